Background: an optimization exercise with open tools, aiming at small area and a short achievable clock period. Do not read the settings as production practice. At most, simulation tests tie the RTL to the original design; equivalence was not proved. The runs stand in the order in which they began. Some may have run side by side, so a run need not build on the results above it, and the first need not be the original design. Not every run is shown, and edits may drop behaviour that the tests do not exercise. The RTL of runs 2 to 4 and 17 was laid out without a check of its function. Power figures rest on the tool's default switching activity, not on a simulated workload.

$ cat design/flow/design.v
`default_nettype none
package simd_pkg;
    localparam int NUM_LANES = 4;
    typedef logic [7:0]  byte_t;
    typedef logic [15:0] wide_t;
    typedef logic [31:0] word_t;
    typedef logic [3:0] lane_op_t;
    typedef logic [2:0] red_op_t;
    localparam lane_op_t OP_PASS = 4'd0;
    localparam lane_op_t OP_ADD  = 4'd1;
    localparam lane_op_t OP_SUB  = 4'd2;
    localparam lane_op_t OP_MUL  = 4'd3;
    localparam lane_op_t OP_MOVB = 4'd4;
    localparam lane_op_t OP_MAX  = 4'd5;
    localparam lane_op_t OP_MIN  = 4'd6;
    localparam lane_op_t OP_AND  = 4'd7;
    localparam lane_op_t OP_OR   = 4'd8;
    localparam lane_op_t OP_XOR  = 4'd9;
    localparam lane_op_t OP_NAND = 4'd10;
    localparam lane_op_t OP_NOR  = 4'd11;
    localparam lane_op_t OP_XNOR = 4'd12;
    localparam red_op_t RED_NONE = 3'd0;
    localparam red_op_t RED_SUM  = 3'd1;
    localparam red_op_t RED_MAX  = 3'd2;
    localparam red_op_t RED_MIN  = 3'd3;
    localparam red_op_t RED_XOR  = 3'd4;
    localparam int SMAX = 127;
    localparam int SMIN = -128;
    localparam int UMAX = 255;
    localparam int UMIN = 0;
endpackage
`default_nettype wire
`default_nettype none
module operand_stage (
    input  logic        clk,
    input  logic        rstn,
    input  logic        holdn,
    input  logic [31:0] ra,
    input  logic [31:0] rb,
    input  logic [31:0] bpv,
    input  logic [1:0]  bp,
    input  logic [3:0]  lane_op,
    input  logic [2:0]  red_op,
    input  logic        is_unsigned,
    input  logic        sat,
    input  logic        wen,
    output logic [simd_pkg::NUM_LANES-1:0][7:0] lane_a,
    output logic [simd_pkg::NUM_LANES-1:0][7:0] lane_b,
    output logic [3:0]  s1_lane_op,
    output logic [2:0]  s1_red_op,
    output logic        s1_unsigned,
    output logic        s1_sat,
    output logic        s1_wen
);
    logic [31:0] s1_ra;
    logic [31:0] s1_rb;
    logic [31:0] op_a;
    logic [31:0] op_b;
    always_ff @(posedge clk) begin
        if (!rstn) begin
            s1_ra       <= '0;
            s1_rb       <= '0;
            s1_lane_op  <= simd_pkg::OP_PASS;
            s1_red_op   <= simd_pkg::RED_NONE;
            s1_unsigned <= 1'b0;
            s1_sat      <= 1'b0;
            s1_wen      <= 1'b0;
        end else if (holdn) begin
            s1_ra       <= ra;
            s1_rb       <= rb;
            s1_lane_op  <= lane_op;
            s1_red_op   <= red_op;
            s1_unsigned <= is_unsigned;
            s1_sat      <= sat;
            s1_wen      <= wen;
        end
    end
    assign op_a = bp[0] ? bpv : s1_ra;
    assign op_b = bp[1] ? bpv : s1_rb;
    always_comb begin
        for (int i = 0; i < simd_pkg::NUM_LANES; i++) begin
            lane_a[i] = op_a[8*i +: 8];
            lane_b[i] = op_b[8*i +: 8];
        end
    end
endmodule
`default_nettype wire
`default_nettype none
module lane_alu (
    input  logic        clk,
    input  logic        rstn,
    input  logic        holdn,
    input  logic [7:0]  a,
    input  logic [7:0]  b,
    input  logic [3:0]  lane_op,
    input  logic        is_unsigned,
    input  logic        sat,
    output logic [15:0] lane_res
);
    logic signed [17:0] xa;
    logic signed [17:0] xb;
    logic signed [17:0] add_x;
    logic signed [17:0] sub_x;
    logic signed [17:0] mul_x;
    logic [15:0]        res_d;
    function automatic logic [15:0] clip(input logic signed [17:0] v,
                                         input logic uns,
                                         input logic en);
        logic signed [17:0] hi;
        logic signed [17:0] lo;
        logic [15:0]        r;
        hi = uns ? simd_pkg::UMAX : simd_pkg::SMAX;
        lo = uns ? simd_pkg::UMIN : simd_pkg::SMIN;
        r  = v[15:0];
        if (en) begin
            if (v > hi)
                r = hi[15:0];
            else if (v < lo)
                r = lo[15:0];
        end
        clip = r;
    endfunction
    assign xa = is_unsigned ? $signed({10'd0, a}) : $signed({{10{a[7]}}, a});
    assign xb = is_unsigned ? $signed({10'd0, b}) : $signed({{10{b[7]}}, b});
    assign add_x = xa + xb;
    assign sub_x = xa - xb;
    assign mul_x = xa * xb;
    always_comb begin
        case (lane_op)
            simd_pkg::OP_PASS: res_d = xa[15:0];
            simd_pkg::OP_ADD:  res_d = clip(add_x, is_unsigned, sat);
            simd_pkg::OP_SUB:  res_d = clip(sub_x, is_unsigned, sat);
            simd_pkg::OP_MUL:  res_d = clip(mul_x, is_unsigned, sat);
            simd_pkg::OP_MOVB: res_d = xb[15:0];
            simd_pkg::OP_MAX:  res_d = (xa > xb) ? xa[15:0] : xb[15:0];
            simd_pkg::OP_MIN:  res_d = (xa > xb) ? xb[15:0] : xa[15:0];
            simd_pkg::OP_AND:  res_d = {8'h00, a & b};
            simd_pkg::OP_OR:   res_d = {8'h00, a | b};
            simd_pkg::OP_XOR:  res_d = {8'h00, a ^ b};
            simd_pkg::OP_NAND: res_d = {8'h00, ~(a & b)};
            simd_pkg::OP_NOR:  res_d = {8'h00, ~(a | b)};
            simd_pkg::OP_XNOR: res_d = {8'h00, ~(a ^ b)};
            default:           res_d = '0;
        endcase
    end
    always_ff @(posedge clk) begin
        if (!rstn)
            lane_res <= '0;
        else if (holdn)
            lane_res <= res_d;
    end
endmodule
`default_nettype wire
`default_nettype none
module reduction_stage (
    input  logic        clk,
    input  logic        rstn,
    input  logic        holdn,
    input  logic [simd_pkg::NUM_LANES-1:0][15:0] lane_res,
    input  logic [2:0]  red_op,
    input  logic        is_unsigned,
    input  logic        sat,
    input  logic        wen,
    output logic [31:0] result,
    output logic        result_valid
);
    logic [2:0] s2_red_op;
    logic       s2_unsigned;
    logic       s2_sat;
    logic       s2_wen;
    logic signed [31:0] lane_x [simd_pkg::NUM_LANES];
    logic signed [31:0] sum_x;
    logic signed [31:0] sum_c;
    logic signed [31:0] max_x;
    logic signed [31:0] min_x;
    logic [7:0]         xor_b;
    logic [31:0]        pack_w;
    logic [31:0]        res_d;
    always_ff @(posedge clk) begin
        if (!rstn) begin
            s2_red_op   <= simd_pkg::RED_NONE;
            s2_unsigned <= 1'b0;
            s2_sat      <= 1'b0;
            s2_wen      <= 1'b0;
        end else if (holdn) begin
            s2_red_op   <= red_op;
            s2_unsigned <= is_unsigned;
            s2_sat      <= sat;
            s2_wen      <= wen;
        end
    end
    always_comb begin
        for (int i = 0; i < simd_pkg::NUM_LANES; i++) begin
            if (s2_unsigned)
                lane_x[i] = $signed({16'd0, lane_res[i]});
            else
                lane_x[i] = $signed({{16{lane_res[i][15]}}, lane_res[i]});
            pack_w[8*i +: 8] = lane_res[i][7:0];
        end
        sum_x = '0;
        max_x = lane_x[0];
        min_x = lane_x[0];
        xor_b = '0;
        for (int i = 0; i < simd_pkg::NUM_LANES; i++) begin
            sum_x = sum_x + lane_x[i];
            xor_b = xor_b ^ lane_res[i][7:0];
            if (lane_x[i] > max_x)
                max_x = lane_x[i];
            if (lane_x[i] < min_x)
                min_x = lane_x[i];
        end
        sum_c = sum_x;
        if (s2_sat) begin
            if (sum_x > (s2_unsigned ? simd_pkg::UMAX : simd_pkg::SMAX))
                sum_c = s2_unsigned ? simd_pkg::UMAX : simd_pkg::SMAX;
            else if (sum_x < (s2_unsigned ? simd_pkg::UMIN : simd_pkg::SMIN))
                sum_c = s2_unsigned ? simd_pkg::UMIN : simd_pkg::SMIN;
        end
        case (s2_red_op)
            simd_pkg::RED_SUM: res_d = sum_c;
            simd_pkg::RED_MAX: res_d = max_x;
            simd_pkg::RED_MIN: res_d = min_x;
            simd_pkg::RED_XOR: res_d = {24'd0, xor_b};
            default:           res_d = pack_w;
        endcase
    end
    always_ff @(posedge clk) begin
        if (!rstn) begin
            result       <= '0;
            result_valid <= 1'b0;
        end else if (holdn) begin
            result       <= res_d;
            result_valid <= s2_wen;
        end
    end
endmodule
`default_nettype wire
`default_nettype none
module simd_unit (
    input  logic       clk,
    input  logic       rstn,
    input  logic       holdn,
    input  logic [31:0] ra,
    input  logic [31:0] rb,
    input  logic [3:0]  lane_op,
    input  logic [2:0]  red_op,
    input  logic       is_unsigned,
    input  logic       sat,
    input  logic       wen,
    input  logic [31:0] bpv,
    input  logic [1:0] bp,
    output logic [31:0] result,
    output logic       result_valid
);
    logic [simd_pkg::NUM_LANES-1:0][7:0]  lane_a;
    logic [simd_pkg::NUM_LANES-1:0][7:0]  lane_b;
    logic [simd_pkg::NUM_LANES-1:0][15:0] lane_res;
    logic [3:0] s1_lane_op;
    logic [2:0] s1_red_op;
    logic     s1_unsigned;
    logic     s1_sat;
    logic     s1_wen;
    operand_stage u_operand_stage (
        .clk         (clk),
        .rstn        (rstn),
        .holdn       (holdn),
        .ra          (ra),
        .rb          (rb),
        .bpv         (bpv),
        .bp          (bp),
        .lane_op     (lane_op),
        .red_op      (red_op),
        .is_unsigned (is_unsigned),
        .sat         (sat),
        .wen         (wen),
        .lane_a      (lane_a),
        .lane_b      (lane_b),
        .s1_lane_op  (s1_lane_op),
        .s1_red_op   (s1_red_op),
        .s1_unsigned (s1_unsigned),
        .s1_sat      (s1_sat),
        .s1_wen      (s1_wen)
    );
    for (genvar i = 0; i < simd_pkg::NUM_LANES; i++) begin : g_lane
        lane_alu u_lane_alu (
            .clk         (clk),
            .rstn        (rstn),
            .holdn       (holdn),
            .a           (lane_a[i]),
            .b           (lane_b[i]),
            .lane_op     (s1_lane_op),
            .is_unsigned (s1_unsigned),
            .sat         (s1_sat),
            .lane_res    (lane_res[i])
        );
    end
    reduction_stage u_reduction_stage (
        .clk          (clk),
        .rstn         (rstn),
        .holdn        (holdn),
        .lane_res     (lane_res),
        .red_op       (s1_red_op),
        .is_unsigned  (s1_unsigned),
        .sat          (s1_sat),
        .wen          (s1_wen),
        .result       (result),
        .result_valid (result_valid)
    );
endmodule
`default_nettype wire
$ cat design/flow/run.sh
#!/bin/bash
# synth_recipe.tcl (not shown) runs the flow's synth.tcl, then flattens the netlist and writes it again
# the make line also repeats each setting of config.mk as NAME=value (left out here)
make -C /OpenROAD-flow-scripts/flow DESIGN_CONFIG=/design/flow/config.mk WORK_HOME=/design/flow/orfs CLKGATE_MAP_FILE= SYNTH_SCRIPT=/design/flow/synth_recipe.tcl finish
$ cat design/flow/config.mk
export PLATFORM = sky130hd
export DESIGN_NAME = simd_unit
export DESIGN_NICKNAME = simd_unit
export VERILOG_FILES = /design/flow/design.v
export SDC_FILE = /design/flow/constraint.sdc
export NUM_CORES = 4
export LEC_CHECK = 0
export CAP_MARGIN = 20
export CORE_MARGIN = 2
export CORE_UTILIZATION = 40
export SLEW_MARGIN = 20
$ cat design/flow/constraint.sdc
create_clock -name core_clock -period 10.0 [get_ports {clk}]
set_input_delay 2.0000 -clock core_clock [delete_from_list [all_inputs] [get_ports {clk}]]
set_output_delay 2.0000 -clock core_clock [all_outputs]
set_load 0.01 [all_outputs]
==> results of run 1 <==
[path summary, 6_finish.rpt]
path | from | to | cells after the start | slack, ns
min | u_reduction_stage.result[19]$_SDFFE_PN0P_ | u_reduction_stage.result[19]$_SDFFE_PN0P_ | 2 | 0.46
max | bpv[7] | g_lane[0].u_lane_alu.lane_res[0]$_SDFFE_PN0P_ | 35 | 0.53
min reg2reg | u_reduction_stage.result[19]$_SDFFE_PN0P_ | u_reduction_stage.result[19]$_SDFFE_PN0P_ | 2 | 0.46
max reg2reg | g_lane[0].u_lane_alu.lane_res[7]$_SDFFE_PN0P_ | u_reduction_stage.result[22]$_SDFFE_PN0P_ | 24 | 0.94
[cells in the mapped netlist (all sizes together), types with 78 or more instances]
cell,number,share of area (%)
mux2i,195,4.7
inv,799,7.1
nand3,78,0.92
o21ai,305,3.7
nor2,504,4.5
xnor2,127,2.6
dfxtp,177,8.4
ha,636,19
a21oi,262,3.1
clkbuf,139,1.2
nand2,399,3.5
fa,427,20
[stage by stage]
| stage | TNS [ns] | hold WS [ns] | power [mW] | instances |
|---|---|---|---|---|
| floorplan | 0 | 0.4596 | 6.670 | 5220 |
| global placement | 0 | 0.4411 | 9.662 | 6953 |
| detailed placement | -3.049 | 0.4443 | 9.776 | 6953 |
| CTS | 0 | 0.4586 | 10.55 | 6985 |
| global route | 0 | 0.4686 | 11.68 | 6985 |
| finish | 0 | 0.4561 | 10.60 | 6985 |
[cells in the final DEF (no fill, tap or decap), types with 21 or more instances in the layout]
cell and count:
a211oi_1 55, a21o_1 63, a21oi_1 260, a221o_1 21, a221oi_1 34, a22oi_1 38, a31oi_1 53, buf_4 378
clkdlybuf4s50_1 140, dfxtp_1 175, fa_1 427, ha_1 636, inv_1 798, mux2i_1 176, nand2_1 399, nand2b_1 44
nand3_1 78, nand4_1 44, nor2_1 496, nor2b_1 53, nor3_1 51, o2111ai_1 26, o211ai_1 46, o21a_1 47
o21ai_0 293, o21bai_1 22, o221ai_1 22, o22ai_1 61, o31ai_1 24, or3_1 23, xnor2_1 125, xor2_1 34
[cell type report]
class	instances	area, µm²	area share [%]
multi-input combinational	4047	35060	72.57
timing repair buffer	525	4340	8.985
sequential	177	3548	7.345
inverter	813	3054	6.322
tap	1391	1740	3.603
clock buffer	18	429.2	0.8884
clock inverter	14	138.9	0.2875
[flip-flops by register name, summed over array words and instances, names as in the netlist]
name	flops
g_lane.u_lane_alu.lane_res	64
u_operand_stage.s1_ra	32
u_operand_stage.s1_rb	32
u_reduction_stage.result	32
u_operand_stage.s1_lane_op	4
u_operand_stage.s1_red_op	3
u_reduction_stage.s2_red_op	3
u_operand_stage.s1_sat	1
u_operand_stage.s1_unsigned	1
u_operand_stage.s1_wen	1
u_reduction_stage.result_valid	1
u_reduction_stage.s2_sat	1
u_reduction_stage.s2_unsigned	1
u_reduction_stage.s2_wen	1
[critical path: cells and delay by family]
kind	cells	cell delay [ns]
adder cells (fa/ha/maj)	7	3.30
multiplexers	1	0.23
AO/OA/AOI/OAI	5	0.79
XOR/XNOR	5	1.15
AND/OR/NAND/NOR	7	1.12
buffers and inverters	10	1.25
[kinds of logic after synthesis]
logic type                 Yosys count  share of synthesized area, %
and+or+nand+nor                   1325                         14.21
AOI/OAI and AO/OA                 1283                         20.52
adders and majority gates         1063                         39.07
buffers and inverters              996                         8.957
muxes                              206                         5.035
DFF                                177                         8.388
xor gates and xnor gates           170                         3.818
[metal layers]
metal,global-route usage [%],part of all wire (%),vias up
met4,11.29,4.2,2
li1,-,-,18770
met3,5.016,8.1,353
met2,45.99,45,1688
met1,38.16,43,19250
met5,0,0.0083,-
[what timing repair did]
item / CTS / global route
endpoints found under the hold margin: 0 / 0
resized for setup: 0 / 10
setup endpoints to repair: 0 / 31
[power groups by stage]
stage	Combinational [mW]	Sequential, mW	Clock, mW
floorplan	5.83	0.842	0
global placement	8.78	0.880	0
detailed placement	8.90	0.879	0
CTS	8.95	0.863	0.736
global route	10.1	0.871	0.757
finish	9.01	0.868	0.722
==> key figures, run 1 <==
Routing
  – DR pass1 iterations: 6
  – WL final: around 160 mm
  – Avg WL per Cell: between 20 and 25 µm
  – DRC violation count after routing: 0
  – Routed Antenna Nets: 0
  – Vias per Instance: 5.734
  – DRT iter0 DRCs: between 3,000 and 4,000
  – Vias: 40,050

Clock network
  – CTS tree: built
  – # clock sinks: between 150 and 200
  – Worst-Skew Late Latency: 0.53 ns
  – Post-CTS Setup Bufs: 0
  – Total CTS buffers: 17
  – Cts hold-fix bufs: 0
  – Clk root buf: clkbuf_16
  – Total number of H-tree levels: 4
  – Clock-pin slew on the worst setup and hold paths: roughly 0.090 ns
  – Clock tree buffer depth: 2

Worst setup path
  – Type of origin of the critical path: primary input
  – Worst setup path class: primary input to flop
  – CP dominant cell by count: inv_1
  – Crit path DAT: between 9 and 10 ns
  – CP Max Fanout: 8
  – CP max-delay cell: fa_1
  – Crit path required time: approximately 10 ns
  – CP peak stage delay: roughly 0.55 ns
  – Worst Setup End Kind: flop

Global routing
  – Vias in the first global route: between 30,000 and 40,000
  – Largest net degree at the start of global routing: 81
  – Total gr overflow: 0
  – Initial antenna violation count: 2
  – First-pass GRT wire length: between 200 and 250 mm
  – All-Layer GR Usage: between 20 and 30%

Synthesis
  – Async set-reset flop share out of synthesis: 0%
  – Synthesized net count: ~6,400
  – Ys flop type: dfxtp_1
  – Netlist Area Pre-Place: 42,240 µm²
  – Gate Count Post-Synth: approximately 5,200
  – Seq/Total Area, Yosys: under 10%
  – Distinct cells, synth: approximately 100
  – YS warnings: 4
  – Synthesized area per cell: around 8.1 µm²
  – Synthesis-stage register bit count: ~180
  – EDFF count, synth: 0

Power and ir drop
  – Leakage: about 24 nW
  – P per Cell Area: about 220 nW/µm²
  – Switching pwr: roughly 5.6 mW
  – Proportion of power drawn by the clock network: under 10%
  – Register share of total power: between 8 and 9%
  – Maximum vdd drop: about 0.18 mV
  – Comb pwr share: between 80% and 90%
  – P_int: about 5 mW
  – Sw Ratio: between 50% and 60%

Floorplan
  – Area of the core: approximately 100,000 µm²
  – Num rows: approximately 120
  – # IOs: between 100 and 150
  – Initial Util: approximately two fifths
  – Die height: roughly 330 µm
  – Die width: around 330 µm
  – Die ar.: ~110,000 µm²

Final layout
  – P&R area growth vs syn: 14.36%
  – Post-route cell area: between 40,000 and 50,000 µm²
  – Final core utilization: between 40% and 50%
  – ANT cells: 0
  – Number of fill cells: approximately 10,000
  – Fraction of layout cells with a size suffix above 1: about a tenth
  – Post-layout nets: about 6,800

Timing
  – Peak Freq: roughly 110 MHz
  – Unrepaired setup endpoints after global routing: no
  – Crit share post-route: 94.71%
  – Final setup violation count: 0
  – Worst slew margin relative to its limit: approximately 22%
  – Count of pins over their slew limit: 0
  – Final Hold Viols: 0
  – Pin slew with the least headroom to its limit: about 1.2 ns
  – Min Clock Period, post-route: ~9.5 ns
  – Final critical-path setup slack: about 0.53 ns
  – Skew final: 0.01334 ns

Placed design
  – Final GP Congestion: just over 1
  – DP Area: approximately 48,000 µm²
  – Post-Place Worst Slack: -0.1614 ns
  – PortBufs: between 100 and 150
  – Dpl hpwl: around 130 mm

Hold path
  – Min-delay worst type: flop to flop

Job
  – Max-cap viol count: 0

Run status
  – Outcome: timing/DRC/antenna clean
==> run 2: changes to the inputs <==
--- a/design/flow/design.v
+++ b/design/flow/design.v
@@ -55,16 +55,6 @@
     logic [31:0] s1_ra;
     logic [31:0] s1_rb;
-    logic [31:0] op_a;
-    logic [31:0] op_b;
     always_ff @(posedge clk) begin
-        if (!rstn) begin
-            s1_ra       <= '0;
-            s1_rb       <= '0;
-            s1_lane_op  <= simd_pkg::OP_PASS;
-            s1_red_op   <= simd_pkg::RED_NONE;
-            s1_unsigned <= 1'b0;
-            s1_sat      <= 1'b0;
-            s1_wen      <= 1'b0;
-        end else if (holdn) begin
+        if (holdn) begin
             s1_ra       <= ra;
             s1_rb       <= rb;
@@ -73,15 +63,14 @@
             s1_unsigned <= is_unsigned;
             s1_sat      <= sat;
-            s1_wen      <= wen;
         end
     end
-    assign op_a = bp[0] ? bpv : s1_ra;
-    assign op_b = bp[1] ? bpv : s1_rb;
-    always_comb begin
-        for (int i = 0; i < simd_pkg::NUM_LANES; i++) begin
-            lane_a[i] = op_a[8*i +: 8];
-            lane_b[i] = op_b[8*i +: 8];
-        end
+    always_ff @(posedge clk) begin
+        if (!rstn)
+            s1_wen <= 1'b0;
+        else if (holdn)
+            s1_wen <= wen;
     end
+    assign lane_a = bp[0] ? bpv : s1_ra;
+    assign lane_b = bp[1] ? bpv : s1_rb;
 endmodule
 `default_nettype wire
@@ -89,5 +78,4 @@
 module lane_alu (
     input  logic        clk,
-    input  logic        rstn,
     input  logic        holdn,
     input  logic [7:0]  a,
@@ -98,41 +86,70 @@
     output logic [15:0] lane_res
 );
-    logic signed [17:0] xa;
-    logic signed [17:0] xb;
-    logic signed [17:0] add_x;
-    logic signed [17:0] sub_x;
-    logic signed [17:0] mul_x;
-    logic [15:0]        res_d;
-    function automatic logic [15:0] clip(input logic signed [17:0] v,
-                                         input logic uns,
-                                         input logic en);
-        logic signed [17:0] hi;
-        logic signed [17:0] lo;
-        logic [15:0]        r;
-        hi = uns ? simd_pkg::UMAX : simd_pkg::SMAX;
-        lo = uns ? simd_pkg::UMIN : simd_pkg::SMIN;
-        r  = v[15:0];
-        if (en) begin
-            if (v > hi)
-                r = hi[15:0];
-            else if (v < lo)
-                r = lo[15:0];
-        end
-        clip = r;
-    endfunction
-    assign xa = is_unsigned ? $signed({10'd0, a}) : $signed({{10{a[7]}}, a});
-    assign xb = is_unsigned ? $signed({10'd0, b}) : $signed({{10{b[7]}}, b});
-    assign add_x = xa + xb;
-    assign sub_x = xa - xb;
-    assign mul_x = xa * xb;
+    logic        sg;
+    logic        ax, bx;
+    logic        is_add, is_sub, is_mul, is_max, is_min;
+    logic        do_sub;
+    logic [9:0]  r;
+    logic [15:0] p;
+    logic        lt;
+    logic [7:0]  v8;
+    logic        hi, lo;
+    logic [7:0]  c8;
+    logic [7:0]  lo8;
+    logic [7:0]  hi8;
+    logic [15:0] res_d;
+    assign sg = ~is_unsigned;
+    assign ax = sg & a[7];
+    assign bx = sg & b[7];
+    assign is_add = (lane_op == simd_pkg::OP_ADD);
+    assign is_sub = (lane_op == simd_pkg::OP_SUB);
+    assign is_mul = (lane_op == simd_pkg::OP_MUL);
+    assign is_max = (lane_op == simd_pkg::OP_MAX);
+    assign is_min = (lane_op == simd_pkg::OP_MIN);
+    assign do_sub = ~is_add;
+    assign r = {ax, ax, a} + ({bx, bx, b} ^ {10{do_sub}}) + {9'd0, do_sub};
+    assign lt = r[9];
+    always_comb begin
+        p = {7'd0, sg, 8'd0} + {sg, 15'd0};
+        for (int j = 0; j < 8; j++)
+            for (int i = 0; i < 8; i++)
+                if ((i == 7) != (j == 7))
+                    p = p + (16'((a[i] & b[j]) ^ sg) << (i + j));
+                else
+                    p = p + (16'(a[i] & b[j]) << (i + j));
+    end
+    always_comb begin
+        if (is_mul) begin
+            v8 = p[7:0];
+            if (is_unsigned) begin
+                hi = |p[15:8];
+                lo = 1'b0;
+            end else begin
+                hi = ~p[15] & (|p[14:7]);
+                lo = p[15] & ~(&p[14:7]);
+            end
+        end else begin
+            v8 = r[7:0];
+            if (is_unsigned) begin
+                hi = ~r[9] & r[8];
+                lo = r[9];
+            end else begin
+                hi = ~r[9] & (r[8] | r[7]);
+                lo = r[9] & ~(r[8] & r[7]);
+            end
+        end
+        hi8 = {is_unsigned, 7'h7f};
+        lo8 = {sg, 7'h00};
+        c8  = (sat & hi) ? hi8 : (sat & lo) ? lo8 : v8;
+    end
     always_comb begin
         case (lane_op)
-            simd_pkg::OP_PASS: res_d = xa[15:0];
-            simd_pkg::OP_ADD:  res_d = clip(add_x, is_unsigned, sat);
-            simd_pkg::OP_SUB:  res_d = clip(sub_x, is_unsigned, sat);
-            simd_pkg::OP_MUL:  res_d = clip(mul_x, is_unsigned, sat);
-            simd_pkg::OP_MOVB: res_d = xb[15:0];
-            simd_pkg::OP_MAX:  res_d = (xa > xb) ? xa[15:0] : xb[15:0];
-            simd_pkg::OP_MIN:  res_d = (xa > xb) ? xb[15:0] : xa[15:0];
+            simd_pkg::OP_PASS: res_d = {{8{ax}}, a};
+            simd_pkg::OP_ADD,
+            simd_pkg::OP_SUB:  res_d = sat ? {{8{sg & c8[7]}}, c8} : {{6{r[9]}}, r};
+            simd_pkg::OP_MUL:  res_d = sat ? {{8{sg & c8[7]}}, c8} : p;
+            simd_pkg::OP_MOVB: res_d = {{8{bx}}, b};
+            simd_pkg::OP_MAX:  res_d = lt ? {{8{bx}}, b} : {{8{ax}}, a};
+            simd_pkg::OP_MIN:  res_d = lt ? {{8{ax}}, a} : {{8{bx}}, b};
             simd_pkg::OP_AND:  res_d = {8'h00, a & b};
             simd_pkg::OP_OR:   res_d = {8'h00, a | b};
@@ -145,7 +162,5 @@
     end
     always_ff @(posedge clk) begin
-        if (!rstn)
-            lane_res <= '0;
-        else if (holdn)
+        if (holdn)
             lane_res <= res_d;
     end
@@ -169,56 +184,51 @@
     logic       s2_sat;
     logic       s2_wen;
-    logic signed [31:0] lane_x [simd_pkg::NUM_LANES];
-    logic signed [31:0] sum_x;
-    logic signed [31:0] sum_c;
-    logic signed [31:0] max_x;
-    logic signed [31:0] min_x;
+    logic signed [16:0] lane_x [simd_pkg::NUM_LANES];
+    logic signed [18:0] sum_x;
+    logic [7:0]         sum_c8;
+    logic               sum_hi, sum_lo;
+    logic               is_min;
+    logic signed [16:0] m01, m23, mx;
     logic [7:0]         xor_b;
     logic [31:0]        pack_w;
     logic [31:0]        res_d;
     always_ff @(posedge clk) begin
-        if (!rstn) begin
-            s2_red_op   <= simd_pkg::RED_NONE;
-            s2_unsigned <= 1'b0;
-            s2_sat      <= 1'b0;
-            s2_wen      <= 1'b0;
-        end else if (holdn) begin
+        if (holdn) begin
             s2_red_op   <= red_op;
             s2_unsigned <= is_unsigned;
             s2_sat      <= sat;
-            s2_wen      <= wen;
         end
     end
+    always_ff @(posedge clk) begin
+        if (!rstn)
+            s2_wen <= 1'b0;
+        else if (holdn)
+            s2_wen <= wen;
+    end
     always_comb begin
         for (int i = 0; i < simd_pkg::NUM_LANES; i++) begin
-            if (s2_unsigned)
-                lane_x[i] = $signed({16'd0, lane_res[i]});
-            else
-                lane_x[i] = $signed({{16{lane_res[i][15]}}, lane_res[i]});
+            lane_x[i] = $signed({~s2_unsigned & lane_res[i][15], lane_res[i]});
             pack_w[8*i +: 8] = lane_res[i][7:0];
         end
-        sum_x = '0;
-        max_x = lane_x[0];
-        min_x = lane_x[0];
-        xor_b = '0;
-        for (int i = 0; i < simd_pkg::NUM_LANES; i++) begin
-            sum_x = sum_x + lane_x[i];
-            xor_b = xor_b ^ lane_res[i][7:0];
-            if (lane_x[i] > max_x)
-                max_x = lane_x[i];
-            if (lane_x[i] < min_x)
-                min_x = lane_x[i];
-        end
-        sum_c = sum_x;
-        if (s2_sat) begin
-            if (sum_x > (s2_unsigned ? simd_pkg::UMAX : simd_pkg::SMAX))
-                sum_c = s2_unsigned ? simd_pkg::UMAX : simd_pkg::SMAX;
-            else if (sum_x < (s2_unsigned ? simd_pkg::UMIN : simd_pkg::SMIN))
-                sum_c = s2_unsigned ? simd_pkg::UMIN : simd_pkg::SMIN;
-        end
+        xor_b = lane_res[0][7:0] ^ lane_res[1][7:0] ^ lane_res[2][7:0] ^ lane_res[3][7:0];
+        sum_x = 19'(lane_x[0]) + 19'(lane_x[1]) + 19'(lane_x[2]) + 19'(lane_x[3]);
+        if (s2_unsigned) begin
+            sum_hi = |sum_x[17:8];
+            sum_lo = 1'b0;
+        end else begin
+            sum_hi = ~sum_x[18] & (|sum_x[17:7]);
+            sum_lo = sum_x[18] & ~(&sum_x[17:7]);
+        end
+        sum_c8 = sum_hi ? {s2_unsigned, 7'h7f} : sum_lo ? {~s2_unsigned, 7'h00} : sum_x[7:0];
+        is_min = (s2_red_op == simd_pkg::RED_MIN);
+        m01 = ((lane_x[0] < lane_x[1]) ^ is_min) ? lane_x[1] : lane_x[0];
+        m23 = ((lane_x[2] < lane_x[3]) ^ is_min) ? lane_x[3] : lane_x[2];
+        mx  = ((m01 < m23) ^ is_min) ? m23 : m01;
         case (s2_red_op)
-            simd_pkg::RED_SUM: res_d = sum_c;
-            simd_pkg::RED_MAX: res_d = max_x;
-            simd_pkg::RED_MIN: res_d = min_x;
+            simd_pkg::RED_SUM: res_d = (s2_sat && (sum_hi || sum_lo)) ?
+                                       {{24{~s2_unsigned & sum_c8[7]}}, sum_c8} :
+                                       {{13{sum_x[18]}}, sum_x};
+            simd_pkg::RED_MAX,
+            simd_pkg::RED_MIN: res_d = {{15{mx[16]}}, mx};
             simd_pkg::RED_XOR: res_d = {24'd0, xor_b};
             default:           res_d = pack_w;
@@ -226,11 +236,12 @@
     end
     always_ff @(posedge clk) begin
-        if (!rstn) begin
-            result       <= '0;
+        if (holdn)
+            result <= res_d;
+    end
+    always_ff @(posedge clk) begin
+        if (!rstn)
             result_valid <= 1'b0;
-        end else if (holdn) begin
-            result       <= res_d;
+        else if (holdn)
             result_valid <= s2_wen;
-        end
     end
 endmodule
@@ -285,5 +296,4 @@
         lane_alu u_lane_alu (
             .clk         (clk),
-            .rstn        (rstn),
             .holdn       (holdn),
             .a           (lane_a[i]),
==> run 2 against run 1 <==
Effect of this change:
- still clean
- clock skew decreased by 0.0025 ns
- maximum frequency increased by 7.6%
- first-iteration DRC count decreased by 38%
- global-route usage decreased by 1.8 points
- critical endpoint is now g_lane[2].u_lane_alu.lane_res[2]$_DFFE_PP_
- largest power group unchanged
- highest routed layer is now met4
==> key figures, run 2 <==
Power and ir drop
  – Comb pwr share: 78.8%
  – Switching pwr: approximately 4.6 mW
  – Leakage: 13.10 nW
  – P per Cell Area: slightly below 300 nW/µm²
  – Sw Ratio: around 53%
  – Design Power: a little under 9 mW
  – Proportion of power drawn by the clock network: 8.4%
  – P_int: 4.117 mW
  – Maximum vdd drop: 0.1867 mV
  – Register share of total power: around an eighth

Floorplan
  – Num rows: 94
  – Area of the core: 65,630 µm²
  – Die height: roughly 260 µm
  – Die width: between 200 and 300 µm
  – Initial Util: approximately two fifths
  – # IOs: 144
  – Die ar.: roughly 70,000 µm²

Timing
  – Skew final: 0.01087 ns
  – Final setup violation count: 0
  – Min Clock Period, post-route: between 8 and 9 ns
  – Pin slew with the least headroom to its limit: ~1.2 ns
  – Crit share post-route: 88.04%
  – Final Hold Viols: 0
  – Unrepaired setup endpoints after global routing: no
  – Final TNS setup: 0 ns
  – Worst slew margin relative to its limit: slightly above 20%
  – Peak Freq: ~110 MHz
  – Count of pins over their slew limit: 0

Global routing
  – Most used routing layer: met2
  – Vias in the first global route: approximately 24,000
  – First-pass GRT wire length: 140.3 mm
  – Initial antenna violation count: 1
  – Largest net degree at the start of global routing: roughly 110
  – Total gr overflow: 0
  – Met1 Usage GRT: 34.67%
  – Met2 GRT Util: between 40% and 50%
  – Grt met3 use: about 4.7%
  – All-Layer GR Usage: between 20% and 30%

Synthesis
  – Compound-Gate Fraction of Synth Area: approximately 20%
  – Ys flop type: edfxtp_1
  – Gate Count Post-Synth: roughly 3,100
  – Synth area leader: edfxtp_1
  – Synthesized net count: 3,676
  – Adder-cell area share of the yosys netlist: 28.23%
  – Area contributors post-synth: edfxtp_1, fa_1, ha_1
  – Simple-gate portion of the synthesized area: around 15%
  – Synthesized area per cell: 8.571 µm²
  – Xor/xnor share of the synthesized area: approximately 5.9%
  – Largest family of logic cells by synthesized area: adder cells
  – Synth top area share: ~20%
  – Async set-reset flop share out of synthesis: 0%
  – Netlist Area Pre-Place: around 26,000 µm²
  – Most frequent cell after synthesis: nor2_1
  – EDFF count, synth: ~170
  – Distinct cells, synth: 91
  – Synthesis-stage register bit count: 177
  – Multiplexer share of the synthesized area: under 10%
  – Top cells by count, synth: nor2_1, ha_1, nand2_1
  – YS warnings: 4
  – Seq/Total Area, Yosys: roughly a fifth

Clock network
  – Worst-Skew Late Latency: about 0.50 ns
  – Clock tree buffer depth: 2
  – Cts hold-fix bufs: 0
  – CTS tree: built
  – Post-cts gate resize count: 0
  – Total number of H-tree levels: 4
  – Total CTS buffers: 17
  – Post-CTS Setup Bufs: 0
  – Clk root buf: clkbuf_16
  – # clock sinks: approximately 180
  – Clock-pin slew on the worst setup and hold paths: about 0.07 ns

Routing
  – DR pass1 iterations: 6
  – Vias per Instance: about 6
  – WL final: about 92 mm
  – Avg WL per Cell: 22.66 µm
  – DRC violation count after routing: 0
  – Routed Antenna Nets: 0
  – Vias: approximately 24,000
  – DRT iter0 DRCs: around 2,300

Worst setup path
  – Type of origin of the critical path: primary input
  – Cell Chain, Critical Path: buf_2 -> buf_4 -> mux2i_1 -> inv_1 -> nand2_1 -> fa_1 -> inv_1 -> fa_1 -> fa_1 -> fa_1 -> ha_1 -> a21o_1 -> a21oi_1 -> o211ai_1 -> and2_1 -> a211oi_1 -> nand4_1 -> o2111ai_1 -> nand3_1 -> o21a_1 -> a211o_1
  – Worst Setup End Kind: flop
  – CP Max Fanout: 15
  – CP peak stage delay: slightly below 0.8 ns
  – Worst setup path class: primary input to flop
  – CP max-delay cell: mux2i_1
  – Crit path required time: approximately 10 ns
  – Crit-path leading delay family: adder cells
  – CP dominant cell by count: fa_1
  – Bufs and invs on worst path: 4
  – Crit path DAT: between 9 and 10 ns

Job
  – Max-cap viol count: 0

Placed design
  – Final GP Congestion: around 0.96
  – PortBufs: 143
  – DP Area: 29,100 µm²
  – Dpl hpwl: around 72 mm

Final layout
  – ANT cells: 0
  – Most frequent cells in the layout: nor2_1, ha_1, nand2_1, inv_1, a21oi_1
  – Post-route cell area: about 30,000 µm²
  – Most common cell after layout, fill and taps aside: nor2_1
  – Largest register FFs: 64
  – P&R area growth vs syn: 12.59%
  – Post-layout nets: ~3,800
  – Largest Register: g_lane.u_lane_alu.lane_res
  – Fraction of layout cells with a size suffix above 1: under 10%

Hold path
  – Min-delay worst type: flop to flop

Run status
  – Outcome: timing/DRC/antenna clean
run 2: logic make-up (layout without fill, tap and decap cells):
kind of cell    Yosys count  after routing
xor+xnor                176            176
flops                   177            177
mux                     121            121
compound gates          785            785
buf+inv                 418            530
simple gates            925            925
fa+ha+maj               482            482
run 2: through the flow:
step                hold WS [ns]  cells  setup slack [ns]  util, %
floorplan                 0.4003   3084            0.7240        -
global placement          0.4067   4027            0.6807    44.33
detailed placement        0.4056   4027            0.6965    44.34
CTS                       0.4247   4059             1.213    45.31
global route              0.4344   4060            0.8796    45.35
finish                    0.4253   4060             1.196    45.35
run 2: final timing paths:
path	to	from	cells after the start	slack, ns
setup / recovery	g_lane[2].u_lane_alu.lane_res[2]$_DFFE_PP_	bp[0]	21	1.20
hold / removal	u_reduction_stage.s2_red_op[2]$_DFFE_PP_	u_operand_stage.s1_red_op[2]$_DFFE_PP_	0	0.43
setup reg to reg	g_lane[2].u_lane_alu.lane_res[2]$_DFFE_PP_	u_operand_stage.s1_ra[17]$_DFFE_PP_	19	3.07
hold reg to reg	u_reduction_stage.s2_red_op[2]$_DFFE_PP_	u_operand_stage.s1_red_op[2]$_DFFE_PP_	0	0.43
run 2: cell type report:
cell class	instances	area, µm²
multi-input cells	2489	19610
repair buffers	245	2198
well taps	864	1081
clock inverters	15	212.7
fillers	6305	35870
flip-flops and latches	177	5285
clock buffers	17	425.4
inverters	253	949.7
run 2: per-layer routing:
| layer | up-vias | wire length [µm] | share of wire, % |
|---|---|---|---|
| met5 | - | 0 | 0 |
| met4 | 0 | 4134 | 4.5 |
| met3 | 231 | 6981 | 7.6 |
| li1 | 11140 | - | - |
| met2 | 1125 | 42660 | 46 |
| met1 | 11880 | 38240 | 42 |
run 2: power by group through the flow:
| stage | logic [mW] | registers (mW) | clock network (mW) |
|---|---|---|---|
| floorplan | 5.01 | 1.07 | 0 |
| global route | 7.61 | 1.13 | 0.776 |
| finish | 6.88 | 1.12 | 0.733 |
| global placement | 6.56 | 1.13 | 0 |
| detailed placement | 6.73 | 1.14 | 0 |
| CTS | 6.78 | 1.12 | 0.751 |
==> run 3: changes to the inputs <==
--- a/design/flow/design.v
+++ b/design/flow/design.v
@@ -51,4 +51,6 @@
     output logic        s1_unsigned,
     output logic        s1_sat,
+    output logic        s1_clip_en,
+    output logic        s1_clip_sub,
     output logic        s1_wen
 );
@@ -63,4 +65,8 @@
             s1_unsigned <= is_unsigned;
             s1_sat      <= sat;
+            s1_clip_en  <= sat & ((lane_op == simd_pkg::OP_ADD) |
+                                  (lane_op == simd_pkg::OP_SUB) |
+                                  (lane_op == simd_pkg::OP_MUL));
+            s1_clip_sub <= (lane_op == simd_pkg::OP_SUB);
         end
     end
@@ -83,70 +89,31 @@
     input  logic [3:0]  lane_op,
     input  logic        is_unsigned,
-    input  logic        sat,
     output logic [15:0] lane_res
 );
     logic        sg;
     logic        ax, bx;
-    logic        is_add, is_sub, is_mul, is_max, is_min;
     logic        do_sub;
     logic [9:0]  r;
     logic [15:0] p;
     logic        lt;
-    logic [7:0]  v8;
-    logic        hi, lo;
-    logic [7:0]  c8;
-    logic [7:0]  lo8;
-    logic [7:0]  hi8;
     logic [15:0] res_d;
     assign sg = ~is_unsigned;
     assign ax = sg & a[7];
     assign bx = sg & b[7];
-    assign is_add = (lane_op == simd_pkg::OP_ADD);
-    assign is_sub = (lane_op == simd_pkg::OP_SUB);
-    assign is_mul = (lane_op == simd_pkg::OP_MUL);
-    assign is_max = (lane_op == simd_pkg::OP_MAX);
-    assign is_min = (lane_op == simd_pkg::OP_MIN);
-    assign do_sub = ~is_add;
+    assign do_sub = (lane_op != simd_pkg::OP_ADD);
     assign r = {ax, ax, a} + ({bx, bx, b} ^ {10{do_sub}}) + {9'd0, do_sub};
     assign lt = r[9];
-    always_comb begin
-        p = {7'd0, sg, 8'd0} + {sg, 15'd0};
-        for (int j = 0; j < 8; j++)
-            for (int i = 0; i < 8; i++)
-                if ((i == 7) != (j == 7))
-                    p = p + (16'((a[i] & b[j]) ^ sg) << (i + j));
-                else
-                    p = p + (16'(a[i] & b[j]) << (i + j));
-    end
-    always_comb begin
-        if (is_mul) begin
-            v8 = p[7:0];
-            if (is_unsigned) begin
-                hi = |p[15:8];
-                lo = 1'b0;
-            end else begin
-                hi = ~p[15] & (|p[14:7]);
-                lo = p[15] & ~(&p[14:7]);
-            end
-        end else begin
-            v8 = r[7:0];
-            if (is_unsigned) begin
-                hi = ~r[9] & r[8];
-                lo = r[9];
-            end else begin
-                hi = ~r[9] & (r[8] | r[7]);
-                lo = r[9] & ~(r[8] & r[7]);
-            end
-        end
-        hi8 = {is_unsigned, 7'h7f};
-        lo8 = {sg, 7'h00};
-        c8  = (sat & hi) ? hi8 : (sat & lo) ? lo8 : v8;
-    end
+    lane_mul u_mul (
+        .a  (a),
+        .b  (b),
+        .sg (sg),
+        .p  (p)
+    );
     always_comb begin
         case (lane_op)
             simd_pkg::OP_PASS: res_d = {{8{ax}}, a};
             simd_pkg::OP_ADD,
-            simd_pkg::OP_SUB:  res_d = sat ? {{8{sg & c8[7]}}, c8} : {{6{r[9]}}, r};
-            simd_pkg::OP_MUL:  res_d = sat ? {{8{sg & c8[7]}}, c8} : p;
+            simd_pkg::OP_SUB:  res_d = {{6{r[9]}}, r};
+            simd_pkg::OP_MUL:  res_d = p;
             simd_pkg::OP_MOVB: res_d = {{8{bx}}, b};
             simd_pkg::OP_MAX:  res_d = lt ? {{8{bx}}, b} : {{8{ax}}, a};
@@ -168,4 +135,168 @@
 `default_nettype wire
 `default_nettype none
+module lane_mul (
+    input  logic [7:0]  a,
+    input  logic [7:0]  b,
+    input  logic        sg,
+    output logic [15:0] p
+);
+    logic t1, t2, t3, t4, t5, t6, t7, t8, t9, t10, t11, t12, t13, t14, t15, t16, t17, t18, t19, t20, t21, t22, t23, t24, t25, t26, t27, t28, t29, t30, t31, t32, t33, t34, t35, t36, t37, t38, t39, t40, t41, t42, t43, t44, t45, t46, t47, t48, t49, t50, t51, t52, t53, t54, t55, t56, t57, t58, t59, t60, t61, t62, t63, t64, t65, t66, t67, t68, t69, t70, t71, t72, t73, t74, t75, t76, t77, t78, t79, t80, t81, t82, t83, t84, t85, t86, t87, t88, t89, t90, t91, t92, t93, t94, t95, t96, t97, t98, t99, t100, t101, t102, t103, t104, t105, t106, t107, t108, t109, t110, t111, t112, t113, t114, t115, t116, t117, t118, t119, t120, t121, t122, t123, t124, t125, t126, t127, t128, t129, t130, t131, t132, t133, t134, t135, t136, t137, t138, t139, t140, t141, t142, t143, t144, t145, t146, t147, t148, t149, t150;
+    logic [15:0] ra, rb;
+    assign t1 = (a[0] & b[0]);
+    assign t2 = (a[1] & b[0]);
+    assign t3 = (a[0] & b[1]);
+    assign t4 = (a[2] & b[0]);
+    assign t5 = (a[1] & b[1]);
+    assign t6 = (a[0] & b[2]);
+    assign t7 = (a[3] & b[0]);
+    assign t8 = (a[2] & b[1]);
+    assign t9 = (a[1] & b[2]);
+    assign t10 = (a[0] & b[3]);
+    assign t11 = (a[4] & b[0]);
+    assign t12 = (a[3] & b[1]);
+    assign t13 = (a[2] & b[2]);
+    assign t14 = (a[1] & b[3]);
+    assign t15 = (a[0] & b[4]);
+    assign t16 = (a[5] & b[0]);
+    assign t17 = (a[4] & b[1]);
+    assign t18 = (a[3] & b[2]);
+    assign t19 = (a[2] & b[3]);
+    assign t20 = (a[1] & b[4]);
+    assign t21 = (a[0] & b[5]);
+    assign t22 = (a[6] & b[0]);
+    assign t23 = (a[5] & b[1]);
+    assign t24 = (a[4] & b[2]);
+    assign t25 = (a[3] & b[3]);
+    assign t26 = (a[2] & b[4]);
+    assign t27 = (a[1] & b[5]);
+    assign t28 = (a[0] & b[6]);
+    assign t29 = (a[7] & b[0] ^ sg);
+    assign t30 = (a[6] & b[1]);
+    assign t31 = (a[5] & b[2]);
+    assign t32 = (a[4] & b[3]);
+    assign t33 = (a[3] & b[4]);
+    assign t34 = (a[2] & b[5]);
+    assign t35 = (a[1] & b[6]);
+    assign t36 = (a[0] & b[7] ^ sg);
+    assign t37 = (a[7] & b[1] ^ sg);
+    assign t38 = (a[6] & b[2]);
+    assign t39 = (a[5] & b[3]);
+    assign t40 = (a[4] & b[4]);
+    assign t41 = (a[3] & b[5]);
+    assign t42 = (a[2] & b[6]);
+    assign t43 = (a[1] & b[7] ^ sg);
+    assign t44 = sg;
+    assign t45 = (a[7] & b[2] ^ sg);
+    assign t46 = (a[6] & b[3]);
+    assign t47 = (a[5] & b[4]);
+    assign t48 = (a[4] & b[5]);
+    assign t49 = (a[3] & b[6]);
+    assign t50 = (a[2] & b[7] ^ sg);
+    assign t51 = (a[7] & b[3] ^ sg);
+    assign t52 = (a[6] & b[4]);
+    assign t53 = (a[5] & b[5]);
+    assign t54 = (a[4] & b[6]);
+    assign t55 = (a[3] & b[7] ^ sg);
+    assign t56 = (a[7] & b[4] ^ sg);
+    assign t57 = (a[6] & b[5]);
+    assign t58 = (a[5] & b[6]);
+    assign t59 = (a[4] & b[7] ^ sg);
+    assign t60 = (a[7] & b[5] ^ sg);
+    assign t61 = (a[6] & b[6]);
+    assign t62 = (a[5] & b[7] ^ sg);
+    assign t63 = (a[7] & b[6] ^ sg);
+    assign t64 = (a[6] & b[7] ^ sg);
+    assign t65 = (a[7] & b[7]);
+    assign t66 = sg;
+    assign t67 = t22 ^ t23;
+    assign t68 = t22 & t23;
+    assign t69 = t29 ^ t30 ^ t31;
+    assign t70 = (t29 & t30) | (t29 & t31) | (t30 & t31);
+    assign t71 = t32 ^ t33;
+    assign t72 = t32 & t33;
+    assign t73 = t37 ^ t38 ^ t39;
+    assign t74 = (t37 & t38) | (t37 & t39) | (t38 & t39);
+    assign t75 = t40 ^ t41 ^ t42;
+    assign t76 = (t40 & t41) | (t40 & t42) | (t41 & t42);
+    assign t77 = t45 ^ t46 ^ t47;
+    assign t78 = (t45 & t46) | (t45 & t47) | (t46 & t47);
+    assign t79 = t11 ^ t12;
+    assign t80 = t11 & t12;
+    assign t81 = t16 ^ t17 ^ t18;
+    assign t82 = (t16 & t17) | (t16 & t18) | (t17 & t18);
+    assign t83 = t19 ^ t20;
+    assign t84 = t19 & t20;
+    assign t85 = t67 ^ t24 ^ t25;
+    assign t86 = (t67 & t24) | (t67 & t25) | (t24 & t25);
+    assign t87 = t26 ^ t27 ^ t28;
+    assign t88 = (t26 & t27) | (t26 & t28) | (t27 & t28);
+    assign t89 = t68 ^ t69 ^ t71;
+    assign t90 = (t68 & t69) | (t68 & t71) | (t69 & t71);
+    assign t91 = t34 ^ t35 ^ t36;
+    assign t92 = (t34 & t35) | (t34 & t36) | (t35 & t36);
+    assign t93 = t70 ^ t72 ^ t73;
+    assign t94 = (t70 & t72) | (t70 & t73) | (t72 & t73);
+    assign t95 = t75 ^ t43 ^ t44;
+    assign t96 = (t75 & t43) | (t75 & t44) | (t43 & t44);
+    assign t97 = t74 ^ t76 ^ t77;
+    assign t98 = (t74 & t76) | (t74 & t77) | (t76 & t77);
+    assign t99 = t48 ^ t49 ^ t50;
+    assign t100 = (t48 & t49) | (t48 & t50) | (t49 & t50);
+    assign t101 = t78 ^ t51 ^ t52;
+    assign t102 = (t78 & t51) | (t78 & t52) | (t51 & t52);
+    assign t103 = t53 ^ t54 ^ t55;
+    assign t104 = (t53 & t54) | (t53 & t55) | (t54 & t55);
+    assign t105 = t56 ^ t57 ^ t58;
+    assign t106 = (t56 & t57) | (t56 & t58) | (t57 & t58);
+    assign t107 = t7 ^ t8;
+    assign t108 = t7 & t8;
+    assign t109 = t79 ^ t13 ^ t14;
+    assign t110 = (t79 & t13) | (t79 & t14) | (t13 & t14);
+    assign t111 = t80 ^ t81 ^ t83;
+    assign t112 = (t80 & t81) | (t80 & t83) | (t81 & t83);
+    assign t113 = t82 ^ t84 ^ t85;
+    assign t114 = (t82 & t84) | (t82 & t85) | (t84 & t85);
+    assign t115 = t86 ^ t88 ^ t89;
+    assign t116 = (t86 & t88) | (t86 & t89) | (t88 & t89);
+    assign t117 = t90 ^ t92 ^ t93;
+    assign t118 = (t90 & t92) | (t90 & t93) | (t92 & t93);
+    assign t119 = t94 ^ t96 ^ t97;
+    assign t120 = (t94 & t96) | (t94 & t97) | (t96 & t97);
+    assign t121 = t98 ^ t100 ^ t101;
+    assign t122 = (t98 & t100) | (t98 & t101) | (t100 & t101);
+    assign t123 = t102 ^ t104 ^ t105;
+    assign t124 = (t102 & t104) | (t102 & t105) | (t104 & t105);
+    assign t125 = t106 ^ t60 ^ t61;
+    assign t126 = (t106 & t60) | (t106 & t61) | (t60 & t61);
+    assign t127 = t4 ^ t5;
+    assign t128 = t4 & t5;
+    assign t129 = t107 ^ t9 ^ t10;
+    assign t130 = (t107 & t9) | (t107 & t10) | (t9 & t10);
+    assign t131 = t108 ^ t109 ^ t15;
+    assign t132 = (t108 & t109) | (t108 & t15) | (t109 & t15);
+    assign t133 = t110 ^ t111 ^ t21;
+    assign t134 = (t110 & t111) | (t110 & t21) | (t111 & t21);
+    assign t135 = t112 ^ t113 ^ t87;
+    assign t136 = (t112 & t113) | (t112 & t87) | (t113 & t87);
+    assign t137 = t114 ^ t115 ^ t91;
+    assign t138 = (t114 & t115) | (t114 & t91) | (t115 & t91);
+    assign t139 = t116 ^ t117 ^ t95;
+    assign t140 = (t116 & t117) | (t116 & t95) | (t117 & t95);
+    assign t141 = t118 ^ t119 ^ t99;
+    assign t142 = (t118 & t119) | (t118 & t99) | (t119 & t99);
+    assign t143 = t120 ^ t121 ^ t103;
+    assign t144 = (t120 & t121) | (t120 & t103) | (t121 & t103);
+    assign t145 = t122 ^ t123 ^ t59;
+    assign t146 = (t122 & t123) | (t122 & t59) | (t123 & t59);
+    assign t147 = t124 ^ t125 ^ t62;
+    assign t148 = (t124 & t125) | (t124 & t62) | (t125 & t62);
+    assign t149 = t126 ^ t63 ^ t64;
+    assign t150 = (t126 & t63) | (t126 & t64) | (t63 & t64);
+    assign ra = {t66, t150, t148, t146, t144, t142, t140, t138, t136, t134, t132, t130, t128, t127, t2, t1};
+    assign rb = {1'b0, t65, t149, t147, t145, t143, t141, t139, t137, t135, t133, t131, t129, t6, t3, 1'b0};
+    assign p = ra + rb;
+endmodule
+`default_nettype wire
+`default_nettype none
 module reduction_stage (
     input  logic        clk,
@@ -176,4 +307,6 @@
     input  logic        is_unsigned,
     input  logic        sat,
+    input  logic        clip_en,
+    input  logic        clip_sub,
     input  logic        wen,
     output logic [31:0] result,
@@ -183,11 +316,14 @@
     logic       s2_unsigned;
     logic       s2_sat;
+    logic       s2_clip_en;
+    logic       s2_clip_sub;
     logic       s2_wen;
-    logic signed [16:0] lane_x [simd_pkg::NUM_LANES];
-    logic signed [18:0] sum_x;
+    logic [15:0]        lv [simd_pkg::NUM_LANES];
+    logic [16:0]        lane_x [simd_pkg::NUM_LANES];
+    logic [18:0]        sum_x;
     logic [7:0]         sum_c8;
     logic               sum_hi, sum_lo;
     logic               is_min;
-    logic signed [16:0] m01, m23, mx;
+    logic [16:0]        m01, m23, mx;
     logic [7:0]         xor_b;
     logic [31:0]        pack_w;
@@ -198,4 +334,6 @@
             s2_unsigned <= is_unsigned;
             s2_sat      <= sat;
+            s2_clip_en  <= clip_en;
+            s2_clip_sub <= clip_sub;
         end
     end
@@ -206,11 +344,34 @@
             s2_wen <= wen;
     end
+    function automatic logic lt17(input logic [16:0] x, input logic [16:0] y);
+        logic l;
+        l = 1'b0;
+        for (int k = 0; k < 17; k++)
+            if (k == 16)
+                l = (x[k] & ~y[k]) | (~(x[k] ^ y[k]) & l);
+            else
+                l = (~x[k] & y[k]) | (~(x[k] ^ y[k]) & l);
+        lt17 = l;
+    endfunction
     always_comb begin
         for (int i = 0; i < simd_pkg::NUM_LANES; i++) begin
-            lane_x[i] = $signed({~s2_unsigned & lane_res[i][15], lane_res[i]});
-            pack_w[8*i +: 8] = lane_res[i][7:0];
+            logic       ovf;
+            logic [7:0] c8;
+            if (s2_unsigned) begin
+                ovf = s2_clip_sub ? lane_res[i][15] : |lane_res[i][15:8];
+                c8  = s2_clip_sub ? 8'h00 : 8'hff;
+            end else begin
+                ovf = ~((&lane_res[i][15:7]) | ~(|lane_res[i][15:7]));
+                c8  = lane_res[i][15] ? 8'h80 : 8'h7f;
+            end
+            lv[i] = (s2_clip_en & ovf) ? {{8{~s2_unsigned & c8[7]}}, c8} : lane_res[i];
+        end
+        for (int i = 0; i < simd_pkg::NUM_LANES; i++) begin
+            lane_x[i] = {~s2_unsigned & lv[i][15], lv[i]};
+            pack_w[8*i +: 8] = lv[i][7:0];
         end
-        xor_b = lane_res[0][7:0] ^ lane_res[1][7:0] ^ lane_res[2][7:0] ^ lane_res[3][7:0];
-        sum_x = 19'(lane_x[0]) + 19'(lane_x[1]) + 19'(lane_x[2]) + 19'(lane_x[3]);
+        xor_b = lv[0][7:0] ^ lv[1][7:0] ^ lv[2][7:0] ^ lv[3][7:0];
+        sum_x = 19'($signed(lane_x[0])) + 19'($signed(lane_x[1])) +
+                19'($signed(lane_x[2])) + 19'($signed(lane_x[3]));
         if (s2_unsigned) begin
             sum_hi = |sum_x[17:8];
@@ -220,9 +381,9 @@
             sum_lo = sum_x[18] & ~(&sum_x[17:7]);
         end
-        sum_c8 = sum_hi ? {s2_unsigned, 7'h7f} : sum_lo ? {~s2_unsigned, 7'h00} : sum_x[7:0];
+        sum_c8 = sum_hi ? {s2_unsigned, 7'h7f} : {~s2_unsigned, 7'h00};
         is_min = (s2_red_op == simd_pkg::RED_MIN);
-        m01 = ((lane_x[0] < lane_x[1]) ^ is_min) ? lane_x[1] : lane_x[0];
-        m23 = ((lane_x[2] < lane_x[3]) ^ is_min) ? lane_x[3] : lane_x[2];
-        mx  = ((m01 < m23) ^ is_min) ? m23 : m01;
+        m01 = (lt17(lane_x[0], lane_x[1]) ^ is_min) ? lane_x[1] : lane_x[0];
+        m23 = (lt17(lane_x[2], lane_x[3]) ^ is_min) ? lane_x[3] : lane_x[2];
+        mx  = (lt17(m01, m23) ^ is_min) ? m23 : m01;
         case (s2_red_op)
             simd_pkg::RED_SUM: res_d = (s2_sat && (sum_hi || sum_lo)) ?
@@ -271,4 +432,6 @@
     logic     s1_unsigned;
     logic     s1_sat;
+    logic     s1_clip_en;
+    logic     s1_clip_sub;
     logic     s1_wen;
     operand_stage u_operand_stage (
@@ -291,4 +454,6 @@
         .s1_unsigned (s1_unsigned),
         .s1_sat      (s1_sat),
+        .s1_clip_en  (s1_clip_en),
+        .s1_clip_sub (s1_clip_sub),
         .s1_wen      (s1_wen)
     );
@@ -301,5 +466,4 @@
             .lane_op     (s1_lane_op),
             .is_unsigned (s1_unsigned),
-            .sat         (s1_sat),
             .lane_res    (lane_res[i])
         );
@@ -313,4 +477,6 @@
         .is_unsigned  (s1_unsigned),
         .sat          (s1_sat),
+        .clip_en      (s1_clip_en),
+        .clip_sub     (s1_clip_sub),
         .wen          (s1_wen),
         .result       (result),
==> run 3 against run 2 <==
Effect of this change:
- synthesized area is 4.9% lower
- sequential power down 5%
- largest power group unchanged
- clock-buffer cell count did not move
- routed wire length fell by 3.6%
- critical endpoint is now u_reduction_stage.result[26]$_DFFE_PP_
- worst hold slack got worse by 0.0021 ns
- setup slack improved by 0.26 ns
- sequential share of layout area up 1.2 points
- sequential cell count grew 4
==> key figures, run 3 <==
Worst setup path
  – Reg2Reg Launch Point: u_reduction_stage.s2_unsigned$_DFFE_PP_
  – Bufs and invs on worst path: 1
  – Crit path from: u_reduction_stage.s2_unsigned$_DFFE_PP_
  – R2R Setup Slk: ~1.5 ns
  – CP max-delay cell: o32ai_2
  – R2r endpoint: u_reduction_stage.result[26]$_DFFE_PP_
  – Worst setup path class: flop to flop
  – Cell Chain, Critical Path: nand2b_1 -> nor3_1 -> o32ai_2 -> inv_1 -> a21oi_1 -> ha_1 -> o21ai_0 -> a211oi_1 -> o22a_1 -> a221oi_1 -> and2_1 -> mux2_2 -> ha_1 -> a21o_1 -> a2111oi_0 -> nor2_1 -> a2111o_1 -> and3_1 -> a311o_1 -> nor4b_4 -> mux2i_1 -> o32a_1 -> o21ai_1
  – CP Max Fanout: 18
  – Crit path DAT: between 8 and 9 ns
  – Setup crit end: u_reduction_stage.result[26]$_DFFE_PP_
  – Worst Setup End Kind: flop
  – Crit-path leading delay family: compound AO/OA/AOI/OAI gates
  – CP Depth: 23
  – CP dominant cell by count: ha_1
  – R2R cell count: 23
  – Type of origin of the critical path: flop
  – Crit path required time: roughly 10 ns
  – CP peak stage delay: 0.71 ns

Clock network
  – Post-CTS Setup Bufs: 0
  – Clock-pin slew on the worst setup and hold paths: 0.07 ns
  – Clk root buf: clkbuf_16
  – Total CTS buffers: 17
  – CTS tree: built
  – Worst-Skew Late Latency: roughly 0.5 ns
  – Post-cts gate resize count: 0
  – # clock sinks: around 180
  – Total number of H-tree levels: 4
  – Clock tree buffer depth: 2
  – Cts hold-fix bufs: 0

Floorplan
  – Area of the core: 61,940 µm²
  – Die width: 254.7 µm
  – Die ar.: 64,880 µm²
  – Num rows: between 90 and 100
  – Initial Util: between 40% and 50%
  – Die height: 254.7 µm
  – # IOs: ~140

Timing
  – Peak Freq: approximately 120 MHz
  – Min Clock Period, post-route: 8.542 ns
  – Unrepaired setup endpoints after global routing: no
  – Final TNS setup: 0 ns
  – Pin slew with the least headroom to its limit: 1.094 ns
  – Count of pins over their slew limit: 0
  – Crit share post-route: approximately 85%
  – Worst slew margin relative to its limit: 26.29%
  – WHS: 0.4232 ns
  – Final Hold Viols: 0
  – Final setup violation count: 0
  – Skew final: roughly 0.019 ns

Global routing
  – First-pass GRT wire length: about 140 mm
  – All-Layer GR Usage: between 20 and 30%
  – Initial antenna violation count: 2
  – Vias in the first global route: approximately 23,000
  – Total gr overflow: 0
  – Largest net degree at the start of global routing: roughly 120

Power and ir drop
  – Maximum vdd drop: between 0.2 and 0.25 mV
  – Proportion of power drawn by the clock network: 8.9%
  – P_int: 3.630 mW
  – Design Power: ~7.6 mW
  – Comb pwr share: 77.2%
  – P per Cell Area: around 270 nW/µm²
  – Switching pwr: 4.013 mW
  – Sw Ratio: around 53%
  – Leakage: 12.91 nW
  – Register share of total power: between 10 and 15%

Routing
  – DR pass1 iterations: 9
  – Avg WL per Cell: between 20 and 25 µm
  – Vias: approximately 23,000
  – Vias per Instance: 5.773
  – WL final: roughly 89 mm
  – DRT iter0 DRCs: ~2,200
  – DRC violation count after routing: 0
  – Routed Antenna Nets: 0

Placed design
  – Final GP Congestion: approximately 0.99
  – PortBufs: roughly 140
  – Dpl hpwl: between 60 and 70 mm
  – Total placed cells including tap cells: between 3,000 and 4,000

Synthesis
  – Synthesized net count: roughly 3,500
  – Synthesized area per cell: ~8.6 µm²
  – Most frequent cell after synthesis: inv_1
  – YS warnings: 5
  – Area contributors post-synth: edfxtp_1, fa_1, ha_1
  – EDFF count, synth: between 150 and 200
  – Netlist Area Pre-Place: between 20,000 and 30,000 µm²
  – Distinct cells, synth: 80
  – Synthesis-stage register bit count: roughly 180
  – Ys flop type: edfxtp_1
  – Top cells by count, synth: inv_1, nor2_1, ha_1
  – Async set-reset flop share out of synthesis: 0%
  – Synth top area share: approximately a fifth
  – Synth area leader: edfxtp_1
  – Seq/Total Area, Yosys: 21.50%
  – Gate Count Post-Synth: 2,915

Job
  – Max-cap viol count: 0

Final layout
  – Largest Register: g_lane.u_lane_alu.lane_res
  – Post-layout nets: approximately 3,600
  – Most common cell after layout, fill and taps aside: inv_1
  – Layout Cells excl Fill: between 3,000 and 4,000
  – P&R area growth vs syn: 13.28%
  – Number of fill cells: 6,128
  – Most frequent cells in the layout: inv_1, nor2_1, ha_1, a21oi_1, nand2_1
  – Fraction of layout cells with a size suffix above 1: between 5 and 6%
  – Largest register FFs: 64

Hold path
  – Min-delay worst type: flop to flop
  – Hold Startpoint: u_operand_stage.s1_red_op[0]$_DFFE_PP_

Run status
  – Outcome: timing/DRC/antenna clean
run 3: layer usage:
| metal | global-route usage (%) | up-vias | part of all wire (%) |
|---|---|---|---|
| met5 | 0 | - | 0 |
| met4 | 10.84 | 0 | 3.4 |
| met3 | 4.378 | 181 | 7.1 |
| met2 | 46.31 | 974 | 48 |
| met1 | 35.85 | 10980 | 42 |
| li1 | - | 10400 | - |
run 3: cell type report:
type | count | area (µm²) | area share [%]
Multi-Input combinational cell | 2185 | 17720 | 62.21
Sequential cell | 181 | 5405 | 18.98
Timing Repair Buffer | 237 | 2131 | 7.481
Inverter | 431 | 1618 | 5.680
Tap cell | 837 | 1047 | 3.677
Clock buffer | 17 | 425.4 | 1.494
Clock inverter | 15 | 135.1 | 0.4744
Antenna cell | 1 | 2.502 | 0.008786
run 3: power by group through the flow:
| stage | clock (mW) | combinational (mW) | sequential [mW] |
|---|---|---|---|
| after global routing | 0.723 | 6.51 | 1.07 |
| after floorplan | 0 | 4.13 | 1.05 |
| after detailed placement | 0 | 5.81 | 1.08 |
| after CTS | 0.700 | 5.85 | 1.06 |
| final | 0.682 | 5.90 | 1.06 |
| after global placement | 0 | 5.74 | 1.07 |
run 3: cell families after synthesis:
kind of cell | share of synthesized area [%]
simple gates | 13.10
compound gates | 18.34
buf+inv | 8.231
fa+ha+maj | 26.81
xor+xnor | 6.723
flops | 21.50
mux | 5.295
run 3: worst min-delay path by stage:
stage                                          endpoint  cells past startpoint  slack [ns]
3_5_place_dp     u_reduction_stage.s2_clip_en$_DFFE_PP_                      0        0.40
4_1_cts          u_reduction_stage.s2_clip_en$_DFFE_PP_                      0        0.43
2_1_floorplan    u_reduction_stage.s2_clip_en$_DFFE_PP_                      0        0.40
6_report       u_reduction_stage.s2_red_op[0]$_DFFE_PP_                      0        0.42
5_1_grt        u_reduction_stage.s2_red_op[0]$_DFFE_PP_                      0        0.43
3_3_place_gp    u_reduction_stage.s2_clip_sub$_DFFE_PP_                      0        0.41
run 3: stage by stage:
step	util [%]	setup WS [ns]	area (µm²)
floorplan	-	1.862	25140
global placement	45.07	1.616	27920
detailed placement	45.08	1.466	27920
CTS	45.98	1.604	28480
global route	45.98	0.9093	28480
finish	45.98	1.458	28480
==> run 4: changes to the inputs <==
--- a/design/flow/config.mk
+++ b/design/flow/config.mk
@@ -9,3 +9,5 @@
 export CORE_MARGIN = 2
 export CORE_UTILIZATION = 40
+export SETUP_SLACK_MARGIN = 3
 export SLEW_MARGIN = 20
+export TNS_END_PERCENT = 100
==> run 4 against run 3 <==
Effect of this change:
- still clean
- clock skew grew 0.0018 ns
- maximum frequency grew 21%
- design area grew 8.3%
- worst hold slack is essentially flat
- critical endpoint is now u_reduction_stage.result[28]$_DFFE_PP_
- largest power group unchanged
==> key figures, run 4 <==
Synthesis
  – EDFF count, synth: roughly 180
  – YS warnings: 5
  – Synth top area share: approximately a fifth
  – Async set-reset flop share out of synthesis: 0%
  – Synthesized area per cell: between 8 and 9 µm²
  – Area contributors post-synth: edfxtp_1, fa_1, ha_1
  – Gate Count Post-Synth: 2,915
  – Synthesis-stage register bit count: 181
  – Distinct cells, synth: 80
  – Seq/Total Area, Yosys: a little over a fifth
  – Synth area leader: edfxtp_1
  – Ys flop type: edfxtp_1
  – Netlist Area Pre-Place: approximately 25,000 µm²
  – Top cells by count, synth: inv_1, nor2_1, ha_1
  – Most frequent cell after synthesis: inv_1
  – Synthesized net count: ~3,500

Global routing
  – Vias in the first global route: 23,350
  – All-Layer GR Usage: 28.20%
  – Total gr overflow: 0
  – Initial antenna violation count: 2
  – Largest net degree at the start of global routing: 77
  – First-pass GRT wire length: about 140 mm

Routing
  – DR pass1 iterations: 6
  – DRC violation count after routing: 0
  – Avg WL per Cell: ~23 µm
  – WL final: roughly 92 mm
  – Vias per Instance: just under 6
  – DRT iter0 DRCs: 2,251
  – Routed Antenna Nets: 0
  – Vias: roughly 23,000

Final layout
  – ANT cells: 0
  – Post-layout nets: 3,699
  – Most frequent cells in the layout: inv_1, nor2_1, ha_1, fa_1
  – Largest register FFs: 64
  – Number of fill cells: between 5,000 and 6,000
  – P&R area growth vs syn: 22.66%
  – Final core utilization: 49.79%
  – Fraction of layout cells with a size suffix above 1: around 14%
  – Layout Cells excl Fill: ~4,000
  – Largest Register: g_lane.u_lane_alu.lane_res
  – Most common cell after layout, fill and taps aside: inv_1

Timing
  – Pin slew with the least headroom to its limit: between 1 and 1.5 ns
  – Final setup violation count: 0
  – Min Clock Period, post-route: 7.061 ns
  – Unrepaired setup endpoints after global routing: yes
  – Skew final: 0.02099 ns
  – Count of pins over their slew limit: 0
  – Worst slew margin relative to its limit: between 10% and 20%
  – Peak Freq: 141.6 MHz
  – Final Hold Viols: 0
  – Crit share post-route: 70.61%
  – Final TNS setup: 0 ns

Hold path
  – Min-delay worst type: flop to flop
  – Hold Path End: u_reduction_stage.s2_red_op[0]$_DFFE_PP_
  – Hold Crit Depth: 0
  – Hold Startpoint: u_operand_stage.s1_red_op[0]$_DFFE_PP_

Worst setup path
  – R2r endpoint: u_reduction_stage.result[28]$_DFFE_PP_
  – R2R cell count: 27
  – Crit path DAT: slightly above 7 ns
  – Crit path required time: slightly above 10 ns
  – CP max-delay cell: or4_4
  – Bufs and invs on worst path: 4
  – Type of origin of the critical path: flop
  – R2R Setup Slk: slightly below 3 ns
  – CP Max Fanout: 10
  – Crit-path leading delay family: compound AO/OA/AOI/OAI gates
  – Reg2Reg Launch Point: g_lane[0].u_lane_alu.lane_res[11]$_DFFE_PP_
  – CP peak stage delay: 0.56 ns
  – Worst Setup End Kind: flop
  – Worst setup path class: flop to flop

Run status
  – Outcome: timing/DRC/antenna clean

Placed design
  – Final GP Congestion: a little over 1
  – Dpl hpwl: approximately 68 mm
  – PortBufs: ~140
  – Total placed cells including tap cells: about 3,900

Power and ir drop
  – Leakage: 13.65 nW
  – P per Cell Area: 269.3 nW/µm²
  – Maximum vdd drop: 0.1744 mV

Clock network
  – Total number of H-tree levels: 4
  – Worst-Skew Late Latency: approximately 0.5 ns
  – Clock tree buffer depth: 2
  – Total CTS buffers: 17
  – # clock sinks: around 180
  – Clock-pin slew on the worst setup and hold paths: approximately 0.09 ns
  – Cts hold-fix bufs: 0
  – CTS tree: built
  – Clk root buf: clkbuf_16

Job
  – Max-cap viol count: 0

Floorplan
  – Die height: between 200 and 300 µm
  – # IOs: roughly 140
  – Area of the core: 61,940 µm²
  – Num rows: a little over 90
  – Die ar.: 64,880 µm²
  – Die width: around 250 µm
  – Initial Util: between 40% and 50%
==> run 4: worst max-delay path by stage <==
stage,start,to,slack [ns],cells after the start
2_1_floorplan,bp[1],g_lane[0].u_lane_alu.lane_res[15]$_DFFE_PP_,2.99,22
3_3_place_gp,u_reduction_stage.s2_unsigned$_DFFE_PP_,u_reduction_stage.result[28]$_DFFE_PP_,1.35,24
3_5_place_dp,u_reduction_stage.s2_unsigned$_DFFE_PP_,u_reduction_stage.result[24]$_DFFE_PP_,1.18,24
4_1_cts,bpv[11],g_lane[1].u_lane_alu.lane_res[14]$_DFFE_PP_,2.75,18
5_1_grt,g_lane[0].u_lane_alu.lane_res[11]$_DFFE_PP_,u_reduction_stage.result[21]$_DFFE_PP_,2.82,27
6_report,g_lane[0].u_lane_alu.lane_res[11]$_DFFE_PP_,u_reduction_stage.result[28]$_DFFE_PP_,2.94,27
==> run 4: timing repair <==
item,CTS,global route
pin swaps,11,44
gates cloned,2,1
setup buffers,58,65
setup endpoints to repair,61,49
gates resized for setup,112,161
hold endpoints to repair,0,0
==> run 4: worst reg2reg max path: stages, from the launching register on <==
cell and delay, ns:
edfxtp_1 0.42, or4_4 0.56, nor4_4 0.25, o21ai_0 0.15, nand2_2 0.11, buf_4 0.19
a21oi_1 0.20, ha_1 0.25, a211o_1 0.29, a311o_1 0.38, a211o_1 0.32, a21o_1 0.20
and2_4 0.17, buf_6 0.13, buf_12 0.14, mux2i_4 0.20, ha_4 0.27, o21a_1 0.17
nor2_2 0.12, nor3_2 0.06, a2111o_1 0.46, and3_4 0.20, a311o_1 0.32, nor4b_4 0.28
buf_4 0.19, mux2i_4 0.33, o32a_4 0.34, o21ai_2 0.09
==> run 4: layout make-up <==
cell class                      count  area [µm²]  share of cell area (%)
Tap cell                          837        1047                   3.396
Clock buffer                       18       429.2                   1.392
Sequential cell                   181        5405                   17.53
Timing Repair Buffer              341        3047                   9.879
Clock inverter                     14       181.4                  0.5883
Inverter                          431        1624                   5.266
Multi-Input combinational cell   2187       19110                   61.95
==> run 4: per-layer routing <==
metal	global-route usage, %	part of all wire [%]
met5	0	0.012
met3	3.960	6.6
met2	46.72	48
met1	36.54	41
met4	12.80	4.5
==> run 4: logic make-up after synthesis <==
kind of cell	Yosys count	share of synthesized area, %
mux	130	5.295
fa+ha+maj	429	26.81
compound gates	698	18.34
buf+inv	549	8.231
flops	181	21.50
xor+xnor	193	6.723
simple gates	735	13.10
==> run 4: power breakdown <==
group | total, mW | internal, mW | switching, mW
clock | 0.741 | 0.361 | 0.380
combinational | 6.49 | 2.71 | 3.78
sequential | 1.07 | 0.989 | 0.0845
total | 8.31 | 4.06 | 4.25
==> run 4: through the flow <==
| step | worst slack, ns | cell area, µm² | total power, mW | hold slack, ns |
|---|---|---|---|---|
| after floorplan | 2.989 | 25490 | 5.275 | 0.4003 |
| after global placement | 1.348 | 27970 | 6.785 | 0.4064 |
| after detailed placement | 1.175 | 27980 | 6.901 | 0.4075 |
| after CTS | 2.747 | 29540 | 7.856 | 0.4198 |
| final | 2.939 | 30840 | 8.306 | 0.4233 |
| after global routing | 2.822 | 30840 | 9.000 | 0.4205 |
==> run 5: changes to the inputs <==
--- a/design/flow/design.v
+++ b/design/flow/design.v
@@ -51,6 +51,4 @@
     output logic        s1_unsigned,
     output logic        s1_sat,
-    output logic        s1_clip_en,
-    output logic        s1_clip_sub,
     output logic        s1_wen
 );
@@ -65,8 +63,4 @@
             s1_unsigned <= is_unsigned;
             s1_sat      <= sat;
-            s1_clip_en  <= sat & ((lane_op == simd_pkg::OP_ADD) |
-                                  (lane_op == simd_pkg::OP_SUB) |
-                                  (lane_op == simd_pkg::OP_MUL));
-            s1_clip_sub <= (lane_op == simd_pkg::OP_SUB);
         end
     end
@@ -111,20 +105,33 @@
     );
     always_comb begin
+        logic [3:0] tt;
+        logic       ext;
+        logic       sel_ab;
+        logic       is_logic;
+        is_logic = 1'b0;
+        sel_ab   = 1'b0;
         case (lane_op)
-            simd_pkg::OP_PASS: res_d = {{8{ax}}, a};
-            simd_pkg::OP_ADD,
-            simd_pkg::OP_SUB:  res_d = {{6{r[9]}}, r};
-            simd_pkg::OP_MUL:  res_d = p;
-            simd_pkg::OP_MOVB: res_d = {{8{bx}}, b};
-            simd_pkg::OP_MAX:  res_d = lt ? {{8{bx}}, b} : {{8{ax}}, a};
-            simd_pkg::OP_MIN:  res_d = lt ? {{8{ax}}, a} : {{8{bx}}, b};
-            simd_pkg::OP_AND:  res_d = {8'h00, a & b};
-            simd_pkg::OP_OR:   res_d = {8'h00, a | b};
-            simd_pkg::OP_XOR:  res_d = {8'h00, a ^ b};
-            simd_pkg::OP_NAND: res_d = {8'h00, ~(a & b)};
-            simd_pkg::OP_NOR:  res_d = {8'h00, ~(a | b)};
-            simd_pkg::OP_XNOR: res_d = {8'h00, ~(a ^ b)};
-            default:           res_d = '0;
+            simd_pkg::OP_PASS: begin tt = 4'b1100; sel_ab = 1'b1; end
+            simd_pkg::OP_MOVB: begin tt = 4'b1010; sel_ab = 1'b1; end
+            simd_pkg::OP_MAX:  begin tt = lt ? 4'b1010 : 4'b1100; sel_ab = 1'b1; end
+            simd_pkg::OP_MIN:  begin tt = lt ? 4'b1100 : 4'b1010; sel_ab = 1'b1; end
+            simd_pkg::OP_AND:  begin tt = 4'b1000; is_logic = 1'b1; end
+            simd_pkg::OP_OR:   begin tt = 4'b1110; is_logic = 1'b1; end
+            simd_pkg::OP_XOR:  begin tt = 4'b0110; is_logic = 1'b1; end
+            simd_pkg::OP_NAND: begin tt = 4'b0111; is_logic = 1'b1; end
+            simd_pkg::OP_NOR:  begin tt = 4'b0001; is_logic = 1'b1; end
+            simd_pkg::OP_XNOR: begin tt = 4'b1001; is_logic = 1'b1; end
+            default:           tt = 4'b0000;
         endcase
+        ext = sel_ab & tt[{ax, bx}];
+        if (lane_op == simd_pkg::OP_MUL)
+            res_d = p;
+        else if (lane_op == simd_pkg::OP_ADD || lane_op == simd_pkg::OP_SUB)
+            res_d = {{6{r[9]}}, r};
+        else begin
+            for (int k = 0; k < 8; k++)
+                res_d[k] = tt[{a[k], b[k]}];
+            res_d[15:8] = {8{ext}};
+        end
     end
     always_ff @(posedge clk) begin
@@ -295,5 +302,101 @@
     assign ra = {t66, t150, t148, t146, t144, t142, t140, t138, t136, t134, t132, t130, t128, t127, t2, t1};
     assign rb = {1'b0, t65, t149, t147, t145, t143, t141, t139, t137, t135, t133, t131, t129, t6, t3, 1'b0};
-    assign p = ra + rb;
+    logic [15:0] g0, p0;
+    assign g0 = ra & rb;
+    assign p0 = ra ^ rb;
+    logic gg1, pp1;
+    assign gg1 = g0[1] | (p0[1] & g0[0]);
+    assign pp1 = p0[1] & p0[0];
+    logic gg2, pp2;
+    assign gg2 = g0[3] | (p0[3] & g0[2]);
+    assign pp2 = p0[3] & p0[2];
+    logic gg3, pp3;
+    assign gg3 = g0[5] | (p0[5] & g0[4]);
+    assign pp3 = p0[5] & p0[4];
+    logic gg4, pp4;
+    assign gg4 = g0[7] | (p0[7] & g0[6]);
+    assign pp4 = p0[7] & p0[6];
+    logic gg5, pp5;
+    assign gg5 = g0[9] | (p0[9] & g0[8]);
+    assign pp5 = p0[9] & p0[8];
+    logic gg6, pp6;
+    assign gg6 = g0[11] | (p0[11] & g0[10]);
+    assign pp6 = p0[11] & p0[10];
+    logic gg7, pp7;
+    assign gg7 = g0[13] | (p0[13] & g0[12]);
+    assign pp7 = p0[13] & p0[12];
+    logic gg8, pp8;
+    assign gg8 = g0[15] | (p0[15] & g0[14]);
+    assign pp8 = p0[15] & p0[14];
+    logic gg9, pp9;
+    assign gg9 = gg2 | (pp2 & gg1);
+    assign pp9 = pp2 & pp1;
+    logic gg10, pp10;
+    assign gg10 = gg4 | (pp4 & gg3);
+    assign pp10 = pp4 & pp3;
+    logic gg11, pp11;
+    assign gg11 = gg6 | (pp6 & gg5);
+    assign pp11 = pp6 & pp5;
+    logic gg12, pp12;
+    assign gg12 = gg8 | (pp8 & gg7);
+    assign pp12 = pp8 & pp7;
+    logic gg13, pp13;
+    assign gg13 = gg10 | (pp10 & gg9);
+    assign pp13 = pp10 & pp9;
+    logic gg14, pp14;
+    assign gg14 = gg12 | (pp12 & gg11);
+    assign pp14 = pp12 & pp11;
+    logic gg15, pp15;
+    assign gg15 = gg14 | (pp14 & gg13);
+    assign pp15 = pp14 & pp13;
+    logic gg16, pp16;
+    assign gg16 = gg11 | (pp11 & gg13);
+    assign pp16 = pp11 & pp13;
+    logic gg17, pp17;
+    assign gg17 = gg3 | (pp3 & gg9);
+    assign pp17 = pp3 & pp9;
+    logic gg18, pp18;
+    assign gg18 = gg5 | (pp5 & gg13);
+    assign pp18 = pp5 & pp13;
+    logic gg19, pp19;
+    assign gg19 = gg7 | (pp7 & gg16);
+    assign pp19 = pp7 & pp16;
+    logic gg20, pp20;
+    assign gg20 = g0[2] | (p0[2] & gg1);
+    assign pp20 = p0[2] & pp1;
+    logic gg21, pp21;
+    assign gg21 = g0[4] | (p0[4] & gg9);
+    assign pp21 = p0[4] & pp9;
+    logic gg22, pp22;
+    assign gg22 = g0[6] | (p0[6] & gg17);
+    assign pp22 = p0[6] & pp17;
+    logic gg23, pp23;
+    assign gg23 = g0[8] | (p0[8] & gg13);
+    assign pp23 = p0[8] & pp13;
+    logic gg24, pp24;
+    assign gg24 = g0[10] | (p0[10] & gg18);
+    assign pp24 = p0[10] & pp18;
+    logic gg25, pp25;
+    assign gg25 = g0[12] | (p0[12] & gg16);
+    assign pp25 = p0[12] & pp16;
+    logic gg26, pp26;
+    assign gg26 = g0[14] | (p0[14] & gg19);
+    assign pp26 = p0[14] & pp19;
+    assign p[0] = p0[0];
+    assign p[1] = p0[1] ^ g0[0];
+    assign p[2] = p0[2] ^ gg1;
+    assign p[3] = p0[3] ^ gg20;
+    assign p[4] = p0[4] ^ gg9;
+    assign p[5] = p0[5] ^ gg21;
+    assign p[6] = p0[6] ^ gg17;
+    assign p[7] = p0[7] ^ gg22;
+    assign p[8] = p0[8] ^ gg13;
+    assign p[9] = p0[9] ^ gg23;
+    assign p[10] = p0[10] ^ gg18;
+    assign p[11] = p0[11] ^ gg24;
+    assign p[12] = p0[12] ^ gg16;
+    assign p[13] = p0[13] ^ gg25;
+    assign p[14] = p0[14] ^ gg19;
+    assign p[15] = p0[15] ^ gg26;
 endmodule
 `default_nettype wire
@@ -307,6 +410,5 @@
     input  logic        is_unsigned,
     input  logic        sat,
-    input  logic        clip_en,
-    input  logic        clip_sub,
+    input  logic [3:0]  lane_op,
     input  logic        wen,
     output logic [31:0] result,
@@ -334,6 +436,8 @@
             s2_unsigned <= is_unsigned;
             s2_sat      <= sat;
-            s2_clip_en  <= clip_en;
-            s2_clip_sub <= clip_sub;
+            s2_clip_en  <= sat & ((lane_op == simd_pkg::OP_ADD) |
+                                  (lane_op == simd_pkg::OP_SUB) |
+                                  (lane_op == simd_pkg::OP_MUL));
+            s2_clip_sub <= (lane_op == simd_pkg::OP_SUB);
         end
     end
@@ -432,6 +536,4 @@
     logic     s1_unsigned;
     logic     s1_sat;
-    logic     s1_clip_en;
-    logic     s1_clip_sub;
     logic     s1_wen;
     operand_stage u_operand_stage (
@@ -454,6 +556,4 @@
         .s1_unsigned (s1_unsigned),
         .s1_sat      (s1_sat),
-        .s1_clip_en  (s1_clip_en),
-        .s1_clip_sub (s1_clip_sub),
         .s1_wen      (s1_wen)
     );
@@ -477,6 +577,5 @@
         .is_unsigned  (s1_unsigned),
         .sat          (s1_sat),
-        .clip_en      (s1_clip_en),
-        .clip_sub     (s1_clip_sub),
+        .lane_op      (s1_lane_op),
         .wen          (s1_wen),
         .result       (result),
--- a/design/flow/config.mk
+++ b/design/flow/config.mk
@@ -6,8 +6,9 @@
 export NUM_CORES = 4
 export LEC_CHECK = 0
+export ABC_AREA = 1
 export CAP_MARGIN = 20
 export CORE_MARGIN = 2
 export CORE_UTILIZATION = 40
-export SETUP_SLACK_MARGIN = 3
+export SETUP_SLACK_MARGIN = 5
 export SLEW_MARGIN = 20
 export TNS_END_PERCENT = 100
==> run 5 against run 4 <==
Effect of this change:
- combinational power is 13% higher
- design area grew 5.1%
- maximum frequency shrank 1.2%
- sequential share of layout area is 1.0 points lower
- critical path depth rose by 58
- clock skew rose by 0.00065 ns
- die area decreased by 11%
- final cell count up 4.2%
- routed wire length shrank 12%
- sequential power barely moved
==> key figures, run 5 <==
Power and ir drop
  – P per Cell Area: around 280 nW/µm²
  – Maximum vdd drop: around 0.2 mV
  – Leakage: about 15 nW
  – Design Power: ~9.1 mW

Placed design
  – Final GP Congestion: 0.9844
  – PortBufs: ~140
  – Dpl hpwl: around 54 mm
  – Post-Place Worst Slack: about 1.8 ns

Timing
  – Worst slew margin relative to its limit: 27.61%
  – Final setup violation count: 0
  – Final critical-path setup slack: roughly 2.9 ns
  – Unrepaired setup endpoints after global routing: yes
  – Count of pins over their slew limit: 0
  – Skew final: roughly 0.022 ns
  – Final TNS setup: 0 ns
  – Peak Freq: around 140 MHz
  – Min Clock Period, post-route: a little over 7 ns
  – Final Hold Viols: 0
  – Pin slew with the least headroom to its limit: approximately 1.1 ns
  – WHS: around 0.43 ns
  – Crit share post-route: a little under three quarters

Synthesis
  – EDFF count, synth: around 180
  – Synthesis-stage register bit count: 179
  – Synthesized net count: between 3,000 and 4,000
  – Most frequent cell after synthesis: inv_1
  – Synthesized area per cell: 7.737 µm²
  – Top cells by count, synth: inv_1, nand2_1, o21ai_0
  – Synth area leader: edfxtp_1
  – Seq/Total Area, Yosys: about 24%
  – Ys flop type: edfxtp_1
  – Async set-reset flop share out of synthesis: 0%
  – YS warnings: 5
  – Synth top area share: a little under a quarter
  – Netlist Area Pre-Place: around 22,000 µm²
  – Gate Count Post-Synth: between 2,000 and 3,000
  – Area contributors post-synth: edfxtp_1, fa_1, ha_1
  – Distinct cells, synth: 46

Worst setup path
  – Worst setup path class: flop to flop
  – Crit-path leading delay family: simple AND/OR/NAND/NOR gates
  – Crit path DAT: 7.38 ns
  – Crit path required time: just over 10 ns
  – CP Max Fanout: 8
  – CP dominant cell by count: nand2_1
  – Bufs and invs on worst path: 5
  – CP peak stage delay: around 0.47 ns
  – Worst Setup End Kind: flop
  – CP max-delay cell: edfxtp_1
  – Type of origin of the critical path: flop

Global routing
  – Vias in the first global route: 22,340
  – First-pass GRT wire length: around 120 mm
  – Total gr overflow: 0
  – All-Layer GR Usage: between 20% and 30%
  – Initial antenna violation count: 0
  – Largest net degree at the start of global routing: 76

Clock network
  – # clock sinks: 179
  – Clock-pin slew on the worst setup and hold paths: approximately 0.070 ns
  – Worst-Skew Late Latency: 0.51 ns
  – Total number of H-tree levels: 4
  – Total CTS buffers: 17
  – CTS tree: built
  – Clock tree buffer depth: 2
  – Clk root buf: clkbuf_16

Floorplan
  – Die height: 239.7 µm
  – Initial Util: between 40% and 50%
  – # IOs: approximately 140
  – Num rows: 86
  – Die ar.: roughly 57,000 µm²
  – Area of the core: ~55,000 µm²
  – Die width: 239.7 µm

Routing
  – Vias: around 22,000
  – DRC violation count after routing: 0
  – WL final: about 81 mm
  – DR pass1 iterations: 5
  – Avg WL per Cell: between 15 and 20 µm
  – DRT iter0 DRCs: 1,893
  – Vias per Instance: ~5.3
  – Routed Antenna Nets: 0

Hold path
  – Min-delay worst type: flop to flop

Final layout
  – ANT cells: 0
  – Largest register FFs: 64
  – Fraction of layout cells with a size suffix above 1: 32.24%
  – P&R area growth vs syn: 45.87%
  – Most common cell after layout, fill and taps aside: inv_1
  – Final core utilization: between 50% and 60%
  – Most frequent cells in the layout: inv_1, nand2_1, buf_4, nor2_1, edfxtp_1
  – Largest Register: g_lane.u_lane_alu.lane_res
  – Post-layout nets: about 4,000

Job
  – Max-cap viol count: 0

Run status
  – Outcome: timing/DRC/antenna clean
-- run 5: area by class of cell --
cell class | instances | area (µm²)
clock buffer | 18 | 429.2
inverter | 591 | 2267
fill | 4610 | 22570
sequential | 179 | 5345
tap | 748 | 935.9
multi-input combinational | 2026 | 17490
clock inverter | 13 | 173.9
timing repair buffer | 602 | 5763
timing repair inverter | 1 | 6.256
-- run 5: path summary, 6_finish.rpt --
kind,endpoint,depth (start not counted),slack (ns),startpoint
worst max-delay path,u_reduction_stage.result[29]$_DFFE_PP_,85,2.86,u_reduction_stage.s2_unsigned$_DFFE_PP_
worst min-delay path,u_reduction_stage.s2_red_op[2]$_DFFE_PP_,0,0.43,u_operand_stage.s1_red_op[2]$_DFFE_PP_
worst max register to register,u_reduction_stage.result[29]$_DFFE_PP_,85,2.86,u_reduction_stage.s2_unsigned$_DFFE_PP_
worst min register to register,u_reduction_stage.s2_red_op[2]$_DFFE_PP_,0,0.43,u_operand_stage.s1_red_op[2]$_DFFE_PP_
-- run 5: metrics by stage --
step,instances,cell area (µm²)
final,4178,32410
after global routing,4178,32410
after CTS,4111,30900
after detailed placement,3713,25280
after global placement,3713,25280
after floorplan,2872,23350
-- run 5: timing repair --
item                       4_1_cts  5_1_grt
pin swaps                      257      228
setup buffers                  358       66
setup endpoints to repair       96       96
hold buffers                     0        0
gates resized for setup        586      239
cloned                           9        0
-- run 5: layer usage --
metal	global-route usage, %	part of all wire [%]	vias up	routed length [µm]
li1	-	-	10300	-
met1	34.77	41	10710	33060
met2	45.30	48	1057	38300
met3	5.313	7.0	282	5609
met4	12.12	4.5	0	3609
met5	0	0	-	0
-- run 5: cells by family (layout without fill, tap and decap cells) --
| logic type | after synthesis | count (layout) | synth area share, % |
|---|---|---|---|
| buffers and inverters | 669 | 1225 | 11.35 |
| and+or+nand+nor | 943 | 945 | 17.52 |
| xor gates and xnor gates | 110 | 110 | 4.336 |
| AOI/OAI and AO/OA | 585 | 585 | 14.01 |
| DFF | 179 | 179 | 24.06 |
| adders and majority gates | 386 | 386 | 28.73 |
-- run 5: where the power goes --
part | switching (mW) | internal, mW | leakage, nW
sequential | 0.0608 | 0.976 | 1.78
combinational | 3.84 | 3.47 | 13.1
clock | 0.330 | 0.396 | 0.290
total | 4.23 | 4.84 | 15.2
==> run 6: changes to the inputs <==
--- a/design/flow/config.mk
+++ b/design/flow/config.mk
@@ -10,5 +10,5 @@
 export CORE_MARGIN = 2
 export CORE_UTILIZATION = 40
-export SETUP_SLACK_MARGIN = 5
+export SETUP_SLACK_MARGIN = 3
 export SLEW_MARGIN = 20
 export TNS_END_PERCENT = 100
==> run 6 against run 5 <==
Effect of this change:
- still clean
- setup slack worse by 0.031 ns
- critical path depth down 43
- sequential power about the same
- design area down 18%
- clock-buffer cell count down 1
- final cell count down 8.2%
- die area unchanged
- global-route usage down 3.0 points
- synthesized cell count unchanged
- utilization down 10 points
- register-to-register slack worse by 0.03 ns
- largest power group unchanged
==> key figures, run 6 <==
Floorplan
  – Area of the core: between 50,000 and 60,000 µm²
  – Num rows: between 80 and 90
  – Die height: approximately 240 µm
  – Die ar.: ~57,000 µm²
  – Die width: about 240 µm
  – Initial Util: between 40% and 50%
  – # IOs: around 140

Hold path
  – Min-delay worst type: flop to flop
  – Hold Startpoint: u_operand_stage.s1_red_op[2]$_DFFE_PP_
  – Hold Path End: u_reduction_stage.s2_red_op[2]$_DFFE_PP_
  – Hold Crit Depth: 0

Final layout
  – Largest register FFs: 64
  – Most frequent cells in the layout: inv_1, nand2_1, o21ai_0, nor2_1, fa_1
  – Post-route cell area: around 27,000 µm²
  – Most common cell after layout, fill and taps aside: inv_1
  – Layout Cells excl Fill: around 3,800
  – Final core utilization: a little under 50%
  – Post-layout nets: around 3,600
  – ANT cells: 0
  – Fraction of layout cells with a size suffix above 1: between 10% and 20%
  – P&R area growth vs syn: 20.11%
  – Largest Register: g_lane.u_lane_alu.lane_res

Worst setup path
  – Crit path from: u_reduction_stage.s2_unsigned$_DFFE_PP_
  – Bufs and invs on worst path: 7
  – CP peak stage delay: ~0.49 ns
  – Reg2Reg Launch Point: u_reduction_stage.s2_unsigned$_DFFE_PP_
  – Crit path DAT: approximately 7.4 ns
  – Crit-path leading delay family: compound AO/OA/AOI/OAI gates
  – CP dominant cell by count: nand2_1
  – Type of origin of the critical path: flop
  – Crit path required time: approximately 10 ns
  – Worst setup path class: flop to flop
  – Worst Setup End Kind: flop
  – CP max-delay cell: edfxtp_1
  – R2r endpoint: u_reduction_stage.result[17]$_DFFE_PP_
  – R2R cell count: 42
  – R2R Setup Slk: 2.82 ns
  – CP Max Fanout: 14

Synthesis
  – EDFF count, synth: between 150 and 200
  – Async set-reset flop share out of synthesis: 0%
  – Synthesized area per cell: between 7 and 8 µm²
  – YS warnings: 5
  – Netlist Area Pre-Place: 22,220 µm²
  – Ys flop type: edfxtp_1
  – Top cells by count, synth: inv_1, nand2_1, o21ai_0
  – Distinct cells, synth: 46
  – Seq/Total Area, Yosys: about a quarter
  – Gate Count Post-Synth: about 2,900
  – Synth top area share: a little under a quarter
  – Area contributors post-synth: edfxtp_1, fa_1, ha_1
  – Synth area leader: edfxtp_1
  – Synthesis-stage register bit count: 179
  – Synthesized net count: roughly 3,400
  – Most frequent cell after synthesis: inv_1

Clock network
  – Total number of H-tree levels: 4
  – Clock-pin slew on the worst setup and hold paths: around 0.07 ns
  – # clock sinks: about 180
  – Clk root buf: clkbuf_16
  – Clock tree buffer depth: 2
  – Worst-Skew Late Latency: approximately 0.50 ns
  – CTS tree: built
  – Total CTS buffers: 17

Placed design
  – DP Area: ~25,000 µm²
  – Dpl hpwl: 53.79 mm
  – PortBufs: between 100 and 150
  – Total placed cells including tap cells: ~3,700
  – Final GP Congestion: between 0.9 and 1

Global routing
  – Initial antenna violation count: 0
  – First-pass GRT wire length: ~110 mm
  – Total gr overflow: 0
  – All-Layer GR Usage: about a quarter
  – Largest net degree at the start of global routing: 74
  – Vias in the first global route: about 20,000

Routing
  – DR pass1 iterations: 7
  – DRT iter0 DRCs: 1,793
  – Vias per Instance: around 5.2
  – Avg WL per Cell: ~18 µm
  – DRC violation count after routing: 0
  – Vias: between 20,000 and 25,000
  – WL final: slightly below 70 mm
  – Routed Antenna Nets: 0

Timing
  – Final Hold Viols: 0
  – Unrepaired setup endpoints after global routing: yes
  – Final setup violation count: 0
  – Count of pins over their slew limit: 0
  – Pin slew with the least headroom to its limit: roughly 1.2 ns
  – Worst slew margin relative to its limit: between 10% and 20%
  – Final TNS setup: 0 ns
  – Min Clock Period, post-route: between 7 and 8 ns
  – Skew final: roughly 0.017 ns
  – Peak Freq: about 140 MHz
  – Crit share post-route: a little under three quarters

Power and ir drop
  – Leakage: approximately 13 nW
  – P per Cell Area: between 200 and 250 nW/µm²
  – Maximum vdd drop: 0.1692 mV

Job
  – Max-cap viol count: 0

Run status
  – Outcome: timing/DRC/antenna clean
run 6: worst max path at each step:
stage	end	slack, ns	cells past startpoint
6_report	u_reduction_stage.result[17]$_DFFE_PP_	2.82	42
3_5_place_dp	u_reduction_stage.result[18]$_DFFE_PP_	1.28	85
4_1_cts	u_reduction_stage.result[26]$_DFFE_PP_	2.89	87
3_3_place_gp	u_reduction_stage.result[21]$_DFFE_PP_	1.41	85
5_1_grt	u_reduction_stage.result[26]$_DFFE_PP_	2.11	87
2_1_floorplan	g_lane[3].u_lane_alu.lane_res[14]$_DFFE_PP_	3.00	22
run 6: area by class of cell:
type                    count  area [µm²]
well taps                 748       935.9
flip-flops and latches    179        5345
multi-input cells        2026       15150
clock inverters            15       167.7
fillers                  5337       28300
repair inverters            2       10.01
clock buffers              17       425.4
inverters                 591        2245
repair buffers            258        2407
run 6: logic make-up (layout without fill, tap and decap cells):
kind of cell,count (synthesis),count (layout),synth area share [%]
simple gates,943,945,17.52
buf+inv,669,883,11.35
compound gates,585,585,14.01
fa+ha+maj,386,386,28.73
flops,179,179,24.06
xor+xnor,110,110,4.336
run 6: repair_timing:
item / CTS / global route
gates resized for setup: 138 / 78
setup buffers: 41 / 31
hold buffers: 0 / 0
endpoints found under the setup margin: 56 / 52
gates cloned: 4 / 1
pin swaps: 21 / 42
run 6: report_power, final:
| group | internal (mW) | total [mW] | switching, mW |
|---|---|---|---|
| clock | 0.375 | 0.716 | 0.341 |
| sequential | 0.975 | 1.03 | 0.0587 |
| combinational | 1.96 | 4.83 | 2.87 |
| total | 3.31 | 6.58 | 3.27 |
run 6: routing by layer:
| metal | global-route usage (%) | up-vias | wire length [µm] |
|---|---|---|---|
| met5 | 0 | - | 0 |
| met4 | 9.223 | 0 | 2231 |
| met3 | 3.112 | 128 | 4267 |
| met2 | 40.35 | 761 | 32830 |
| met1 | 32.74 | 9629 | 30220 |
| li1 | - | 9591 | - |
run 6: stage by stage:
| step | power [mW] | hold slack, ns | worst slack [ns] |
|---|---|---|---|
| finish | 6.576 | 0.4340 | 2.824 |
| global route | 7.232 | 0.4470 | 2.113 |
| CTS | 6.422 | 0.4392 | 2.887 |
| detailed placement | 5.483 | 0.4190 | 1.279 |
| global placement | 5.389 | 0.4108 | 1.412 |
| floorplan | 4.193 | 0.4003 | 3.001 |
run 6: worst register-to-register path, delay by kind of cell (launching register included):
kind            cells  cell delay [ns]
compound gates     13             2.32
simple gates       18             1.68
fa+ha+maj           3             1.26
buf+inv             7             1.02
flops               1             0.49
xor+xnor            1             0.19
==> run 7: changes to the inputs <==
==> design/flow/flow/run.sh (new file) <==
#!/bin/bash
# The standard layout, with plain buffers on the ports: buffer_ports
# otherwise picks a large delay-cell buffer for every input and output.
set -euo pipefail
export BUFFER_PORTS_ARGS="-buffer_cell sky130_fd_sc_hd__buf_1"
bash standard.sh > standard.log 2>&1
==> design/flow/standard.sh (new file) <==
#!/bin/bash
# synth_recipe.tcl (not shown) runs the flow's synth.tcl, then flattens the netlist and writes it again
# the make line also repeats each setting of config.mk as NAME=value (left out here)
make -C /OpenROAD-flow-scripts/flow DESIGN_CONFIG=/design/flow/config.mk WORK_HOME=/design/flow/orfs CLKGATE_MAP_FILE= SYNTH_SCRIPT=/design/flow/synth_recipe.tcl "${@:-finish}"
removed: design/flow/run.sh
==> run 7 against run 6 <==
Effect of this change:
- still clean on timing, DRC and antenna
- maximum frequency shrank 0.84%
- via count grew 0.58%
- utilization shrank 1.8 points
- sequential share of layout area grew 0.77 points
- synthesized cell count is the same
- design area shrank 3.7%
- highest routed layer unchanged
==> key figures, run 7 <==
Final layout
  – Largest Register: g_lane.u_lane_alu.lane_res
  – Number of fill cells: about 5,500
  – Largest register FFs: 64
  – P&R area growth vs syn: 15.67%
  – Post-layout nets: between 3,000 and 4,000
  – ANT cells: 0
  – Fraction of layout cells with a size suffix above 1: between 10% and 20%
  – Most common cell after layout, fill and taps aside: inv_1
  – Most frequent cells in the layout: inv_1, nand2_1, o21ai_0, nor2_1, fa_1

Synthesis
  – Ys flop type: edfxtp_1
  – Gate Count Post-Synth: 2,872
  – Synthesized net count: between 3,000 and 4,000
  – Async set-reset flop share out of synthesis: 0%
  – Netlist Area Pre-Place: roughly 22,000 µm²
  – Synthesis-stage register bit count: about 180
  – Synth area leader: edfxtp_1
  – Top cells by count, synth: inv_1, nand2_1, o21ai_0
  – Most frequent cell after synthesis: inv_1
  – Synthesized area per cell: around 7.7 µm²
  – Synth top area share: between 20% and 30%
  – YS warnings: 5
  – Distinct cells, synth: 46
  – EDFF count, synth: 176
  – Area contributors post-synth: edfxtp_1, fa_1, ha_1
  – Seq/Total Area, Yosys: around a quarter

Floorplan
  – # IOs: 144
  – Die width: 239.7 µm
  – Area of the core: approximately 55,000 µm²
  – Initial Util: about two fifths
  – Num rows: 86
  – Die ar.: 57,450 µm²
  – Die height: around 240 µm

Routing
  – Routed Antenna Nets: 0
  – Avg WL per Cell: ~18 µm
  – Vias per Instance: roughly 5.3
  – DRT iter0 DRCs: ~1,700
  – DRC violation count after routing: 0
  – WL final: between 70 and 80 mm
  – DR pass1 iterations: 5
  – Vias: 20,230

Placed design
  – PortBufs: about 140
  – Final GP Congestion: 0.9726
  – Dpl hpwl: 53.81 mm
  – Post-Place Worst Slack: approximately 1.3 ns

Clock network
  – Clk root buf: clkbuf_16
  – Clock tree buffer depth: 2
  – CTS tree: built
  – Clock-pin slew on the worst setup and hold paths: ~0.070 ns
  – Worst-Skew Late Latency: a little over 0.5 ns
  – # clock sinks: 179
  – Total number of H-tree levels: 4
  – Total CTS buffers: 17

Timing
  – Final critical-path setup slack: 2.764 ns
  – Pin slew with the least headroom to its limit: 1.149 ns
  – Unrepaired setup endpoints after global routing: yes
  – Count of pins over their slew limit: 0
  – Crit share post-route: about 72%
  – Final Hold Viols: 0
  – Final setup violation count: 0
  – Peak Freq: approximately 140 MHz
  – Min Clock Period, post-route: around 7.2 ns
  – Worst slew margin relative to its limit: 23.32%
  – Final TNS setup: 0 ns
  – Skew final: around 0.017 ns

Global routing
  – All-Layer GR Usage: ~25%
  – Total gr overflow: 0
  – Initial antenna violation count: 0
  – Largest net degree at the start of global routing: 82
  – First-pass GRT wire length: 109.1 mm
  – Vias in the first global route: 19,770

Worst setup path
  – CP max-delay cell: edfxtp_1
  – CP peak stage delay: approximately 0.43 ns
  – CP Max Fanout: 9
  – CP dominant cell by count: nand2_1
  – Type of origin of the critical path: flop
  – Worst setup path class: flop to flop
  – Crit path DAT: approximately 7.5 ns
  – Worst Setup End Kind: flop
  – Crit path required time: approximately 10 ns

Power and ir drop
  – Comb pwr share: around 73%
  – Leakage: 12.34 nW
  – P_int: 3.200 mW
  – P per Cell Area: between 200 and 300 nW/µm²
  – Maximum vdd drop: between 0.15 and 0.2 mV
  – Switching pwr: between 3 and 4 mW
  – Register share of total power: around 16%
  – Sw Ratio: roughly half
  – Proportion of power drawn by the clock network: between 10 and 15%

Hold path
  – Min-delay worst type: flop to flop

Run status
  – Outcome: timing/DRC/antenna clean

Job
  – Max-cap viol count: 0
## run 7: cell families after synthesis
family	synth area share [%]
simple gates	17.52
fa+ha+maj	28.73
xor+xnor	4.336
buf+inv	11.35
flops	24.06
compound gates	14.01
## run 7: final timing paths
kind / from / endpoint / slack [ns] / cells past startpoint
worst min register to register: u_operand_stage.s1_red_op[0]$_DFFE_PP_ / u_reduction_stage.s2_red_op[0]$_DFFE_PP_ / 0.42 / 0
worst max register to register: u_reduction_stage.s2_unsigned$_DFFE_PP_ / u_reduction_stage.result[11]$_DFFE_PP_ / 2.76 / 86
worst min-delay path: u_operand_stage.s1_red_op[0]$_DFFE_PP_ / u_reduction_stage.s2_red_op[0]$_DFFE_PP_ / 0.42 / 0
worst max-delay path: u_reduction_stage.s2_unsigned$_DFFE_PP_ / u_reduction_stage.result[11]$_DFFE_PP_ / 2.76 / 86
## run 7: through the flow
step                cells  utilization, %  total power, mW  hold slack, ns  area, µm²
floorplan            2872               -            4.193          0.4003      22380
global placement     3730           43.32            5.363          0.4147      23820
detailed placement   3730           43.33            5.471          0.4084      23820
CTS                  3800           45.59            6.357          0.4262      25070
global route         3828           46.74            7.133          0.4274      25700
finish               3828           46.74            6.496          0.4219      25700
## run 7: final cells by class
class                      instances  area [µm²]  area share [%]
sequential                       179        5345           20.80
tap                              748       935.9           3.641
clock inverter                    14       165.2          0.6426
timing repair inverter             2       11.26         0.04381
clock buffer                      18       429.2           1.670
inverter                         591        2242           8.724
timing repair buffer             250        1493           5.808
multi-input combinational       2026       15080           58.67
## run 7: power groups by stage
| stage | clock network (mW) | registers (mW) | logic [mW] |
|---|---|---|---|
| 2_1_floorplan | 0 | 1.04 | 3.16 |
| 4_1_cts | 0.740 | 1.03 | 4.59 |
| 3_5_place_dp | 0 | 1.05 | 4.42 |
| 3_3_place_gp | 0 | 1.04 | 4.32 |
| 6_report | 0.721 | 1.03 | 4.74 |
| 5_1_grt | 0.765 | 1.04 | 5.32 |
## run 7: worst max-delay path, delay by kind of cell, from the launching register on
kind	cells	cell delay, ns
and+or+nand+nor	71	4.20
DFF	1	0.43
adders and majority gates	2	0.55
buffers and inverters	10	1.29
AOI/OAI and AO/OA	3	0.45
## run 7: repair_timing
action,CTS,global route
pin swaps,22,37
endpoints found under the setup margin,58,51
resized for setup,100,103
gates cloned,5,1
setup buffers,33,27
hold buffers,0,0
## run 7: layer usage
metal,global-route usage [%],up-vias,part of all wire [%],routed length [µm]
li1,-,9581,-,-
met1,33.37,9714,44,30790
met2,40.76,811,47,32910
met3,3.861,120,6.5,4593
met4,8.030,0,2.8,1952
met5,0,-,0,0
==> run 8: changes to the inputs <==
==> design/flow/flow/run.sh (replaced) <==
#!/bin/bash
# The standard layout with two changes:
#  - plain buffers on the ports (buffer_ports otherwise picks a large
#    delay-cell buffer for every input and output);
#  - after the standard synthesis, polarity.py re-chooses the polarity of
#    the full-adder cells so that fewer inverters sit between them.
# Each step's full output goes to its own log file here.
set -euo pipefail
export BUFFER_PORTS_ARGS="-buffer_cell sky130_fd_sc_hd__buf_1"
R=orfs/results/sky130hd/simd_unit/base
bash standard.sh synth > synth.log 2>&1
cp $R/1_2_yosys.v $R/1_2_yosys.std.v
python3 flow/polarity.py $R/1_2_yosys.std.v $R/1_2_yosys.v > polarity.log 2>&1
rm -f $R/1_synth.odb $R/1_synth.sdc
bash standard.sh > layout.log 2>&1
==> design/flow/flow/polarity.py (new file) <==
#!/usr/bin/env python3
"""Re-choose the polarity of full-adder cells in a mapped sky130 netlist.

A full adder is self-dual: FA(~a, ~b, ~c) = (~sum, ~cout).  Yosys's
extract_fa leaves many inverters between adder cells; this pass removes
every plain inverter that does not drive a port, picks for each full adder
whether it computes its function on true or inverted signals (greedy, to
need the fewest inverters), and puts back one inverter per signal that some
load still needs inverted.  Registers and all other cells are untouched.

usage: polarity.py IN.v OUT.v
"""
import re
import sys

OUT_PINS = {"X", "Y", "Q", "Q_N", "SUM", "COUT", "HI", "LO", "GCLK"}

src = open(sys.argv[1]).read()
m = re.search(r"^module\s+(\w+)\s*\((.*?)\);", src, re.M | re.S)
head_end = m.end()
endm = src.rindex("endmodule")
body = src[head_end:endm]

cell_re = re.compile(r"^  (sky130_fd_sc_hd__\w+)\s+(\S+)\s*\((.*?)\);\n", re.M | re.S)
pin_re = re.compile(r"\.(\w+)\(([^()]*)\)")

cells = []
for cm in cell_re.finditer(body):
    pins = {p: n.strip() for p, n in pin_re.findall(cm.group(3))}
    cells.append({"type": cm.group(1), "name": cm.group(2), "pins": pins, "span": cm.span()})

decl_lines = [l for l in body.split("\n") if re.match(r"^  (input|output|wire)\b", l)]
outputs = set()
for l in decl_lines:
    mm = re.match(r"^  output\s+(\[(\d+):(\d+)\]\s+)?(\S+);", l)
    if mm:
        if mm.group(1):
            hi, lo = int(mm.group(2)), int(mm.group(3))
            for i in range(min(hi, lo), max(hi, lo) + 1):
                outputs.add(f"{mm.group(4)}[{i}]")
        else:
            outputs.add(mm.group(4))

def is_inv(c):
    return re.match(r"sky130_fd_sc_hd__inv_\d+$", c["type"]) is not None

def is_fa(c):
    return re.match(r"sky130_fd_sc_hd__fa_\d+$", c["type"]) is not None

driver = {}
for i, c in enumerate(cells):
    for p, n in c["pins"].items():
        if p in OUT_PINS:
            driver[n] = (i, p)

removable = set()
for i, c in enumerate(cells):
    if is_inv(c) and c["pins"]["Y"] not in outputs:
        removable.add(i)

def root(n):
    q = 0
    seen = 0
    while n in driver and driver[n][0] in removable:
        n = cells[driver[n][0]]["pins"]["A"]
        q ^= 1
        seen += 1
        if seen > 100:
            raise SystemExit("inverter loop")
    return n, q

# loads: (cell index, pin, root net, parity)
loads = []
for i, c in enumerate(cells):
    if i in removable:
        continue
    for p, n in c["pins"].items():
        if p in OUT_PINS:
            continue
        r, q = root(n)
        loads.append((i, p, r, q))
# a removed inverter's output that is an output port cannot happen (kept)
flippable = set()
for i, c in enumerate(cells):
    if is_fa(c) and c["pins"]["SUM"] not in outputs and c["pins"]["COUT"] not in outputs:
        flippable.add(i)

flip = {i: 0 for i in flippable}
by_root = {}
for k, (i, p, r, q) in enumerate(loads):
    by_root.setdefault(r, []).append(k)

def phys(r):
    d = driver.get(r)
    if d and d[0] in flip:
        return flip[d[0]]
    return 0

def root_cost(r):
    ph = phys(r)
    for k in by_root.get(r, ()):
        i, p, _, q = loads[k]
        if (q ^ flip.get(i, 0)) != ph:
            return 1
    return 0

def affected(i):
    rs = set()
    c = cells[i]
    for p, n in c["pins"].items():
        if p in OUT_PINS:
            rs.add(n)
        else:
            rs.add(root(n)[0])
    return rs

aff = {i: affected(i) for i in flippable}
before = sum(root_cost(r) for r in by_root)
improved = True
passes = 0
while improved and passes < 50:
    improved = False
    passes += 1
    for i in sorted(flippable):
        rs = aff[i]
        c0 = sum(root_cost(r) for r in rs)
        flip[i] ^= 1
        c1 = sum(root_cost(r) for r in rs)
        if c1 < c0:
            improved = True
        else:
            flip[i] ^= 1
after = sum(root_cost(r) for r in by_root)

# rebuild
conn = {}          # (cell, pin) -> net
new_inv = {}       # root -> inverted net
for (i, p, r, q) in loads:
    want = q ^ flip.get(i, 0)
    if want == phys(r):
        conn[(i, p)] = r
    else:
        if r not in new_inv:
            new_inv[r] = f"_pinv{len(new_inv)}_"
        conn[(i, p)] = new_inv[r]

def fmt(n):
    return n + " " if n.startswith("\\") else n


used = set()
out_cells = []
for i, c in enumerate(cells):
    if i in removable:
        continue
    pins = []
    for p, n in c["pins"].items():
        net = n if p in OUT_PINS else conn[(i, p)]
        used.add(net)
        pins.append(f"    .{p}({fmt(net)})")
    out_cells.append(f"  {c['type']} {c['name']} (\n" + ",\n".join(pins) + "\n  );\n")
for k, (r, n) in enumerate(new_inv.items()):
    fan = sum(1 for v in conn.values() if v == n)
    t = "sky130_fd_sc_hd__inv_2" if fan > 6 else "sky130_fd_sc_hd__inv_1"
    out_cells.append(f"  {t} _polinv{k}_ (\n    .A({fmt(r)}),\n    .Y({n})\n  );\n")
    used.add(r)
    used.add(n)

removed_nets = set(cells[i]["pins"]["Y"] for i in removable) - used
decl_out = []
for l in decl_lines:
    mm = re.match(r"^  wire\s+(\\\S+\s|[^\s\[;]+);", l)
    if mm and mm.group(1).strip() in {x.strip() for x in removed_nets} and not l.startswith("  wire ["):
        continue
    decl_out.append(l)
for n in new_inv.values():
    decl_out.append(f"  wire {n};")

out = src[:head_end] + "\n" + "\n".join(decl_out) + "\n" + "".join(out_cells) + src[endm:]
open(sys.argv[2], "w").write(out)
sys.stderr.write(f"polarity: {len(removable)} inverters removed, {len(new_inv)} added; "
                 f"cost {before} -> {after}; {sum(flip.values())} of {len(flippable)} adders flipped\n")
==> run 8 against run 7 <==
Effect of this change:
- non-clock buffer count fell by 23
- critical path type unchanged
- global-route usage fell by 0.94 points
- combinational power fell by 3%
- routed wire length fell by 5.2%
- register-to-register slack improved by 0.05 ns
- first-iteration DRC count rose by 6.5%
- utilization fell by 0.44 points
- setup slack improved by 0.046 ns
- largest cell class unchanged
- final cell count fell by 5.2%
- sequential power barely moved
- worst hold slack improved by 0.0054 ns
- synthesized cell count fell by 4.2%
==> key figures, run 8 <==
Routing
  – DRT iter0 DRCs: between 1,500 and 2,000
  – DR pass1 iterations: 6
  – Routed Antenna Nets: 0
  – WL final: 66.57 mm
  – Vias: a little under 20,000
  – Avg WL per Cell: about 18 µm
  – Vias per Instance: 5.384
  – DRC violation count after routing: 0

Global routing
  – First-pass GRT wire length: 104.8 mm
  – Vias in the first global route: slightly below 20,000
  – Largest net degree at the start of global routing: 70
  – Total gr overflow: 0
  – Initial antenna violation count: 1
  – All-Layer GR Usage: approximately a quarter

Synthesis
  – YS warnings: 5
  – Synthesized area per cell: roughly 7.9 µm²
  – Netlist Area Pre-Place: about 22,000 µm²
  – Gate Count Post-Synth: 2,751
  – Synthesized net count: roughly 3,200

Final layout
  – Most common cell after layout, fill and taps aside: nand2_1
  – Largest register FFs: 64
  – Largest Register: g_lane.u_lane_alu.lane_res
  – Final core utilization: between 40 and 50%
  – Post-route cell area: roughly 25,000 µm²
  – Multi-input gate area: roughly 15,000 µm²
  – P&R area growth vs syn: 14.49%
  – Post-layout nets: around 3,400
  – Seq. cell area: roughly 5300 µm²
  – Fraction of layout cells with a size suffix above 1: slightly below 10%
  – ANT cells: 0
  – Most frequent cells in the layout: nand2_1, inv_1, o21ai_0, nor2_1, fa_1
  – Number of fill cells: between 5,000 and 6,000

Placed design
  – DP Area: between 20,000 and 25,000 µm²
  – Dpl hpwl: a little over 50 mm
  – Final GP Congestion: 0.9664
  – PortBufs: 143

Timing
  – Worst slew margin relative to its limit: 19.43%
  – Unrepaired setup endpoints after global routing: yes
  – Final Hold Viols: 0
  – Skew final: 0.02252 ns
  – Peak Freq: roughly 140 MHz
  – Count of pins over their slew limit: 0
  – Min Clock Period, post-route: between 7 and 8 ns
  – Crit share post-route: 71.90%
  – Final setup violation count: 0
  – Final TNS setup: 0 ns
  – Pin slew with the least headroom to its limit: between 1 and 1.5 ns

Floorplan
  – Num rows: 85
  – Initial Util: slightly above 40%
  – Die width: about 240 µm
  – Die ar.: approximately 56,000 µm²
  – # IOs: ~140
  – Die height: about 240 µm
  – Area of the core: 53,810 µm²

Power and ir drop
  – Leakage: 11.65 nW
  – Maximum vdd drop: 0.1621 mV
  – Design Power: around 6.4 mW
  – P per Cell Area: about 260 nW/µm²

Clock network
  – Total number of H-tree levels: 4
  – Clock-pin slew on the worst setup and hold paths: around 0.08 ns
  – Worst-Skew Late Latency: slightly above 0.5 ns
  – Clock tree buffer depth: 2
  – # clock sinks: between 150 and 200
  – CTS tree: built
  – Total CTS buffers: 17
  – Clk root buf: clkbuf_16

Worst setup path
  – Bufs and invs on worst path: 8
  – CP max-delay cell: edfxtp_1
  – Crit path required time: about 10 ns
  – Crit-path leading delay family: simple AND/OR/NAND/NOR gates
  – CP dominant cell by count: nand2_1
  – CP Max Fanout: 11
  – Worst Setup End Kind: flop
  – Crit path DAT: ~7.4 ns
  – Worst setup path class: flop to flop
  – Type of origin of the critical path: flop
  – CP peak stage delay: 0.43 ns

Job
  – Max-cap viol count: 0

Run status
  – Outcome: timing/DRC/antenna clean

Hold path
  – Min-delay worst type: flop to flop
## run 8: cell types whose count changed in the layout (fill, tap and decap cells not counted), sizes merged
cell / before / now
nand2: 528 / 527
clkbuf: 22 / 19
clkinv: 5 / 9
inv: 595 / 468
bufinv: 2 / 3
bufbuf: 1 / 0
buf: 245 / 226
## run 8: cell type report
cell class | count | share of cell area (%)
Multi-Input combinational cell | 2025 | 60.36
Sequential cell | 179 | 21.45
Inverter | 470 | 7.201
Timing Repair Buffer | 227 | 5.051
Tap cell | 696 | 3.495
Clock buffer | 18 | 1.722
Clock inverter | 14 | 0.7030
Timing Repair inverter | 1 | 0.02009
## run 8: routing by layer
layer  up-vias  wire, µm  track usage [%]
met2       815     30780            38.92
met4         0      1979            8.062
met1      9336     29080            32.33
li1       9283         -                -
met3       110      4728            3.739
met5         -         0                0
## run 8: stage by stage
step	instances	worst slack (ns)	hold slack, ns
2_1_floorplan	2751	2.970	0.4003
3_3_place_gp	3556	1.391	0.4109
3_5_place_dp	3556	1.264	0.4110
4_1_cts	3622	3.000	0.4287
5_1_grt	3630	2.138	0.4358
6_report	3630	2.810	0.4273
## run 8: worst paths after layout
path                                                              start                                        to  slack [ns]  cells after the start
worst max-delay path            u_reduction_stage.s2_unsigned$_DFFE_PP_    u_reduction_stage.result[20]$_DFFE_PP_        2.81                     75
worst min-delay path             u_operand_stage.s1_red_op[1]$_DFFE_PP_  u_reduction_stage.s2_red_op[1]$_DFFE_PP_        0.43                      0
worst max register to register  u_reduction_stage.s2_unsigned$_DFFE_PP_    u_reduction_stage.result[20]$_DFFE_PP_        2.81                     75
worst min register to register   u_operand_stage.s1_red_op[1]$_DFFE_PP_  u_reduction_stage.s2_red_op[1]$_DFFE_PP_        0.43                      0
## run 8: report_power, final
part / internal, mW / leakage, nW / total (mW) / switching [mW]
sequential: 0.975 / 1.78 / 1.03 / 0.0551
combinational: 1.82 / 9.58 / 4.62 / 2.81
clock: 0.395 / 0.289 / 0.719 / 0.324
## run 8: what timing repair did
action / 4_1_cts / 5_1_grt
pin swaps: 26 / 15
hold buffers: 0 / 0
cloned: 2 / 0
endpoints found under the setup margin: 53 / 49
setup buffers: 32 / 8
gates resized for setup: 145 / 62
==> run 9: changes to the inputs <==
==> design/flow/run.sh (new file) <==
#!/bin/bash
# synth_recipe.tcl (not shown) runs the flow's synth.tcl, then flattens the netlist and writes it again
# the make line also repeats each setting of config.mk as NAME=value (left out here)
make -C /OpenROAD-flow-scripts/flow DESIGN_CONFIG=/design/flow/config.mk WORK_HOME=/design/flow/orfs CLKGATE_MAP_FILE= SYNTH_SCRIPT=/design/flow/synth_recipe.tcl finish
--- a/design/flow/config.mk
+++ b/design/flow/config.mk
@@ -9,5 +9,5 @@
 export CAP_MARGIN = 20
 export CORE_MARGIN = 2
-export CORE_UTILIZATION = 40
+export CORE_UTILIZATION = 60
 export SETUP_SLACK_MARGIN = 3
 export SLEW_MARGIN = 20
removed: design/flow/flow/run.sh
removed: design/flow/flow/polarity.py
removed: design/flow/standard.sh
==> run 9 against run 8 <==
Effect of this change:
- critical path depth rose by 6
- final cell count decreased by 1.9%
- design area rose by 5.8%
- synthesized cell count is 4.4% higher
- sequential power hardly changed
- combinational power increased by 4%
- sequential cell count stayed put
- first-iteration DRC count up 19%
- via count grew 6.9%
- register-to-register slack worse by 0.31 ns
- clock skew down 0.0041 ns
- routed wire length rose by 5.9%
==> key figures, run 9 <==
Final layout
  – Most frequent cells in the layout: inv_1, nand2_1, o21ai_0, nor2_1, fa_1
  – P&R area growth vs syn: 18.66%
  – Most common cell after layout, fill and taps aside: inv_1
  – Largest register FFs: 64
  – ANT cells: 0
  – Fraction of layout cells with a size suffix above 1: around 11%
  – Post-layout nets: approximately 3,600
  – Largest Register: g_lane.u_lane_alu.lane_res

Synthesis
  – Synth top area share: between 20% and 30%
  – Synthesized net count: roughly 3,400
  – Synthesized area per cell: 7.737 µm²
  – Top cells by count, synth: inv_1, nand2_1, o21ai_0
  – Most frequent cell after synthesis: inv_1
  – Ys flop type: edfxtp_1
  – Distinct cells, synth: 46
  – Xor/xnor share of the synthesized area: around 4.3%
  – Gate Count Post-Synth: 2,872
  – EDFF count, synth: between 150 and 200
  – Largest family of logic cells by synthesized area: adder cells
  – Simple-gate portion of the synthesized area: between 10% and 20%
  – Area contributors post-synth: edfxtp_1, fa_1, ha_1
  – Adder-cell area share of the yosys netlist: between 20% and 30%
  – Synthesis-stage register bit count: ~180
  – Compound-Gate Fraction of Synth Area: roughly 14%
  – Async set-reset flop share out of synthesis: 0%
  – Netlist Area Pre-Place: about 22,000 µm²
  – Multiplexer share of the synthesized area: 0%
  – Synth area leader: edfxtp_1
  – YS warnings: 5
  – Seq/Total Area, Yosys: 24.06%

Routing
  – Vias per Instance: slightly below 6
  – DRC violation count after routing: 0
  – Routed Antenna Nets: 0
  – DRT iter0 DRCs: ~2,200
  – Avg WL per Cell: about 20 µm
  – Vias: about 21,000
  – WL final: between 70 and 80 mm
  – DR pass1 iterations: 9

Global routing
  – Total gr overflow: 0
  – All-Layer GR Usage: roughly 37%
  – Initial antenna violation count: 1
  – First-pass GRT wire length: 109.6 mm
  – Vias in the first global route: 20,600
  – Largest net degree at the start of global routing: between 70 and 80

Worst setup path
  – R2R cell count: between 80 and 90
  – Type of origin of the critical path: flop
  – R2R Setup Slk: 2.50 ns
  – Worst setup path class: flop to flop
  – CP dominant cell by count: nand2_1
  – CP Max Fanout: 8
  – Crit path required time: 10.21 ns
  – CP max-delay cell: edfxtp_1
  – Crit path DAT: 7.71 ns
  – Worst Setup End Kind: flop
  – R2r endpoint: u_reduction_stage.result[17]$_DFFE_PP_
  – Reg2Reg Launch Point: u_reduction_stage.s2_unsigned$_DFFE_PP_
  – CP peak stage delay: between 0.4 and 0.5 ns

Power and ir drop
  – Leakage: about 13 nW
  – Maximum vdd drop: approximately 0.18 mV
  – Comb pwr share: about three quarters
  – P per Cell Area: approximately 250 nW/µm²
  – Register share of total power: roughly 16%
  – Proportion of power drawn by the clock network: a little over a tenth
  – P_int: between 3 and 4 mW
  – Design Power: between 6 and 7 mW
  – Sw Ratio: 49.64%
  – Switching pwr: 3.256 mW

Clock network
  – Total CTS buffers: 17
  – Worst-Skew Late Latency: around 0.48 ns
  – Total number of H-tree levels: 4
  – # clock sinks: around 180
  – CTS tree: built
  – Clk root buf: clkbuf_16
  – Cts hold-fix bufs: 0
  – Clock-pin slew on the worst setup and hold paths: approximately 0.070 ns
  – Clock tree buffer depth: 2

Timing
  – Final setup violation count: 0
  – Final Hold Viols: 0
  – Crit share post-route: about three quarters
  – Worst slew margin relative to its limit: 22.68%
  – Count of pins over their slew limit: 0
  – Final TNS setup: 0 ns
  – Skew final: approximately 0.018 ns
  – Pin slew with the least headroom to its limit: 1.155 ns
  – Unrepaired setup endpoints after global routing: yes
  – Peak Freq: roughly 130 MHz
  – Min Clock Period, post-route: approximately 7.5 ns

Floorplan
  – Num rows: 70
  – Die height: 196.4 µm
  – Area of the core: ~37,000 µm²
  – Die width: around 200 µm
  – Die ar.: a little under 40,000 µm²
  – Initial Util: about 61%
  – # IOs: around 140

Hold path
  – Min-delay worst type: flop to flop
  – Hold Startpoint: u_operand_stage.s1_red_op[2]$_DFFE_PP_
  – Hold Path End: u_reduction_stage.s2_red_op[2]$_DFFE_PP_
  – Hold Crit Depth: 0

Placed design
  – PortBufs: 143
  – Final GP Congestion: roughly 1.1
  – Dpl hpwl: about 53 mm

Job
  – Max-cap viol count: 0

Run status
  – Outcome: timing/DRC/antenna clean
## run 9: worst max path at each step
stage	from	endpoint	slack, ns	cells past startpoint
after floorplan	bp[1]	g_lane[3].u_lane_alu.lane_res[14]$_DFFE_PP_	3.00	22
after global placement	u_reduction_stage.s2_unsigned$_DFFE_PP_	u_reduction_stage.result[20]$_DFFE_PP_	1.47	85
after detailed placement	u_reduction_stage.s2_unsigned$_DFFE_PP_	u_reduction_stage.result[18]$_DFFE_PP_	1.31	85
after CTS	u_reduction_stage.s2_unsigned$_DFFE_PP_	u_reduction_stage.result[17]$_DFFE_PP_	2.87	88
after global routing	u_reduction_stage.s2_unsigned$_DFFE_PP_	u_reduction_stage.result[17]$_DFFE_PP_	1.96	86
final	u_reduction_stage.s2_unsigned$_DFFE_PP_	u_reduction_stage.result[17]$_DFFE_PP_	2.50	81
## run 9: stage by stage
step,instance area [µm²],setup WS (ns),instances,hold WS (ns),util (%)
after floorplan,22380,3.001,2872,0.4003,-
after global placement,24340,1.470,3449,0.4149,66.65
after detailed placement,24340,1.310,3449,0.4077,66.65
after CTS,25790,2.871,3527,0.4290,70.61
after global routing,26370,1.961,3561,0.4293,72.19
final,26370,2.501,3561,0.4275,72.19
## run 9: cell families (layout without fill, tap and decap cells)
logic type / Yosys count / after routing
compound gates: 585 / 585
xor+xnor: 110 / 110
buf+inv: 669 / 888
flops: 179 / 179
simple gates: 943 / 945
fa+ha+maj: 386 / 386
## run 9: final cells by class
class                           count  area, µm²
Clock inverter                     13      150.1
Inverter                          591       2247
Timing Repair Buffer              264       2435
Timing Repair inverter              1      5.005
Sequential cell                   179       5345
Tap cell                          468      585.6
Clock buffer                       19      432.9
Multi-Input combinational cell   2026      15170
Fill cell                        2840      10160
## run 9: worst max-delay path, delay by kind of cell (launching register included)
family | cells | cell delay [ns]
fa+ha+maj | 2 | 0.57
simple gates | 72 | 5.15
compound gates | 2 | 0.25
flops | 1 | 0.43
buf+inv | 5 | 0.82
## run 9: what timing repair did
action | in CTS | in global routing
gates cloned | 3 | 1
setup endpoints to repair | 51 | 52
pin swaps | 19 | 37
endpoints found under the hold margin | 0 | 0
setup buffers | 43 | 33
resized for setup | 145 | 79
## run 9: power by group through the flow
stage               Clock [mW]  Combinational, mW  Sequential, mW
CTS                      0.707               4.55            1.03
global placement             0               4.18            1.04
floorplan                    0               3.16            1.04
finish                   0.705               4.82            1.03
global route             0.735               5.39            1.04
detailed placement           0               4.32            1.04
## run 9: metal layers
| layer | vias up | part of all wire (%) | track usage (%) |
|---|---|---|---|
| li1 | 9606 | - | - |
| met1 | 9822 | 38 | 46.38 |
| met2 | 1160 | 46 | 60.65 |
| met3 | 309 | 9.2 | 7.272 |
| met4 | 0 | 6.0 | 19.84 |
| met5 | - | 0 | 0 |
==> run 10: changes to the inputs <==
--- a/design/flow/design.v
+++ b/design/flow/design.v
@@ -448,13 +448,7 @@
             s2_wen <= wen;
     end
-    function automatic logic lt17(input logic [16:0] x, input logic [16:0] y);
-        logic l;
-        l = 1'b0;
-        for (int k = 0; k < 17; k++)
-            if (k == 16)
-                l = (x[k] & ~y[k]) | (~(x[k] ^ y[k]) & l);
-            else
-                l = (~x[k] & y[k]) | (~(x[k] ^ y[k]) & l);
-        lt17 = l;
+    function automatic logic lt17(input logic [16:0] x, input logic [16:0] y,
+                                  input logic uns);
+        lt17 = {x[15] ^ ~uns, x[14:0]} < {y[15] ^ ~uns, y[14:0]};
     endfunction
     always_comb begin
@@ -476,6 +470,15 @@
         end
         xor_b = lv[0][7:0] ^ lv[1][7:0] ^ lv[2][7:0] ^ lv[3][7:0];
-        sum_x = 19'($signed(lane_x[0])) + 19'($signed(lane_x[1])) +
-                19'($signed(lane_x[2])) + 19'($signed(lane_x[3]));
+        begin
+            logic [18:0] o [simd_pkg::NUM_LANES];
+            logic [18:0] s1, c1, s2, c2;
+            for (int i = 0; i < simd_pkg::NUM_LANES; i++)
+                o[i] = {2'b00, ~lane_x[i][16], lane_x[i][15:0]};
+            s1 = o[0] ^ o[1] ^ o[2];
+            c1 = ((o[0] & o[1]) | (o[0] & o[2]) | (o[1] & o[2])) << 1;
+            s2 = s1 ^ c1 ^ o[3];
+            c2 = ((s1 & c1) | (s1 & o[3]) | (c1 & o[3])) << 1;
+            sum_x = (s2 + c2) ^ 19'h40000;
+        end
         if (s2_unsigned) begin
             sum_hi = |sum_x[17:8];
@@ -487,7 +490,7 @@
         sum_c8 = sum_hi ? {s2_unsigned, 7'h7f} : {~s2_unsigned, 7'h00};
         is_min = (s2_red_op == simd_pkg::RED_MIN);
-        m01 = (lt17(lane_x[0], lane_x[1]) ^ is_min) ? lane_x[1] : lane_x[0];
-        m23 = (lt17(lane_x[2], lane_x[3]) ^ is_min) ? lane_x[3] : lane_x[2];
-        mx  = (lt17(m01, m23) ^ is_min) ? m23 : m01;
+        m01 = (lt17(lane_x[0], lane_x[1], s2_unsigned) ^ is_min) ? lane_x[1] : lane_x[0];
+        m23 = (lt17(lane_x[2], lane_x[3], s2_unsigned) ^ is_min) ? lane_x[3] : lane_x[2];
+        mx  = (lt17(m01, m23, s2_unsigned) ^ is_min) ? m23 : m01;
         case (s2_red_op)
             simd_pkg::RED_SUM: res_d = (s2_sat && (sum_hi || sum_lo)) ?
==> design/flow/flow/run.sh (new file) <==
#!/bin/bash
# The standard layout with two changes:
#  - plain buffers on the ports (buffer_ports otherwise picks a large
#    delay-cell buffer for every input and output);
#  - after the standard synthesis, polarity.py re-chooses the polarity of
#    the full-adder cells so that fewer inverters sit between them.
# Each step's full output goes to its own log file here.
set -euo pipefail
export BUFFER_PORTS_ARGS="-buffer_cell sky130_fd_sc_hd__buf_1"
R=orfs/results/sky130hd/simd_unit/base
bash standard.sh synth > synth.log 2>&1
cp $R/1_2_yosys.v $R/1_2_yosys.std.v
python3 flow/polarity.py $R/1_2_yosys.std.v $R/1_2_yosys.v > polarity.log 2>&1
rm -f $R/1_synth.odb $R/1_synth.sdc
bash standard.sh > layout.log 2>&1
==> design/flow/flow/polarity.py (new file) <==
#!/usr/bin/env python3
"""Re-choose the polarity of full-adder cells in a mapped sky130 netlist.

A full adder is self-dual: FA(~a, ~b, ~c) = (~sum, ~cout).  Yosys's
extract_fa leaves many inverters between adder cells; this pass removes
every plain inverter that does not drive a port, picks for each full adder
whether it computes its function on true or inverted signals (greedy, to
need the fewest inverters), and puts back one inverter per signal that some
load still needs inverted.  Registers and all other cells are untouched.

usage: polarity.py IN.v OUT.v
"""
import re
import sys

OUT_PINS = {"X", "Y", "Q", "Q_N", "SUM", "COUT", "HI", "LO", "GCLK"}

src = open(sys.argv[1]).read()
m = re.search(r"^module\s+(\w+)\s*\((.*?)\);", src, re.M | re.S)
head_end = m.end()
endm = src.rindex("endmodule")
body = src[head_end:endm]

cell_re = re.compile(r"^  (sky130_fd_sc_hd__\w+)\s+(\S+)\s*\((.*?)\);\n", re.M | re.S)
pin_re = re.compile(r"\.(\w+)\(([^()]*)\)")

cells = []
for cm in cell_re.finditer(body):
    pins = {p: n.strip() for p, n in pin_re.findall(cm.group(3))}
    cells.append({"type": cm.group(1), "name": cm.group(2), "pins": pins, "span": cm.span()})

decl_lines = [l for l in body.split("\n") if re.match(r"^  (input|output|wire)\b", l)]
outputs = set()
for l in decl_lines:
    mm = re.match(r"^  output\s+(\[(\d+):(\d+)\]\s+)?(\S+);", l)
    if mm:
        if mm.group(1):
            hi, lo = int(mm.group(2)), int(mm.group(3))
            for i in range(min(hi, lo), max(hi, lo) + 1):
                outputs.add(f"{mm.group(4)}[{i}]")
        else:
            outputs.add(mm.group(4))

def is_inv(c):
    return re.match(r"sky130_fd_sc_hd__inv_\d+$", c["type"]) is not None

def is_fa(c):
    return re.match(r"sky130_fd_sc_hd__fa_\d+$", c["type"]) is not None

driver = {}
for i, c in enumerate(cells):
    for p, n in c["pins"].items():
        if p in OUT_PINS:
            driver[n] = (i, p)

removable = set()
for i, c in enumerate(cells):
    if is_inv(c) and c["pins"]["Y"] not in outputs:
        removable.add(i)

def root(n):
    q = 0
    seen = 0
    while n in driver and driver[n][0] in removable:
        n = cells[driver[n][0]]["pins"]["A"]
        q ^= 1
        seen += 1
        if seen > 100:
            raise SystemExit("inverter loop")
    return n, q

# loads: (cell index, pin, root net, parity)
loads = []
for i, c in enumerate(cells):
    if i in removable:
        continue
    for p, n in c["pins"].items():
        if p in OUT_PINS:
            continue
        r, q = root(n)
        loads.append((i, p, r, q))
# a removed inverter's output that is an output port cannot happen (kept)
flippable = set()
for i, c in enumerate(cells):
    if is_fa(c) and c["pins"]["SUM"] not in outputs and c["pins"]["COUT"] not in outputs:
        flippable.add(i)

flip = {i: 0 for i in flippable}
by_root = {}
for k, (i, p, r, q) in enumerate(loads):
    by_root.setdefault(r, []).append(k)

def phys(r):
    d = driver.get(r)
    if d and d[0] in flip:
        return flip[d[0]]
    return 0

def root_cost(r):
    ph = phys(r)
    for k in by_root.get(r, ()):
        i, p, _, q = loads[k]
        if (q ^ flip.get(i, 0)) != ph:
            return 1
    return 0

def affected(i):
    rs = set()
    c = cells[i]
    for p, n in c["pins"].items():
        if p in OUT_PINS:
            rs.add(n)
        else:
            rs.add(root(n)[0])
    return rs

aff = {i: affected(i) for i in flippable}
before = sum(root_cost(r) for r in by_root)


def greedy(order):
    improved = True
    passes = 0
    while improved and passes < 50:
        improved = False
        passes += 1
        for i in order:
            rs = aff[i]
            c0 = sum(root_cost(r) for r in rs)
            flip[i] ^= 1
            c1 = sum(root_cost(r) for r in rs)
            if c1 < c0:
                improved = True
            elif c1 > c0 or rng.random() < 0.5:
                flip[i] ^= 1


# greedy descent with sideways moves, best of several seeded restarts
import random
rng = random.Random(1)
order = sorted(flippable)
best = None
for trial in range(100):
    for i in flippable:
        flip[i] = 0 if trial == 0 else rng.randint(0, 1)
    rng.shuffle(order)
    greedy(order)
    cost = sum(root_cost(r) for r in by_root)
    if best is None or cost < best[0]:
        best = (cost, dict(flip))
flip.update(best[1])
after = sum(root_cost(r) for r in by_root)

# rebuild
conn = {}          # (cell, pin) -> net
new_inv = {}       # root -> inverted net
for (i, p, r, q) in loads:
    want = q ^ flip.get(i, 0)
    if want == phys(r):
        conn[(i, p)] = r
    else:
        if r not in new_inv:
            new_inv[r] = f"_pinv{len(new_inv)}_"
        conn[(i, p)] = new_inv[r]

def fmt(n):
    return n + " " if n.startswith("\\") else n


used = set()
out_cells = []
for i, c in enumerate(cells):
    if i in removable:
        continue
    pins = []
    for p, n in c["pins"].items():
        net = n if p in OUT_PINS else conn[(i, p)]
        used.add(net)
        pins.append(f"    .{p}({fmt(net)})")
    out_cells.append(f"  {c['type']} {c['name']} (\n" + ",\n".join(pins) + "\n  );\n")
for k, (r, n) in enumerate(new_inv.items()):
    fan = sum(1 for v in conn.values() if v == n)
    t = "sky130_fd_sc_hd__inv_2" if fan > 6 else "sky130_fd_sc_hd__inv_1"
    out_cells.append(f"  {t} _polinv{k}_ (\n    .A({fmt(r)}),\n    .Y({n})\n  );\n")
    used.add(r)
    used.add(n)

removed_nets = set(cells[i]["pins"]["Y"] for i in removable) - used
decl_out = []
for l in decl_lines:
    mm = re.match(r"^  wire\s+(\\\S+\s|[^\s\[;]+);", l)
    if mm and mm.group(1).strip() in {x.strip() for x in removed_nets} and not l.startswith("  wire ["):
        continue
    decl_out.append(l)
for n in new_inv.values():
    decl_out.append(f"  wire {n};")

out = src[:head_end] + "\n" + "\n".join(decl_out) + "\n" + "".join(out_cells) + src[endm:]
open(sys.argv[2], "w").write(out)
sys.stderr.write(f"polarity: {len(removable)} inverters removed, {len(new_inv)} added; "
                 f"cost {before} -> {after}; {sum(flip.values())} of {len(flippable)} adders flipped\n")
==> design/flow/standard.sh (new file) <==
#!/bin/bash
# synth_recipe.tcl (not shown) runs the flow's synth.tcl, then flattens the netlist and writes it again
# the make line also repeats each setting of config.mk as NAME=value (left out here)
make -C /OpenROAD-flow-scripts/flow DESIGN_CONFIG=/design/flow/config.mk WORK_HOME=/design/flow/orfs CLKGATE_MAP_FILE= SYNTH_SCRIPT=/design/flow/synth_recipe.tcl "${@:-finish}"
--- a/design/flow/config.mk
+++ b/design/flow/config.mk
@@ -9,6 +9,7 @@
 export CAP_MARGIN = 20
 export CORE_MARGIN = 2
-export CORE_UTILIZATION = 60
-export SETUP_SLACK_MARGIN = 3
+export CORE_UTILIZATION = 40
+export CTS_BUF_LIST = sky130_fd_sc_hd__clkbuf_4 sky130_fd_sc_hd__clkbuf_8
+export SETUP_SLACK_MARGIN = 2.5
 export SLEW_MARGIN = 20
 export TNS_END_PERCENT = 100
removed: design/flow/run.sh
==> run 10 against run 9 <==
Effect of this change:
- setup slack improved by 0.37 ns
- utilization fell by 28 points
- critical path depth fell by 59
- die area rose by 47%
- routed wire length fell by 5.4%
- final cell count rose by 1.1%
- register-to-register slack improved by 0.55 ns
- maximum frequency rose by 5.2%
- global-route usage fell by 13 points
- worst hold slack improved by 0.0012 ns
- via count fell by 7.4%
- critical endpoint is now g_lane[1].u_lane_alu.lane_res[15]$_DFFE_PP_
- largest power group unchanged
==> key figures, run 10 <==
Run status
  – Outcome: timing/DRC/antenna clean

Timing
  – Min Clock Period, post-route: about 7 ns
  – Crit share post-route: 71.29%
  – Final TNS setup: 0 ns
  – Skew final: roughly 0.026 ns
  – Final setup violation count: 0
  – Unrepaired setup endpoints after global routing: yes
  – Worst slew margin relative to its limit: around 28%
  – Count of pins over their slew limit: 0
  – Pin slew with the least headroom to its limit: 1.073 ns
  – Final Hold Viols: 0
  – Peak Freq: between 100 and 150 MHz

Floorplan
  – Die height: between 200 and 250 µm
  – Num rows: 85
  – Area of the core: 53,920 µm²
  – Initial Util: 40.58%
  – Die ar.: roughly 57,000 µm²
  – Die width: roughly 240 µm
  – # IOs: roughly 140

Worst setup path
  – Worst setup path class: primary input to flop
  – Type of origin of the critical path: primary input
  – CP dominant cell by count: fa_1
  – CP peak stage delay: about 0.53 ns
  – Cell Chain, Critical Path: clkbuf_2 -> buf_6 -> nand2_1 -> o21ai_1 -> inv_1 -> nand2_1 -> fa_1 -> inv_1 -> fa_1 -> fa_1 -> fa_1 -> ha_1 -> inv_1 -> o21bai_1 -> nand3_1 -> nand2_1 -> nand3_1 -> nand2_1 -> a31oi_1 -> fa_1 -> xnor2_1 -> o21ai_0
  – CP max-delay cell: fa_1
  – Crit path required time: roughly 10 ns
  – Crit-path leading delay family: adder cells
  – Bufs and invs on worst path: 5
  – Crit path from: bp[0]
  – Worst Setup End Kind: flop
  – CP Max Fanout: 46
  – Reg2Reg Launch Point: u_reduction_stage.s2_unsigned$_DFFE_PP_
  – Crit path DAT: approximately 7.4 ns

Final layout
  – Largest register FFs: 64
  – Post-route cell area: about 24,000 µm²
  – Fraction of layout cells with a size suffix above 1: 5.791%
  – Most frequent cells in the layout: nand2_1, inv_1, o21ai_0, nor2_1, fa_1
  – Most common cell after layout, fill and taps aside: nand2_1
  – Number of fill cells: approximately 5,400
  – Seq. cell area: roughly 5300 µm²
  – P&R area growth vs syn: 9.413%
  – Post-layout nets: 3,391
  – Multi-input gate area: around 15,000 µm²
  – Largest Register: g_lane.u_lane_alu.lane_res

Clock network
  – CTS tree: built
  – Cts hold-fix bufs: 0
  – # clock sinks: about 180
  – Clock tree buffer depth: 2
  – Total number of H-tree levels: 4
  – Clk root buf: clkbuf_8
  – Clock-pin slew on the worst setup and hold paths: roughly 0.10 ns
  – Worst-Skew Late Latency: around 0.56 ns
  – Total CTS buffers: 17

Global routing
  – All-Layer GR Usage: a little under a quarter
  – Total gr overflow: 0
  – Largest net degree at the start of global routing: ~180
  – First-pass GRT wire length: between 100 and 150 mm
  – Initial antenna violation count: 4
  – Vias in the first global route: 19,150

Routing
  – DRC violation count after routing: 0
  – DRT iter0 DRCs: 1,657
  – Vias per Instance: 5.375
  – DR pass1 iterations: 6
  – Routed Antenna Nets: 0
  – Avg WL per Cell: between 15 and 20 µm
  – WL final: roughly 67 mm
  – Vias: approximately 19,000

Synthesis
  – Netlist Area Pre-Place: between 20,000 and 25,000 µm²
  – YS warnings: 6
  – Synthesized area per cell: 7.962 µm²
  – Gate Count Post-Synth: around 2,700
  – Synthesized net count: roughly 3,300

Placed design
  – DP Area: 23,400 µm²
  – Dpl hpwl: around 54 mm
  – PortBufs: around 140
  – Final GP Congestion: ~0.95

Power and ir drop
  – P per Cell Area: between 200 and 300 nW/µm²
  – Leakage: 11.30 nW
  – Maximum vdd drop: 0.1523 mV

Hold path
  – Min-delay worst type: flop to flop
  – Hold Startpoint: u_operand_stage.s1_red_op[1]$_DFFE_PP_

Job
  – Max-cap viol count: 0
## run 10: worst reg2reg max path: cells and delay by family, from the launching register on
kind                       cells  cell delay, ns
adders and majority gates      3            1.43
xor gates and xnor gates       1            0.21
DFF                            1            0.37
buffers and inverters          7            1.24
AOI/OAI and AO/OA              6            1.41
and+or+nand+nor               19            2.04
## run 10: worst paths after layout
kind / slack (ns) / cells after the start / to
setup / recovery: 2.87 / 22 / g_lane[1].u_lane_alu.lane_res[15]$_DFFE_PP_
hold / removal: 0.43 / 0 / u_reduction_stage.s2_red_op[1]$_DFFE_PP_
setup reg to reg: 3.05 / 36 / u_reduction_stage.result[28]$_DFFE_PP_
hold reg to reg: 0.43 / 0 / u_reduction_stage.s2_red_op[1]$_DFFE_PP_
## run 10: metal layers
layer / GRT usage [%] / vias to the layer above / part of all wire (%)
met5: 0 / - / 0
met2: 39.18 / 735 / 46
met3: 2.985 / 95 / 6.8
met4: 7.738 / 0 / 2.5
li1: - / 9288 / -
met1: 32.82 / 9225 / 44
## run 10: power by group
group | internal (mW) | leakage (nW) | switching [mW]
sequential | 0.971 | 1.78 | 0.0516
clock | 0.212 | 0.208 | 0.315
combinational | 1.76 | 9.31 | 2.73
## run 10: what timing repair did
item | 4_1_cts | 5_1_grt
setup buffers | 0 | 3
resized for setup | 2 | 35
endpoints found under the setup margin | 14 | 44
## run 10: layout make-up
type / count / share of cell area [%]
diodes: 2 / 0.02091
clock buffers: 17 / 0.9774
clock inverters: 15 / 0.7997
inverters: 412 / 6.502
multi-input cells: 2080 / 61.66
flip-flops and latches: 179 / 22.33
well taps: 696 / 3.638
repair buffers: 198 / 4.072
## run 10: per-stage QoR
stage	hold slack (ns)	power [mW]	util (%)	worst slack, ns	instances
2_1_floorplan	0.4003	4.277	-	2.505	2748
3_3_place_gp	0.4187	5.386	43.40	1.992	3562
3_5_place_dp	0.4082	5.487	43.40	1.894	3562
4_1_cts	0.4289	6.039	44.20	2.519	3594
5_1_grt	0.4428	6.671	44.39	2.459	3598
6_report	0.4287	6.038	44.40	2.871	3599
==> run 11: changes to the inputs <==
--- a/design/flow/flow/polarity.py
+++ b/design/flow/flow/polarity.py
@@ -117,37 +117,18 @@
 aff = {i: affected(i) for i in flippable}
 before = sum(root_cost(r) for r in by_root)
-
-
-def greedy(order):
-    improved = True
-    passes = 0
-    while improved and passes < 50:
-        improved = False
-        passes += 1
-        for i in order:
-            rs = aff[i]
-            c0 = sum(root_cost(r) for r in rs)
+improved = True
+passes = 0
+while improved and passes < 50:
+    improved = False
+    passes += 1
+    for i in sorted(flippable):
+        rs = aff[i]
+        c0 = sum(root_cost(r) for r in rs)
+        flip[i] ^= 1
+        c1 = sum(root_cost(r) for r in rs)
+        if c1 < c0:
+            improved = True
+        else:
             flip[i] ^= 1
-            c1 = sum(root_cost(r) for r in rs)
-            if c1 < c0:
-                improved = True
-            elif c1 > c0 or rng.random() < 0.5:
-                flip[i] ^= 1
-
-
-# greedy descent with sideways moves, best of several seeded restarts
-import random
-rng = random.Random(1)
-order = sorted(flippable)
-best = None
-for trial in range(100):
-    for i in flippable:
-        flip[i] = 0 if trial == 0 else rng.randint(0, 1)
-    rng.shuffle(order)
-    greedy(order)
-    cost = sum(root_cost(r) for r in by_root)
-    if best is None or cost < best[0]:
-        best = (cost, dict(flip))
-flip.update(best[1])
 after = sum(root_cost(r) for r in by_root)
 
--- a/design/flow/config.mk
+++ b/design/flow/config.mk
@@ -10,6 +10,5 @@
 export CORE_MARGIN = 2
 export CORE_UTILIZATION = 40
-export CTS_BUF_LIST = sky130_fd_sc_hd__clkbuf_4 sky130_fd_sc_hd__clkbuf_8
-export SETUP_SLACK_MARGIN = 2.5
+export SETUP_SLACK_MARGIN = 3
 export SLEW_MARGIN = 20
 export TNS_END_PERCENT = 100
==> run 11 against run 10 <==
Effect of this change:
- sequential share of layout area shrank 0.55 points
- combinational power grew 2%
- routed wire length grew 1.3%
- clock skew shrank 0.0092 ns
- sequential power is essentially flat
- synthesized cell count grew 1.0%
- first-iteration DRC count shrank 1.8%
- critical path type unchanged
- largest cell class unchanged
==> key figures, run 11 <==
Timing
  – Final TNS setup: 0 ns
  – Worst slew margin relative to its limit: around 26%
  – Peak Freq: 147.9 MHz
  – Unrepaired setup endpoints after global routing: yes
  – WHS: about 0.43 ns
  – Final setup violation count: 0
  – Skew final: approximately 0.017 ns
  – Final Hold Viols: 0
  – Pin slew with the least headroom to its limit: between 1 and 1.5 ns
  – Count of pins over their slew limit: 0
  – Min Clock Period, post-route: a little under 7 ns
  – Crit share post-route: between 60% and 70%

Run status
  – Outcome: timing/DRC/antenna clean

Final layout
  – Fraction of layout cells with a size suffix above 1: approximately 7%
  – Most frequent cells in the layout: nand2_1, inv_1, nor2_1, o21ai_0, fa_1
  – Post-route cell area: around 25,000 µm²
  – Most common cell after layout, fill and taps aside: nand2_1
  – Post-layout nets: between 3,000 and 4,000
  – Layout Cells excl Fill: between 3,000 and 4,000
  – P&R area growth vs syn: 11.63%
  – ANT cells: 0
  – Largest Register: g_lane.u_lane_alu.lane_res
  – Largest register FFs: 64

Synthesis
  – YS warnings: 6
  – Gate Count Post-Synth: between 2,000 and 3,000
  – Synthesized net count: 3,279
  – Netlist Area Pre-Place: between 20,000 and 25,000 µm²
  – Synthesized area per cell: 7.920 µm²

Power and ir drop
  – Design Power: about 6.3 mW
  – Register share of total power: between 10% and 20%
  – Leakage: roughly 11 nW
  – Maximum vdd drop: 0.1725 mV
  – Comb pwr share: 72.4%
  – Proportion of power drawn by the clock network: 11.3%
  – P per Cell Area: roughly 260 nW/µm²
  – P_int: slightly above 3 mW
  – Sw Ratio: 50.80%
  – Switching pwr: 3.207 mW

Routing
  – WL final: between 60 and 70 mm
  – Vias per Instance: 5.379
  – DR pass1 iterations: 6
  – DRT iter0 DRCs: roughly 1,600
  – Vias: 19,520
  – Routed Antenna Nets: 0
  – Avg WL per Cell: approximately 19 µm
  – DRC violation count after routing: 0

Global routing
  – Vias in the first global route: slightly below 20,000
  – Largest net degree at the start of global routing: around 160
  – Initial antenna violation count: 0
  – All-Layer GR Usage: between 20% and 30%
  – First-pass GRT wire length: between 100 and 150 mm
  – Total gr overflow: 0

Floorplan
  – Die width: between 200 and 250 µm
  – Die ar.: around 57,000 µm²
  – Area of the core: between 50,000 and 60,000 µm²
  – # IOs: 144
  – Num rows: between 80 and 90
  – Die height: ~240 µm
  – Initial Util: between 40% and 50%

Worst setup path
  – Worst Setup End Kind: flop
  – Crit path required time: ~10 ns
  – Worst setup path class: primary input to flop
  – Crit path DAT: about 7.0 ns
  – Type of origin of the critical path: primary input
  – CP Max Fanout: 23

Clock network
  – Total CTS buffers: 17
  – CTS tree: built
  – Cts hold-fix bufs: 0
  – # clock sinks: roughly 180
  – Clock tree buffer depth: 2
  – Clock-pin slew on the worst setup and hold paths: roughly 0.08 ns
  – Total number of H-tree levels: 4
  – Worst-Skew Late Latency: a little over 0.5 ns
  – Clk root buf: clkbuf_16

Placed design
  – DP Area: around 24,000 µm²
  – Total placed cells including tap cells: about 3,600
  – Dpl hpwl: between 50 and 60 mm
  – Final GP Congestion: about 1
  – PortBufs: approximately 140

Hold path
  – Min-delay worst type: flop to flop

Job
  – Max-cap viol count: 0
-- run 11: layout make-up --
type / count / area (µm²)
fill: 5340 / 29590
multi-input combinational: 2082 / 14990
sequential: 179 / 5345
inverter: 440 / 1664
timing repair buffer: 199 / 1042
tap: 696 / 870.8
clock buffer: 17 / 425.4
clock inverter: 15 / 193.9
timing repair inverter: 1 / 7.507
-- run 11: per-layer routing --
metal	track usage [%]	up-vias	wire (µm)
li1	-	9378	-
met1	32.74	9267	29800
met2	38.76	766	30940
met3	3.505	111	4744
met4	8.485	0	2129
met5	0	-	0
-- run 11: through the flow --
stage / util (%) / worst slack, ns
after floorplan: - / 3.007
after global placement: 43.53 / 1.949
after detailed placement: 43.53 / 1.816
after CTS: 44.81 / 3.004
after global routing: 45.34 / 2.956
final: 45.34 / 3.237
-- run 11: critical path: stages --
cell and delay (ns):
buf_8 0.20, buf_16 0.21, nand2_1 0.11, o21ai_4 0.15, inv_1 0.16, nand2_1 0.10, xor2_1 0.23, fa_1 0.46
inv_1 0.08, fa_1 0.42, fa_1 0.51, fa_1 0.41, ha_1 0.33, inv_1 0.06, o21bai_2 0.16, nand3_1 0.10
nand2_1 0.12, a21oi_1 0.09, o21bai_2 0.21, a21o_1 0.14, a21oi_1 0.08, fa_2 0.56, o211ai_1 0.09
-- run 11: path summary, 6_finish.rpt --
kind                                                start                                           to  slack, ns  cells past startpoint
setup / recovery                                    bp[0]  g_lane[2].u_lane_alu.lane_res[14]$_DFFE_PP_       3.24                     23
hold / removal     u_operand_stage.s1_red_op[0]$_DFFE_PP_     u_reduction_stage.s2_red_op[0]$_DFFE_PP_       0.43                      0
setup reg to reg  u_reduction_stage.s2_unsigned$_DFFE_PP_       u_reduction_stage.result[26]$_DFFE_PP_       3.43                     33
hold reg to reg    u_operand_stage.s1_red_op[0]$_DFFE_PP_     u_reduction_stage.s2_red_op[0]$_DFFE_PP_       0.43                      0
-- run 11: what timing repair did --
item,4_1_cts,5_1_grt
endpoints found under the setup margin,54,46
setup buffers,0,6
gates cloned,0,4
gates resized for setup,23,72
pin swaps,0,3
-- run 11: power by group through the flow --
| stage | Combinational [mW] | Sequential, mW | Clock (mW) |
|---|---|---|---|
| 3_5_place_dp | 4.47 | 1.05 | 0 |
| 4_1_cts | 4.50 | 1.03 | 0.730 |
| 6_report | 4.57 | 1.03 | 0.712 |
| 2_1_floorplan | 3.26 | 1.04 | 0 |
| 3_3_place_gp | 4.37 | 1.04 | 0 |
| 5_1_grt | 5.17 | 1.04 | 0.752 |
==> run 12: changes to the inputs <==
--- a/design/flow/design.v
+++ b/design/flow/design.v
@@ -125,12 +125,14 @@
         endcase
         ext = sel_ab & tt[{ax, bx}];
-        if (lane_op == simd_pkg::OP_MUL)
-            res_d = p;
-        else if (lane_op == simd_pkg::OP_ADD || lane_op == simd_pkg::OP_SUB)
-            res_d = {{6{r[9]}}, r};
-        else begin
+        begin
+            logic       is_mul, is_as;
+            logic [7:0] lut;
+            is_mul = (lane_op == simd_pkg::OP_MUL);
+            is_as  = (lane_op == simd_pkg::OP_ADD) | (lane_op == simd_pkg::OP_SUB);
             for (int k = 0; k < 8; k++)
-                res_d[k] = tt[{a[k], b[k]}];
-            res_d[15:8] = {8{ext}};
+                lut[k] = tt[{a[k], b[k]}];
+            res_d = ({16{is_mul}} & p) |
+                    ({16{is_as}} & {{6{r[9]}}, r}) |
+                    {{8{ext}}, lut};
         end
     end
--- a/design/flow/flow/polarity.py
+++ b/design/flow/flow/polarity.py
@@ -117,18 +117,37 @@
 aff = {i: affected(i) for i in flippable}
 before = sum(root_cost(r) for r in by_root)
-improved = True
-passes = 0
-while improved and passes < 50:
-    improved = False
-    passes += 1
-    for i in sorted(flippable):
-        rs = aff[i]
-        c0 = sum(root_cost(r) for r in rs)
-        flip[i] ^= 1
-        c1 = sum(root_cost(r) for r in rs)
-        if c1 < c0:
-            improved = True
-        else:
+
+
+def greedy(order):
+    improved = True
+    passes = 0
+    while improved and passes < 50:
+        improved = False
+        passes += 1
+        for i in order:
+            rs = aff[i]
+            c0 = sum(root_cost(r) for r in rs)
             flip[i] ^= 1
+            c1 = sum(root_cost(r) for r in rs)
+            if c1 < c0:
+                improved = True
+            elif c1 > c0 or rng.random() < 0.5:
+                flip[i] ^= 1
+
+
+# greedy descent with sideways moves, best of several seeded restarts
+import random
+rng = random.Random(1)
+order = sorted(flippable)
+best = None
+for trial in range(100):
+    for i in flippable:
+        flip[i] = 0 if trial == 0 else rng.randint(0, 1)
+    rng.shuffle(order)
+    greedy(order)
+    cost = sum(root_cost(r) for r in by_root)
+    if best is None or cost < best[0]:
+        best = (cost, dict(flip))
+flip.update(best[1])
 after = sum(root_cost(r) for r in by_root)
 
==> run 12 against run 11 <==
Effect of this change:
- routed wire length increased by 0.67%
- final cell count decreased by 0.61%
- synthesized area about the same
- clock-buffer cell count unchanged
- design area is 0.42% lower
- synthesized cell count fell by 0.58%
- clock power decreased by 6.2%
- non-clock buffer count is 1 lower
- global-route usage up 0.43 points
- still clean on timing, DRC and antenna
- register-to-register slack improved by 0.07 ns
- sequential cell count unchanged
==> key figures, run 12 <==
Final layout
  – Largest register FFs: 64
  – ANT cells: 0
  – Post-route cell area: 24,440 µm²
  – Fraction of layout cells with a size suffix above 1: roughly 7.7%
  – Post-layout nets: around 3,400
  – Most common cell after layout, fill and taps aside: nand2_1
  – Largest Register: g_lane.u_lane_alu.lane_res
  – Most frequent cells in the layout: nand2_1, inv_1, o21ai_0, nor2_1, fa_1
  – P&R area growth vs syn: 11.20%
  – Number of fill cells: roughly 5,400

Clock network
  – Cts hold-fix bufs: 0
  – Worst-Skew Late Latency: approximately 0.50 ns
  – Total CTS buffers: 17
  – CTS tree: built
  – Total number of H-tree levels: 4
  – Clock tree buffer depth: 2
  – # clock sinks: approximately 180
  – Clk root buf: clkbuf_16
  – Clock-pin slew on the worst setup and hold paths: about 0.07 ns

Timing
  – Min Clock Period, post-route: ~6.7 ns
  – Final critical-path setup slack: 3.285 ns
  – Peak Freq: around 150 MHz
  – Final setup violation count: 0
  – Count of pins over their slew limit: 0
  – Final TNS setup: 0 ns
  – Unrepaired setup endpoints after global routing: no
  – Pin slew with the least headroom to its limit: about 1.1 ns
  – Final Hold Viols: 0
  – Skew final: about 0.015 ns
  – Worst slew margin relative to its limit: between 20% and 30%
  – Crit share post-route: 67.15%

Synthesis
  – Netlist Area Pre-Place: around 22,000 µm²
  – Synthesized area per cell: ~8.0 µm²
  – Synthesized net count: about 3,300
  – Gate Count Post-Synth: 2,760
  – YS warnings: 6

Power and ir drop
  – Maximum vdd drop: around 0.17 mV
  – Register share of total power: 16.4%
  – Proportion of power drawn by the clock network: roughly a tenth
  – P_int: ~3 mW
  – Leakage: ~11 nW
  – P per Cell Area: about 260 nW/µm²
  – Switching pwr: 3.210 mW
  – Comb pwr share: between 70% and 80%
  – Sw Ratio: slightly above 50%

Worst setup path
  – CP max-delay cell: fa_1
  – CP peak stage delay: between 0.5 and 0.6 ns
  – Type of origin of the critical path: primary input
  – CP dominant cell by count: fa_1
  – Setup crit end: g_lane[1].u_lane_alu.lane_res[15]$_DFFE_PP_
  – Cell Chain, Critical Path: buf_8 -> buf_6 -> o21ai_2 -> nor2_1 -> fa_1 -> fa_1 -> fa_1 -> fa_1 -> ha_1 -> a21o_1 -> a31oi_2 -> o21bai_1 -> a21oi_1 -> o21ai_0 -> fa_1 -> xor2_1 -> o211ai_1
  – Crit path from: bp[0]
  – Bufs and invs on worst path: 2
  – Crit path required time: between 10 and 15 ns
  – R2r endpoint: u_reduction_stage.result[31]$_DFFE_PP_
  – Worst setup path class: primary input to flop
  – CP Depth: 17
  – CP Max Fanout: 41
  – Worst Setup End Kind: flop
  – R2R cell count: 34
  – Crit-path leading delay family: adder cells
  – Crit path DAT: about 6.9 ns
  – Reg2Reg Launch Point: u_reduction_stage.s2_unsigned$_DFFE_PP_
  – R2R Setup Slk: approximately 3.5 ns

Routing
  – DRC violation count after routing: 0
  – DR pass1 iterations: 6
  – WL final: about 68 mm
  – Vias: roughly 20,000
  – Avg WL per Cell: 18.87 µm
  – DRT iter0 DRCs: roughly 1,600
  – Routed Antenna Nets: 0
  – Vias per Instance: ~5.4

Placed design
  – Final GP Congestion: approximately 0.95
  – Dpl hpwl: between 50 and 60 mm
  – DP Area: about 24,000 µm²
  – Post-Place Worst Slack: 1.708 ns
  – PortBufs: 143

Run status
  – Outcome: timing/DRC/antenna clean

Floorplan
  – Die height: roughly 240 µm
  – Initial Util: around 40%
  – Num rows: 85
  – Area of the core: between 50,000 and 60,000 µm²
  – Die ar.: 56,840 µm²
  – # IOs: 144
  – Die width: 238.4 µm

Global routing
  – Initial antenna violation count: 0
  – Vias in the first global route: 19,300
  – All-Layer GR Usage: between 20 and 25%
  – Total gr overflow: 0
  – First-pass GRT wire length: ~110 mm
  – Largest net degree at the start of global routing: ~180

Job
  – Max-cap viol count: 0

Hold path
  – Min-delay worst type: flop to flop
[run 12: cell count changes in the layout (fill, tap and decap cells not counted), moves of 8 or more]
cell / delta
inv_1: -13
nand2_1: -29
nand2_2: -8
nand3_1: +13
nor2_1: -9
o21ai_0: +22
o21ai_1: -14
o21ai_2: +14
xnor2_1: +15
xor2_1: -39
[run 12: timing repair]
item | in CTS | in global routing
endpoints found under the hold margin | 0 | 0
setup buffers | 1 | 6
endpoints found under the setup margin | 56 | 46
pin swaps | 1 | 2
gates cloned | 1 | 2
gates resized for setup | 27 | 45
[run 12: cell type report]
cell class | instances | area [µm²] | area share [%]
multi-input cells | 2067 | 14990 | 61.32
flip-flops and latches | 179 | 5345 | 21.87
inverters | 434 | 1640 | 6.712
repair buffers | 198 | 1026 | 4.198
well taps | 696 | 870.8 | 3.563
clock buffers | 17 | 425.4 | 1.741
clock inverters | 15 | 140.1 | 0.5734
repair inverters | 1 | 5.005 | 0.02048
[run 12: metal layers]
metal,GRT usage (%),vias to the layer above,share of wire [%]
met5,0,-,0
met4,8.636,0,2.9
met3,3.077,106,5.6
met2,39.71,673,47
met1,33.44,9424,45
li1,-,9380,-
[run 12: worst min-delay path by stage]
stage | start | endpoint | cells past startpoint
6_report | u_operand_stage.s1_red_op[2]$_DFFE_PP_ | u_reduction_stage.s2_red_op[2]$_DFFE_PP_ | 0
5_1_grt | u_operand_stage.s1_red_op[1]$_DFFE_PP_ | u_reduction_stage.s2_red_op[1]$_DFFE_PP_ | 0
4_1_cts | u_operand_stage.s1_red_op[2]$_DFFE_PP_ | u_reduction_stage.s2_red_op[2]$_DFFE_PP_ | 0
3_5_place_dp | u_operand_stage.s1_red_op[1]$_DFFE_PP_ | u_reduction_stage.s2_red_op[1]$_DFFE_PP_ | 0
3_3_place_gp | u_operand_stage.s1_red_op[0]$_DFFE_PP_ | u_reduction_stage.s2_red_op[0]$_DFFE_PP_ | 0
2_1_floorplan | u_operand_stage.s1_red_op[0]$_DFFE_PP_ | u_reduction_stage.s2_red_op[0]$_DFFE_PP_ | 0
[run 12: worst register-to-register path: cells and delay by family (launching register included)]
| kind | cells | cell delay (ns) |
|---|---|---|
| AOI/OAI and AO/OA | 12 | 1.97 |
| xor gates and xnor gates | 1 | 0.28 |
| adders and majority gates | 3 | 1.20 |
| buffers and inverters | 10 | 1.42 |
| DFF | 1 | 0.38 |
| and+or+nand+nor | 8 | 1.01 |
[run 12: per-stage QoR]
stage / util, % / instances / total power, mW / hold WS, ns
floorplan: - / 2760 / 4.297 / 0.4003
global placement: 43.55 / 3564 / 5.409 / 0.4186
detailed placement: 43.57 / 3565 / 5.544 / 0.4063
CTS: 44.82 / 3599 / 6.266 / 0.4379
global route: 45.24 / 3607 / 6.950 / 0.4427
finish: 45.24 / 3607 / 6.292 / 0.4328
[run 12: power groups by stage]
stage / Clock [mW] / Sequential (mW) / Combinational (mW)
6_report: 0.668 / 1.03 / 4.59
5_1_grt: 0.711 / 1.04 / 5.20
4_1_cts: 0.689 / 1.03 / 4.55
3_5_place_dp: 0 / 1.05 / 4.50
3_3_place_gp: 0 / 1.04 / 4.37
2_1_floorplan: 0 / 1.04 / 3.26
==> run 13: changes to the inputs <==
--- a/design/flow/design.v
+++ b/design/flow/design.v
@@ -125,14 +125,12 @@
         endcase
         ext = sel_ab & tt[{ax, bx}];
-        begin
-            logic       is_mul, is_as;
-            logic [7:0] lut;
-            is_mul = (lane_op == simd_pkg::OP_MUL);
-            is_as  = (lane_op == simd_pkg::OP_ADD) | (lane_op == simd_pkg::OP_SUB);
+        if (lane_op == simd_pkg::OP_MUL)
+            res_d = p;
+        else if (lane_op == simd_pkg::OP_ADD || lane_op == simd_pkg::OP_SUB)
+            res_d = {{6{r[9]}}, r};
+        else begin
             for (int k = 0; k < 8; k++)
-                lut[k] = tt[{a[k], b[k]}];
-            res_d = ({16{is_mul}} & p) |
-                    ({16{is_as}} & {{6{r[9]}}, r}) |
-                    {{8{ext}}, lut};
+                res_d[k] = tt[{a[k], b[k]}];
+            res_d[15:8] = {8{ext}};
         end
     end
==> design/flow/flow/run.sh (replaced) <==
#!/bin/bash
# The standard layout with three changes:
#  - plain buffers on the ports (buffer_ports otherwise picks a large
#    delay-cell buffer for every input and output);
#  - after the standard synthesis, polarity.py re-chooses the polarity of
#    the full-adder cells so that fewer inverters sit between them;
#  - the logic between adders and registers is then mapped again by ABC
#    with area-oriented mapping (remap.abc); adder cells, registers and
#    their names are kept as the standard synthesis made them.
# Each step's full output goes to its own log file here.
set -euo pipefail
export BUFFER_PORTS_ARGS="-buffer_cell sky130_fd_sc_hd__buf_1"
R=orfs/results/sky130hd/simd_unit/base
O=orfs/objects/sky130hd/simd_unit/base
L=orfs/logs/sky130hd/simd_unit/base
LIB=$FLOW_HOME/platforms/sky130hd/lib/sky130_fd_sc_hd__tt_025C_1v80.lib
bash standard.sh synth > synth.log 2>&1
cp $R/1_2_yosys.v $R/1_2_yosys.std.v
python3 flow/polarity.py $R/1_2_yosys.std.v $R/1_2_yosys.pol.v > polarity.log 2>&1
# the standard synthesis's own abc call, with the area-oriented script
ABCLINE=$(grep -m1 "^abc -script" $L/1_2_yosys.log | sed "s#-script [^ ]*#-script $PWD/flow/remap.abc#")
cat > remap.ys <<EOT
read_liberty -ignore_miss_func $LIB
read_verilog $R/1_2_yosys.pol.v
hierarchy -top $FLOW_TOP
blackbox sky130_fd_sc_hd__fa_1 sky130_fd_sc_hd__fa_2 sky130_fd_sc_hd__fa_4 sky130_fd_sc_hd__ha_1 sky130_fd_sc_hd__ha_2 sky130_fd_sc_hd__ha_4 sky130_fd_sc_hd__edfxtp_1 sky130_fd_sc_hd__dfxtp_1 sky130_fd_sc_hd__dfrtp_1 sky130_fd_sc_hd__conb_1
flatten
opt_clean
$ABCLINE
setundef -zero
splitnets
opt_clean -purge
hilomap -singleton -hicell sky130_fd_sc_hd__conb_1 HI -locell sky130_fd_sc_hd__conb_1 LO
insbuf -buf sky130_fd_sc_hd__buf_4 A X
opt_clean -purge
tee -o remap_stat.txt stat -liberty $LIB
check
write_verilog -noattr -nohex -nodec $R/1_2_yosys.v
EOT
yosys -s remap.ys > remap.log 2>&1
rm -f $R/1_synth.odb $R/1_synth.sdc
bash standard.sh > layout.log 2>&1
==> design/flow/flow/remap.abc (new file) <==
strash
dch
map -a
topo
stime -c
buffer -c
upsize -c
dnsize -c
==> run 13 against run 12 <==
Effect of this change:
- critical path depth grew 21
- via count shrank 2.3%
- global-route usage grew 0.56 points
- still clean on timing, DRC and antenna
- largest power group unchanged
==> key figures, run 13 <==
Worst setup path
  – Crit path required time: approximately 10 ns
  – Crit path DAT: between 7 and 8 ns
  – R2R Setup Slk: ~2.9 ns
  – Worst setup path class: flop to flop
  – CP dominant cell by count: nor2_1
  – R2r endpoint: u_reduction_stage.result[1]$_DFFE_PP_
  – Type of origin of the critical path: flop
  – CP max-delay cell: nor2_1
  – Worst Setup End Kind: flop
  – CP peak stage delay: ~0.52 ns
  – CP Max Fanout: 7
  – R2R cell count: 38
  – Reg2Reg Launch Point: g_lane[0].u_lane_alu.lane_res[10]$_DFFE_PP_

Floorplan
  – Die height: roughly 230 µm
  – Die ar.: roughly 55,000 µm²
  – Die width: between 200 and 250 µm
  – Initial Util: approximately 40%
  – Area of the core: approximately 52,000 µm²
  – Num rows: 84
  – # IOs: 144

Power and ir drop
  – Design Power: around 5.6 mW
  – P per Cell Area: between 200 and 250 nW/µm²
  – Leakage: 10.95 nW
  – Maximum vdd drop: around 0.17 mV

Synthesis
  – Gate Count Post-Synth: 2,517
  – Synthesized net count: a little over 3,000
  – Netlist Area Pre-Place: about 21,000 µm²
  – YS warnings: 6
  – Synthesized area per cell: approximately 8.4 µm²

Timing
  – Final Hold Viols: 0
  – Skew final: roughly 0.013 ns
  – Pin slew with the least headroom to its limit: about 1.2 ns
  – Min Clock Period, post-route: about 7.1 ns
  – Count of pins over their slew limit: 0
  – Peak Freq: about 140 MHz
  – Final setup violation count: 0
  – Final TNS setup: 0 ns
  – Unrepaired setup endpoints after global routing: yes
  – Final critical-path setup slack: around 2.9 ns
  – Worst slew margin relative to its limit: between 20 and 25%
  – Crit share post-route: between 70 and 80%

Routing
  – DRT iter0 DRCs: 2,034
  – WL final: around 69 mm
  – Vias: between 15,000 and 20,000
  – Routed Antenna Nets: 0
  – Vias per Instance: around 5.6
  – Avg WL per Cell: around 20 µm
  – DR pass1 iterations: 6
  – DRC violation count after routing: 0

Final layout
  – ANT cells: 0
  – P&R area growth vs syn: 17.50%
  – Multi-input gate area: between 15,000 and 20,000 µm²
  – Most frequent cells in the layout: nand2_1, nor2_1, inv_1, a21oi_1, fa_1
  – Fraction of layout cells with a size suffix above 1: 14.12%
  – Layout Cells excl Fill: between 3,000 and 4,000
  – Most common cell after layout, fill and taps aside: nand2_1
  – Largest register FFs: 64
  – Seq. cell area: 5345 µm²
  – Number of fill cells: 5,096
  – Largest Register: g_lane.u_lane_alu.lane_res
  – Post-layout nets: ~3,200

Job
  – Max-cap viol count: 0

Global routing
  – All-Layer GR Usage: approximately a quarter
  – Total gr overflow: 0
  – Vias in the first global route: roughly 19,000
  – First-pass GRT wire length: 103.6 mm
  – Initial antenna violation count: 0
  – Largest net degree at the start of global routing: between 150 and 200

Clock network
  – Cts hold-fix bufs: 0
  – Worst-Skew Late Latency: between 0.4 and 0.5 ns
  – Clock tree buffer depth: 2
  – Total CTS buffers: 17
  – Clock-pin slew on the worst setup and hold paths: ~0.07 ns
  – Total number of H-tree levels: 4
  – Clk root buf: clkbuf_16
  – CTS tree: built
  – # clock sinks: 179

Placed design
  – Post-Place Worst Slack: roughly 1.5 ns
  – Dpl hpwl: 52.80 mm
  – PortBufs: 143
  – Final GP Congestion: slightly below 1
  – Total placed cells including tap cells: 3,303

Hold path
  – Hold Startpoint: u_operand_stage.s1_red_op[1]$_DFFE_PP_
  – Hold Crit Depth: 0
  – Hold Path End: u_reduction_stage.s2_red_op[1]$_DFFE_PP_
  – Min-delay worst type: flop to flop

Run status
  – Outcome: timing/DRC/antenna clean
## run 13: power by group
part | leakage (nW) | switching, mW | total [mW] | internal (mW)
combinational | 8.87 | 2.32 | 3.89 | 1.57
sequential | 1.78 | 0.0510 | 1.01 | 0.961
clock | 0.296 | 0.347 | 0.685 | 0.338
## run 13: final cells by class
type | instances | area share (%)
Tap cell | 688 | 3.478
Timing Repair Buffer | 257 | 6.163
Sequential cell | 179 | 21.60
Timing Repair inverter | 1 | 0.03034
Multi-Input combinational cell | 1938 | 60.80
Inverter | 333 | 5.481
Clock buffer | 17 | 1.719
Clock inverter | 15 | 0.7280
## run 13: repair_timing
item	in CTS	in global routing
resized for setup	80	177
setup buffers	34	55
pin swaps	19	60
setup endpoints to repair	65	61
gates cloned	1	3
## run 13: worst max-delay path by stage
stage | cells after the start | startpoint | slack (ns) | to
after floorplan | 24 | bp[1] | 2.93 | g_lane[2].u_lane_alu.lane_res[15]$_DFFE_PP_
final | 38 | g_lane[0].u_lane_alu.lane_res[10]$_DFFE_PP_ | 2.88 | u_reduction_stage.result[1]$_DFFE_PP_
after CTS | 22 | bp[1] | 2.99 | g_lane[2].u_lane_alu.lane_res[15]$_DFFE_PP_
after detailed placement | 22 | bp[0] | 1.50 | g_lane[1].u_lane_alu.lane_res[15]$_DFFE_PP_
after global routing | 38 | g_lane[0].u_lane_alu.lane_res[10]$_DFFE_PP_ | 2.36 | u_reduction_stage.result[1]$_DFFE_PP_
after global placement | 22 | bp[0] | 1.61 | g_lane[1].u_lane_alu.lane_res[15]$_DFFE_PP_
## run 13: critical path: cells and delay by family (launching register included)
| kind | cells | cell delay [ns] |
|---|---|---|
| AOI/OAI and AO/OA | 11 | 2.07 |
| DFF | 1 | 0.43 |
| xor gates and xnor gates | 2 | 0.34 |
| adders and majority gates | 4 | 1.26 |
| and+or+nand+nor | 16 | 2.36 |
| buffers and inverters | 5 | 0.50 |
## run 13: layer usage
layer | vias to the layer above | global-route usage, % | part of all wire, %
met4 | 0 | 9.256 | 3.4
met5 | - | 0 | 0
met2 | 844 | 40.53 | 47
met3 | 137 | 3.931 | 7.4
li1 | 8933 | - | -
met1 | 9221 | 33.61 | 43
## run 13: per-stage QoR
stage	utilization [%]	instance area (µm²)	hold slack (ns)
3_5_place_dp	42.91	22460	0.4051
6_report	47.28	24750	0.4340
5_1_grt	47.28	24750	0.4449
3_3_place_gp	42.91	22460	0.4184
4_1_cts	45.05	23580	0.4371
2_1_floorplan	-	21180	0.4003
==> run 14: changes to the inputs <==
--- a/design/flow/design.v
+++ b/design/flow/design.v
@@ -125,12 +125,14 @@
         endcase
         ext = sel_ab & tt[{ax, bx}];
-        if (lane_op == simd_pkg::OP_MUL)
-            res_d = p;
-        else if (lane_op == simd_pkg::OP_ADD || lane_op == simd_pkg::OP_SUB)
-            res_d = {{6{r[9]}}, r};
-        else begin
+        begin
+            logic       is_mul, is_as;
+            logic [7:0] lut;
+            is_mul = (lane_op == simd_pkg::OP_MUL);
+            is_as  = (lane_op == simd_pkg::OP_ADD) | (lane_op == simd_pkg::OP_SUB);
             for (int k = 0; k < 8; k++)
-                res_d[k] = tt[{a[k], b[k]}];
-            res_d[15:8] = {8{ext}};
+                lut[k] = tt[{a[k], b[k]}];
+            res_d = ({16{is_mul}} & p) |
+                    ({16{is_as}} & {{6{r[9]}}, r}) |
+                    {{8{ext}}, lut};
         end
     end
==> design/flow/flow/run.sh (replaced) <==
#!/bin/bash
# The standard layout with two changes:
#  - plain buffers on the ports (buffer_ports otherwise picks a large
#    delay-cell buffer for every input and output);
#  - after the standard synthesis, polarity.py re-chooses the polarity of
#    the full-adder cells so that fewer inverters sit between them.
# Each step's full output goes to its own log file here.
set -euo pipefail
export BUFFER_PORTS_ARGS="-buffer_cell sky130_fd_sc_hd__buf_1"
R=orfs/results/sky130hd/simd_unit/base
bash standard.sh synth > synth.log 2>&1
cp $R/1_2_yosys.v $R/1_2_yosys.std.v
python3 flow/polarity.py $R/1_2_yosys.std.v $R/1_2_yosys.v > polarity.log 2>&1
rm -f $R/1_synth.odb $R/1_synth.sdc
bash standard.sh > layout.log 2>&1
--- a/design/flow/config.mk
+++ b/design/flow/config.mk
@@ -10,5 +10,5 @@
 export CORE_MARGIN = 2
 export CORE_UTILIZATION = 40
-export SETUP_SLACK_MARGIN = 3
+export SETUP_SLACK_MARGIN = 4
 export SLEW_MARGIN = 20
 export TNS_END_PERCENT = 100
removed: design/flow/flow/remap.abc
==> run 14 against run 13 <==
Effect of this change:
- maximum frequency is 15% higher
- clock skew hardly changed
- combinational power is 49% higher
- clock power is 0.7% lower
- design area is 12% higher
- worst hold slack better by 0.0053 ns
- critical path depth is 16 lower
- setup slack better by 0.91 ns
- non-clock buffer count is 107 higher
- first-iteration DRC count is 6.1% lower
- synthesized area is 4.4% higher
- synthesized cell count is 9.7% higher
- critical path type is now primary input to flop
- highest routed layer unchanged
==> key figures, run 14 <==
Timing
  – Crit share post-route: a little over 60%
  – Peak Freq: about 160 MHz
  – Unrepaired setup endpoints after global routing: yes
  – Final Hold Viols: 0
  – Worst slew margin relative to its limit: 25.88%
  – Skew final: 0.01236 ns
  – Final setup violation count: 0
  – Pin slew with the least headroom to its limit: about 1.1 ns
  – Final TNS setup: 0 ns
  – Min Clock Period, post-route: around 6.2 ns
  – Count of pins over their slew limit: 0

Routing
  – Met3 Wirelength: roughly 4.9 mm
  – Vias: 20,790
  – Met1 wire length: between 30 and 40 mm
  – Routed wl met2: roughly 35 mm
  – WL final: 73.20 mm
  – DR pass1 iterations: 7
  – Avg WL per Cell: around 19 µm
  – DRT iter0 DRCs: roughly 1,900
  – Vias per Instance: around 5.5
  – DR top layer: met4
  – DRC violation count after routing: 0
  – Routed Antenna Nets: 0

Placed design
  – Final GP Congestion: approximately 0.98
  – PortBufs: ~140
  – Dpl hpwl: between 50 and 60 mm
  – DP Area: 23,820 µm²
  – Total placed cells including tap cells: 3,560

Final layout
  – P&R area growth vs syn: 25.68%
  – ANT cells: 0
  – Most common cell after layout, fill and taps aside: nand2_1
  – Most frequent cells in the layout: nand2_1, inv_1, nor2_1, o21ai_0, buf_4
  – Layout Cells excl Fill: ~3,800
  – Post-route cell area: 27,620 µm²
  – Largest Register: g_lane.u_lane_alu.lane_res
  – Largest register FFs: 64
  – Number of fill cells: roughly 5,000
  – Fraction of layout cells with a size suffix above 1: between 20% and 30%
  – Post-layout nets: about 3,600

Clock network
  – Clock tree buffer depth: 2
  – Cts hold-fix bufs: 0
  – Clock-pin slew on the worst setup and hold paths: 0.07 ns
  – Clk root buf: clkbuf_16
  – # clock sinks: approximately 180
  – CTS tree: built
  – Total CTS buffers: 17
  – Total number of H-tree levels: 4
  – Worst-Skew Late Latency: roughly 0.5 ns

Worst setup path
  – Type of origin of the critical path: primary input
  – Crit path required time: 10.23 ns
  – R2R cell count: 35
  – Worst Setup End Kind: flop
  – R2R Setup Slk: approximately 3.9 ns
  – Crit-path leading delay family: adder cells
  – CP max-delay cell: fa_2
  – Crit path DAT: about 6.4 ns
  – Bufs and invs on worst path: 5
  – Reg2Reg Launch Point: u_reduction_stage.s2_unsigned$_DFFE_PP_
  – R2r endpoint: u_reduction_stage.result[16]$_DFFE_PP_
  – CP peak stage delay: 0.57 ns
  – CP Max Fanout: 8
  – Cell Chain, Critical Path: buf_8 -> buf_12 -> buf_16 -> nand2_2 -> o21ai_4 -> inv_2 -> nand2_2 -> fa_1 -> inv_2 -> fa_2 -> fa_1 -> fa_2 -> ha_4 -> o21ai_2 -> nand2_2 -> a31oi_4 -> o21bai_1 -> a21oi_2 -> o21ai_2 -> fa_2 -> xor2_1 -> o211ai_1
  – Worst setup path class: primary input to flop

Floorplan
  – Die width: ~240 µm
  – Initial Util: 40.68%
  – # IOs: 144
  – Area of the core: 54,030 µm²
  – Die height: between 200 and 250 µm
  – Die ar.: around 57,000 µm²
  – Num rows: 85

Synthesis
  – Synthesized net count: around 3,300
  – Synthesized area per cell: between 7 and 8 µm²
  – YS warnings: 6
  – Netlist Area Pre-Place: 21,980 µm²
  – Gate Count Post-Synth: ~2,800

Global routing
  – Initial antenna violation count: 1
  – All-Layer GR Usage: 25.10%
  – First-pass GRT wire length: between 100 and 150 mm
  – Total gr overflow: 0
  – Vias in the first global route: 20,350
  – Largest net degree at the start of global routing: 155

Power and ir drop
  – Leakage: approximately 13 nW
  – P per Cell Area: ~270 nW/µm²
  – Design Power: approximately 7.5 mW
  – Maximum vdd drop: about 0.18 mV

Run status
  – Outcome: timing/DRC/antenna clean

Hold path
  – Hold Crit Depth: 0
  – Hold Path End: u_reduction_stage.s2_red_op[2]$_DFFE_PP_
  – Min-delay worst type: flop to flop
  – Hold Startpoint: u_operand_stage.s1_red_op[2]$_DFFE_PP_

Job
  – Max-cap viol count: 0
run 14: worst max path at each step:
stage | slack [ns] | cells past startpoint | end | startpoint
finish | 3.79 | 22 | g_lane[1].u_lane_alu.lane_res[15]$_DFFE_PP_ | bp[0]
global route | 3.63 | 25 | g_lane[3].u_lane_alu.lane_res[15]$_DFFE_PP_ | bp[1]
CTS | 3.86 | 22 | g_lane[3].u_lane_alu.lane_res[15]$_DFFE_PP_ | bp[1]
detailed placement | 2.12 | 22 | g_lane[0].u_lane_alu.lane_res[15]$_DFFE_PP_ | bp[1]
global placement | 2.26 | 22 | g_lane[0].u_lane_alu.lane_res[15]$_DFFE_PP_ | bp[1]
floorplan | 3.33 | 23 | g_lane[1].u_lane_alu.lane_res[15]$_DFFE_PP_ | bp[1]
run 14: metal layers:
layer / up-vias / track usage, %
met4: 0 / 9.280
met5: - / 0
met2: 899 / 42.17
met3: 170 / 4.026
met1: 10010 / 32.61
li1: 9717 / -
run 14: power by group:
| group | internal (mW) | switching (mW) | total, mW | leakage [nW] |
|---|---|---|---|---|
| Sequential | 0.975 | 0.0699 | 1.04 | 1.78 |
| Clock | 0.359 | 0.321 | 0.680 | 0.272 |
| Combinational | 2.50 | 3.31 | 5.81 | 10.5 |
| Total | 3.83 | 3.70 | 7.54 | 12.5 |
run 14: cell type report:
type / count / area (µm²) / area share, %
flip-flops and latches: 179 / 5345 / 19.35
repair inverters: 1 / 7.507 / 0.02718
clock inverters: 12 / 120.1 / 0.4348
well taps: 696 / 870.8 / 3.153
clock buffers: 20 / 456.7 / 1.653
multi-input cells: 2071 / 16490 / 59.69
repair buffers: 364 / 2649 / 9.589
inverters: 434 / 1685 / 6.101
run 14: stage by stage:
stage | util (%) | worst slack [ns] | hold WS (ns)
floorplan | - | 3.334 | 0.4003
global placement | 44.07 | 2.259 | 0.4176
detailed placement | 44.08 | 2.120 | 0.4051
CTS | 48.62 | 3.861 | 0.4346
global route | 51.13 | 3.635 | 0.4444
finish | 51.13 | 3.791 | 0.4392
run 14: what timing repair did:
item,CTS,global route
setup buffers,103,64
gates resized for setup,208,216
setup endpoints to repair,77,60
pin swaps,79,122
cloned,14,4
run 14: worst reg2reg max path, delay by kind of cell (launching register included):
| kind | cells | cell delay [ns] |
|---|---|---|
| buffers and inverters | 10 | 1.38 |
| adder cells (fa/ha/maj) | 3 | 1.35 |
| flip-flops | 1 | 0.44 |
| AO/OA/AOI/OAI | 8 | 1.22 |
| XOR/XNOR | 1 | 0.23 |
| AND/OR/NAND/NOR | 13 | 1.26 |
==> run 15: changes to the inputs <==
--- a/design/flow/config.mk
+++ b/design/flow/config.mk
@@ -10,5 +10,5 @@
 export CORE_MARGIN = 2
 export CORE_UTILIZATION = 40
-export SETUP_SLACK_MARGIN = 4
+export SETUP_SLACK_MARGIN = 3.5
 export SLEW_MARGIN = 20
 export TNS_END_PERCENT = 100
==> run 15 against run 14 <==
Effect of this change:
- power down 11%
- clock power shrank 2%
- sequential share of layout area is 1.7 points higher
- utilization is 4.1 points lower
- register-to-register slack got worse by 0.13 ns
- setup slack lost 0.13 ns
- clock-buffer cell count down 2
- routed wire length is 5.8% lower
- critical path depth is 2 higher
- sequential power about the same
- clock skew grew 0.0069 ns
- critical path type unchanged
- worst hold slack lost 0.013 ns
==> key figures, run 15 <==
Run status
  – Outcome: timing/DRC/antenna clean

Worst setup path
  – CP max-delay cell: fa_1
  – Bufs and invs on worst path: 6
  – CP Max Fanout: 12
  – R2R cell count: 34
  – Worst Setup End Kind: flop
  – CP dominant cell by count: fa_1
  – CP peak stage delay: around 0.61 ns
  – Crit path from: bp[1]
  – CP Depth: 24
  – Crit-path leading delay family: adder cells
  – Crit path DAT: 6.56 ns
  – Crit path required time: 10.22 ns
  – Cell Chain, Critical Path: buf_16 -> buf_16 -> buf_8 -> buf_4 -> nand2_4 -> o21ai_4 -> inv_2 -> nand2_2 -> fa_1 -> inv_1 -> fa_1 -> fa_1 -> fa_1 -> ha_4 -> o21ai_2 -> nand2_2 -> a21o_1 -> a21oi_4 -> o21ai_2 -> nand3_1 -> nand2_2 -> fa_2 -> xor2_1 -> o211ai_1
  – R2R Setup Slk: ~3.7 ns
  – Setup crit end: g_lane[3].u_lane_alu.lane_res[15]$_DFFE_PP_
  – Type of origin of the critical path: primary input
  – Worst setup path class: primary input to flop
  – R2r endpoint: u_reduction_stage.result[8]$_DFFE_PP_
  – Reg2Reg Launch Point: u_reduction_stage.s2_unsigned$_DFFE_PP_

Clock network
  – CTS tree: built
  – Worst-Skew Late Latency: around 0.50 ns
  – Total number of H-tree levels: 4
  – Total CTS buffers: 17
  – Clk root buf: clkbuf_16
  – Clock tree buffer depth: 2
  – Clock-pin slew on the worst setup and hold paths: approximately 0.070 ns
  – Cts hold-fix bufs: 0
  – # clock sinks: approximately 180

Floorplan
  – Area of the core: between 50,000 and 60,000 µm²
  – Die width: ~240 µm
  – Num rows: 85
  – Initial Util: ~41%
  – Die height: 238.4 µm
  – Die ar.: 56,840 µm²
  – # IOs: between 100 and 150

Routing
  – WL final: a little under 70 mm
  – Vias per Instance: 5.450
  – Avg WL per Cell: about 19 µm
  – DRC violation count after routing: 0
  – Vias: 19,860
  – DR pass1 iterations: 5
  – Routed Antenna Nets: 0
  – DRT iter0 DRCs: approximately 1,600

Timing
  – Skew final: just under 0.02 ns
  – Crit share post-route: 63.40%
  – Worst slew margin relative to its limit: 32.08%
  – Count of pins over their slew limit: 0
  – Peak Freq: about 160 MHz
  – Pin slew with the least headroom to its limit: a little over 1 ns
  – Unrepaired setup endpoints after global routing: yes
  – Min Clock Period, post-route: ~6.3 ns
  – Final Hold Viols: 0
  – Final TNS setup: 0 ns
  – Final setup violation count: 0

Hold path
  – Min-delay worst type: flop to flop

Final layout
  – ANT cells: 0
  – Fraction of layout cells with a size suffix above 1: roughly 12%
  – Post-layout nets: 3,437
  – P&R area growth vs syn: 15.72%
  – Largest Register: g_lane.u_lane_alu.lane_res
  – Layout Cells excl Fill: between 3,000 and 4,000
  – Most common cell after layout, fill and taps aside: nand2_1
  – Number of fill cells: 5,338
  – Most frequent cells in the layout: nand2_1, inv_1, nor2_1, o21ai_0, fa_1
  – Largest register FFs: 64
  – Final core utilization: between 40% and 50%

Synthesis
  – Netlist Area Pre-Place: between 20,000 and 25,000 µm²
  – Synthesized area per cell: around 8 µm²
  – Synthesized net count: ~3,300
  – Gate Count Post-Synth: ~2,800
  – YS warnings: 6

Power and ir drop
  – P per Cell Area: 263.0 nW/µm²
  – Leakage: between 10 and 15 nW
  – Maximum vdd drop: ~0.16 mV

Global routing
  – First-pass GRT wire length: 107.2 mm
  – All-Layer GR Usage: between 20% and 30%
  – Total gr overflow: 0
  – Vias in the first global route: between 15,000 and 20,000
  – Largest net degree at the start of global routing: 75
  – Initial antenna violation count: 0

Placed design
  – Dpl hpwl: ~53 mm
  – Final GP Congestion: around 1
  – PortBufs: about 140
  – Total placed cells including tap cells: 3,557

Job
  – Max-cap viol count: 0
-- run 15: worst reg2reg max path: cells and delay by family (launching register included) --
family          cells  cell delay (ns)
buf+inv             9             1.36
simple gates       13             1.29
flops               1             0.41
fa+ha+maj           3             1.36
compound gates      8             1.32
xor+xnor            1             0.28
-- run 15: power breakdown --
group | internal (mW) | total (mW) | switching [mW]
sequential | 0.975 | 1.04 | 0.0639
clock | 0.330 | 0.666 | 0.335
combinational | 2.02 | 4.98 | 2.96
-- run 15: routing by layer --
| metal | part of all wire [%] | GRT usage, % | up-vias |
|---|---|---|---|
| met5 | 0 | 0 | - |
| met2 | 46 | 39.29 | 700 |
| met1 | 45 | 33.37 | 9589 |
| li1 | - | - | 9453 |
| met3 | 6.0 | 3.563 | 113 |
| met4 | 3.0 | 8.504 | 0 |
-- run 15: what timing repair did --
action,4_1_cts,5_1_grt
hold endpoints to repair,0,0
endpoints found under the setup margin,65,51
cloned,3,5
pin swaps,2,28
gates resized for setup,46,130
setup buffers,7,39
-- run 15: cell type report --
type | instances | area, µm² | share of cell area (%)
Tap cell | 696 | 870.8 | 3.424
Inverter | 434 | 1664 | 6.543
Timing Repair Buffer | 234 | 1411 | 5.549
Multi-Input combinational cell | 2067 | 15560 | 61.20
Timing Repair inverter | 1 | 7.507 | 0.02952
Sequential cell | 179 | 5345 | 21.02
Clock inverter | 14 | 140.1 | 0.5510
Clock buffer | 18 | 429.2 | 1.687
-- run 15: worst min-delay path by stage --
stage	startpoint	endpoint	slack [ns]	cells past startpoint
after floorplan	u_operand_stage.s1_red_op[0]$_DFFE_PP_	u_reduction_stage.s2_red_op[0]$_DFFE_PP_	0.40	0
after global placement	u_operand_stage.s1_red_op[2]$_DFFE_PP_	u_reduction_stage.s2_red_op[2]$_DFFE_PP_	0.42	0
after detailed placement	u_operand_stage.s1_red_op[2]$_DFFE_PP_	u_reduction_stage.s2_red_op[2]$_DFFE_PP_	0.41	0
after CTS	u_operand_stage.s1_red_op[2]$_DFFE_PP_	u_reduction_stage.s2_red_op[2]$_DFFE_PP_	0.43	0
after global routing	u_operand_stage.s1_red_op[2]$_DFFE_PP_	u_reduction_stage.s2_red_op[2]$_DFFE_PP_	0.45	0
final	u_operand_stage.s1_red_op[2]$_DFFE_PP_	u_reduction_stage.s2_red_op[2]$_DFFE_PP_	0.43	0
-- run 15: through the flow --
step                      instance area, µm²  power, mW  worst slack (ns)  hold WS (ns)
after global placement                 23760      5.519             2.111        0.4192
final                                  25430      6.688             3.660        0.4261
after detailed placement               23760      5.649             1.896        0.4117
after global routing                   25430      7.342             3.408        0.4505
after floorplan                        22540      4.437             3.317        0.4003
after CTS                              24600      6.396             3.512        0.4295
==> run 16: changes to the inputs <==
--- a/design/flow/config.mk
+++ b/design/flow/config.mk
@@ -12,3 +12,3 @@
 export SETUP_SLACK_MARGIN = 3.5
 export SLEW_MARGIN = 20
-export TNS_END_PERCENT = 100
+export TNS_END_PERCENT = 30
==> run 16 against run 15 <==
Effect of this change:
- via count grew 0.78%
- die area is the same
- sequential share of layout area fell by 0.14 points
- routed wire length increased by 0.67%
- worst hold slack better by 0.015 ns
- clock skew down 0.0026 ns
- sequential cell count is the same
- design area is 0.67% higher
- final cell count increased by 0.63%
- highest routed layer unchanged
==> key figures, run 16 <==
Routing
  – Routed Antenna Nets: 0
  – DR pass1 iterations: 6
  – DRT iter0 DRCs: about 1,800
  – WL final: ~69 mm
  – Avg WL per Cell: between 15 and 20 µm
  – DRC violation count after routing: 0
  – Vias per Instance: between 5 and 6
  – Vias: 20,010

Synthesis
  – Gate Count Post-Synth: about 2,800
  – Synthesized net count: 3,263
  – YS warnings: 6
  – Synthesized area per cell: between 7 and 8 µm²
  – Netlist Area Pre-Place: around 22,000 µm²

Clock network
  – Clock-pin slew on the worst setup and hold paths: about 0.07 ns
  – Cts hold-fix bufs: 0
  – Clk root buf: clkbuf_16
  – Total CTS buffers: 17
  – Total number of H-tree levels: 4
  – Clock tree buffer depth: 2
  – # clock sinks: roughly 180
  – CTS tree: built
  – Worst-Skew Late Latency: about 0.50 ns

Worst setup path
  – Worst setup path class: primary input to flop
  – CP max-delay cell: fa_1
  – Crit path DAT: 6.62 ns
  – CP peak stage delay: 0.52 ns
  – Reg2Reg Launch Point: u_reduction_stage.s2_unsigned$_DFFE_PP_
  – Type of origin of the critical path: primary input
  – Crit path required time: around 10 ns
  – Crit path from: bp[1]
  – Worst Setup End Kind: flop
  – CP Max Fanout: 7
  – CP dominant cell by count: fa_1
  – Cell Chain, Critical Path: buf_16 -> buf_12 -> buf_8 -> o21ai_4 -> inv_1 -> nand2_1 -> nand2_1 -> inv_1 -> fa_1 -> fa_1 -> fa_1 -> fa_1 -> ha_1 -> a21o_1 -> a31oi_2 -> o21ai_1 -> nand3_1 -> nand2_1 -> fa_1 -> xor2_1 -> o21ai_0

Timing
  – Min Clock Period, post-route: between 6 and 7 ns
  – Final critical-path setup slack: around 3.6 ns
  – Worst slew margin relative to its limit: around 33%
  – Final Hold Viols: 0
  – Final setup violation count: 0
  – Unrepaired setup endpoints after global routing: yes
  – Count of pins over their slew limit: 0
  – Final TNS setup: 0 ns
  – Skew final: around 0.017 ns
  – Peak Freq: about 160 MHz
  – WHS: roughly 0.44 ns
  – Pin slew with the least headroom to its limit: 1.007 ns
  – Crit share post-route: approximately 64%

Power and ir drop
  – Leakage: 11.77 nW
  – Maximum vdd drop: 0.1673 mV
  – P per Cell Area: between 200 and 300 nW/µm²

Placed design
  – PortBufs: 143
  – Dpl hpwl: roughly 53 mm
  – Final GP Congestion: ~0.99
  – Post-Place Worst Slack: 2.352 ns
  – Total placed cells including tap cells: around 3,600

Global routing
  – Initial antenna violation count: 0
  – First-pass GRT wire length: between 100 and 150 mm
  – Largest net degree at the start of global routing: 145
  – All-Layer GR Usage: 24.38%
  – Total gr overflow: 0
  – Vias in the first global route: ~20,000

Final layout
  – Largest Register: g_lane.u_lane_alu.lane_res
  – Post-layout nets: ~3,500
  – Final core utilization: approximately 47%
  – ANT cells: 0
  – Fraction of layout cells with a size suffix above 1: between 10% and 20%
  – Layout Cells excl Fill: ~3,700
  – Most frequent cells in the layout: nand2_1, inv_1, nor2_1, o21ai_0, fa_1
  – Most common cell after layout, fill and taps aside: nand2_1
  – Number of fill cells: 5,282
  – Largest register FFs: between 60 and 70
  – P&R area growth vs syn: 16.50%

Floorplan
  – Num rows: 85
  – Die width: 238.4 µm
  – # IOs: 144
  – Die height: 238.4 µm
  – Area of the core: 54,030 µm²
  – Initial Util: between 40% and 50%
  – Die ar.: roughly 57,000 µm²

Hold path
  – Min-delay worst type: flop to flop
  – Hold Startpoint: u_operand_stage.s1_red_op[0]$_DFFE_PP_

Run status
  – Outcome: timing/DRC/antenna clean

Job
  – Max-cap viol count: 0
[run 16: per-layer routing]
metal	vias to the layer above	part of all wire (%)	GRT usage (%)
li1	9489	-	-
met1	9724	45	33.81
met2	693	46	39.17
met3	104	5.9	3.552
met4	0	2.9	8.030
met5	-	0	0
[run 16: final timing paths]
path / end / slack [ns] / cells after the start
setup / recovery: g_lane[0].u_lane_alu.lane_res[15]$_DFFE_PP_ / 3.58 / 21
hold reg to reg: u_reduction_stage.s2_red_op[0]$_DFFE_PP_ / 0.44 / 0
setup reg to reg: u_reduction_stage.result[19]$_DFFE_PP_ / 3.72 / 33
hold / removal: u_reduction_stage.s2_red_op[0]$_DFFE_PP_ / 0.44 / 0
[run 16: timing repair]
action	4_1_cts	5_1_grt
pin swaps	4	37
setup endpoints to repair	63	52
endpoints found under the hold margin	0	0
resized for setup	55	129
setup buffers	4	60
cloned	2	7
[run 16: cell type report]
type                       instances  area, µm²  area share [%]
tap                              696      870.8           3.401
clock inverter                    14      137.6          0.5375
multi-input combinational       2069      15570           60.79
timing repair buffer             255       1592           6.216
sequential                       179       5345           20.88
inverter                         434       1657           6.470
timing repair inverter             1      7.507         0.02932
clock buffer                      18      429.2           1.676
[run 16: where the power goes]
group	internal (mW)	switching, mW
logic	2.04	3.02
registers	0.974	0.0614
clock network	0.330	0.339
total	3.34	3.42
[run 16: metrics by stage]
| step | total power [mW] | area (µm²) |
|---|---|---|
| 6_report | 6.763 | 25600 |
| 5_1_grt | 7.412 | 25600 |
| 4_1_cts | 6.402 | 24600 |
| 3_5_place_dp | 5.668 | 23770 |
| 3_3_place_gp | 5.515 | 23770 |
| 2_1_floorplan | 4.411 | 22510 |
[run 16: critical path: cells and delay by family]
kind	cells	cell delay [ns]
AO/OA/AOI/OAI	5	0.86
AND/OR/NAND/NOR	4	0.30
adder cells (fa/ha/maj)	6	2.59
buffers and inverters	5	0.69
XOR/XNOR	1	0.14
==> run 17: changes to the inputs <==
--- a/design/flow/design.v
+++ b/design/flow/design.v
@@ -332,73 +332,91 @@
     assign pp8 = p0[15] & p0[14];
     logic gg9, pp9;
-    assign gg9 = gg2 | (pp2 & gg1);
-    assign pp9 = pp2 & pp1;
+    assign gg9 = g0[2] | (p0[2] & gg1);
+    assign pp9 = p0[2] & pp1;
     logic gg10, pp10;
-    assign gg10 = gg4 | (pp4 & gg3);
-    assign pp10 = pp4 & pp3;
+    assign gg10 = gg2 | (pp2 & gg1);
+    assign pp10 = pp2 & pp1;
     logic gg11, pp11;
-    assign gg11 = gg6 | (pp6 & gg5);
-    assign pp11 = pp6 & pp5;
+    assign gg11 = g0[6] | (p0[6] & gg3);
+    assign pp11 = p0[6] & pp3;
     logic gg12, pp12;
-    assign gg12 = gg8 | (pp8 & gg7);
-    assign pp12 = pp8 & pp7;
+    assign gg12 = gg4 | (pp4 & gg3);
+    assign pp12 = pp4 & pp3;
     logic gg13, pp13;
-    assign gg13 = gg10 | (pp10 & gg9);
-    assign pp13 = pp10 & pp9;
+    assign gg13 = g0[10] | (p0[10] & gg5);
+    assign pp13 = p0[10] & pp5;
     logic gg14, pp14;
-    assign gg14 = gg12 | (pp12 & gg11);
-    assign pp14 = pp12 & pp11;
+    assign gg14 = gg6 | (pp6 & gg5);
+    assign pp14 = pp6 & pp5;
     logic gg15, pp15;
-    assign gg15 = gg14 | (pp14 & gg13);
-    assign pp15 = pp14 & pp13;
+    assign gg15 = g0[14] | (p0[14] & gg7);
+    assign pp15 = p0[14] & pp7;
     logic gg16, pp16;
-    assign gg16 = gg11 | (pp11 & gg13);
-    assign pp16 = pp11 & pp13;
+    assign gg16 = gg8 | (pp8 & gg7);
+    assign pp16 = pp8 & pp7;
     logic gg17, pp17;
-    assign gg17 = gg3 | (pp3 & gg9);
-    assign pp17 = pp3 & pp9;
+    assign gg17 = g0[4] | (p0[4] & gg10);
+    assign pp17 = p0[4] & pp10;
     logic gg18, pp18;
-    assign gg18 = gg5 | (pp5 & gg13);
-    assign pp18 = pp5 & pp13;
+    assign gg18 = gg3 | (pp3 & gg10);
+    assign pp18 = pp3 & pp10;
     logic gg19, pp19;
-    assign gg19 = gg7 | (pp7 & gg16);
-    assign pp19 = pp7 & pp16;
+    assign gg19 = gg11 | (pp11 & gg10);
+    assign pp19 = pp11 & pp10;
     logic gg20, pp20;
-    assign gg20 = g0[2] | (p0[2] & gg1);
-    assign pp20 = p0[2] & pp1;
+    assign gg20 = gg12 | (pp12 & gg10);
+    assign pp20 = pp12 & pp10;
     logic gg21, pp21;
-    assign gg21 = g0[4] | (p0[4] & gg9);
-    assign pp21 = p0[4] & pp9;
+    assign gg21 = g0[12] | (p0[12] & gg14);
+    assign pp21 = p0[12] & pp14;
     logic gg22, pp22;
-    assign gg22 = g0[6] | (p0[6] & gg17);
-    assign pp22 = p0[6] & pp17;
+    assign gg22 = gg7 | (pp7 & gg14);
+    assign pp22 = pp7 & pp14;
     logic gg23, pp23;
-    assign gg23 = g0[8] | (p0[8] & gg13);
-    assign pp23 = p0[8] & pp13;
+    assign gg23 = gg15 | (pp15 & gg14);
+    assign pp23 = pp15 & pp14;
     logic gg24, pp24;
-    assign gg24 = g0[10] | (p0[10] & gg18);
-    assign pp24 = p0[10] & pp18;
+    assign gg24 = gg16 | (pp16 & gg14);
+    assign pp24 = pp16 & pp14;
     logic gg25, pp25;
-    assign gg25 = g0[12] | (p0[12] & gg16);
-    assign pp25 = p0[12] & pp16;
+    assign gg25 = g0[8] | (p0[8] & gg20);
+    assign pp25 = p0[8] & pp20;
     logic gg26, pp26;
-    assign gg26 = g0[14] | (p0[14] & gg19);
-    assign pp26 = p0[14] & pp19;
+    assign gg26 = gg5 | (pp5 & gg20);
+    assign pp26 = pp5 & pp20;
+    logic gg27, pp27;
+    assign gg27 = gg13 | (pp13 & gg20);
+    assign pp27 = pp13 & pp20;
+    logic gg28, pp28;
+    assign gg28 = gg14 | (pp14 & gg20);
+    assign pp28 = pp14 & pp20;
+    logic gg29, pp29;
+    assign gg29 = gg21 | (pp21 & gg20);
+    assign pp29 = pp21 & pp20;
+    logic gg30, pp30;
+    assign gg30 = gg22 | (pp22 & gg20);
+    assign pp30 = pp22 & pp20;
+    logic gg31, pp31;
+    assign gg31 = gg23 | (pp23 & gg20);
+    assign pp31 = pp23 & pp20;
+    logic gg32, pp32;
+    assign gg32 = gg24 | (pp24 & gg20);
+    assign pp32 = pp24 & pp20;
     assign p[0] = p0[0];
     assign p[1] = p0[1] ^ g0[0];
     assign p[2] = p0[2] ^ gg1;
-    assign p[3] = p0[3] ^ gg20;
-    assign p[4] = p0[4] ^ gg9;
-    assign p[5] = p0[5] ^ gg21;
-    assign p[6] = p0[6] ^ gg17;
-    assign p[7] = p0[7] ^ gg22;
-    assign p[8] = p0[8] ^ gg13;
-    assign p[9] = p0[9] ^ gg23;
-    assign p[10] = p0[10] ^ gg18;
-    assign p[11] = p0[11] ^ gg24;
-    assign p[12] = p0[12] ^ gg16;
-    assign p[13] = p0[13] ^ gg25;
-    assign p[14] = p0[14] ^ gg19;
-    assign p[15] = p0[15] ^ gg26;
+    assign p[3] = p0[3] ^ gg9;
+    assign p[4] = p0[4] ^ gg10;
+    assign p[5] = p0[5] ^ gg17;
+    assign p[6] = p0[6] ^ gg18;
+    assign p[7] = p0[7] ^ gg19;
+    assign p[8] = p0[8] ^ gg20;
+    assign p[9] = p0[9] ^ gg25;
+    assign p[10] = p0[10] ^ gg26;
+    assign p[11] = p0[11] ^ gg27;
+    assign p[12] = p0[12] ^ gg28;
+    assign p[13] = p0[13] ^ gg29;
+    assign p[14] = p0[14] ^ gg30;
+    assign p[15] = p0[15] ^ gg31;
 endmodule
 `default_nettype wire
--- a/design/flow/config.mk
+++ b/design/flow/config.mk
@@ -12,3 +12,3 @@
 export SETUP_SLACK_MARGIN = 3.5
 export SLEW_MARGIN = 20
-export TNS_END_PERCENT = 30
+export TNS_END_PERCENT = 100
==> run 17 against run 16 <==
Effect of this change:
- via count increased by 0.85%
- final cell count increased by 1.3%
- worst hold slack got worse by 0.0033 ns
- non-clock buffer count decreased by 5
- setup slack improved by 0.11 ns
- largest power group unchanged
- synthesized cell count increased by 1.8%
- clock skew increased by 0.0038 ns
- still clean
- clock-buffer cell count decreased by 1
- first-iteration DRC count decreased by 6.7%
- die area decreased by 0.24%
==> key figures, run 17 <==
Hold path
  – Hold Startpoint: u_operand_stage.s1_red_op[0]$_DFFE_PP_
  – Hold Crit Depth: 0
  – Hold Path End: u_reduction_stage.s2_red_op[0]$_DFFE_PP_
  – Min-delay worst type: flop to flop

Floorplan
  – Die width: between 200 and 250 µm
  – Die ar.: about 57,000 µm²
  – Num rows: 85
  – Die height: 238.1 µm
  – Area of the core: 54,030 µm²
  – Initial Util: approximately two fifths
  – # IOs: between 100 and 150

Timing
  – Crit share post-route: roughly 63%
  – Worst slew margin relative to its limit: 34.64%
  – Unrepaired setup endpoints after global routing: no
  – Final critical-path setup slack: roughly 3.7 ns
  – Peak Freq: 158.4 MHz
  – Count of pins over their slew limit: 0
  – Final TNS setup: 0 ns
  – Final Hold Viols: 0
  – Skew final: just over 0.02 ns
  – Min Clock Period, post-route: between 6 and 7 ns
  – Pin slew with the least headroom to its limit: 0.9730 ns
  – Final setup violation count: 0

Worst setup path
  – Type of origin of the critical path: primary input
  – Crit path required time: 10.23 ns
  – R2R cell count: 32
  – R2r endpoint: u_reduction_stage.result[28]$_DFFE_PP_
  – Worst Setup End Kind: flop
  – Crit path from: bp[1]
  – Worst setup path class: primary input to flop
  – CP Max Fanout: 9
  – R2R Setup Slk: 3.75 ns
  – Reg2Reg Launch Point: u_reduction_stage.s2_unsigned$_DFFE_PP_
  – Crit path DAT: roughly 6.5 ns

Job
  – Max-cap viol count: 0

Power and ir drop
  – Comb pwr share: ~70%
  – Sw Ratio: ~50%
  – Register share of total power: between 10% and 20%
  – P_int: approximately 3.1 mW
  – P per Cell Area: 241.3 nW/µm²
  – Leakage: ~12 nW
  – Maximum vdd drop: 0.1524 mV
  – Switching pwr: ~3 mW
  – Proportion of power drawn by the clock network: between 10% and 20%

Synthesis
  – Gate Count Post-Synth: between 2,000 and 3,000
  – Netlist Area Pre-Place: about 22,000 µm²
  – Synthesized area per cell: 7.800 µm²
  – Synthesized net count: about 3,300
  – YS warnings: 6

Placed design
  – PortBufs: 143
  – Post-Place Worst Slack: roughly 1.9 ns
  – Final GP Congestion: about 0.96
  – Dpl hpwl: approximately 53 mm

Final layout
  – Final core utilization: between 40% and 50%
  – Post-layout nets: between 3,000 and 4,000
  – Largest Register: g_lane.u_lane_alu.lane_res
  – Fraction of layout cells with a size suffix above 1: between 10% and 20%
  – P&R area growth vs syn: 16.26%
  – Largest register FFs: between 60 and 70
  – Most frequent cells in the layout: nand2_1, inv_1, nor2_1, o21ai_0, ha_1
  – Most common cell after layout, fill and taps aside: nand2_1
  – ANT cells: 0

Clock network
  – # clock sinks: 179
  – Clock tree buffer depth: 2
  – Clock-pin slew on the worst setup and hold paths: roughly 0.070 ns
  – Total number of H-tree levels: 4
  – Total CTS buffers: 17
  – CTS tree: built
  – Cts hold-fix bufs: 0
  – Clk root buf: clkbuf_16
  – Worst-Skew Late Latency: roughly 0.50 ns

Global routing
  – Largest net degree at the start of global routing: 74
  – Vias in the first global route: between 15,000 and 20,000
  – First-pass GRT wire length: around 110 mm
  – Initial antenna violation count: 0
  – Total gr overflow: 0
  – All-Layer GR Usage: 24.22%

Routing
  – DRT iter0 DRCs: about 1,700
  – Vias: 20,180
  – Routed Antenna Nets: 0
  – Vias per Instance: roughly 5.4
  – Avg WL per Cell: 18.66 µm
  – DR pass1 iterations: 7
  – WL final: between 60 and 70 mm
  – DRC violation count after routing: 0

Run status
  – Outcome: timing/DRC/antenna clean
-- run 17: area by class of cell --
| cell class | instances | area, µm² |
|---|---|---|
| Fill cell | 5347 | 28540 |
| Multi-Input combinational cell | 2117 | 15420 |
| Sequential cell | 179 | 5345 |
| Inverter | 437 | 1660 |
| Timing Repair Buffer | 250 | 1573 |
| Tap cell | 696 | 870.8 |
| Clock buffer | 17 | 425.4 |
| Clock inverter | 14 | 173.9 |
| Timing Repair inverter | 3 | 17.52 |
-- run 17: per-stage QoR --
stage | power, mW | hold slack, ns | area [µm²] | cells
after floorplan | 4.074 | 0.4003 | 22430 | 2811
after global placement | 5.027 | 0.4169 | 23630 | 3607
after detailed placement | 5.110 | 0.4117 | 23630 | 3607
after CTS | 5.912 | 0.4443 | 24600 | 3652
after global routing | 6.759 | 0.4574 | 25490 | 3713
final | 6.149 | 0.4374 | 25490 | 3713
-- run 17: how the worst max path moves through the flow --
stage	end	depth (start not counted)
after floorplan	g_lane[1].u_lane_alu.lane_res[14]$_DFFE_PP_	28
after global routing	u_reduction_stage.result[31]$_DFFE_PP_	34
after global placement	g_lane[0].u_lane_alu.lane_res[15]$_DFFE_PP_	29
after CTS	g_lane[0].u_lane_alu.lane_res[15]$_DFFE_PP_	28
final	g_lane[2].u_lane_alu.lane_res[15]$_DFFE_PP_	27
after detailed placement	u_reduction_stage.result[18]$_DFFE_PP_	33
-- run 17: power groups by stage --
stage               clock network, mW  registers (mW)  logic, mW
floorplan                           0            1.03       3.04
global placement                    0            1.04       3.99
detailed placement                  0            1.04       4.07
CTS                             0.731            1.03       4.16
global route                    0.752            1.04       4.97
finish                          0.710            1.03       4.41
-- run 17: critical path, stage by stage --
cell and delay [ns]:
clkbuf_16 0.17, buf_4 0.15, nand2_4 0.08, o21ai_4 0.11, inv_2 0.11, nand2_2 0.07, fa_1 0.56, inv_2 0.05
fa_1 0.47, fa_1 0.54, fa_1 0.51, ha_1 0.32, nand2_1 0.06, inv_1 0.07, or2_4 0.24, nand3_2 0.06
nand2_2 0.06, nand2_2 0.08, nand2_1 0.07, nand2_2 0.10, a21boi_4 0.07, o21ai_2 0.15, nand2_2 0.08, nand2_2 0.09
nand2_1 0.07, o21ai_1 0.13, nand2_1 0.06
-- run 17: repair_timing --
item / CTS / global route
gates cloned: 4 / 11
endpoints found under the hold margin: 0 / 0
setup endpoints to repair: 64 / 52
pin swaps: 2 / 37
setup buffers: 10 / 50
resized for setup: 52 / 120
-- run 17: metal layers --
layer	up-vias	track usage, %	wire length, µm
li1	9667	-	-
met4	0	7.784	1933
met1	9598	33.39	30880
met3	110	3.737	4652
met2	805	39.07	31800
met5	-	0	0
==> run 18: changes to the inputs <==
==> design/flow/design.v: back to that of run 12 <==
--- a/design/flow/config.mk
+++ b/design/flow/config.mk
@@ -6,5 +6,5 @@
 export NUM_CORES = 4
 export LEC_CHECK = 0
-export ABC_AREA = 1
+export ABC_AREA = 0
 export CAP_MARGIN = 20
 export CORE_MARGIN = 2
==> run 18 against run 17 <==
Effect of this change:
- critical path type unchanged
- setup slack worse by 0.21 ns
- die area is 4.8% higher
- clock skew is 0.0051 ns higher
- design area is 11% higher
- critical path depth is 6 lower
- clock power hardly changed
- first-iteration DRC count is 1.2% higher
- synthesized cell count is 12% lower
- non-clock buffer count is 98 higher
- sequential share of layout area is 2.1 points lower
- global-route usage is 0.73 points higher
- sequential cell count stayed put
==> key figures, run 18 <==
Power and ir drop
  – Proportion of power drawn by the clock network: a little under a tenth
  – Maximum vdd drop: about 0.20 mV
  – Register share of total power: 14.3%
  – Leakage: about 12 nW
  – Sw Ratio: just under 50%
  – P per Cell Area: 262.6 nW/µm²
  – Switching pwr: 3.591 mW
  – Comb pwr share: roughly three quarters
  – P_int: roughly 3.8 mW
  – Design Power: around 7.4 mW

Routing
  – DRC violation count after routing: 0
  – Avg WL per Cell: ~22 µm
  – Vias: roughly 20,000
  – WL final: roughly 76 mm
  – DR pass1 iterations: 8
  – DRT iter0 DRCs: between 1,500 and 2,000
  – Routed Antenna Nets: 0
  – Vias per Instance: between 5 and 6

Final layout
  – ANT cells: 0
  – Post-layout nets: between 3,000 and 4,000
  – Fraction of layout cells with a size suffix above 1: about 20%
  – P&R area growth vs syn: 23.11%
  – Final core utilization: 50.01%
  – Most common cell after layout, fill and taps aside: nor2_1
  – Layout Cells excl Fill: around 3,500
  – Largest register FFs: 64
  – Most frequent cells in the layout: nor2_1, fa_1, inv_1, ha_1, edfxtp_1
  – Largest Register: g_lane.u_lane_alu.lane_res

Floorplan
  – Die width: around 240 µm
  – Area of the core: around 57,000 µm²
  – Initial Util: 40.62%
  – Die ar.: about 60,000 µm²
  – # IOs: 144
  – Die height: approximately 240 µm
  – Num rows: 87

Timing
  – Pin slew with the least headroom to its limit: between 1 and 1.5 ns
  – Skew final: around 0.026 ns
  – Peak Freq: about 150 MHz
  – Min Clock Period, post-route: ~6.5 ns
  – Final Hold Viols: 0
  – Final setup violation count: 0
  – Count of pins over their slew limit: 0
  – Crit share post-route: approximately 65%
  – Unrepaired setup endpoints after global routing: yes
  – Final TNS setup: 0 ns
  – Worst slew margin relative to its limit: 24.02%

Placed design
  – Final GP Congestion: around 1.0
  – Total placed cells including tap cells: ~3,300
  – Dpl hpwl: approximately 55 mm
  – PortBufs: about 140

Global routing
  – Total gr overflow: 0
  – Initial antenna violation count: 1
  – Vias in the first global route: between 20,000 and 25,000
  – Largest net degree at the start of global routing: approximately 150
  – All-Layer GR Usage: roughly a quarter
  – First-pass GRT wire length: 115.1 mm

Hold path
  – Min-delay worst type: flop to flop

Clock network
  – Clock-pin slew on the worst setup and hold paths: 0.08 ns
  – Clock tree buffer depth: 2
  – Total number of H-tree levels: 4
  – Worst-Skew Late Latency: about 0.52 ns
  – # clock sinks: between 150 and 200
  – CTS tree: built
  – Total CTS buffers: 17
  – Cts hold-fix bufs: 0
  – Clk root buf: clkbuf_16

Synthesis
  – Gate Count Post-Synth: around 2,500
  – Synthesized area per cell: a little over 9 µm²
  – YS warnings: 6
  – Netlist Area Pre-Place: 22,990 µm²
  – Synthesized net count: 2,970

Worst setup path
  – CP Max Fanout: 8
  – Worst Setup End Kind: flop
  – Type of origin of the critical path: primary input
  – Crit path DAT: approximately 6.8 ns
  – Worst setup path class: primary input to flop
  – Crit path required time: ~10 ns

Run status
  – Outcome: timing/DRC/antenna clean

Job
  – Max-cap viol count: 0
==> run 18: cell types whose count changed in the layout (fill, tap and decap cells not counted), sizes merged, moves of 41 or more <==
cell / previous run / this run
mux2i: 0 / 87
a21o: 0 / 70
o21ai: 368 / 92
buf: 242 / 342
xnor2: 50 / 100
nand2: 528 / 166
a21oi: 192 / 151
inv: 438 / 215
nand3: 157 / 38
o211ai: 9 / 51
==> run 18: power groups by stage <==
stage	Sequential, mW	Clock [mW]	Combinational (mW)
floorplan	1.04	0	3.44
detailed placement	1.06	0	4.67
global placement	1.06	0	4.59
CTS	1.05	0.727	5.03
finish	1.06	0.712	5.66
global route	1.07	0.751	6.22
==> run 18: path summary, 6_finish.rpt <==
path	slack, ns	startpoint	end	cells after the start
setup reg to reg	3.50	g_lane[1].u_lane_alu.lane_res[14]$_DFFE_PP_	u_reduction_stage.result[10]$_DFFE_PP_	29
hold reg to reg	0.43	u_operand_stage.s1_red_op[0]$_DFFE_PP_	u_reduction_stage.s2_red_op[0]$_DFFE_PP_	0
setup / recovery	3.47	bp[1]	g_lane[3].u_lane_alu.lane_res[15]$_DFFE_PP_	21
hold / removal	0.43	u_operand_stage.s1_red_op[0]$_DFFE_PP_	u_reduction_stage.s2_red_op[0]$_DFFE_PP_	0
==> run 18: layout make-up <==
type | count | area, µm²
fillers | 5205 | 28300
multi-input cells | 1977 | 18230
flip-flops and latches | 179 | 5345
repair buffers | 348 | 2427
well taps | 756 | 945.9
inverters | 203 | 764.5
clock buffers | 17 | 425.4
clock inverters | 15 | 171.4
==> run 18: what timing repair did <==
item | CTS | global route
endpoints found under the hold margin | 0 | 0
setup endpoints to repair | 68 | 51
gates cloned | 9 | 6
gates resized for setup | 146 | 209
setup buffers | 82 | 82
pin swaps | 22 | 66
==> run 18: per-layer routing <==
metal  up-vias  GRT usage, %  wire (µm)  share of wire, %
met2       852         40.63      35650                47
met1     10060         32.75      32440                43
met4         0         10.69       3087               4.1
li1       9294             -          -                 -
met3       194         4.164       4943               6.5
met5         -             0          0                 0
==> run 18: worst max-delay path, stage by stage <==
cell       delay [ns]
clkbuf_16        0.16
buf_12           0.14
buf_16           0.14
mux2i_4          0.22
buf_6            0.14
or2_4            0.22
fa_1             0.55
inv_2            0.04
fa_1             0.50
fa_1             0.43
fa_1             0.54
ha_4             0.21
a21o_1           0.20
a21oi_2          0.15
nor2b_2          0.07
o41ai_2          0.21
buf_4            0.19
o21ai_2          0.06
fa_2             0.34
xor2_1           0.14
o211ai_1         0.09
==> run 18: metrics by stage <==
step	setup slack (ns)	cell area, µm²	hold slack (ns)
global route	3.269	28310	0.4430
detailed placement	1.357	24470	0.4122
finish	3.473	28310	0.4251
global placement	1.537	24460	0.4191
floorplan	3.091	23290	0.4003
CTS	3.482	26600	0.4291

re-timing with driven ports:
No port has a modelled driver above. Below, the same layouts with a new extraction and two added sets of constraints.
Step 1 (the two cells are an assumption about what drives the block):
set clk [get_ports {clk}]
set_driving_cell -lib_cell sky130_fd_sc_hd__clkbuf_16 $clk
set_driving_cell -lib_cell sky130_fd_sc_hd__buf_2 [delete_from_list [all_inputs] $clk]
Step 2 adds t to the input delays and takes it off the output delays; t is the mean of the earliest and latest rising clock arrival at the registers after step 1. Input paths then give back, and output paths get back, about the clock's delay inside the block.
Three values: ideal ports, drivers, drivers and shift; two values: the first two.
run | shift t [ns] | setup WS [ns] | clock arrival spread, ns | worst slew at a driven data input, ns
run 1 | 0.596 | 0.529 / 0.580 / -0.016 | 0.015 / 0.016 | 0.06
run 2 | 0.550 | 1.196 / 1.234 / 0.684 | 0.011 / 0.012 | 0.07
run 3 | 0.556 | 1.458 / 1.458 / 1.436 | 0.022 / 0.023 | 0.04
run 4 | 0.557 | 2.939 / 2.939 / 2.508 | 0.021 / 0.021 | 0.06
run 5 | 0.563 | 2.856 / 2.856 / 2.856 | 0.022 / 0.022 | 0.26
run 6 | 0.554 | 2.824 / 2.824 / 2.694 | 0.016 / 0.017 | 0.06
run 7 | 0.559 | 2.764 / 2.764 / 2.697 | 0.018 / 0.018 | 0.07
run 8 | 0.554 | 2.810 / 2.810 / 2.699 | 0.023 / 0.023 | 0.07
run 9 | 0.526 | 2.501 / 2.501 / 2.501 | 0.019 / 0.020 | 0.06
run 10 | 0.601 | 2.871 / 2.899 / 2.297 | 0.028 / 0.029 | 0.08
run 11 | 0.560 | 3.237 / 3.244 / 2.684 | 0.021 / 0.021 | 0.05
run 12 | 0.552 | 3.285 / 3.303 / 2.751 | 0.017 / 0.016 | 0.05
run 13 | 0.544 | 2.878 / 2.878 / 2.670 | 0.013 / 0.013 | 0.06
run 14 | 0.561 | 3.791 / 3.680 / 3.119 | 0.014 / 0.014 | 0.26
run 15 | 0.555 | 3.660 / 3.592 / 3.037 | 0.019 / 0.019 | 0.17
run 16 | 0.550 | 3.579 / 3.515 / 2.964 | 0.019 / 0.019 | 0.15
run 17 | 0.546 | 3.685 / 3.603 / 3.056 | 0.024 / 0.025 | 0.16
run 18 | 0.564 | 3.473 / 3.392 / 2.828 | 0.026 / 0.026 | 0.14
Met with ideal ports but missed after step 2: setup timing in run 1. The setup slack of run 14, which loses most, moves by -0.111 ns with the drivers and by -0.672 ns with both steps.
